Context: an optimization exercise on an open-source flow, tuned for small area. The choices shown serve that exercise and are no tape-out recipe.
In this exercise RTL edits were held to simulation tests only and were not proved equivalent to the original.
Runs are listed by start time; runs that overlapped did not see each other's results, and the first one shown may already differ from the original design.
The series may have gaps, and a smaller design here may also do less where the tests do not look.
Power figures rest on the tool's default switching activity, not on a simulated workload.

==> flow/run.sh <==
#!/bin/bash
# synth_recipe.tcl (not shown) runs the flow's synth.tcl, then flattens the netlist and writes it again
# the make line also repeats each setting of config.mk as NAME=value (left out here)
make -C /OpenROAD-flow-scripts/flow DESIGN_CONFIG=/design/flow/config.mk WORK_HOME=/design/flow/orfs CLKGATE_MAP_FILE= SYNTH_SCRIPT=/design/flow/synth_recipe.tcl finish
==> flow/config.mk <==
export PLATFORM = sky130hd
export DESIGN_NAME = log_perf_ctrl
export DESIGN_NICKNAME = log_perf_ctrl
export VERILOG_FILES = /design/flow/design.v
export SDC_FILE = /design/flow/constraint.sdc
export NUM_CORES = 4
export LEC_CHECK = 0
export CAP_MARGIN = 20
export CORE_MARGIN = 2
export CORE_UTILIZATION = 40
export SLEW_MARGIN = 20
==> flow/constraint.sdc <==
create_clock -name core_clock -period 7.0 [get_ports {clock}]
set_input_delay 1.4000 -clock core_clock [delete_from_list [all_inputs] [get_ports {clock}]]
set_output_delay 1.4000 -clock core_clock [all_outputs]
set_load 0.01 [all_outputs]
==> flow/design.v <==
module log_perf_ctrl #(
  parameter int unsigned NUM_CNT  = 8,
  parameter int unsigned CNT_W    = 20,
  parameter int unsigned INC_W    = 6,
  parameter int unsigned TIMER_W  = 20,
  parameter int unsigned PERIOD_W = 16,
  parameter int unsigned IDX_W    = (NUM_CNT > 1) ? $clog2(NUM_CNT) : 1
) (
  input  logic                     clock,
  input  logic                     reset,
  input  logic [NUM_CNT*INC_W-1:0] perf_inc,
  input  logic [TIMER_W-1:0]       log_begin,
  input  logic [TIMER_W-1:0]       log_end,
  input  logic [PERIOD_W-1:0]      dump_period,
  input  logic                     auto_clean,
  input  logic                     dump_req,
  input  logic                     clean_req,
  input  logic                     out_ready,
  output logic [TIMER_W-1:0]       timer,
  output logic                     logEnable,
  output logic                     clean,
  output logic                     dump,
  output logic                     out_valid,
  output logic [IDX_W-1:0]         out_idx,
  output logic [CNT_W-1:0]         out_data,
  output logic                     out_last,
  output logic                     dump_overrun
);
  typedef enum logic {IDLE, STREAM} state_t;
  state_t              state, state_nxt;
  logic [TIMER_W-1:0]  timer_q;
  logic [PERIOD_W-1:0] period_cnt;
  logic [PERIOD_W-1:0] period_last;
  logic [IDX_W-1:0]    idx, idx_nxt;
  logic                dump_q, dump_nxt;
  logic                overrun, overrun_nxt;
  logic                clean_q;
  logic                snap;
  logic                log_en;
  logic                period_chg;
  logic                auto_req;
  logic                dump_rq;
  logic                last_beat;
  logic [CNT_W-1:0]    acc    [NUM_CNT];
  logic [CNT_W-1:0]    shadow [NUM_CNT];
  function automatic logic [CNT_W-1:0] sat_add(input logic [CNT_W-1:0] a,
                                               input logic [INC_W-1:0] b);
    logic [CNT_W:0] s;
    s = {1'b0, a} + {{(CNT_W+1-INC_W){1'b0}}, b};
    if (s[CNT_W]) sat_add = {CNT_W{1'b1}};
    else sat_add = s[CNT_W-1:0];
  endfunction
  assign log_en     = (timer_q >= log_begin) && (timer_q < log_end);
  assign period_chg = (dump_period != period_last);
  assign auto_req   = (dump_period != PERIOD_W'(0)) && !period_chg &&
                      (period_cnt == dump_period - PERIOD_W'(1));
  assign dump_rq    = dump_req | auto_req;
  assign last_beat  = (idx == IDX_W'(NUM_CNT - 1));
  always_ff @(posedge clock or negedge reset) begin
    if (!reset) begin
      timer_q     <= '0;
      period_cnt  <= '0;
      period_last <= '0;
    end else begin
      timer_q     <= timer_q + TIMER_W'(1);
      period_last <= dump_period;
      if (period_chg || (dump_period == PERIOD_W'(0)) || auto_req)
        period_cnt <= '0;
      else
        period_cnt <= period_cnt + PERIOD_W'(1);
    end
  end
  always_ff @(posedge clock or negedge reset) begin
    if (!reset) begin
      state   <= IDLE;
      idx     <= '0;
      dump_q  <= 1'b0;
      overrun <= 1'b0;
      clean_q <= 1'b0;
    end else begin
      state   <= state_nxt;
      idx     <= idx_nxt;
      dump_q  <= dump_nxt;
      overrun <= overrun_nxt;
      clean_q <= clean_req | (auto_clean & dump_q);
    end
  end
  always_comb begin
    state_nxt   = state;
    idx_nxt     = idx;
    dump_nxt    = 1'b0;
    overrun_nxt = overrun;
    snap        = 1'b0;
    case (state)
      IDLE: begin
        if (dump_rq) begin
          state_nxt = STREAM;
          idx_nxt   = '0;
          dump_nxt  = 1'b1;
          snap      = 1'b1;
        end
      end
      STREAM: begin
        if (dump_rq) overrun_nxt = 1'b1;
        if (out_ready) begin
          if (last_beat) begin
            state_nxt = IDLE;
            idx_nxt   = '0;
          end else begin
            idx_nxt = idx + IDX_W'(1);
          end
        end
      end
      default: state_nxt = IDLE;
    endcase
  end
  always_ff @(posedge clock or negedge reset) begin
    if (!reset) begin
      for (int i = 0; i < NUM_CNT; i++) begin
        acc[i]    <= '0;
        shadow[i] <= '0;
      end
    end else begin
      for (int i = 0; i < NUM_CNT; i++) begin
        if (clean_q)
          acc[i] <= '0;
        else if (log_en)
          acc[i] <= sat_add(acc[i], perf_inc[i*INC_W +: INC_W]);
        if (snap) shadow[i] <= acc[i];
      end
    end
  end
  assign timer        = timer_q;
  assign logEnable    = log_en;
  assign clean        = clean_q;
  assign dump         = dump_q;
  assign out_valid    = (state == STREAM);
  assign out_idx      = idx;
  assign out_data     = shadow[idx];
  assign out_last     = (state == STREAM) && last_beat;
  assign dump_overrun = overrun;
endmodule
==> impl_metrics.json, run 1 <==
{
  "outcome": "finished clean",
  "crit_family": "buffers and inverters",
  "layout_common_cells": "dfrtp_1 (378), nor2_1 (169), clkdlybuf4s50_1 (157), ha_1 (97), inv_1 (94)",
  "insertion_delay_ns": 0.58,
  "cts_tree": "done",
  "ant_nets": 0,
  "initial_utilization_pct": 40.41,
  "nFillCells": 4863,
  "final.setup.tns_ns": 0,
  "core_um2": 52550,
  "syn-num-nets": 2241,
  "place_ws_ns": 1.055,
  "ctsResizeCount": 0,
  "reg2regPathDepth": 11,
  "num_rows": 84,
  "numCtsBuffers": 43,
  "finalWirelength_um": 58450,
  "die_area_um2": 54950,
  "critPathMaxFanout": 3,
  "fin_util_pct": 47.35,
  "die_w_um": 234.4,
  "grt_pass1_vias": 16290,
  "worstHoldPathType": "reg -> reg",
  "synth_enable_flop_cells": 0,
  "max_clock_freq_ghz": 0.1678,
  "post_cts_buffers": 0,
  "startpoint": "log_end[5]",
  "finalCriticalPeriod_ns": 5.961,
  "start_kind": "primary input",
  "portBuffers": 158,
  "drive_gt1_share_pct": 13.57,
  "crit_path_end_kind": "output pin",
  "grt_max_degree": 231,
  "synth_ff_type": "dfrtp_1",
  "hold_viol": 0,
  "antenna_found_initial": 1,
  "grt_pass1_wl_um": 92830,
  "fin_nets": 2347,
  "rsz0062_at_grt": "false",
  "wl_per_cell_um": 20.48,
  "dp.cells": 2775,
  "max_cap_viol_count": 0,
  "cp_data_required_time_ns": 5.60,
  "crit_slowest_cell": "nor4_1",
  "worst_slack_ns": 1.039,
  "skew_ns": 0.02788,
  "avgViaCountPerCell": 5.812,
  "syn_to_final_growth_pct": 17.19,
  "cts-hold-fix-buffers": 0,
  "hpwl_um": 39820,
  "fin_total_pwr_uw": 5796,
  "timing.slew.headroom_pct": 27.69,
  "cpMostUsedCell": "clkdlybuf4s50_1",
  "worst_slew_pin_slew_ns": 1.085,
  "gp_congestion": 0.8501,
  "reg2reg_from": "timer_q[5]",
  "overflow": 0,
  "syn-cell-area_um2": 21240,
  "async_flop_share_pct": 100.0,
  "maxSlewViolCount": 0,
  "diodes": 0,
  "vias": 16590,
  "top_level_ports": 159,
  "final_cells": 2854,
  "syn_area_per_cell_um2": 10.48,
  "reg2reg_setup_slack_ns": 2.92,
  "grt_usage_pct": 21.41,
  "yosysWarnings": 3,
  "post-route-period-util_pct": 85.15,
  "syn_inst": 2026,
  "finalSetupViolations": 0,
  "multiInputGateArea_um2": 10880,
  "min_from": "overrun",
  "drtIter0Drc": 1374,
  "seq_area_um2": 9488,
  "cp.depth": 11,
  "r2r-end": "acc[0][16]",
  "yosysSeqAreaShare_pct": 44.66,
  "p_leak_uw": 0.01130,
  "endpoint": "logEnable",
  "final_common_cell": "dfrtp_1",
  "drt_pass1_iterations": 6,
  "cp_cell_sequence": "clkdlybuf4s50_1 > inv_1 > ha_1 > a211o_1 > o211ai_1 > a21oi_1 > o41a_1 > nor4_1 > nand2_2 > inv_6 > clkdlybuf4s50_1",
  "cp.arrival_ns": 4.56,
  "cts-root-buf": "clkbuf_16",
  "drcViolationCount": 0,
  "die-height_um": 234.4,
  "path_class": "in -> out",
  "clock_sinks": 379,
  "htreeDepth": 2,
  "clkTransAtPathRegs_ns": 0.06,
  "power.density_nw_per_um2": 232.9,
  "slowest_delay_ns": 0.62,
  "clockBufferDepth": 3,
  "ys_ff_latch": 379,
  "synth.distinct_cells": 71,
  "cp_num_buf_inv": 4,
  "vdd_drop_max_mv": 0.2200
}
-- layout make-up --
cell class                 count  area share, %
inverter                      96          1.468
clock buffer                  59          4.973
sequential                   379          38.13
multi-input combinational   1436          43.72
tap                          688          3.459
clock inverter                20          1.131
timing repair buffer         176          7.120
-- layer usage --
| layer | GRT usage, % | vias to the layer above | wire length, µm |
|---|---|---|---|
| met1 | 31.96 | 8265 | 28280 |
| met3 | 3.464 | 73 | 3372 |
| met2 | 32.06 | 493 | 25460 |
| met5 | 0 | - | 0 |
| li1 | - | 7756 | - |
| met4 | 5.896 | 0 | 1341 |
-- per-stage QoR --
step,hold WS (ns),cell area (µm²)
global placement,0.4644,23360
floorplan,0.4683,21240
global route,0.5113,24890
CTS,0.4822,24880
detailed placement,0.4687,23360
finish,0.4825,24890
-- cells by family (layout without fill, tap and decap cells) --
group / after synthesis / after routing / synth area share, %
adder cells (fa/ha/maj): 105 / 105 / 6.469
flip-flops: 379 / 379 / 44.66
XOR/XNOR: 97 / 97 / 4.001
AO/OA/AOI/OAI: 458 / 458 / 15.40
buffers and inverters: 211 / 351 / 4.172
multiplexers: 182 / 182 / 11.19
AND/OR/NAND/NOR: 594 / 594 / 14.11
-- sequential cells by signal (all words and copies together), names as in the netlist, 3 cells and up --
signal       flops
period_cnt      16
idx              3
period_last     16
shadow         160
acc            160
timer_q         20
-- how the worst min path moves through the flow --
stage / end / slack [ns] / depth (start not counted)
after floorplan: shadow[5][1] / 0.47 / 2
after global placement: overrun / 0.46 / 1
after detailed placement: overrun / 0.47 / 1
after CTS: overrun / 0.48 / 1
after global routing: overrun / 0.51 / 1
final: overrun / 0.48 / 1
-- synthesized netlist by cell type, types with 9 or more instances --
library cell,count,area [µm²]
mux2_4,88,1321
and2_1,20,125.1
dfrtp_1,379,9484
buf_2,9,45.04
clkbuf_1,94,352.8
nand3_1,55,275.3
and3_1,50,312.8
a211oi_1,12,90.09
o21ai_0,84,420.4
inv_1,95,356.6
nand2b_1,9,56.30
nor2b_1,18,112.6
a222oi_1,20,200.2
o311a_1,9,90.09
nor2_1,169,634.4
o21bai_1,12,90.09
a21oi_1,79,395.4
xnor2_1,44,385.4
a221oi_1,25,219.0
xor2_1,53,464.2
nand4_1,29,181.4
ha_1,97,1214
a41oi_1,31,271.5
a311oi_1,71,621.9
a21o_1,16,120.1
nor4_1,27,168.9
mux2_2,91,1025
a41o_1,12,120.1
nand2_1,94,352.8
and4_1,9,78.83
buf_6,11,123.9
nor3_1,69,345.3
o21a_1,12,90.09
a31oi_1,43,269.0
-- where the power goes --
| part | switching [µW] | total [µW] | leakage (µW) | internal (µW) |
|---|---|---|---|---|
| Sequential | 36.6 | 2270 | 0.00522 | 2230 |
| Clock | 951 | 2420 | 0.000744 | 1470 |
| Combinational | 670 | 1110 | 0.00534 | 442 |
==> inputs of run 2 (changes only) <==
==> flow/design.v (replaced) <==
module lpc_inv   (input logic a, output logic y);                           assign y = ~a;                 endmodule
module lpc_and2  (input logic a, input logic b, output logic y);            assign y = a & b;              endmodule
module lpc_or2   (input logic a, input logic b, output logic y);            assign y = a | b;              endmodule
module lpc_nand2 (input logic a, input logic b, output logic y);            assign y = ~(a & b);           endmodule
module lpc_nor2  (input logic a, input logic b, output logic y);            assign y = ~(a | b);           endmodule
module lpc_xor2  (input logic a, input logic b, output logic y);            assign y = a ^ b;              endmodule
module lpc_xnor2 (input logic a, input logic b, output logic y);            assign y = ~(a ^ b);           endmodule
module lpc_nand3 (input logic a, input logic b, input logic c, output logic y); assign y = ~(a & b & c);   endmodule
module lpc_nor4  (input logic a, input logic b, input logic c, input logic d, output logic y); assign y = ~(a | b | c | d); endmodule
module lpc_nand4 (input logic a, input logic b, input logic c, input logic d, output logic y); assign y = ~(a & b & c & d); endmodule
module lpc_and3b (input logic an, input logic b, input logic c, output logic y); assign y = ~an & b & c;   endmodule
module lpc_nor3b (input logic a, input logic b, input logic cn, output logic y); assign y = ~(a | b | ~cn); endmodule
module lpc_nor2b (input logic a, input logic bn, output logic y);          assign y = ~(a | ~bn);         endmodule
module lpc_mux2  (input logic s, input logic a0, input logic a1, output logic y); assign y = s ? a1 : a0;  endmodule
module lpc_mux2i (input logic s, input logic a0, input logic a1, output logic y); assign y = ~(s ? a1 : a0); endmodule
module lpc_a21oi (input logic a1, input logic a2, input logic b1, output logic y); assign y = ~((a1 & a2) | b1); endmodule
module lpc_a21o  (input logic a1, input logic a2, input logic b1, output logic y); assign y = (a1 & a2) | b1; endmodule
module lpc_a22oi (input logic a1, input logic a2, input logic b1, input logic b2, output logic y);
  assign y = ~((a1 & a2) | (b1 & b2));
endmodule
module lpc_a222oi (input logic a1, input logic a2, input logic b1, input logic b2, input logic c1, input logic c2,
                   output logic y);
  assign y = ~((a1 & a2) | (b1 & b2) | (c1 & c2));
endmodule
module lpc_ha (input logic a, input logic b, output logic s, output logic co);
  assign s  = a ^ b;
  assign co = a & b;
endmodule
module lpc_fa (input logic a, input logic b, input logic ci, output logic s, output logic co);
  assign s  = a ^ b ^ ci;
  assign co = (a & b) | (ci & (a ^ b));
endmodule
module lpc_window #(
  parameter int unsigned W = 20
) (
  input  logic [W-1:0] timer_q,
  input  logic [W-1:0] log_begin,
  input  logic [W-1:0] log_end,
  output logic         log_en
);
  assign log_en = (timer_q >= log_begin) && (timer_q < log_end);
endmodule
module lpc_cnt_nxt #(
  parameter int unsigned CNT_W = 20,
  parameter int unsigned INC_W = 6
) (
  input  logic [CNT_W-1:0] acc,
  input  logic [INC_W-1:0] inc,
  input  logic             log_en,
  input  logic             clean_q,
  output logic [CNT_W-1:0] nxt
);
  localparam int unsigned HI_W = CNT_W - INC_W;
  logic [INC_W:0]   c;
  logic [INC_W-1:0] s;
  logic [HI_W:0]    p;        
  logic             t0;       
  logic             eon;      
  logic [INC_W-1:0] yn;
  logic [HI_W-1:0]  qn, hn;
  lpc_ha u_a0 (.a(acc[0]), .b(inc[0]), .s(s[0]), .co(c[1]));
  for (genvar b = 1; b < INC_W; b++) begin : g_add
    lpc_fa u_a (.a(acc[b]), .b(inc[b]), .ci(c[b]), .s(s[b]), .co(c[b+1]));
  end
  assign p[1] = acc[INC_W];
  for (genvar b = 1; b < HI_W; b++) begin : g_pre
    lpc_and2 u_p (.a(p[b]), .b(acc[INC_W+b]), .y(p[b+1]));
  end
  lpc_and3b u_t0 (.an(p[HI_W]), .b(log_en), .c(c[INC_W]), .y(t0));
  lpc_nand3 u_eo (.a(p[HI_W]), .b(log_en), .c(c[INC_W]), .y(eon));
  for (genvar b = 0; b < INC_W; b++) begin : g_lo
    lpc_mux2i u_m (.s(log_en), .a0(acc[b]), .a1(s[b]), .y(yn[b]));
    lpc_a21oi u_o (.a1(yn[b]), .a2(eon), .b1(clean_q), .y(nxt[b]));
  end
  lpc_xnor2 u_x0 (.a(acc[INC_W]), .b(t0), .y(hn[0]));
  lpc_nor2  u_n0 (.a(clean_q), .b(hn[0]), .y(nxt[INC_W]));
  for (genvar b = 1; b < HI_W; b++) begin : g_hi
    lpc_nand2 u_q (.a(t0), .b(p[b]), .y(qn[b]));
    lpc_xor2  u_x (.a(acc[INC_W+b]), .b(qn[b]), .y(hn[b]));
    lpc_nor2  u_n (.a(clean_q), .b(hn[b]), .y(nxt[INC_W+b]));
  end
endmodule
module lpc_timer_nxt #(
  parameter int unsigned W = 20
) (
  input  logic [W-1:0] t,
  output logic [W-1:0] nxt
);
  logic [W-1:0] c;
  lpc_inv u_i0 (.a(t[0]), .y(nxt[0]));
  assign c[1] = t[0];
  for (genvar b = 1; b < W - 1; b++) begin : g_inc
    lpc_ha u_h (.a(t[b]), .b(c[b]), .s(nxt[b]), .co(c[b+1]));
  end
  lpc_xor2 u_x (.a(t[W-1]), .b(c[W-1]), .y(nxt[W-1]));
endmodule
module lpc_period_nxt #(
  parameter int unsigned W = 16
) (
  input  logic [W-1:0] dump_period,
  input  logic [W-1:0] last,
  input  logic [W-1:0] rem,
  output logic [W-1:0] rem_nxt,
  output logic         auto_req
);
  localparam int unsigned G = W / 4;
  logic [W-1:0] x, dec;
  logic [W:0]   bwn;         
  logic [G-1:0] xg, zg, rg;
  logic         chg, nz, is1, rld_n, rhi_n;
  for (genvar b = 0; b < W; b++) begin : g_x
    lpc_xor2 u_x (.a(dump_period[b]), .b(last[b]), .y(x[b]));
  end
  for (genvar g = 0; g < G; g++) begin : g_or
    lpc_nor4 u_xg (.a(x[4*g]), .b(x[4*g+1]), .c(x[4*g+2]), .d(x[4*g+3]), .y(xg[g]));
    lpc_nor4 u_zg (.a(dump_period[4*g]), .b(dump_period[4*g+1]),
                   .c(dump_period[4*g+2]), .d(dump_period[4*g+3]), .y(zg[g]));
  end
  lpc_nor4 u_r0 (.a(rem[1]),  .b(rem[2]),  .c(rem[3]),  .d(rem[4]),  .y(rg[0]));
  lpc_nor4 u_r1 (.a(rem[5]),  .b(rem[6]),  .c(rem[7]),  .d(rem[8]),  .y(rg[1]));
  lpc_nor4 u_r2 (.a(rem[9]),  .b(rem[10]), .c(rem[11]), .d(rem[12]), .y(rg[2]));
  lpc_nor4 u_r3 (.a(rem[13]), .b(rem[14]), .c(rem[15]), .d(1'b0),   .y(rg[3]));
  lpc_nand4 u_chg (.a(xg[0]), .b(xg[1]), .c(xg[2]), .d(xg[3]), .y(chg));
  lpc_nand4 u_nz  (.a(zg[0]), .b(zg[1]), .c(zg[2]), .d(zg[3]), .y(nz));
  lpc_nand4 u_rhi (.a(rg[0]), .b(rg[1]), .c(rg[2]), .d(rg[3]), .y(rhi_n));
  lpc_nor2b u_is1 (.a(rhi_n), .bn(rem[0]), .y(is1));
  lpc_and3b u_ar  (.an(chg), .b(nz), .c(is1), .y(auto_req));
  lpc_nor3b u_rld (.a(chg), .b(is1), .cn(nz), .y(rld_n));
  assign bwn[1] = rem[0];
  for (genvar b = 1; b < W - 1; b++) begin : g_bw
    lpc_or2 u_b (.a(bwn[b]), .b(rem[b]), .y(bwn[b+1]));
  end
  lpc_inv u_d0 (.a(rem[0]), .y(dec[0]));
  for (genvar b = 1; b < W; b++) begin : g_dec
    lpc_xnor2 u_d (.a(rem[b]), .b(bwn[b]), .y(dec[b]));
  end
  for (genvar b = 0; b < W; b++) begin : g_mx
    lpc_mux2 u_m (.s(rld_n), .a0(dump_period[b]), .a1(dec[b]), .y(rem_nxt[b]));
  end
endmodule
module lpc_rd_bit (
  input  logic [7:0] d,
  input  logic [7:0] sel,
  output logic       y
);
  logic [2:0] n;
  lpc_a222oi u_0 (.a1(d[0]), .a2(sel[0]), .b1(d[1]), .b2(sel[1]), .c1(d[2]), .c2(sel[2]), .y(n[0]));
  lpc_a222oi u_1 (.a1(d[3]), .a2(sel[3]), .b1(d[4]), .b2(sel[4]), .c1(d[5]), .c2(sel[5]), .y(n[1]));
  lpc_a22oi  u_2 (.a1(d[6]), .a2(sel[6]), .b1(d[7]), .b2(sel[7]), .y(n[2]));
  lpc_nand3  u_3 (.a(n[0]), .b(n[1]), .c(n[2]), .y(y));
endmodule
module log_perf_ctrl #(
  parameter int unsigned NUM_CNT  = 8,
  parameter int unsigned CNT_W    = 20,
  parameter int unsigned INC_W    = 6,
  parameter int unsigned TIMER_W  = 20,
  parameter int unsigned PERIOD_W = 16,
  parameter int unsigned IDX_W    = (NUM_CNT > 1) ? $clog2(NUM_CNT) : 1
) (
  input  logic                     clock,
  input  logic                     reset,
  input  logic [NUM_CNT*INC_W-1:0] perf_inc,
  input  logic [TIMER_W-1:0]       log_begin,
  input  logic [TIMER_W-1:0]       log_end,
  input  logic [PERIOD_W-1:0]      dump_period,
  input  logic                     auto_clean,
  input  logic                     dump_req,
  input  logic                     clean_req,
  input  logic                     out_ready,
  output logic [TIMER_W-1:0]       timer,
  output logic                     logEnable,
  output logic                     clean,
  output logic                     dump,
  output logic                     out_valid,
  output logic [IDX_W-1:0]         out_idx,
  output logic [CNT_W-1:0]         out_data,
  output logic                     out_last,
  output logic                     dump_overrun
);
  logic [TIMER_W-1:0]  timer_q, timer_nxt;
  logic [PERIOD_W-1:0] period_rem, period_rem_nxt;
  logic [PERIOD_W-1:0] period_last;
  logic [NUM_CNT-1:0]  beat;          
  logic                streaming;
  logic                dump_q;
  logic                overrun;
  logic                clean_q;
  logic                snap;
  logic                log_en;
  logic                auto_req;
  logic                dump_rq;
  logic [CNT_W-1:0]    acc     [NUM_CNT];
  logic [CNT_W-1:0]    acc_nxt [NUM_CNT];
  logic [CNT_W-1:0]    shadow  [NUM_CNT];
  lpc_window #(.W(TIMER_W)) u_win (
    .timer_q(timer_q), .log_begin(log_begin), .log_end(log_end), .log_en(log_en)
  );
  lpc_timer_nxt #(.W(TIMER_W)) u_tmr (.t(timer_q), .nxt(timer_nxt));
  lpc_period_nxt #(.W(PERIOD_W)) u_per (
    .dump_period(dump_period), .last(period_last), .rem(period_rem),
    .rem_nxt(period_rem_nxt), .auto_req(auto_req)
  );
  assign dump_rq   = dump_req | auto_req;
  assign streaming = |beat;
  assign snap      = dump_rq & ~streaming;
  always_ff @(posedge clock or negedge reset) begin
    if (!reset) begin
      timer_q     <= '0;
      period_rem  <= '0;
      period_last <= '0;
      beat        <= '0;
      dump_q      <= 1'b0;
      overrun     <= 1'b0;
      clean_q     <= 1'b0;
    end else begin
      timer_q     <= timer_nxt;
      period_last <= dump_period;
      period_rem  <= period_rem_nxt;
      dump_q      <= snap;
      clean_q     <= clean_req | (auto_clean & dump_q);
      if (streaming & dump_rq) overrun <= 1'b1;
      beat[0] <= snap | (beat[0] & ~out_ready);
      for (int k = 1; k < NUM_CNT; k++)
        beat[k] <= out_ready ? beat[k-1] : beat[k];
    end
  end
  for (genvar i = 0; i < NUM_CNT; i++) begin : g_cnt
    lpc_cnt_nxt #(.CNT_W(CNT_W), .INC_W(INC_W)) u_nxt (
      .acc(acc[i]), .inc(perf_inc[i*INC_W +: INC_W]), .log_en(log_en),
      .clean_q(clean_q), .nxt(acc_nxt[i])
    );
    always_ff @(posedge clock or negedge reset) begin
      if (!reset) acc[i] <= '0;
      else        acc[i] <= acc_nxt[i];
    end
    always_ff @(posedge clock) begin
      if (snap) shadow[i] <= acc[i];
    end
  end
  for (genvar b = 0; b < CNT_W; b++) begin : g_rd
    logic [NUM_CNT-1:0] d;
    for (genvar i = 0; i < NUM_CNT; i++) begin : g_d
      assign d[i] = shadow[i][b];
    end
    lpc_rd_bit u_rd (.d(d), .sel(beat), .y(out_data[b]));
  end
  always_comb begin
    out_idx = '0;
    for (int i = 0; i < NUM_CNT; i++)
      if (beat[i]) out_idx = out_idx | IDX_W'(i);
  end
  assign timer        = timer_q;
  assign logEnable    = log_en;
  assign clean        = clean_q;
  assign dump         = dump_q;
  assign out_valid    = streaming;
  assign out_last     = beat[NUM_CNT-1];
  assign dump_overrun = overrun;
endmodule
==> flow/flow/run.sh (new file) <==
#!/bin/bash
# Standard layout (standard.sh) with these changes:
#  - port buffers use the smallest buffer cell;
#  - clock tree synthesis without dummy loads;
#  - after floorplan, combinational cells go to their smallest drive
#    strength (flow/downsize.tcl); later repair passes size up as needed.
set -euo pipefail
bash standard.sh \
  BUFFER_PORTS_ARGS="-buffer_cell sky130_fd_sc_hd__buf_1" \
  CTS_ARGS="-sink_clustering_enable -repair_clock_nets -dont_use_dummy_load" \
  POST_FLOORPLAN_TCL="$PWD/flow/downsize.tcl" \
  finish > standard.log 2>&1
==> flow/flow/downsize.tcl (new file) <==
# POST_FLOORPLAN hook: put every combinational cell at the smallest drive
# strength of its function. The resizer's later repair_design and
# repair_timing passes size up again wherever slew, load or timing need it.
set block [ord::get_db_block]
set db [ord::get_db]
set skip {^(df|edf|sdf|sedf|dl|conb|tap|fill|decap|probe|lpflow|clk)}
set count 0
foreach inst [$block getInsts] {
  set name [[$inst getMaster] getName]
  if {![regexp {^sky130_fd_sc_hd__([a-z0-9]+)_([0-9]+)$} $name -> base drive]} { continue }
  if {[regexp $skip $base]} { continue }
  set best $name
  set best_area [expr {[[$inst getMaster] getWidth] * [[$inst getMaster] getHeight]}]
  foreach d {0 1} {
    set m [$db findMaster sky130_fd_sc_hd__${base}_$d]
    if {$m eq "NULL" || $m eq ""} { continue }
    set a [expr {[$m getWidth] * [$m getHeight]}]
    if {$a < $best_area} {
      set best [$m getName]
      set best_area $a
    }
  }
  if {$best ne $name} {
    replace_cell [$inst getName] $best
    incr count
  }
}
puts "downsize: replaced $count cells"
==> flow/standard.sh (new file) <==
#!/bin/bash
# synth_recipe.tcl (not shown) runs the flow's synth.tcl, then flattens the netlist and writes it again
# the make line also repeats each setting of config.mk as NAME=value (left out here)
make -C /OpenROAD-flow-scripts/flow DESIGN_CONFIG=/design/flow/config.mk WORK_HOME=/design/flow/orfs CLKGATE_MAP_FILE= SYNTH_SCRIPT=/design/flow/synth_recipe.tcl "${@:-finish}"
--- a/flow/config.mk
+++ b/flow/config.mk
@@ -11 +11,2 @@
 export SLEW_MARGIN = 20
+export SYNTH_HIERARCHICAL = 1
removed: flow/run.sh
==> run 2 against run 1 <==
Net effect:
- still clean
- non-clock buffer count fell by 10
- synthesized cell count is 35% lower
- sequential power increased by 29%
- final cell count is 26% lower
- sequential share of layout area grew 14 points
- clock skew rose by 0.020 ns
- hold slack worse by 0.0094 ns
- largest cell class is now sequential cells
==> impl_metrics.json, run 2 <==
{
  "wl_per_cell_um": 16.47,
  "numCtsBuffers": 42,
  "post-route-period-util_pct": 65.44,
  "ys_top_cells_by_count": "dfrtp_1 (223), edfxtp_1 (160), xor2_1 (121), nor2_1 (120), nand2_1 (115)",
  "yosysWarnings": 12,
  "r2r-end": "period_rem[15]",
  "async_flop_share_pct": 58.22,
  "synth_ff_type": "dfrtp_1",
  "htreeDepth": 2,
  "syn_area_per_cell_um2": 13.46,
  "stdcell_area_um2": 19750,
  "worstHoldPathType": "reg -> reg",
  "finalCriticalPeriod_ns": 4.580,
  "grt_usage_pct": 15.71,
  "antenna_found_initial": 0,
  "power.density_nw_per_um2": 285.5,
  "num_rows": 77,
  "endpoint": "logEnable",
  "synth_top_area_share_pct": 31.58,
  "syn-cell-area_um2": 17670,
  "crit_path_end_kind": "output pin",
  "skew_ns": 0.04756,
  "cts-hold-fix-buffers": 0,
  "drtIter0Drc": 752,
  "core_um2": 43930,
  "maxSlewViolCount": 0,
  "p_leak_uw": 0.007896,
  "fin_nets": 1737,
  "startpoint": "log_begin[2]",
  "cp.arrival_ns": 3.18,
  "place_ws_ns": 2.140,
  "reg2reg_from": "period_rem[0]",
  "gp_congestion": 0.8076,
  "clockBufferDepth": 3,
  "initial_utilization_pct": 40.23,
  "switching_share_pct": 28.95,
  "cts-root-buf": "clkbuf_16",
  "diodes": 0,
  "synth.most_common_cell": "dfrtp_1",
  "layout_common_cells": "dfrtp_1 (222), edfxtp_1 (160), buf_1 (157), xor2_1 (121), nor2_1 (119)",
  "hold_viol": 0,
  "grt_pass1_wl_um": 58490,
  "syn-num-nets": 1528,
  "clock_sinks": 383,
  "ys_ff_latch": 383,
  "synth_top_area_cell": "dfrtp_1",
  "die_w_um": 214.2,
  "worst_slew_pin_slew_ns": 1.028,
  "overflow": 0,
  "syn_to_final_growth_pct": 11.75,
  "post_cts_buffers": 0,
  "timing.slew.headroom_pct": 31.44,
  "netlist_top_cells_area": "dfrtp_1 (32%), edfxtp_1 (27%), xor2_1 (6.0%)",
  "sequentialPowerShare_pct": 51.9,
  "reg2reg_setup_slack_ns": 2.72,
  "drive_gt1_share_pct": 4.145,
  "outcome": "finished clean",
  "reg_top3": "acc x160, shadow x160, timer_q x20",
  "vias": 10360,
  "grt_max_degree": 135,
  "ant_nets": 0,
  "p_clk_share_pct": 32.4,
  "reg2regPathDepth": 16,
  "worst_slack_ns": 2.420,
  "die-height_um": 214.2,
  "netSwitchingPower_uw": 1632,
  "fin_total_pwr_uw": 5638,
  "final_common_cell": "dfrtp_1",
  "p_int_uw": 4006,
  "max_cap_viol_count": 0,
  "ctsResizeCount": 0,
  "avgViaCountPerCell": 4.907,
  "rsz0062_at_grt": "false",
  "place_area_um2": 18670,
  "max_clock_freq_ghz": 0.2183,
  "yosysSeqAreaShare_pct": 58.77,
  "finalWirelength_um": 34780,
  "drt_pass1_iterations": 9,
  "top_level_ports": 159,
  "drcViolationCount": 0,
  "cp_data_required_time_ns": 5.60,
  "portBuffers": 158,
  "cts_tree": "done",
  "synth_enable_flop_cells": 160,
  "critPathMaxFanout": 2,
  "path_class": "in -> out",
  "finalSetupViolations": 0,
  "hpwl_um": 23860,
  "grt_pass1_vias": 10850,
  "start_kind": "primary input",
  "syn_inst": 1313,
  "insertion_delay_ns": 0.54,
  "die_area_um2": 45880,
  "synth.distinct_cells": 44,
  "vdd_drop_max_mv": 0.2169,
  "comb_power_share_pct": 15.7,
  "clkTransAtPathRegs_ns": 0.06,
  "final.setup.tns_ns": 0
}
## run 2: through the flow
stage | instances | hold WS (ns) | util (%)
finish | 2112 | 0.4731 | 44.95
global route | 2112 | 0.4878 | 44.95
CTS | 2111 | 0.4763 | 44.89
detailed placement | 2069 | 0.4609 | 42.50
global placement | 2069 | 0.4569 | 42.48
floorplan | 1313 | 0.4524 | -
## run 2: worst min-delay path by stage
stage	from	end	slack, ns	cells after the start
5_1_grt	acc[6][8]	shadow[6][8]	0.49	0
2_1_floorplan	acc[0][0]	shadow[0][0]	0.45	0
6_report	acc[5][0]	shadow[5][0]	0.47	0
4_1_cts	overrun	overrun	0.48	1
3_3_place_gp	overrun	overrun	0.46	1
3_5_place_dp	overrun	overrun	0.46	1
## run 2: cell type report
type / count / area, µm²
inverters: 43 / 161.4
multi-input cells: 886 / 6704
repair buffers: 166 / 701.9
flip-flops and latches: 383 / 10390
well taps: 592 / 740.7
fillers: 4094 / 24180
clock buffers: 42 / 1051
## run 2: per-module statistics from Yosys (local to each module, per instance), a selection
module	times used	area [µm²]	flops+latches
lpc_nand3	28	5.005	0
lpc_xor2	121	8.758	0
log_perf_ctrl	1	10550	383
lpc_a22oi	20	12.51	0
lpc_ha	26	12.51	0
lpc_a222oi	40	10.01	0
lpc_nand4	3	6.256	0
lpc_xnor2	23	8.758	0
lpc_and2	104	6.256	0
lpc_fa	40	20.02	0
lpc_or2	14	6.256	0
## run 2: power by group through the flow
stage	clock network (µW)	logic [µW]	registers (µW)
global placement	0	901	2970
detailed placement	0	913	2970
finish	1830	883	2930
CTS	1900	918	2930
floorplan	0	503	2950
global route	1990	980	2970
## run 2: layer usage
metal,vias to the layer above,track usage (%),wire (µm)
met5,-,0,0
met4,0,3.588,577
met3,47,2.865,1540
met2,194,25.63,16410
met1,5079,21.92,16250
li1,5043,-,-
## run 2: cells by family (layout without fill, tap and decap cells)
logic type / count (synthesis) / count (layout) / synth area share, %
other cells: 1 / 1 / 0.02122
buf+inv: 44 / 251 / 0.9416
compound gates: 143 / 143 / 7.349
flops: 383 / 383 / 58.77
mux: 71 / 71 / 4.524
simple gates: 422 / 422 / 12.13
xor+xnor: 144 / 144 / 7.137
fa+ha+maj: 105 / 105 / 9.133
## run 2: worst max-delay path: stages
cell and delay [ns]:
buf_1 0.07, inv_1 0.04, ha_1 0.29, a211o_1 0.30, a31oi_1 0.16, o31ai_1 0.13, a221oi_1 0.41, a21oi_4 0.13
buf_1 0.26
==> inputs of run 3 (changes only) <==
--- a/flow/flow/run.sh
+++ b/flow/flow/run.sh
@@ -9,3 +9,3 @@
   BUFFER_PORTS_ARGS="-buffer_cell sky130_fd_sc_hd__buf_1" \
-  CTS_ARGS="-sink_clustering_enable -repair_clock_nets -dont_use_dummy_load" \
+  CTS_ARGS="-sink_clustering_enable -repair_clock_nets -dont_use_dummy_load -buf_list {sky130_fd_sc_hd__clkbuf_4 sky130_fd_sc_hd__clkbuf_8} -root_buf sky130_fd_sc_hd__clkbuf_8" \
   POST_FLOORPLAN_TCL="$PWD/flow/downsize.tcl" \
==> run 3 against run 2 <==
Net effect:
- via count up 1.5%
- sequential power is essentially flat
- largest power group unchanged
- clock power is 8% lower
- sequential share of layout area grew 0.25 points
- first-iteration DRC count up 4.8%
- power decreased by 2.5%
- global-route usage rose by 0.28 points
- worst setup slack better by 0.0046 ns
- final cell count up 1.3%
- clock-buffer cell count rose by 28
- non-clock buffer count unchanged
- combinational power increased by 0.5%
==> impl_metrics.json, run 3 <==
{
  "cts_tree": "done",
  "crit_path_end_kind": "output pin",
  "fin_nets": 1765,
  "multiInputGateArea_um2": 6704,
  "yosys.area_share.simple_pct": 12.13,
  "place_area_um2": 18670,
  "synth_comb_area_leader": "simple AND/OR/NAND/NOR gates",
  "p_leak_uw": 0.007879,
  "finalCriticalPeriod_ns": 4.576,
  "synth_enable_flop_cells": 160,
  "syn_area_per_cell_um2": 13.46,
  "yosysSeqAreaShare_pct": 58.77,
  "cp.arrival_ns": 3.18,
  "nFillCells": 4116,
  "synth_xor_area_share_pct": 7.137,
  "avgViaCountPerCell": 4.913,
  "fin_total_pwr_uw": 5496,
  "outcome": "finished clean",
  "critPathMaxFanout": 2,
  "ctsResizeCount": 0,
  "drtIter0Drc": 788,
  "netlist_top_cells_area": "dfrtp_1 (32%), edfxtp_1 (27%), xor2_1 (6.0%)",
  "power.density_nw_per_um2": 279.7,
  "post-route-period-util_pct": 65.37,
  "portBuffers": 158,
  "ant_nets": 0,
  "start_kind": "primary input",
  "syn_to_final_growth_pct": 11.21,
  "core_um2": 43930,
  "synth-compound-area-share_pct": 7.349,
  "final_common_cell": "dfrtp_1",
  "async_flop_share_pct": 58.22,
  "clock_sinks": 383,
  "drt_pass1_iterations": 8,
  "max_clock_freq_ghz": 0.2185,
  "vias": 10510,
  "grt_max_degree": 135,
  "vdd_drop_max_mv": 0.2183,
  "synth_top_area_cell": "dfrtp_1",
  "grt_pass1_wl_um": 59000,
  "hold_viol": 0,
  "ys_ff_latch": 383,
  "diodes": 0,
  "antenna_found_initial": 0,
  "top_level_ports": 159,
  "overflow": 0,
  "htreeDepth": 3,
  "wl_per_cell_um": 16.49,
  "syn-num-nets": 1528,
  "finalSetupViolations": 0,
  "max_cap_viol_count": 0,
  "insertion_delay_ns": 0.60,
  "layout_common_cells": "dfrtp_1 (222), edfxtp_1 (160), buf_1 (157), xor2_1 (121), nor2_1 (119)",
  "cts-root-buf": "clkbuf_8",
  "skew_ns": 0.06710,
  "post_cts_buffers": 0,
  "synth_top_area_share_pct": 31.58,
  "worstHoldPathType": "reg -> reg",
  "cts-hold-fix-buffers": 0,
  "gp_congestion": 0.8076,
  "die_area_um2": 45880,
  "timing.slew.headroom_pct": 30.56,
  "drcViolationCount": 0,
  "rsz0062_at_grt": "false",
  "synth.distinct_cells": 44,
  "numCtsBuffers": 70,
  "syn_inst": 1313,
  "synthMuxAreaShare_pct": 4.524,
  "worst_slew_pin_slew_ns": 1.042,
  "initial_utilization_pct": 40.23,
  "die_w_um": 214.2,
  "finalWirelength_um": 35290,
  "die-height_um": 214.2,
  "yosysWarnings": 12,
  "maxSlewViolCount": 0,
  "final.setup.tns_ns": 0,
  "path_class": "in -> out",
  "cp_data_required_time_ns": 5.60,
  "synth.most_common_cell": "dfrtp_1",
  "ys_top_cells_by_count": "dfrtp_1 (223), edfxtp_1 (160), xor2_1 (121), nor2_1 (120), nand2_1 (115)",
  "stdcell_area_um2": 19650,
  "num_rows": 77,
  "reg_top3": "acc x160, shadow x160, timer_q x20",
  "drive_gt1_share_pct": 5.879,
  "synth_adder_area_share_pct": 9.133,
  "clockBufferDepth": 3,
  "clkTransAtPathRegs_ns": 0.06,
  "synth_ff_type": "dfrtp_1",
  "grt_usage_pct": 15.99,
  "grt_pass1_vias": 11040,
  "seq_area_um2": 10390,
  "syn-cell-area_um2": 17670,
  "hpwl_um": 23860
}
==> run 3: worst paths after layout <==
kind / end / slack, ns / cells after the start / start
setup / recovery: logEnable / 2.42 / 9 / log_begin[2]
hold / removal: shadow[6][15] / 0.47 / 0 / acc[6][15]
setup reg to reg: period_rem[15] / 2.72 / 16 / period_rem[0]
hold reg to reg: shadow[6][15] / 0.47 / 0 / acc[6][15]
max in group asynchronous: acc[1][3] / 5.21 / 2 / reset
min in group asynchronous: acc[2][9] / 0.73 / 1 / reset
==> run 3: area by class of cell <==
type | count | share of cell area (%)
clock buffers | 70 | 4.902
inverters | 43 | 0.8213
repair buffers | 166 | 3.533
flip-flops and latches | 383 | 52.86
well taps | 592 | 3.769
multi-input cells | 886 | 34.11
==> run 3: cells by family after synthesis <==
family | after synthesis
AOI/OAI and AO/OA | 143
buffers and inverters | 44
muxes | 71
and+or+nand+nor | 422
DFF | 383
adders and majority gates | 105
other | 1
xor gates and xnor gates | 144
==> run 3: through the flow <==
step	std cells	hold WS (ns)	utilization (%)	worst slack [ns]
after global routing	2140	0.4843	44.73	2.268
after global placement	2069	0.4569	42.48	2.185
after CTS	2139	0.4694	44.69	2.371
after floorplan	1313	0.4524	-	0.1529
final	2140	0.4659	44.73	2.424
after detailed placement	2069	0.4609	42.50	2.140
==> run 3: worst max-delay path, cell delays in order <==
cell,delay [ns]
buf_1,0.07
inv_1,0.04
ha_1,0.29
a211o_1,0.30
a31oi_1,0.16
o31ai_1,0.13
a221oi_1,0.41
a21oi_4,0.13
buf_1,0.25
==> run 3: routing by layer <==
layer / track usage, % / share of wire (%) / vias up
li1: - / - / 5093
met2: 25.74 / 47 / 232
met5: 0 / 0 / -
met1: 21.66 / 46 / 5139
met3: 3.390 / 4.8 / 50
met4: 5.278 / 1.8 / 0
==> run 3: Yosys stat by module, one instance, submodules excluded, a selection <==
module	cells	flip-flops and latches	times used	cell area, µm²
log_perf_ctrl	404	383	1	10550
lpc_and2	1	0	104	6.256
lpc_fa	1	0	40	20.02
lpc_ha	1	0	26	12.51
lpc_inv	1	0	2	3.754
lpc_nand3	1	0	28	5.005
lpc_nor2	1	0	112	3.754
lpc_nor3b	1	0	1	12.51
lpc_or2	1	0	14	6.256
lpc_xor2	1	0	121	8.758
==> run 3: report_power, final <==
| group | switching, µW | total, µW | internal [µW] |
|---|---|---|---|
| logic | 602 | 887 | 285 |
| clock network | 799 | 1680 | 878 |
| registers | 259 | 2930 | 2670 |
==> inputs of run 4 (changes only) <==
--- a/flow/flow/run.sh
+++ b/flow/flow/run.sh
@@ -9,3 +9,3 @@
   BUFFER_PORTS_ARGS="-buffer_cell sky130_fd_sc_hd__buf_1" \
-  CTS_ARGS="-sink_clustering_enable -repair_clock_nets -dont_use_dummy_load -buf_list {sky130_fd_sc_hd__clkbuf_4 sky130_fd_sc_hd__clkbuf_8} -root_buf sky130_fd_sc_hd__clkbuf_8" \
+  CTS_ARGS="-sink_clustering_enable -repair_clock_nets -dont_use_dummy_load -buf_list sky130_fd_sc_hd__clkbuf_8 -sink_clustering_size 20" \
   POST_FLOORPLAN_TCL="$PWD/flow/downsize.tcl" \
==> run 4 against run 3 <==
Net effect:
- flip-flop and latch count stayed put
- combinational power hardly changed
- clock power hardly changed
- worst setup slack stayed put
- still clean
- via count stayed put
- register-to-register slack hardly changed
- area after synthesis stayed put
- first-iteration DRC count stayed put
==> impl_metrics.json, run 4 <==
{
  "clockBufferDepth": 3,
  "cp.arrival_ns": 3.18,
  "syn_area_per_cell_um2": 13.46,
  "numCtsBuffers": 70,
  "ys_top_cells_by_count": "dfrtp_1 (223), edfxtp_1 (160), xor2_1 (121), nor2_1 (120), nand2_1 (115)",
  "finalWirelength_um": 35290,
  "drtIter0Drc": 788,
  "final_cells": 2140,
  "htreeDepth": 3,
  "critPathMaxFanout": 2,
  "outcome": "finished clean",
  "gp_congestion": 0.8076,
  "grt_usage_pct": 15.99,
  "ctsResizeCount": 0,
  "final_common_cell": "dfrtp_1",
  "yosysSeqAreaShare_pct": 58.77,
  "initial_utilization_pct": 40.23,
  "layout_common_cells": "dfrtp_1 (222), edfxtp_1 (160), buf_1 (157), xor2_1 (121), nor2_1 (119)",
  "antenna_found_initial": 0,
  "cp_data_required_time_ns": 5.60,
  "power.density_nw_per_um2": 279.7,
  "drt_pass1_iterations": 8,
  "worstHoldPathType": "reg -> reg",
  "grt_pass1_wl_um": 59000,
  "synth.distinct_cells": 44,
  "vias": 10510,
  "top_level_ports": 159,
  "ys_ff_latch": 383,
  "cts-root-buf": "clkbuf_8",
  "cts-hold-fix-buffers": 0,
  "reg2regPathDepth": 16,
  "maxSlewViolCount": 0,
  "syn_to_final_growth_pct": 11.21,
  "syn_inst": 1313,
  "r2r-end": "period_rem[15]",
  "syn-cell-area_um2": 17670,
  "portBuffers": 158,
  "post-route-period-util_pct": 65.37,
  "cts_tree": "done",
  "ant_nets": 0,
  "rsz0062_at_grt": "false",
  "diodes": 0,
  "timing.slew.headroom_pct": 30.56,
  "crit_path_end_kind": "output pin",
  "skew_ns": 0.06710,
  "die_w_um": 214.2,
  "drcViolationCount": 0,
  "finalCriticalPeriod_ns": 4.576,
  "post_cts_buffers": 0,
  "core_um2": 43930,
  "drive_gt1_share_pct": 5.879,
  "reg2reg_from": "period_rem[0]",
  "max_cap_viol_count": 0,
  "worst_slack_ns": 2.424,
  "die_area_um2": 45880,
  "synth.most_common_cell": "dfrtp_1",
  "reg2reg_setup_slack_ns": 2.72,
  "synth_top_area_cell": "dfrtp_1",
  "netlist_top_cells_area": "dfrtp_1 (32%), edfxtp_1 (27%), xor2_1 (6.0%)",
  "nFillCells": 4116,
  "overflow": 0,
  "hold_viol": 0,
  "hold_end": "shadow[6][15]",
  "fin_nets": 1765,
  "insertion_delay_ns": 0.60,
  "p_leak_uw": 0.007879,
  "die-height_um": 214.2,
  "min_from": "acc[6][15]",
  "start_kind": "primary input",
  "wl_per_cell_um": 16.49,
  "path_class": "in -> out",
  "dp.cells": 2069,
  "worst_slew_pin_slew_ns": 1.042,
  "synth_enable_flop_cells": 160,
  "grt_max_degree": 135,
  "synth_ff_type": "dfrtp_1",
  "clkTransAtPathRegs_ns": 0.06,
  "avgViaCountPerCell": 4.913,
  "vdd_drop_max_mv": 0.2183,
  "hold_depth": 0,
  "syn-num-nets": 1528,
  "clock_sinks": 383,
  "reg_top3": "acc x160, shadow x160, timer_q x20",
  "hpwl_um": 23860,
  "yosysWarnings": 12,
  "finalSetupViolations": 0,
  "grt_pass1_vias": 11040,
  "async_flop_share_pct": 58.22,
  "max_clock_freq_ghz": 0.2185,
  "synth_top_area_share_pct": 31.58,
  "final.setup.tns_ns": 0,
  "place_ws_ns": 2.140,
  "num_rows": 77
}
## run 4: cell counts in the layout (fill, tap and decap cells not counted)
No cell type changed its count.
## run 4: worst max-delay path, cell delays in order
cell	delay (ns)
buf_1	0.07
inv_1	0.04
ha_1	0.29
a211o_1	0.30
a31oi_1	0.16
o31ai_1	0.13
a221oi_1	0.41
a21oi_4	0.13
buf_1	0.25
## run 4: through the flow
step	hold WS [ns]	util (%)	total power [µW]	cell area, µm²
after floorplan	0.4524	-	3456	17680
after global placement	0.4569	42.48	3867	18660
after detailed placement	0.4609	42.50	3886	18670
after CTS	0.4694	44.69	5609	19630
after global routing	0.4843	44.73	5797	19650
final	0.4659	44.73	5496	19650
## run 4: area by class of cell
| class | instances | area, µm² | area share (%) |
|---|---|---|---|
| Inverter | 43 | 161.4 | 0.8213 |
| Sequential cell | 383 | 10390 | 52.86 |
| Multi-Input combinational cell | 886 | 6704 | 34.11 |
| Timing Repair Buffer | 166 | 694.4 | 3.533 |
| Clock buffer | 70 | 963.4 | 4.902 |
| Tap cell | 592 | 740.7 | 3.769 |
## run 4: modules after synthesis (local to each module, per instance), a selection
module         copies in the design  flip-flops and latches  cells
lpc_nand3                        28                       0      1
lpc_and3b                         9                       0      1
lpc_xnor2                        23                       0      1
lpc_fa                           40                       0      1
lpc_inv                           2                       0      1
log_perf_ctrl                     1                     383    404
lpc_a21oi                        48                       0      1
lpc_nand2                       104                       0      1
lpc_xor2                        121                       0      1
lpc_nand4                         3                       0      1
lpc_nor3b                         1                       0      1
## run 4: kinds of logic (layout without fill, tap and decap cells)
kind of cell,count (synthesis),count (layout),synth area share (%)
buffers and inverters,44,279,0.9416
xor gates and xnor gates,144,144,7.137
other,1,1,0.02122
AOI/OAI and AO/OA,143,143,7.349
adders and majority gates,105,105,9.133
and+or+nand+nor,422,422,12.13
DFF,383,383,58.77
muxes,71,71,4.524
## run 4: worst max-delay path by stage
stage / from / end / slack [ns] / cells past startpoint
final: log_begin[2] / logEnable / 2.42 / 9
after global routing: log_end[13] / logEnable / 2.27 / 9
after CTS: log_end[17] / logEnable / 2.37 / 9
after detailed placement: log_end[17] / acc[7][10] / 2.14 / 13
after global placement: log_end[17] / acc[7][8] / 2.18 / 13
after floorplan: dump_period[9] / shadow[0][0] / 0.15 / 6
## run 4: metal layers
layer  global-route usage (%)  vias up  share of wire, %
li1                         -     5093                 -
met1                    21.66     5139                46
met2                    25.74      232                47
met3                    3.390       50               4.8
met4                    5.278        0               1.8
met5                        0        -                 0
## run 4: power breakdown
part	total, µW	leakage (µW)	switching [µW]	internal [µW]
clock	1680	0.000503	799	878
sequential	2930	0.00452	259	2670
combinational	887	0.00285	602	285
==> inputs of run 5 (changes only) <==
--- a/flow/design.v
+++ b/flow/design.v
@@ -8,2 +8,3 @@
 module lpc_nand3 (input logic a, input logic b, input logic c, output logic y); assign y = ~(a & b & c);   endmodule
+module lpc_nor3  (input logic a, input logic b, input logic c, output logic y); assign y = ~(a | b | c);       endmodule
 module lpc_nor4  (input logic a, input logic b, input logic c, input logic d, output logic y); assign y = ~(a | b | c | d); endmodule
@@ -24,2 +25,5 @@
 endmodule
+module lpc_maj3 (input logic a, input logic b, input logic c, output logic y);
+  assign y = (a & b) | (c & (a | b));
+endmodule
 module lpc_ha (input logic a, input logic b, output logic s, output logic co);
@@ -31,2 +35,24 @@
   assign co = (a & b) | (ci & (a ^ b));
+endmodule
+module lpc_lt #(
+  parameter int unsigned W = 20
+) (
+  input  logic [W-1:0] tn,    
+  input  logic [W-1:0] x,
+  output logic         lt     
+);
+  localparam int unsigned L = W / 2;
+  logic [L:0]   c;
+  logic [W:L]   c0, c1;
+  lpc_and2 u_l0 (.a(tn[0]), .b(x[0]), .y(c[1]));
+  for (genvar i = 1; i < L; i++) begin : g_lo
+    lpc_maj3 u_m (.a(tn[i]), .b(x[i]), .c(c[i]), .y(c[i+1]));
+  end
+  lpc_and2 u_h0 (.a(tn[L]), .b(x[L]), .y(c0[L+1]));
+  lpc_or2  u_h1 (.a(tn[L]), .b(x[L]), .y(c1[L+1]));
+  for (genvar i = L + 1; i < W; i++) begin : g_hi
+    lpc_maj3 u_m0 (.a(tn[i]), .b(x[i]), .c(c0[i]), .y(c0[i+1]));
+    lpc_maj3 u_m1 (.a(tn[i]), .b(x[i]), .c(c1[i]), .y(c1[i+1]));
+  end
+  lpc_mux2 u_sel (.s(c[L]), .a0(c0[W]), .a1(c1[W]), .y(lt));
 endmodule
@@ -40,3 +66,10 @@
 );
-  assign log_en = (timer_q >= log_begin) && (timer_q < log_end);
+  logic [W-1:0] tn;
+  logic         lt_begin, lt_end;
+  for (genvar i = 0; i < W; i++) begin : g_tn
+    lpc_inv u_i (.a(timer_q[i]), .y(tn[i]));
+  end
+  lpc_lt #(.W(W)) u_b (.tn(tn), .x(log_begin), .lt(lt_begin));
+  lpc_lt #(.W(W)) u_e (.tn(tn), .x(log_end),   .lt(lt_end));
+  lpc_nor2b u_en (.a(lt_begin), .bn(lt_end), .y(log_en));
 endmodule
@@ -121,3 +154,3 @@
   lpc_nor4 u_r2 (.a(rem[9]),  .b(rem[10]), .c(rem[11]), .d(rem[12]), .y(rg[2]));
-  lpc_nor4 u_r3 (.a(rem[13]), .b(rem[14]), .c(rem[15]), .d(1'b0),   .y(rg[3]));
+  lpc_nor3 u_r3 (.a(rem[13]), .b(rem[14]), .c(rem[15]), .y(rg[3]));
   lpc_nand4 u_chg (.a(xg[0]), .b(xg[1]), .c(xg[2]), .d(xg[3]), .y(chg));
@@ -205,2 +238,5 @@
   assign snap      = dump_rq & ~streaming;
+  always_ff @(posedge clock) begin
+    period_rem <= period_rem_nxt;
+  end
   always_ff @(posedge clock or negedge reset) begin
@@ -208,3 +244,2 @@
       timer_q     <= '0;
-      period_rem  <= '0;
       period_last <= '0;
@@ -217,3 +252,2 @@
       period_last <= dump_period;
-      period_rem  <= period_rem_nxt;
       dump_q      <= snap;
--- a/flow/flow/run.sh
+++ b/flow/flow/run.sh
@@ -9,3 +9,3 @@
   BUFFER_PORTS_ARGS="-buffer_cell sky130_fd_sc_hd__buf_1" \
-  CTS_ARGS="-sink_clustering_enable -repair_clock_nets -dont_use_dummy_load -buf_list sky130_fd_sc_hd__clkbuf_8 -sink_clustering_size 20" \
+  CTS_ARGS="-sink_clustering_enable -repair_clock_nets -dont_use_dummy_load -buf_list sky130_fd_sc_hd__clkbuf_16 -sink_clustering_size 24 -sink_clustering_max_diameter 80" \
   POST_FLOORPLAN_TCL="$PWD/flow/downsize.tcl" \
==> run 5 against run 4 <==
Net effect:
- clock-buffer cell count fell by 47
- flip-flop and latch count did not move
- global-route usage fell by 0.82 points
- fmax fell by 33%
- via count fell by 5.5%
- first-iteration DRC count fell by 0.76%
- clock skew fell by 0.013 ns
- hold slack got worse by 0.026 ns
- clock power fell by 24%
- final cell count fell by 4.7%
- critical path type unchanged
==> impl_metrics.json, run 5 <==
{
  "start_kind": "primary input",
  "rsz0062_at_grt": "false",
  "synth_ff_type": "dfrtp_1",
  "synth_top_area_share_pct": 29.80,
  "syn-cell-area_um2": 17380,
  "grt_usage_pct": 15.17,
  "synth-compound-area-share_pct": 6.305,
  "ys_ff_latch": 383,
  "syn-num-nets": 1435,
  "drt_pass1_iterations": 8,
  "die_w_um": 212.5,
  "worst_slew_pin_slew_ns": 1.027,
  "synth_top_area_cell": "dfrtp_1",
  "power.density_nw_per_um2": 266.8,
  "cp_data_required_time_ns": 5.60,
  "post-route-period-util_pct": 97.80,
  "wl_met2_um": 15110,
  "cts_tree": "done",
  "overflow": 0,
  "diodes": 0,
  "numCtsBuffers": 23,
  "htreeDepth": 1,
  "grt_max_degree": 162,
  "avgViaCountPerCell": 4.872,
  "drcViolationCount": 0,
  "syn_to_final_growth_pct": 9.601,
  "cts-root-buf": "clkbuf_16",
  "wl_met3_um": 1836,
  "top_level_ports": 159,
  "die_area_um2": 45140,
  "final_common_cell": "dfrtp_1",
  "clkTransAtPathRegs_ns": 0.08,
  "die-height_um": 212.5,
  "synth_xor_area_share_pct": 7.255,
  "critPathMaxFanout": 2,
  "yosys.area_share.simple_pct": 11.87,
  "hpwl_um": 23400,
  "insertion_delay_ns": 0.56,
  "clockBufferDepth": 3,
  "drive_gt1_share_pct": 3.780,
  "outcome": "finished clean",
  "max_cap_viol_count": 0,
  "fin_util_pct": 44.33,
  "synth_enable_flop_cells": 160,
  "core_um2": 42980,
  "cp.arrival_ns": 5.45,
  "ctsResizeCount": 0,
  "vias": 9938,
  "layout_common_cells": "dfrtp_1 (206), edfxtp_1 (160), buf_1 (156), xor2_1 (121), nor2_1 (113)",
  "ant_nets": 0,
  "clock_sinks": 383,
  "yosysSeqAreaShare_pct": 59.28,
  "finalSetupViolations": 0,
  "synth.most_common_cell": "dfrtp_1",
  "finalWirelength_um": 33820,
  "yosysWarnings": 12,
  "fin_nets": 1633,
  "ys_top_cells_by_count": "dfrtp_1 (207), edfxtp_1 (160), xor2_1 (121), nor2_1 (114), and2_1 (108)",
  "met1_length_um": 16300,
  "num_rows": 76,
  "initial_utilization_pct": 40.45,
  "syn_inst": 1259,
  "antenna_found_initial": 3,
  "skew_ns": 0.05435,
  "timing.slew.headroom_pct": 31.55,
  "worst_slack_ns": 0.1543,
  "cts-hold-fix-buffers": 0,
  "drtIter0Drc": 782,
  "path_class": "in -> out",
  "synthMuxAreaShare_pct": 4.772,
  "vdd_drop_max_mv": 0.2389,
  "post_cts_buffers": 0,
  "p_leak_uw": 0.007107,
  "hold_viol": 0,
  "finalCriticalPeriod_ns": 6.846,
  "fin_total_pwr_uw": 5084,
  "crit_path_end_kind": "output pin",
  "wl_per_cell_um": 16.58,
  "synth_adder_area_share_pct": 9.976,
  "reg_top3": "acc x160, shadow x160, timer_q x20",
  "max_clock_freq_ghz": 0.1461,
  "netlist_top_cells_area": "dfrtp_1 (30%), edfxtp_1 (28%), xor2_1 (6.1%)",
  "worstHoldPathType": "reg -> reg",
  "syn_area_per_cell_um2": 13.81,
  "final.setup.tns_ns": 0,
  "synth.distinct_cells": 32,
  "place_ws_ns": 0.09327,
  "maxSlewViolCount": 0,
  "top_layer_used": "met5",
  "grt_pass1_vias": 9785,
  "portBuffers": 158,
  "grt_pass1_wl_um": 54010,
  "async_flop_share_pct": 54.05,
  "gp_congestion": 0.7814,
  "synth_comb_area_leader": "simple AND/OR/NAND/NOR gates"
}
-- run 5: cell count changes after synthesis, sizes merged, moves of 4 or more --
| cell | change |
|---|---|
| a21o | -4 |
| a21oi | -12 |
| and2 | +4 |
| dfrtp | -16 |
| dfxtp | +16 |
| ha | -39 |
| inv | -19 |
| maj3 | +54 |
| nand2 | -10 |
| nor2 | -6 |
| o21ai | -7 |
-- run 5: metrics by stage --
stage	instance area [µm²]	hold WS, ns	instances
after floorplan	17390	0.4524	1259
after detailed placement	18470	0.4529	2017
after global routing	19050	0.4592	2040
after CTS	19050	0.4474	2040
after global placement	18470	0.4460	2017
final	19050	0.4401	2040
-- run 5: critical path, stage by stage --
cell,delay [ns]
buf_1,0.08
or2_1,0.20
maj3_1,0.37
maj3_1,0.36
maj3_1,0.35
maj3_1,0.35
maj3_1,0.37
maj3_1,0.35
maj3_1,0.35
maj3_1,0.35
maj3_1,0.36
mux2_2,0.30
nor2b_4,0.12
clkbuf_2,0.13
-- run 5: logic make-up after synthesis --
| logic type | count (synthesis) |
|---|---|
| buf+inv | 25 |
| simple gates | 403 |
| mux | 73 |
| compound gates | 111 |
| flops | 383 |
| xor+xnor | 144 |
| fa+ha+maj | 120 |
-- run 5: per-module statistics from Yosys, one instance, submodules excluded, excerpt --
module / cells / cell area (µm²)
lpc_nor4: 1 / 12.51
lpc_nand3: 1 / 5.005
lpc_nor3: 1 / 10.01
lpc_mux2: 1 / 15.01
lpc_a21oi: 1 / 8.758
lpc_fa: 1 / 20.02
lpc_inv: 1 / 3.754
lpc_nor3b: 1 / 12.51
lpc_and3b: 1 / 8.758
lpc_ha: 1 / 12.51
lpc_or2: 1 / 6.256
lpc_nand4: 1 / 6.256
lpc_a22oi: 1 / 12.51
-- run 5: worst paths after layout --
path,to,depth (start not counted),startpoint,slack (ns)
max,logEnable,14,log_begin[10],0.15
min,shadow[2][19],0,acc[2][19],0.44
max reg2reg,acc[3][19],20,timer_q[10],1.29
min reg2reg,shadow[2][19],0,acc[2][19],0.44
max in group asynchronous,acc[2][19],3,reset,4.47
min in group asynchronous,timer_q[17],1,reset,0.86
-- run 5: final cells by class --
type	instances	area, µm²
Tap cell	585	732.0
Multi-Input combinational cell	851	6491
Sequential cell	383	10310
Inverter	24	90.09
Clock buffer	23	575.6
Fill cell	4032	23930
Timing Repair Buffer	174	855.8
-- run 5: power breakdown --
part,internal [µW],switching (µW)
clock network,584,694
logic,276,611
registers,2670,251
-- run 5: layer usage --
metal	vias up	global-route usage [%]
met1	4819	22.45
li1	4849	-
met2	228	23.71
met5	-	0
met3	36	2.452
met4	6	2.942
==> inputs of run 6 (changes only) <==
--- a/flow/flow/run.sh
+++ b/flow/flow/run.sh
@@ -9,3 +9,3 @@
   BUFFER_PORTS_ARGS="-buffer_cell sky130_fd_sc_hd__buf_1" \
-  CTS_ARGS="-sink_clustering_enable -repair_clock_nets -dont_use_dummy_load -buf_list sky130_fd_sc_hd__clkbuf_16 -sink_clustering_size 24 -sink_clustering_max_diameter 80" \
+  CTS_ARGS="-sink_clustering_enable -repair_clock_nets -dont_use_dummy_load -buf_list sky130_fd_sc_hd__clkbuf_16 -sink_clustering_size 30 -sink_clustering_max_diameter 100" \
   POST_FLOORPLAN_TCL="$PWD/flow/downsize.tcl" \
==> run 6 against run 5 <==
Net effect:
- design area decreased by 0.79%
- critical path type unchanged
- combinational power about the same
- area after synthesis is the same
- largest cell class unchanged
- fmax hardly changed
- global-route usage down 0.17 points
- clock-buffer cell count decreased by 6
- register-to-register slack barely moved
==> impl_metrics.json, run 6 <==
{
  "synth_top_area_share_pct": 29.80,
  "finalWirelength_um": 33670,
  "finalSetupViolations": 0,
  "syn_inst": 1259,
  "top_level_ports": 159,
  "maxSlewViolCount": 0,
  "max_clock_freq_ghz": 0.1460,
  "synth_top_area_cell": "dfrtp_1",
  "slowest_delay_ns": 0.37,
  "synth_enable_flop_cells": 160,
  "num_rows": 76,
  "timing.slew.headroom_pct": 32.33,
  "gp_congestion": 0.7814,
  "syn-cell-area_um2": 17380,
  "grt_max_degree": 162,
  "path_class": "in -> out",
  "diodes": 0,
  "cts_tree": "done",
  "netlist_top_cells_area": "dfrtp_1 (30%), edfxtp_1 (28%), xor2_1 (6.1%)",
  "hpwl_um": 23400,
  "vias": 9843,
  "yosysWarnings": 12,
  "cts-root-buf": "clkbuf_16",
  "cp_data_required_time_ns": 5.60,
  "synth_ff_type": "dfrtp_1",
  "multiInputGateArea_um2": 6491,
  "die-height_um": 212.5,
  "final_cells": 2034,
  "crit_slowest_cell": "maj3_1",
  "synth.distinct_cells": 32,
  "ys_ff_latch": 383,
  "grt_pass1_wl_um": 53900,
  "rsz0062_at_grt": "false",
  "layout_common_cells": "dfrtp_1 (206), edfxtp_1 (160), buf_1 (156), xor2_1 (121), nor2_1 (113)",
  "critPathMaxFanout": 2,
  "p_leak_uw": 0.007033,
  "clkTransAtPathRegs_ns": 0.11,
  "worst_slew_pin_slew_ns": 1.015,
  "async_flop_share_pct": 54.05,
  "drtIter0Drc": 744,
  "clockBufferDepth": 3,
  "syn_area_per_cell_um2": 13.81,
  "antenna_found_initial": 3,
  "post-route-period-util_pct": 97.86,
  "die_w_um": 212.5,
  "numCtsBuffers": 17,
  "outcome": "finished clean",
  "p_clk_share_pct": 22.5,
  "cts-hold-fix-buffers": 0,
  "stdcell_area_um2": 18900,
  "worstHoldPathType": "reg -> reg",
  "drcViolationCount": 0,
  "core_um2": 42980,
  "syn-num-nets": 1435,
  "fin_nets": 1627,
  "ant_nets": 0,
  "netSwitchingPower_uw": 1530,
  "final_common_cell": "dfrtp_1",
  "dp.cells": 2017,
  "htreeDepth": 1,
  "clock_sinks": 383,
  "cp.arrival_ns": 5.45,
  "ys_top_cells_by_count": "dfrtp_1 (207), edfxtp_1 (160), xor2_1 (121), nor2_1 (114), and2_1 (108)",
  "grt_usage_pct": 15.00,
  "start_kind": "primary input",
  "avgViaCountPerCell": 4.839,
  "comb_power_share_pct": 18.1,
  "drt_pass1_iterations": 9,
  "hold_viol": 0,
  "drive_gt1_share_pct": 3.382,
  "syn_to_final_growth_pct": 8.737,
  "max_cap_viol_count": 0,
  "p_int_uw": 3384,
  "yosysSeqAreaShare_pct": 59.28,
  "initial_utilization_pct": 40.45,
  "nFillCells": 4050,
  "whs_ns": 0.4541,
  "vdd_drop_max_mv": 0.2430,
  "synth.most_common_cell": "dfrtp_1",
  "crit_path_end_kind": "output pin",
  "switching_share_pct": 31.13,
  "sequentialPowerShare_pct": 59.4,
  "finalCriticalPeriod_ns": 6.850,
  "overflow": 0,
  "cp_num_buf_inv": 2,
  "insertion_delay_ns": 0.53,
  "skew_ns": 0.05220,
  "seq_area_um2": 10310,
  "grt_pass1_vias": 9728,
  "die_area_um2": 45140,
  "cp_cell_sequence": "buf_1 > or2_1 > maj3_1 > maj3_1 > maj3_1 > maj3_1 > maj3_1 > maj3_1 > maj3_1 > maj3_1 > maj3_1 > mux2_2 > nor2b_4 > clkbuf_2",
  "portBuffers": 158,
  "reg_top3": "acc x160, shadow x160, timer_q x20",
  "wl_per_cell_um": 16.55,
  "place_area_um2": 18470,
  "crit_family": "adder cells",
  "power.density_nw_per_um2": 259.9,
  "cpMostUsedCell": "maj3_1"
}
run 6: cell counts after synthesis:
Identical to the previous run, type by type.
run 6: per-stage QoR:
step / TNS, ns / total power (µW) / setup slack (ns) / util, %
floorplan: -0.1800 / 3449 / -0.1800 / -
global placement: 0 / 3852 / 0.08437 / 42.97
detailed placement: 0 / 3879 / 0.09327 / 42.98
CTS: 0 / 4991 / 0.09031 / 43.97
global route: 0 / 5150 / 0.03245 / 43.98
finish: 0 / 4913 / 0.1501 / 43.98
run 6: logic make-up after synthesis:
| kind of cell | Yosys count | synth area share (%) |
|---|---|---|
| and+or+nand+nor | 403 | 11.87 |
| muxes | 73 | 4.772 |
| xor gates and xnor gates | 144 | 7.255 |
| adders and majority gates | 120 | 9.976 |
| DFF | 383 | 59.28 |
| AOI/OAI and AO/OA | 111 | 6.305 |
| buffers and inverters | 25 | 0.5470 |
run 6: area by class of cell:
type	count	share of cell area (%)
well taps	585	3.872
clock buffers	17	2.250
repair buffers	174	4.527
flip-flops and latches	383	54.53
multi-input cells	851	34.34
inverters	24	0.4766
run 6: final timing paths:
kind                            slack (ns)  cells after the start           from            end
worst max-delay path                  0.15                     14  log_begin[10]      logEnable
worst min-delay path                  0.45                      0     acc[2][13]  shadow[2][13]
worst max register to register        1.30                     20    timer_q[10]     acc[3][19]
worst min register to register        0.45                      0     acc[2][13]  shadow[2][13]
max in group asynchronous             4.47                      3          reset      acc[2][8]
min in group asynchronous             0.90                      1          reset    timer_q[16]
run 6: what timing repair did:
item / 4_1_cts / 5_1_grt
setup buffers: 0 / 0
resized for setup: 0 / 4
setup endpoints to repair: 0 / 1
run 6: power by group through the flow:
stage                     Sequential [µW]  Clock (µW)  Combinational (µW)
after global placement               2960           0                 892
after CTS                            2920        1160                 910
final                                2920        1100                 889
after detailed placement             2970           0                 906
after global routing                 2960        1220                 967
after floorplan                      2950           0                 496
run 6: routing by layer:
| layer | GRT usage (%) | share of wire [%] | wire length [µm] |
|---|---|---|---|
| met5 | 0 | 0.11 | 37 |
| met4 | 2.363 | 1.4 | 459 |
| met3 | 1.950 | 4.9 | 1664 |
| met2 | 23.68 | 45 | 15080 |
| met1 | 22.52 | 49 | 16420 |
run 6: worst reg2reg max path, delay by kind of cell (launching register included):
kind                       cells  cell delay (ns)
DFF                            1             0.40
muxes                          1             0.30
and+or+nand+nor                5             0.80
adders and majority gates      9             3.21
buffers and inverters          4             0.68
xor gates and xnor gates       1             0.16
run 6: per-module statistics from Yosys, one instance, submodules excluded, excerpt:
module / flops+latches / copies in the design / cell area, µm² / cells
log_perf_ctrl: 383 / 1 / 10470 / 404
lpc_inv: 0 / 22 / 3.754 / 1
lpc_xor2: 0 / 121 / 8.758 / 1
lpc_a21oi: 0 / 48 / 8.758 / 1
lpc_a222oi: 0 / 40 / 10.01 / 1
lpc_nor3b: 0 / 1 / 12.51 / 1
lpc_nand3: 0 / 28 / 5.005 / 1
lpc_xnor2: 0 / 23 / 8.758 / 1
lpc_ha: 0 / 26 / 12.51 / 1
==> inputs of run 7 (changes only) <==
--- a/flow/config.mk
+++ b/flow/config.mk
@@ -7,6 +7,6 @@
 export LEC_CHECK = 0
-export CAP_MARGIN = 20
+export CAP_MARGIN = 5
 export CORE_MARGIN = 2
 export CORE_UTILIZATION = 40
-export SLEW_MARGIN = 20
+export SLEW_MARGIN = 5
 export SYNTH_HIERARCHICAL = 1
==> run 7 against run 6 <==
Net effect:
- sequential power is essentially flat
- clock skew shrank 0.0030 ns
- worst setup slack lost 0.012 ns
- first-iteration DRC count shrank 1.6%
- power shrank 0.27%
- largest cell class unchanged
- largest power group unchanged
==> impl_metrics.json, run 7 <==
{
  "grt_usage_pct": 14.90,
  "timing.slew.headroom_pct": 34.44,
  "fin_nets": 1627,
  "cts_tree": "done",
  "top_level_ports": 159,
  "maxSlewViolCount": 0,
  "finalCriticalPeriod_ns": 6.861,
  "switching_share_pct": 30.94,
  "sequentialPowerShare_pct": 59.5,
  "synth_comb_area_leader": "simple AND/OR/NAND/NOR gates",
  "wl_per_cell_um": 16.46,
  "htreeDepth": 1,
  "cp_data_required_time_ns": 5.60,
  "overflow": 0,
  "die_area_um2": 45140,
  "seq_area_um2": 10310,
  "comb_power_share_pct": 18.1,
  "synth.distinct_cells": 32,
  "p_leak_uw": 0.007032,
  "diodes": 0,
  "synth_ff_type": "dfrtp_1",
  "antenna_found_initial": 3,
  "cp_cell_sequence": "buf_1 > or2_1 > maj3_1 > maj3_1 > maj3_1 > maj3_1 > maj3_1 > maj3_1 > maj3_1 > maj3_1 > maj3_1 > mux2_2 > nor2b_4 > clkbuf_2",
  "worstHoldPathType": "reg -> reg",
  "ant_nets": 0,
  "clkTransAtPathRegs_ns": 0.11,
  "cp.arrival_ns": 5.46,
  "die_w_um": 212.5,
  "netlist_top_cells_area": "dfrtp_1 (30%), edfxtp_1 (28%), xor2_1 (6.1%)",
  "netSwitchingPower_uw": 1516,
  "multiInputGateArea_um2": 6490,
  "portBuffers": 158,
  "critPathMaxFanout": 2,
  "vdd_drop_max_mv": 0.2487,
  "crit_slowest_cell": "maj3_1",
  "synth_adder_area_share_pct": 9.976,
  "crit_family": "adder cells",
  "num_rows": 76,
  "syn_area_per_cell_um2": 13.81,
  "synth_xor_area_share_pct": 7.255,
  "finalSetupViolations": 0,
  "clockBufferDepth": 3,
  "max_cap_viol_count": 0,
  "finalWirelength_um": 33480,
  "power.density_nw_per_um2": 259.2,
  "post-route-period-util_pct": 98.02,
  "numCtsBuffers": 17,
  "final_cells": 2034,
  "final_common_cell": "dfrtp_1",
  "synth_top_area_share_pct": 29.80,
  "syn-num-nets": 1435,
  "grt_max_degree": 162,
  "path_class": "in -> out",
  "cts-root-buf": "clkbuf_16",
  "drive_gt1_share_pct": 3.313,
  "vias": 9893,
  "crit_path_end_kind": "output pin",
  "hpwl_um": 23340,
  "skew_ns": 0.04917,
  "reg_top3": "acc x160, shadow x160, timer_q x20",
  "yosys.area_share.simple_pct": 11.87,
  "synth_top_area_cell": "dfrtp_1",
  "whs_ns": 0.4362,
  "final.setup.tns_ns": 0,
  "ys_ff_latch": 383,
  "dp.cells": 2017,
  "place_area_um2": 18470,
  "initial_utilization_pct": 40.45,
  "gp_congestion": 0.7814,
  "cpMostUsedCell": "maj3_1",
  "ys_top_cells_by_count": "dfrtp_1 (207), edfxtp_1 (160), xor2_1 (121), nor2_1 (114), and2_1 (108)",
  "synth-compound-area-share_pct": 6.305,
  "hold_viol": 0,
  "cts-hold-fix-buffers": 0,
  "layout_common_cells": "dfrtp_1 (206), edfxtp_1 (160), buf_1 (156), xor2_1 (121), nor2_1 (113)",
  "yosysSeqAreaShare_pct": 59.28,
  "grt_pass1_vias": 9622,
  "nFillCells": 4090,
  "syn_inst": 1259,
  "rsz0062_at_grt": "false",
  "syn_to_final_growth_pct": 8.731,
  "drtIter0Drc": 732,
  "yosysWarnings": 12,
  "synth.most_common_cell": "dfrtp_1",
  "slowest_delay_ns": 0.37,
  "drcViolationCount": 0,
  "syn-cell-area_um2": 17380,
  "max_clock_freq_ghz": 0.1457,
  "worst_slew_pin_slew_ns": 0.9833,
  "outcome": "finished clean",
  "grt_pass1_wl_um": 53380,
  "synth_enable_flop_cells": 160,
  "insertion_delay_ns": 0.52,
  "clock_sinks": 383,
  "synthMuxAreaShare_pct": 4.772,
  "start_kind": "primary input",
  "p_clk_share_pct": 22.4,
  "p_int_uw": 3384,
  "core_um2": 42980,
  "async_flop_share_pct": 54.05,
  "stdcell_area_um2": 18900,
  "avgViaCountPerCell": 4.864,
  "die-height_um": 212.5,
  "drt_pass1_iterations": 8,
  "cp_num_buf_inv": 2
}
## run 7: kinds of logic after synthesis
group                    Yosys count
flip-flops                       383
AND/OR/NAND/NOR                  403
adder cells (fa/ha/maj)          120
XOR/XNOR                         144
multiplexers                      73
buffers and inverters             25
AO/OA/AOI/OAI                    111
## run 7: worst paths after layout
check | slack (ns) | end | from | depth (start not counted)
max in group asynchronous | 4.44 | acc[1][6] | reset | 3
worst max register to register | 1.28 | acc[3][19] | timer_q[10] | 20
min in group asynchronous | 0.89 | timer_q[16] | reset | 1
worst max-delay path | 0.14 | logEnable | log_begin[10] | 14
worst min register to register | 0.44 | shadow[1][10] | acc[1][10] | 0
worst min-delay path | 0.44 | shadow[1][10] | acc[1][10] | 0
## run 7: layer usage
| metal | up-vias | global-route usage (%) | share of wire, % |
|---|---|---|---|
| li1 | 4841 | - | - |
| met1 | 4800 | 22.14 | 49 |
| met2 | 212 | 23.45 | 45 |
| met3 | 36 | 2.230 | 5.2 |
| met4 | 4 | 2.628 | 1.5 |
| met5 | - | 0 | 0.066 |
## run 7: power groups by stage
| stage | sequential [µW] | clock, µW | combinational, µW |
|---|---|---|---|
| final | 2920 | 1100 | 887 |
| after global routing | 2960 | 1220 | 965 |
| after CTS | 2920 | 1150 | 910 |
| after detailed placement | 2970 | 0 | 906 |
| after global placement | 2960 | 0 | 892 |
| after floorplan | 2950 | 0 | 496 |
## run 7: per-module statistics from Yosys, one instance, submodules excluded, excerpt
| module | copies in the design | cells | cell area, µm² | flip-flops and latches |
|---|---|---|---|---|
| lpc_fa | 40 | 1 | 20.02 | 0 |
| lpc_nor2b | 2 | 1 | 13.76 | 0 |
| lpc_nor4 | 11 | 1 | 12.51 | 0 |
| lpc_maj3 | 54 | 1 | 11.26 | 0 |
| lpc_a222oi | 40 | 1 | 10.01 | 0 |
| lpc_nor3 | 1 | 1 | 10.01 | 0 |
| lpc_a21oi | 48 | 1 | 8.758 | 0 |
| lpc_and3b | 9 | 1 | 8.758 | 0 |
| lpc_xnor2 | 23 | 1 | 8.758 | 0 |
| lpc_nand4 | 3 | 1 | 6.256 | 0 |
| lpc_or2 | 16 | 1 | 6.256 | 0 |
| lpc_nand3 | 28 | 1 | 5.005 | 0 |
| lpc_nor2 | 112 | 1 | 3.754 | 0 |
| lpc_nand2 | 104 | 1 | 3.754 | 0 |
## run 7: metrics by stage
step / total power, µW / util [%] / setup slack (ns)
after floorplan: 3449 / - / -0.1800
after global placement: 3852 / 42.97 / 0.08437
after detailed placement: 3878 / 42.97 / 0.09072
after CTS: 4984 / 43.96 / 0.08343
after global routing: 5139 / 43.98 / 0.03199
final: 4900 / 43.98 / 0.1385
## run 7: repair_timing
action | CTS | global route
endpoints found under the setup margin | 0 | 1
setup buffers | 0 | 0
gates resized for setup | 0 | 3
## run 7: cell type report
type | count | share of cell area (%)
Clock buffer | 17 | 2.251
Inverter | 24 | 0.4766
Timing Repair Buffer | 174 | 4.528
Multi-Input combinational cell | 851 | 34.34
Sequential cell | 383 | 54.54
Tap cell | 585 | 3.872
==> inputs of run 8 (changes only) <==
--- a/flow/design.v
+++ b/flow/design.v
@@ -215,4 +215,6 @@
   logic [PERIOD_W-1:0] period_last;
-  logic [NUM_CNT-1:0]  beat;          
+  logic [IDX_W-1:0]    idx;           
+  logic [NUM_CNT-1:0]  sel;           
   logic                streaming;
+  logic                last_beat;
   logic                dump_q;
@@ -236,4 +238,4 @@
   assign dump_rq   = dump_req | auto_req;
-  assign streaming = |beat;
   assign snap      = dump_rq & ~streaming;
+  assign last_beat = (idx == IDX_W'(NUM_CNT - 1));
   always_ff @(posedge clock) begin
@@ -245,3 +247,4 @@
       period_last <= '0;
-      beat        <= '0;
+      streaming   <= 1'b0;
+      idx         <= '0;
       dump_q      <= 1'b0;
@@ -255,5 +258,5 @@
       if (streaming & dump_rq) overrun <= 1'b1;
-      beat[0] <= snap | (beat[0] & ~out_ready);
-      for (int k = 1; k < NUM_CNT; k++)
-        beat[k] <= out_ready ? beat[k-1] : beat[k];
+      if (snap) streaming <= 1'b1;
+      else if (out_ready & last_beat) streaming <= 1'b0;
+      if (streaming & out_ready) idx <= idx + IDX_W'(1);
     end
@@ -278,8 +281,6 @@
     end
-    lpc_rd_bit u_rd (.d(d), .sel(beat), .y(out_data[b]));
-  end
-  always_comb begin
-    out_idx = '0;
-    for (int i = 0; i < NUM_CNT; i++)
-      if (beat[i]) out_idx = out_idx | IDX_W'(i);
+    lpc_rd_bit u_rd (.d(d), .sel(sel), .y(out_data[b]));
+  end
+  for (genvar i = 0; i < NUM_CNT; i++) begin : g_sel
+    assign sel[i] = (idx == IDX_W'(i));
   end
@@ -290,3 +291,4 @@
   assign out_valid    = streaming;
-  assign out_last     = beat[NUM_CNT-1];
+  assign out_idx      = idx;
+  assign out_last     = streaming & last_beat;
   assign dump_overrun = overrun;
--- a/flow/config.mk
+++ b/flow/config.mk
@@ -7,6 +7,6 @@
 export LEC_CHECK = 0
-export CAP_MARGIN = 5
+export CAP_MARGIN = 20
 export CORE_MARGIN = 2
 export CORE_UTILIZATION = 40
-export SLEW_MARGIN = 5
+export SLEW_MARGIN = 20
 export SYNTH_HIERARCHICAL = 1
==> run 8 against run 7 <==
Net effect:
- critical endpoint unchanged
- largest cell class unchanged
- largest power group unchanged
- design area shrank 0.33%
- highest routed layer is now met4
- global-route usage shrank 0.19 points
- final cell count grew 0.25%
==> impl_metrics.json, run 8 <==
{
  "hold_depth": 0,
  "post-route-period-util_pct": 97.77,
  "max_cap_viol_count": 0,
  "yosysSeqAreaShare_pct": 58.91,
  "max_clock_freq_ghz": 0.1461,
  "portBuffers": 158,
  "post_cts_buffers": 0,
  "p_leak_uw": 0.007028,
  "top_level_ports": 159,
  "syn-cell-area_um2": 17320,
  "dp.cells": 2021,
  "final_common_cell": "dfrtp_1",
  "cp_data_required_time_ns": 5.60,
  "vdd_drop_max_mv": 0.2877,
  "grt_max_degree": 162,
  "skew_ns": 0.1147,
  "timing.slew.headroom_pct": 34.36,
  "gp_congestion": 0.8357,
  "reg2reg_setup_slack_ns": 1.30,
  "start_kind": "primary input",
  "clock_sinks": 379,
  "numCtsBuffers": 17,
  "crit_path_end_kind": "output pin",
  "final_cells": 2039,
  "initial_utilization_pct": 40.40,
  "finalSetupViolations": 0,
  "syn_to_final_growth_pct": 8.746,
  "ys_ff_latch": 379,
  "slowest_delay_ns": 0.40,
  "ant_nets": 0,
  "fin_total_pwr_uw": 4490,
  "hold_end": "shadow[6][15]",
  "critPathMaxFanout": 2,
  "worst_slew_pin_slew_ns": 0.9846,
  "syn_inst": 1261,
  "netlist_top_cells_area": "dfrtp_1 (29%), edfxtp_1 (28%), xor2_1 (6.1%)",
  "clkTransAtPathRegs_ns": 0.11,
  "die-height_um": 212.1,
  "vias": 9803,
  "nFillCells": 4009,
  "cts-root-buf": "clkbuf_16",
  "finalWirelength_um": 32360,
  "drive_gt1_share_pct": 3.028,
  "layout_common_cells": "dfrtp_1 (202), edfxtp_1 (160), buf_1 (156), xor2_1 (121), nor2_1 (113)",
  "drt_pass1_iterations": 10,
  "avgViaCountPerCell": 4.808,
  "cp.arrival_ns": 5.44,
  "whs_ns": 0.4437,
  "ys_top_cells_by_count": "dfrtp_1 (203), edfxtp_1 (160), xor2_1 (121), nor2_1 (114), and2_1 (111)",
  "antenna_found_initial": 1,
  "power.density_nw_per_um2": 238.4,
  "core_um2": 42890,
  "crit_slowest_cell": "maj3_1",
  "min_from": "acc[6][15]",
  "htreeDepth": 1,
  "synth.most_common_cell": "dfrtp_1",
  "cp_cell_sequence": "buf_1 > and2_1 > maj3_1 > maj3_1 > maj3_1 > maj3_1 > maj3_1 > maj3_1 > maj3_1 > maj3_1 > maj3_1 > mux2_1 > nor2b_4 > clkbuf_2",
  "syn-num-nets": 1443,
  "synth_ff_type": "dfrtp_1",
  "insertion_delay_ns": 0.55,
  "finalCriticalPeriod_ns": 6.844,
  "grt_pass1_vias": 9710,
  "synth_top_area_share_pct": 29.32,
  "overflow": 0,
  "die_w_um": 212.1,
  "worstHoldPathType": "reg -> reg",
  "fin_nets": 1637,
  "yosysWarnings": 12,
  "startpoint": "log_end[0]",
  "wl_per_cell_um": 15.87,
  "cts_tree": "done",
  "drcViolationCount": 0,
  "synth.distinct_cells": 33,
  "drtIter0Drc": 871,
  "hold_viol": 0,
  "grt_pass1_wl_um": 53100,
  "syn_area_per_cell_um2": 13.74,
  "synth_top_area_cell": "dfrtp_1",
  "async_flop_share_pct": 53.56,
  "outcome": "finished clean",
  "rsz0062_at_grt": "false",
  "reg_top3": "acc x160, shadow x160, timer_q x20",
  "grt_usage_pct": 14.71,
  "reg2regPathDepth": 20,
  "die_area_um2": 44990,
  "path_class": "in -> out",
  "maxSlewViolCount": 0,
  "r2r-end": "acc[0][14]",
  "synth_enable_flop_cells": 160,
  "hpwl_um": 22500,
  "num_rows": 76,
  "cpMostUsedCell": "maj3_1",
  "fin_util_pct": 43.93,
  "reg2reg_from": "timer_q[10]",
  "clockBufferDepth": 3
}
run 8: changes by cell type in the layout (fill, tap and decap cells not counted), sizes merged, moves of 2 or more:
cell   previous run  this run
nor4             13        11
ha               26        32
mux2             25        19
and2            108       112
or4               2         0
dfrtp           207       203
nor2b             2         5
run 8: timing repair:
action | 4_1_cts | 5_1_grt
hold buffers | 0 | 0
endpoints found under the setup margin | 0 | 1
resized for setup | 0 | 5
run 8: how the worst max path moves through the flow:
stage           endpoint  cells after the start  slack [ns]
2_1_floorplan  logEnable                     12       -0.18
3_3_place_gp   logEnable                     14        0.06
3_5_place_dp   logEnable                     14        0.06
4_1_cts        logEnable                     14        0.06
5_1_grt        logEnable                     14        0.01
6_report       logEnable                     14        0.16
run 8: layer usage:
metal / GRT usage, % / share of wire, %
met1: 22.78 / 51
met2: 22.23 / 43
met4: 3.181 / 1.3
met5: 0 / 0
met3: 1.654 / 4.2
run 8: where the power goes:
group	leakage, µW	internal, µW	switching, µW	total, µW
sequential	0.00441	2470	56.1	2520
combinational	0.00241	254	612	867
clock	0.000209	440	660	1100
run 8: cell families (layout without fill, tap and decap cells):
logic type,after synthesis,in the layout,share of synthesized area (%)
fa+ha+maj,126,126,10.44
simple gates,407,407,12.02
flops,379,379,58.91
xor+xnor,145,145,7.331
other cells,0,1,0
buf+inv,25,217,0.5417
compound gates,111,111,6.283
mux,68,68,4.478
run 8: modules after synthesis, one instance, submodules excluded, excerpt:
| module | cells inside | copies in the design | cell area [µm²] |
|---|---|---|---|
| lpc_a22oi | 1 | 20 | 12.51 |
| lpc_and2 | 1 | 108 | 6.256 |
| lpc_fa | 1 | 40 | 20.02 |
| lpc_ha | 1 | 26 | 12.51 |
| lpc_mux2i | 1 | 48 | 10.01 |
| lpc_nand3 | 1 | 28 | 5.005 |
| lpc_nor2 | 1 | 112 | 3.754 |
| lpc_nor2b | 1 | 2 | 13.76 |
| lpc_nor3b | 1 | 1 | 12.51 |
| lpc_xnor2 | 1 | 23 | 8.758 |
| lpc_xor2 | 1 | 121 | 8.758 |
run 8: critical path: cells and delay by family:
family,cells,cell delay [ns]
fa+ha+maj,9,3.28
mux,1,0.33
simple gates,2,0.26
buf+inv,2,0.18
run 8: area by class of cell:
class,count,area [µm²],area share (%)
Sequential cell,379,10210,54.19
Multi-Input combinational cell,857,6539,34.71
Timing Repair Buffer,175,838.3,4.450
Tap cell,585,732.0,3.885
Clock buffer,17,425.4,2.258
Inverter,25,93.84,0.4981
Antenna cell,1,2.502,0.01328
run 8: through the flow:
step	area (µm²)	setup TNS [ns]	setup WS (ns)
global placement	18400	0	0.05997
finish	18840	0	0.1560
detailed placement	18410	0	0.06154
global route	18840	0	0.01370
floorplan	17330	-0.1800	-0.1800
CTS	18830	0	0.06064
==> inputs of run 9 (changes only) <==
--- a/flow/design.v
+++ b/flow/design.v
@@ -215,6 +215,4 @@
   logic [PERIOD_W-1:0] period_last;
-  logic [IDX_W-1:0]    idx;           
-  logic [NUM_CNT-1:0]  sel;           
+  logic [NUM_CNT-1:0]  beat;          
   logic                streaming;
-  logic                last_beat;
   logic                dump_q;
@@ -238,4 +236,4 @@
   assign dump_rq   = dump_req | auto_req;
+  assign streaming = |beat;
   assign snap      = dump_rq & ~streaming;
-  assign last_beat = (idx == IDX_W'(NUM_CNT - 1));
   always_ff @(posedge clock) begin
@@ -247,4 +245,3 @@
       period_last <= '0;
-      streaming   <= 1'b0;
-      idx         <= '0;
+      beat        <= '0;
       dump_q      <= 1'b0;
@@ -258,5 +255,5 @@
       if (streaming & dump_rq) overrun <= 1'b1;
-      if (snap) streaming <= 1'b1;
-      else if (out_ready & last_beat) streaming <= 1'b0;
-      if (streaming & out_ready) idx <= idx + IDX_W'(1);
+      beat[0] <= snap | (beat[0] & ~out_ready);
+      for (int k = 1; k < NUM_CNT; k++)
+        beat[k] <= out_ready ? beat[k-1] : beat[k];
     end
@@ -281,6 +278,8 @@
     end
-    lpc_rd_bit u_rd (.d(d), .sel(sel), .y(out_data[b]));
-  end
-  for (genvar i = 0; i < NUM_CNT; i++) begin : g_sel
-    assign sel[i] = (idx == IDX_W'(i));
+    lpc_rd_bit u_rd (.d(d), .sel(beat), .y(out_data[b]));
+  end
+  always_comb begin
+    out_idx = '0;
+    for (int i = 0; i < NUM_CNT; i++)
+      if (beat[i]) out_idx = out_idx | IDX_W'(i);
   end
@@ -291,4 +290,3 @@
   assign out_valid    = streaming;
-  assign out_idx      = idx;
-  assign out_last     = streaming & last_beat;
+  assign out_last     = beat[NUM_CNT-1];
   assign dump_overrun = overrun;
--- a/flow/flow/run.sh
+++ b/flow/flow/run.sh
@@ -9,3 +9,3 @@
   BUFFER_PORTS_ARGS="-buffer_cell sky130_fd_sc_hd__buf_1" \
-  CTS_ARGS="-sink_clustering_enable -repair_clock_nets -dont_use_dummy_load -buf_list sky130_fd_sc_hd__clkbuf_16 -sink_clustering_size 30 -sink_clustering_max_diameter 100" \
+  CTS_ARGS="-sink_clustering_enable -repair_clock_nets -dont_use_dummy_load -buf_list sky130_fd_sc_hd__clkbuf_8 -sink_clustering_size 16 -sink_clustering_max_diameter 100" \
   POST_FLOORPLAN_TCL="$PWD/flow/downsize.tcl" \
==> run 9 against run 8 <==
Net effect:
- still clean on timing, DRC and antenna
- area after synthesis grew 0.35%
- routed wire length grew 4.8%
- hold slack gained 0.026 ns
- sequential power is 16% higher
- design area about the same
- final cell count increased by 0.25%
- combinational power increased by 2.4%
- first-iteration DRC count shrank 7.2%
- clock power decreased by 7%
- flip-flop and latch count increased by 4
- synthesized cell count fell by 0.16%
- register-to-register slack got worse by 0.03 ns
==> impl_metrics.json, run 9 <==
{
  "outcome": "finished clean",
  "async_flop_share_pct": 54.05,
  "clkTransAtPathRegs_ns": 0.11,
  "critPathMaxFanout": 2,
  "grt_usage_pct": 15.18,
  "whs_ns": 0.4701,
  "die-height_um": 212.5,
  "final_common_cell": "dfrtp_1",
  "crit_path_end_kind": "output pin",
  "overflow": 0,
  "syn_to_final_growth_pct": 8.428,
  "wl_per_cell_um": 16.59,
  "syn_area_per_cell_um2": 13.81,
  "maxSlewViolCount": 0,
  "cts_tree": "done",
  "diodes": 0,
  "rsz0062_at_grt": "false",
  "ys_top_cells_by_count": "dfrtp_1 (207), edfxtp_1 (160), xor2_1 (121), nor2_1 (114), and2_1 (108)",
  "hold_viol": 0,
  "avgViaCountPerCell": 4.847,
  "synth_ff_type": "dfrtp_1",
  "clockBufferDepth": 3,
  "cp.arrival_ns": 5.44,
  "drive_gt1_share_pct": 4.044,
  "htreeDepth": 1,
  "clock_sinks": 383,
  "path_class": "in -> out",
  "core_um2": 42980,
  "synth.distinct_cells": 32,
  "hpwl_um": 23400,
  "synth.most_common_cell": "dfrtp_1",
  "portBuffers": 158,
  "synth_top_area_share_pct": 29.80,
  "top_level_ports": 159,
  "worst_slew_pin_slew_ns": 0.9967,
  "synth_top_area_cell": "dfrtp_1",
  "initial_utilization_pct": 40.45,
  "reg_top3": "acc x160, shadow x160, timer_q x20",
  "fin_nets": 1637,
  "die_w_um": 212.5,
  "worst_slack_ns": 0.1559,
  "ant_nets": 0,
  "netlist_top_cells_area": "dfrtp_1 (30%), edfxtp_1 (28%), xor2_1 (6.1%)",
  "yosysSeqAreaShare_pct": 59.28,
  "num_rows": 76,
  "insertion_delay_ns": 0.61,
  "timing.slew.headroom_pct": 33.55,
  "finalCriticalPeriod_ns": 6.844,
  "power.density_nw_per_um2": 255.9,
  "die_area_um2": 45140,
  "max_cap_viol_count": 0,
  "vias": 9908,
  "finalSetupViolations": 0,
  "layout_common_cells": "dfrtp_1 (206), edfxtp_1 (160), buf_1 (156), xor2_1 (121), nor2_1 (113)",
  "synth_enable_flop_cells": 160,
  "drt_pass1_iterations": 9,
  "fin_util_pct": 43.85,
  "drcViolationCount": 0,
  "syn-cell-area_um2": 17380,
  "max_clock_freq_ghz": 0.1461,
  "ys_ff_latch": 383,
  "cp_data_required_time_ns": 5.60,
  "syn-num-nets": 1435,
  "antenna_found_initial": 3,
  "grt_pass1_vias": 9839,
  "gp_congestion": 0.7814,
  "syn_inst": 1259,
  "start_kind": "primary input",
  "cts-root-buf": "clkbuf_8",
  "place_ws_ns": 0.09327,
  "grt_max_degree": 162,
  "vdd_drop_max_mv": 0.2571,
  "p_leak_uw": 0.007017,
  "post-route-period-util_pct": 97.77,
  "skew_ns": 0.02720,
  "finalWirelength_um": 33920,
  "drtIter0Drc": 808,
  "grt_pass1_wl_um": 54170,
  "yosysWarnings": 12,
  "numCtsBuffers": 27,
  "worstHoldPathType": "reg -> reg"
}
-- run 9: power breakdown --
part           internal [µW]  switching, µW
combinational            276            612
sequential              2670            250
clock                    346            673
-- run 9: per-module statistics from Yosys, one instance, submodules excluded, a selection --
module,cells,copies in the design,flip-flops and latches,area [µm²]
lpc_and3b,1,9,0,8.758
lpc_nand2,1,104,0,3.754
lpc_nand4,1,3,0,6.256
lpc_nor2,1,112,0,3.754
lpc_nor2b,1,2,0,13.76
lpc_nor4,1,11,0,12.51
lpc_xnor2,1,23,0,8.758
-- run 9: worst max-delay path: stages --
cell	delay, ns
buf_1	0.08
or2_1	0.20
maj3_1	0.37
maj3_1	0.36
maj3_1	0.35
maj3_1	0.35
maj3_1	0.37
maj3_1	0.35
maj3_1	0.35
maj3_1	0.35
maj3_1	0.36
mux2_2	0.30
nor2b_4	0.12
clkbuf_2	0.13
-- run 9: cell type report --
cell class	instances	area (µm²)
Sequential cell	383	10310
Fill cell	4066	24130
Inverter	24	90.09
Timing Repair Buffer	174	855.8
Tap cell	585	732.0
Clock buffer	27	371.6
Multi-Input combinational cell	851	6491
-- run 9: what timing repair did --
action / CTS / global route
resized for setup: 0 / 4
hold endpoints to repair: 0 / 0
setup endpoints to repair: 0 / 1
setup buffers: 0 / 0
hold buffers: 0 / 0
-- run 9: routing by layer --
metal,wire [µm],track usage (%),vias up
li1,-,-,4844
met1,16350,22.52,4800
met3,1847,2.526,47
met2,15140,23.63,213
met4,562,2.918,4
met5,23,0,-
-- run 9: kinds of logic after synthesis --
kind of cell    Yosys count  share of synthesized area [%]
xor+xnor                144                          7.255
simple gates            403                          11.87
fa+ha+maj               120                          9.976
compound gates          111                          6.305
buf+inv                  25                         0.5470
mux                      73                          4.772
flops                   383                          59.28
-- run 9: worst paths after layout --
check | startpoint | end | slack, ns | cells past startpoint
worst max-delay path | log_begin[10] | logEnable | 0.16 | 14
worst min-delay path | overrun | overrun | 0.47 | 1
worst max register to register | timer_q[10] | acc[5][7] | 1.27 | 20
worst min register to register | overrun | overrun | 0.47 | 1
max in group asynchronous | reset | acc[1][6] | 4.56 | 3
min in group asynchronous | reset | timer_q[16] | 0.79 | 1
-- run 9: through the flow --
| stage | TNS, ns | instances | power [µW] | area (µm²) |
|---|---|---|---|---|
| finish | 0 | 2044 | 4824 | 18850 |
| global route | 0 | 2044 | 5072 | 18850 |
| CTS | 0 | 2044 | 4906 | 18850 |
| detailed placement | 0 | 2017 | 3879 | 18470 |
| global placement | 0 | 2017 | 3852 | 18470 |
| floorplan | -0.1800 | 1259 | 3449 | 17390 |
==> inputs of run 10 (changes only) <==
--- a/flow/design.v
+++ b/flow/design.v
@@ -215,4 +215,6 @@
   logic [PERIOD_W-1:0] period_last;
-  logic [NUM_CNT-1:0]  beat;          
+  logic [IDX_W-1:0]    idx;           
+  logic [NUM_CNT-1:0]  sel;           
   logic                streaming;
+  logic                last_beat;
   logic                dump_q;
@@ -236,4 +238,4 @@
   assign dump_rq   = dump_req | auto_req;
-  assign streaming = |beat;
   assign snap      = dump_rq & ~streaming;
+  assign last_beat = (idx == IDX_W'(NUM_CNT - 1));
   always_ff @(posedge clock) begin
@@ -245,3 +247,4 @@
       period_last <= '0;
-      beat        <= '0;
+      streaming   <= 1'b0;
+      idx         <= '0;
       dump_q      <= 1'b0;
@@ -255,5 +258,5 @@
       if (streaming & dump_rq) overrun <= 1'b1;
-      beat[0] <= snap | (beat[0] & ~out_ready);
-      for (int k = 1; k < NUM_CNT; k++)
-        beat[k] <= out_ready ? beat[k-1] : beat[k];
+      if (snap) streaming <= 1'b1;
+      else if (out_ready & last_beat) streaming <= 1'b0;
+      if (streaming & out_ready) idx <= idx + IDX_W'(1);
     end
@@ -278,8 +281,6 @@
     end
-    lpc_rd_bit u_rd (.d(d), .sel(beat), .y(out_data[b]));
-  end
-  always_comb begin
-    out_idx = '0;
-    for (int i = 0; i < NUM_CNT; i++)
-      if (beat[i]) out_idx = out_idx | IDX_W'(i);
+    lpc_rd_bit u_rd (.d(d), .sel(sel), .y(out_data[b]));
+  end
+  for (genvar i = 0; i < NUM_CNT; i++) begin : g_sel
+    assign sel[i] = (idx == IDX_W'(i));
   end
@@ -290,3 +291,4 @@
   assign out_valid    = streaming;
-  assign out_last     = beat[NUM_CNT-1];
+  assign out_idx      = idx;
+  assign out_last     = streaming & last_beat;
   assign dump_overrun = overrun;
--- a/flow/flow/run.sh
+++ b/flow/flow/run.sh
@@ -9,3 +9,3 @@
   BUFFER_PORTS_ARGS="-buffer_cell sky130_fd_sc_hd__buf_1" \
-  CTS_ARGS="-sink_clustering_enable -repair_clock_nets -dont_use_dummy_load -buf_list sky130_fd_sc_hd__clkbuf_8 -sink_clustering_size 16 -sink_clustering_max_diameter 100" \
+  CTS_ARGS="-sink_clustering_enable -repair_clock_nets -dont_use_dummy_load -buf_list sky130_fd_sc_hd__clkbuf_16 -sink_clustering_size 30 -sink_clustering_max_diameter 100" \
   POST_FLOORPLAN_TCL="$PWD/flow/downsize.tcl" \
--- a/flow/config.mk
+++ b/flow/config.mk
@@ -9,3 +9,4 @@
 export CORE_MARGIN = 2
-export CORE_UTILIZATION = 40
+export CORE_UTILIZATION = 60
+export PLACE_DENSITY = 0.72
 export SLEW_MARGIN = 20
==> run 10 against run 9 <==
Net effect:
- power down 8.4%
- critical path depth did not move
- final cell count down 10%
- largest power group unchanged
==> impl_metrics.json, run 10 <==
{
  "grt_usage_pct": 21.17,
  "worstHoldPathType": "reg -> reg",
  "cp.arrival_ns": 5.47,
  "p_leak_uw": 0.007026,
  "rsz0062_at_grt": "false",
  "grt_pass1_wl_um": 51840,
  "portBuffers": 158,
  "clockBufferDepth": 3,
  "synth.most_common_cell": "dfrtp_1",
  "path_class": "in -> out",
  "max_cap_viol_count": 0,
  "cts_tree": "done",
  "cp_data_required_time_ns": 5.60,
  "die-height_um": 173.9,
  "seq_area_um2": 10210,
  "yosysWarnings": 12,
  "htreeDepth": 1,
  "post-route-period-util_pct": 98.21,
  "gp_congestion": 0.8199,
  "reg_top3": "acc x160, shadow x160, timer_q x20",
  "netlist_top_cells_area": "dfrtp_1 (29%), edfxtp_1 (28%), xor2_1 (6.1%)",
  "drtIter0Drc": 737,
  "clkTransAtPathRegs_ns": 0.11,
  "final_common_cell": "dfrtp_1",
  "drt_pass1_iterations": 7,
  "synth_ff_type": "dfrtp_1",
  "nFillCells": 2264,
  "layout_common_cells": "dfrtp_1 (202), edfxtp_1 (160), buf_1 (156), xor2_1 (121), nor2_1 (113)",
  "synth_enable_flop_cells": 160,
  "finalCriticalPeriod_ns": 6.875,
  "worst_slew_pin_slew_ns": 0.9395,
  "synth.distinct_cells": 33,
  "syn_to_final_growth_pct": 6.912,
  "cts-root-buf": "clkbuf_16",
  "drcViolationCount": 0,
  "insertion_delay_ns": 0.51,
  "antenna_found_initial": 0,
  "ant_nets": 0,
  "reg2reg_from": "timer_q[0]",
  "hold_viol": 0,
  "power.density_nw_per_um2": 238.7,
  "synth_top_area_share_pct": 29.32,
  "place_ws_ns": 0.02857,
  "ys_ff_latch": 379,
  "syn-num-nets": 1443,
  "worst_slack_ns": 0.1254,
  "cpMostUsedCell": "maj3_1",
  "hpwl_um": 21670,
  "slowest_delay_ns": 0.38,
  "die_area_um2": 30250,
  "initial_utilization_pct": 60.69,
  "die_w_um": 173.9,
  "wl_per_cell_um": 17.03,
  "multiInputGateArea_um2": 6543,
  "crit_slowest_cell": "maj3_1",
  "place_area_um2": 18090,
  "crit_path_end_kind": "output pin",
  "critPathMaxFanout": 2,
  "stdcell_area_um2": 18520,
  "ys_top_cells_by_count": "dfrtp_1 (203), edfxtp_1 (160), xor2_1 (121), nor2_1 (114), and2_1 (111)",
  "async_flop_share_pct": 53.56,
  "max_clock_freq_ghz": 0.1455,
  "synth_top_area_cell": "dfrtp_1",
  "timing.slew.headroom_pct": 37.36,
  "diodes": 0,
  "syn_inst": 1261,
  "skew_ns": 0.03149,
  "finalWirelength_um": 31310,
  "core_um2": 28550,
  "min_from": "acc[2][18]",
  "cp_cell_sequence": "buf_1 > and2_1 > maj3_1 > maj3_1 > maj3_1 > maj3_1 > maj3_1 > maj3_1 > maj3_1 > maj3_1 > maj3_1 > mux2_1 > nor2b_4 > buf_6",
  "outcome": "finished clean",
  "syn-cell-area_um2": 17320,
  "fin_nets": 1639,
  "startpoint": "log_end[0]",
  "top_level_ports": 159,
  "clock_sinks": 379,
  "overflow": 0,
  "grt_max_degree": 162,
  "grt_pass1_vias": 10060,
  "vias": 9940,
  "num_rows": 62,
  "vdd_drop_max_mv": 0.2795,
  "start_kind": "primary input",
  "cts-hold-fix-buffers": 0,
  "numCtsBuffers": 16,
  "finalSetupViolations": 0,
  "drive_gt1_share_pct": 3.162,
  "avgViaCountPerCell": 5.405,
  "yosysSeqAreaShare_pct": 58.91,
  "reg2reg_setup_slack_ns": 0.99,
  "maxSlewViolCount": 0,
  "syn_area_per_cell_um2": 13.74
}
run 10: layer usage:
metal,GRT usage [%],wire (µm),vias to the layer above
met5,0,0,-
met1,31.11,14360,4866
met3,2.253,1458,30
met2,34.84,15020,230
met4,4.377,466,0
li1,-,-,4814
run 10: worst paths after layout:
| check | endpoint | depth (start not counted) |
|---|---|---|
| max in group asynchronous | timer_q[14] | 2 |
| min reg2reg | shadow[2][18] | 0 |
| max | logEnable | 14 |
| min | shadow[2][18] | 0 |
| min in group asynchronous | clean_q | 1 |
| max reg2reg | acc[6][13] | 21 |
run 10: cells by family (layout without fill, tap and decap cells):
| logic type | Yosys count | after routing | share of synthesized area [%] |
|---|---|---|---|
| simple gates | 407 | 407 | 12.02 |
| flops | 379 | 379 | 58.91 |
| xor+xnor | 145 | 145 | 7.331 |
| fa+ha+maj | 126 | 126 | 10.44 |
| compound gates | 111 | 111 | 6.283 |
| mux | 68 | 68 | 4.478 |
| buf+inv | 25 | 219 | 0.5417 |
run 10: modules after synthesis, one instance, submodules excluded, excerpt:
| module | flip-flops and latches | cell area, µm² | times used |
|---|---|---|---|
| lpc_and2 | 0 | 6.256 | 108 |
| lpc_and3b | 0 | 8.758 | 9 |
| lpc_inv | 0 | 3.754 | 22 |
| lpc_maj3 | 0 | 11.26 | 54 |
| lpc_mux2 | 0 | 15.01 | 18 |
| lpc_mux2i | 0 | 10.01 | 48 |
| lpc_nand2 | 0 | 3.754 | 104 |
| lpc_nor2b | 0 | 13.76 | 2 |
| lpc_nor4 | 0 | 12.51 | 11 |
| lpc_xor2 | 0 | 8.758 | 121 |
run 10: critical path, delay by kind of cell:
kind	cells	cell delay (ns)
adder cells (fa/ha/maj)	9	3.31
buffers and inverters	2	0.18
multiplexers	1	0.32
AND/OR/NAND/NOR	2	0.27
run 10: area by class of cell:
class,count,share of cell area (%)
Inverter,25,0.5067
Multi-Input combinational cell,857,35.32
Tap cell,384,2.594
Timing Repair Buffer,178,4.296
Clock buffer,16,2.162
Sequential cell,379,55.12
run 10: metrics by stage:
step / power (µW) / hold slack (ns) / TNS, ns / utilization (%) / cells
floorplan: 3084 / 0.4524 / -0.1800 / - / 1261
global placement: 3414 / 0.4542 / 0 / 63.36 / 1822
detailed placement: 3434 / 0.4602 / 0 / 63.39 / 1822
CTS: 4477 / 0.4681 / 0 / 64.79 / 1838
global route: 4623 / 0.4821 / 0 / 64.88 / 1839
finish: 4421 / 0.4608 / 0 / 64.88 / 1839
run 10: power breakdown:
group	leakage [µW]	switching [µW]	internal, µW	total (µW)
clock	0.000197	624	416	1040
sequential	0.00441	67.5	2470	2530
combinational	0.00242	592	254	846
run 10: repair_timing:
| item | CTS | global route |
|---|---|---|
| endpoints found under the setup margin | 0 | 1 |
| setup buffers | 0 | 1 |
| gates resized for setup | 0 | 7 |
==> inputs of run 11 (changes only) <==
--- a/flow/flow/run.sh
+++ b/flow/flow/run.sh
@@ -9,3 +9,3 @@
   BUFFER_PORTS_ARGS="-buffer_cell sky130_fd_sc_hd__buf_1" \
-  CTS_ARGS="-sink_clustering_enable -repair_clock_nets -dont_use_dummy_load -buf_list sky130_fd_sc_hd__clkbuf_16 -sink_clustering_size 30 -sink_clustering_max_diameter 100" \
+  CTS_ARGS="-sink_clustering_enable -repair_clock_nets -dont_use_dummy_load -buf_list sky130_fd_sc_hd__clkbuf_8 -sink_clustering_size 16 -sink_clustering_max_diameter 100" \
   POST_FLOORPLAN_TCL="$PWD/flow/downsize.tcl" \
==> run 11 against run 10 <==
Net effect:
- still clean on timing, DRC and antenna
- synthesized cell count unchanged
- area after synthesis unchanged
- first-iteration DRC count is 0.27% higher
- power shrank 1.3%
- critical endpoint unchanged
- largest cell class unchanged
==> impl_metrics.json, run 11 <==
{
  "outcome": "finished clean",
  "syn_inst": 1261,
  "yosysSeqAreaShare_pct": 58.91,
  "drt_pass1_iterations": 11,
  "whs_ns": 0.4712,
  "clockBufferDepth": 3,
  "crit_family": "adder cells",
  "initial_utilization_pct": 60.69,
  "fin_total_pwr_uw": 4365,
  "cts-root-buf": "clkbuf_8",
  "syn-num-nets": 1443,
  "power.density_nw_per_um2": 236.1,
  "reg_top3": "acc x160, shadow x160, timer_q x20",
  "p_leak_uw": 0.007023,
  "skew_ns": 0.02960,
  "ant_nets": 0,
  "synth_top_area_share_pct": 29.32,
  "vdd_drop_max_mv": 0.2804,
  "overflow": 0,
  "maxSlewViolCount": 0,
  "synth_enable_flop_cells": 160,
  "critPathMaxFanout": 2,
  "synth_ff_type": "dfrtp_1",
  "grt_max_degree": 162,
  "synth.distinct_cells": 33,
  "grt_pass1_vias": 10170,
  "syn_to_final_growth_pct": 6.745,
  "crit_path_end_kind": "output pin",
  "post-route-period-util_pct": 98.52,
  "ys_top_cells_by_count": "dfrtp_1 (203), edfxtp_1 (160), xor2_1 (121), nor2_1 (114), and2_1 (111)",
  "finalWirelength_um": 31420,
  "max_clock_freq_ghz": 0.1450,
  "finalCriticalPeriod_ns": 6.897,
  "cp_cell_sequence": "buf_1 > and2_1 > maj3_1 > maj3_1 > maj3_1 > maj3_1 > maj3_1 > maj3_1 > maj3_1 > maj3_1 > maj3_1 > mux2_1 > nor2b_4 > buf_6",
  "layout_common_cells": "dfrtp_1 (202), edfxtp_1 (160), buf_1 (156), xor2_1 (121), nor2_1 (113)",
  "stdcell_area_um2": 18490,
  "clkTransAtPathRegs_ns": 0.10,
  "syn-cell-area_um2": 17320,
  "yosysWarnings": 12,
  "finalSetupViolations": 0,
  "cp_data_required_time_ns": 5.60,
  "htreeDepth": 1,
  "numCtsBuffers": 27,
  "drcViolationCount": 0,
  "top_level_ports": 159,
  "async_flop_share_pct": 53.56,
  "netlist_top_cells_area": "dfrtp_1 (29%), edfxtp_1 (28%), xor2_1 (6.1%)",
  "cts-hold-fix-buffers": 0,
  "die_w_um": 173.9,
  "die_area_um2": 30250,
  "final.setup.tns_ns": 0,
  "synth_top_area_cell": "dfrtp_1",
  "cp.arrival_ns": 5.50,
  "cpMostUsedCell": "maj3_1",
  "clock_sinks": 379,
  "cp_num_buf_inv": 2,
  "fin_nets": 1650,
  "cts_tree": "done",
  "synth.most_common_cell": "dfrtp_1",
  "start_kind": "primary input",
  "hpwl_um": 21670,
  "path_class": "in -> out",
  "grt_usage_pct": 21.33,
  "rsz0062_at_grt": "false",
  "max_cap_viol_count": 0,
  "antenna_found_initial": 0,
  "insertion_delay_ns": 0.58,
  "die-height_um": 173.9,
  "grt_pass1_wl_um": 52120,
  "worst_slew_pin_slew_ns": 0.9587,
  "slowest_delay_ns": 0.38,
  "drtIter0Drc": 739,
  "vias": 9990,
  "final_common_cell": "dfrtp_1",
  "crit_slowest_cell": "maj3_1",
  "ys_ff_latch": 379,
  "syn_area_per_cell_um2": 13.74,
  "core_um2": 28550,
  "drive_gt1_share_pct": 3.888,
  "timing.slew.headroom_pct": 36.09,
  "worstHoldPathType": "reg -> reg",
  "wl_per_cell_um": 16.99,
  "gp_congestion": 0.8199,
  "hold_viol": 0,
  "num_rows": 62,
  "diodes": 0,
  "portBuffers": 158,
  "avgViaCountPerCell": 5.400,
  "place_area_um2": 18090
}
[run 11: cell counts after synthesis]
No cell type changed its count.
[run 11: area by class of cell]
type	instances	area, µm²
Clock buffer	27	371.6
Fill cell	2271	10050
Inverter	25	93.84
Multi-Input combinational cell	857	6543
Sequential cell	379	10210
Tap cell	384	480.5
Timing Repair Buffer	178	795.8
[run 11: repair_timing]
action                                  CTS  global route
gates resized for setup                   0             7
endpoints found under the setup margin    0             1
setup buffers                             0             1
[run 11: final timing paths]
path / start / endpoint / slack (ns) / depth (start not counted)
setup / recovery: log_end[0] / logEnable / 0.10 / 14
hold reg to reg: acc[0][11] / shadow[0][11] / 0.47 / 0
setup reg to reg: timer_q[0] / acc[2][7] / 1.04 / 21
hold / removal: acc[0][11] / shadow[0][11] / 0.47 / 0
max in group asynchronous: reset / acc[3][1] / 4.70 / 2
min in group asynchronous: reset / clean_q / 0.97 / 1
[run 11: through the flow]
step,utilization (%),instances,setup WS (ns)
2_1_floorplan,-,1261,-0.1800
3_3_place_gp,63.36,1822,0.03649
3_5_place_dp,63.39,1822,0.02857
4_1_cts,64.69,1849,0.01304
5_1_grt,64.78,1850,0.01471
6_report,64.78,1850,0.1034
[run 11: Yosys stat by module (local to each module, per instance), a selection]
| module | area [µm²] | flops+latches | times used |
|---|---|---|---|
| log_perf_ctrl | 10410 | 379 | 1 |
| lpc_a222oi | 10.01 | 0 | 40 |
| lpc_and2 | 6.256 | 0 | 108 |
| lpc_fa | 20.02 | 0 | 40 |
| lpc_ha | 12.51 | 0 | 26 |
| lpc_inv | 3.754 | 0 | 22 |
| lpc_mux2 | 15.01 | 0 | 18 |
| lpc_nor2 | 3.754 | 0 | 112 |
| lpc_nor3 | 10.01 | 0 | 1 |
| lpc_or2 | 6.256 | 0 | 16 |
| lpc_xnor2 | 8.758 | 0 | 23 |
| lpc_xor2 | 8.758 | 0 | 121 |
[run 11: kinds of logic after synthesis]
family | count (synthesis) | synth area share, %
buffers and inverters | 25 | 0.5417
AO/OA/AOI/OAI | 111 | 6.283
multiplexers | 68 | 4.478
flip-flops | 379 | 58.91
adder cells (fa/ha/maj) | 126 | 10.44
AND/OR/NAND/NOR | 407 | 12.02
XOR/XNOR | 145 | 7.331
[run 11: layer usage]
layer	up-vias	GRT usage, %	share of wire, %	wire length (µm)
li1	4825	-	-	-
met1	4897	30.78	46	14350
met2	225	35.36	47	14920
met3	43	2.756	5.0	1561
met5	-	0	0	0
met4	0	4.412	1.9	592
[run 11: worst register-to-register path, stage by stage, from the launching register on]
cell and delay (ns):
dfrtp_1 0.41, inv_1 0.08, and2_1 0.16, maj3_1 0.35
maj3_1 0.37, maj3_1 0.38, maj3_1 0.37, maj3_1 0.36
maj3_1 0.37, maj3_1 0.36, maj3_1 0.37, maj3_2 0.34
mux2_4 0.32, nor2b_4 0.16, buf_4 0.12, buf_4 0.10
buf_4 0.42, and3b_1 0.26, buf_4 0.20, nand2_1 0.10
xor2_1 0.15, nor2_1 0.06
[run 11: power by group]
| group | total, µW | internal, µW | leakage, µW | switching [µW] |
|---|---|---|---|---|
| Combinational | 845 | 254 | 0.00242 | 591 |
| Clock | 985 | 346 | 0.000194 | 639 |
| Sequential | 2530 | 2470 | 0.00441 | 67.8 |
| Total | 4370 | 3070 | 0.00702 | 1300 |
==> inputs of run 12 (changes only) <==
--- a/flow/config.mk
+++ b/flow/config.mk
@@ -9,4 +9,4 @@
 export CORE_MARGIN = 2
-export CORE_UTILIZATION = 60
-export PLACE_DENSITY = 0.72
+export CORE_UTILIZATION = 70
+export PLACE_DENSITY = 0.82
 export SLEW_MARGIN = 20
==> run 12 against run 11 <==
Net effect:
- power shrank 0.73%
- non-clock buffer count shrank 2
- hold slack lost 0.0034 ns
- clock-buffer cell count is the same
- area after synthesis is the same
- worst setup slack lost 0.0021 ns
- critical endpoint unchanged
- via count grew 1.1%
- fmax is essentially flat
- critical path depth is the same
==> impl_metrics.json, run 12 <==
{
  "outcome": "finished clean",
  "antenna_found_initial": 0,
  "final_cells": 1788,
  "path_class": "in -> out",
  "ys_top_cells_by_count": "dfrtp_1 (203), edfxtp_1 (160), xor2_1 (121), nor2_1 (114), and2_1 (111)",
  "p_clk_share_pct": 22.6,
  "timing.slew.headroom_pct": 29.62,
  "clockBufferDepth": 3,
  "cpMostUsedCell": "maj3_1",
  "core_um2": 24320,
  "layout_common_cells": "dfrtp_1 (202), edfxtp_1 (160), buf_1 (156), xor2_1 (121), nor2_1 (113)",
  "yosysWarnings": 12,
  "initial_utilization_pct": 71.24,
  "diodes": 0,
  "max_cap_viol_count": 0,
  "insertion_delay_ns": 0.58,
  "rsz0062_at_grt": "false",
  "finalSetupViolations": 0,
  "synth.distinct_cells": 33,
  "synth.most_common_cell": "dfrtp_1",
  "syn_to_final_growth_pct": 6.196,
  "place_area_um2": 18010,
  "ys_ff_latch": 379,
  "drcViolationCount": 0,
  "netSwitchingPower_uw": 1266,
  "drtIter0Drc": 889,
  "overflow": 0,
  "top_level_ports": 159,
  "clock_sinks": 379,
  "final_common_cell": "dfrtp_1",
  "cp_data_required_time_ns": 5.60,
  "drt_pass1_iterations": 10,
  "cp.arrival_ns": 5.50,
  "async_flop_share_pct": 53.56,
  "synth_top_area_share_pct": 29.32,
  "cts-hold-fix-buffers": 0,
  "avgViaCountPerCell": 5.649,
  "hold_viol": 0,
  "ant_nets": 0,
  "crit_path_end_kind": "output pin",
  "p_leak_uw": 0.007005,
  "cts_tree": "done",
  "num_rows": 57,
  "whs_ns": 0.4677,
  "critPathMaxFanout": 2,
  "start_kind": "primary input",
  "gp_congestion": 0.7870,
  "synth_enable_flop_cells": 160,
  "post_cts_buffers": 0,
  "p_int_uw": 3068,
  "die_w_um": 161.3,
  "syn-num-nets": 1443,
  "power.density_nw_per_um2": 235.6,
  "vdd_drop_max_mv": 0.4278,
  "htreeDepth": 1,
  "yosysSeqAreaShare_pct": 58.91,
  "switching_share_pct": 29.21,
  "netlist_top_cells_area": "dfrtp_1 (29%), edfxtp_1 (28%), xor2_1 (6.1%)",
  "drive_gt1_share_pct": 3.893,
  "dp.cells": 1761,
  "grt_pass1_wl_um": 51240,
  "sequentialPowerShare_pct": 58.5,
  "cp_cell_sequence": "buf_1 > or2_1 > maj3_1 > maj3_1 > maj3_2 > maj3_1 > maj3_1 > maj3_1 > maj3_1 > maj3_1 > maj3_1 > mux2_1 > nor2b_4 > buf_6",
  "numCtsBuffers": 27,
  "worst_slew_pin_slew_ns": 1.056,
  "synth_top_area_cell": "dfrtp_1",
  "max_clock_freq_ghz": 0.1450,
  "clkTransAtPathRegs_ns": 0.10,
  "vias": 10100,
  "grt_max_degree": 162,
  "cts-root-buf": "clkbuf_8",
  "die_area_um2": 26020,
  "portBuffers": 158,
  "syn_inst": 1261,
  "reg_top3": "acc x160, shadow x160, timer_q x20",
  "hpwl_um": 21660,
  "maxSlewViolCount": 0,
  "nFillCells": 1618,
  "syn_area_per_cell_um2": 13.74,
  "finalCriticalPeriod_ns": 6.899,
  "fin_nets": 1648,
  "fin_total_pwr_uw": 4334,
  "worstHoldPathType": "reg -> reg",
  "syn-cell-area_um2": 17320,
  "finalWirelength_um": 31030,
  "synth_ff_type": "dfrtp_1",
  "post-route-period-util_pct": 98.55,
  "grt_usage_pct": 24.33,
  "wl_per_cell_um": 17.35,
  "comb_power_share_pct": 18.9,
  "die-height_um": 161.3,
  "slowest_delay_ns": 0.37,
  "skew_ns": 0.03707,
  "crit_slowest_cell": "maj3_1",
  "stdcell_area_um2": 18400,
  "grt_pass1_vias": 10260
}
==> run 12: cell type report <==
class                           count  area [µm²]  share of cell area (%)
Clock buffer                       27       371.6                   2.020
Inverter                           25       93.84                  0.5101
Tap cell                          324       405.4                   2.203
Sequential cell                   379       10210                   55.49
Multi-Input combinational cell    857        6541                   35.56
Timing Repair Buffer              176       777.0                   4.223
==> run 12: power groups by stage <==
stage | registers, µW | logic (µW) | clock network, µW
after floorplan | 2610 | 478 | 0
after global placement | 2580 | 799 | 0
after detailed placement | 2580 | 817 | 0
after CTS | 2540 | 821 | 1010
after global routing | 2550 | 893 | 1080
final | 2540 | 818 | 979
==> run 12: critical path: cells and delay by family <==
family / cells / cell delay (ns)
adders and majority gates: 9 / 3.20
and+or+nand+nor: 2 / 0.38
buffers and inverters: 2 / 0.19
muxes: 1 / 0.31
==> run 12: kinds of logic (layout without fill, tap and decap cells) <==
| kind of cell | count (synthesis) | in the layout | share of synthesized area (%) |
|---|---|---|---|
| simple gates | 407 | 407 | 12.02 |
| fa+ha+maj | 126 | 126 | 10.44 |
| mux | 68 | 68 | 4.478 |
| compound gates | 111 | 111 | 6.283 |
| flops | 379 | 379 | 58.91 |
| xor+xnor | 145 | 145 | 7.331 |
| buf+inv | 25 | 228 | 0.5417 |
==> run 12: per-layer routing <==
metal  vias to the layer above  GRT usage [%]  part of all wire, %
met5                         -              0                    0
met4                         0          3.815                  1.4
met3                        30          3.107                  4.6
met2                       253          40.85                   50
met1                      4981          35.52                   44
li1                       4836              -                    -
==> run 12: timing repair <==
| item | CTS | global route |
|---|---|---|
| setup endpoints to repair | 1 | 1 |
| resized for setup | 3 | 5 |
| cloned | 0 | 0 |
| hold endpoints to repair | 0 | 0 |
| pin swaps | 0 | 0 |
==> run 12: final timing paths <==
kind / depth (start not counted) / end / slack, ns / from
max in group asynchronous: 2 / acc[2][8] / 5.07 / reset
min in group asynchronous: 1 / acc[7][10] / 0.77 / reset
max: 14 / logEnable / 0.10 / log_end[10]
min reg2reg: 0 / shadow[2][8] / 0.47 / acc[2][8]
min: 0 / shadow[2][8] / 0.47 / acc[2][8]
max reg2reg: 20 / acc[5][16] / 1.21 / timer_q[0]
==> run 12: stage by stage <==
| stage | util [%] | TNS, ns | setup slack, ns |
|---|---|---|---|
| finish | 75.65 | 0 | 0.1012 |
| global route | 75.65 | 0 | 0.01848 |
| CTS | 75.62 | 0 | 0.03129 |
| detailed placement | 74.06 | -0.01548 | -0.01548 |
| global placement | 74.04 | -0.007892 | -0.007892 |
| floorplan | - | -0.1800 | -0.1800 |
==> run 12: per-module statistics from Yosys, one instance, submodules excluded, a selection <==
module | flops+latches | cells inside | times used | cell area, µm²
log_perf_ctrl | 379 | 406 | 1 | 10410
lpc_a21oi | 0 | 1 | 48 | 8.758
lpc_and2 | 0 | 1 | 108 | 6.256
lpc_and3b | 0 | 1 | 9 | 8.758
lpc_fa | 0 | 1 | 40 | 20.02
lpc_ha | 0 | 1 | 26 | 12.51
lpc_inv | 0 | 1 | 22 | 3.754
lpc_mux2i | 0 | 1 | 48 | 10.01
lpc_nand2 | 0 | 1 | 104 | 3.754
lpc_nand3 | 0 | 1 | 28 | 5.005
lpc_nand4 | 0 | 1 | 3 | 6.256
lpc_nor2 | 0 | 1 | 112 | 3.754
lpc_nor4 | 0 | 1 | 11 | 12.51
lpc_xnor2 | 0 | 1 | 23 | 8.758
lpc_xor2 | 0 | 1 | 121 | 8.758
==> inputs of run 13 (changes only) <==
--- a/flow/flow/run.sh
+++ b/flow/flow/run.sh
@@ -9,3 +9,3 @@
   BUFFER_PORTS_ARGS="-buffer_cell sky130_fd_sc_hd__buf_1" \
-  CTS_ARGS="-sink_clustering_enable -repair_clock_nets -dont_use_dummy_load -buf_list sky130_fd_sc_hd__clkbuf_8 -sink_clustering_size 16 -sink_clustering_max_diameter 100" \
+  CTS_ARGS="-sink_clustering_enable -repair_clock_nets -dont_use_dummy_load -buf_list sky130_fd_sc_hd__clkbuf_4 -sink_clustering_size 10 -sink_clustering_max_diameter 60" \
   POST_FLOORPLAN_TCL="$PWD/flow/downsize.tcl" \
==> run 13 against run 12 <==
Net effect:
- still clean on timing, DRC and antenna
- register-to-register slack about the same
- largest power group unchanged
- fmax about the same
- hold slack improved by 0.0020 ns
- critical path type unchanged
- flip-flop and latch count unchanged
==> impl_metrics.json, run 13 <==
{
  "cp_num_buf_inv": 2,
  "drive_gt1_share_pct": 4.932,
  "ys_ff_latch": 379,
  "start_kind": "primary input",
  "cts-root-buf": "clkbuf_4",
  "fin_total_pwr_uw": 4281,
  "gp_congestion": 0.7870,
  "top_level_ports": 159,
  "htreeDepth": 2,
  "antenna_found_initial": 1,
  "rsz0062_at_grt": "false",
  "syn_area_per_cell_um2": 13.74,
  "drt_pass1_iterations": 9,
  "synth_top_area_share_pct": 29.32,
  "maxSlewViolCount": 0,
  "netSwitchingPower_uw": 1275,
  "core_um2": 24320,
  "async_flop_share_pct": 53.56,
  "path_class": "in -> out",
  "syn_to_final_growth_pct": 5.930,
  "cp_cell_sequence": "buf_1 > or2_1 > maj3_1 > maj3_1 > maj3_2 > maj3_1 > maj3_1 > maj3_1 > maj3_1 > maj3_1 > maj3_1 > mux2_1 > nor2b_4 > buf_6",
  "cp.depth": 14,
  "vdd_drop_max_mv": 0.3851,
  "reg2reg_from": "timer_q[0]",
  "hpwl_um": 21660,
  "synth_top_area_cell": "dfrtp_1",
  "seq_area_um2": 10210,
  "outcome": "finished clean",
  "syn_inst": 1261,
  "max_cap_viol_count": 0,
  "num_rows": 57,
  "wl_per_cell_um": 17.23,
  "vias": 10150,
  "startpoint": "log_end[10]",
  "avgViaCountPerCell": 5.621,
  "initial_utilization_pct": 71.24,
  "insertion_delay_ns": 0.67,
  "max_clock_freq_ghz": 0.1449,
  "yosysSeqAreaShare_pct": 58.91,
  "die-height_um": 161.3,
  "clockBufferDepth": 3,
  "worst_slack_ns": 0.09927,
  "drcViolationCount": 0,
  "reg2regPathDepth": 20,
  "syn-num-nets": 1443,
  "grt_pass1_wl_um": 51360,
  "power.density_nw_per_um2": 233.3,
  "whs_ns": 0.4698,
  "reg_top3": "acc x160, shadow x160, timer_q x20",
  "synth_ff_type": "dfrtp_1",
  "post_cts_buffers": 0,
  "crit_family": "adder cells",
  "skew_ns": 0.06760,
  "netlist_top_cells_area": "dfrtp_1 (29%), edfxtp_1 (28%), xor2_1 (6.1%)",
  "slowest_delay_ns": 0.37,
  "finalCriticalPeriod_ns": 6.901,
  "syn-cell-area_um2": 17320,
  "grt_usage_pct": 24.63,
  "fin_nets": 1664,
  "ys_top_cells_by_count": "dfrtp_1 (203), edfxtp_1 (160), xor2_1 (121), nor2_1 (114), and2_1 (111)",
  "overflow": 0,
  "cpMostUsedCell": "maj3_1",
  "numCtsBuffers": 43,
  "timing.slew.headroom_pct": 30.73,
  "die_w_um": 161.3,
  "cp_data_required_time_ns": 5.60,
  "p_int_uw": 3007,
  "portBuffers": 158,
  "post-route-period-util_pct": 98.58,
  "synth_enable_flop_cells": 160,
  "synth.most_common_cell": "dfrtp_1",
  "sequentialPowerShare_pct": 59.2,
  "crit_path_end_kind": "output pin",
  "r2r-end": "acc[3][16]",
  "place_ws_ns": -0.01548,
  "grt_pass1_vias": 10310,
  "cp.arrival_ns": 5.50,
  "reg2reg_setup_slack_ns": 1.21,
  "worst_slew_pin_slew_ns": 1.039,
  "cts_tree": "done",
  "clock_sinks": 379,
  "comb_power_share_pct": 19.1,
  "switching_share_pct": 29.77,
  "endpoint": "logEnable",
  "final_common_cell": "dfrtp_1",
  "p_clk_share_pct": 21.7,
  "clkTransAtPathRegs_ns": 0.10,
  "grt_max_degree": 162,
  "hold_viol": 0,
  "p_leak_uw": 0.007009,
  "die_area_um2": 26020,
  "crit_slowest_cell": "maj3_1",
  "nFillCells": 1633,
  "ant_nets": 0,
  "multiInputGateArea_um2": 6541,
  "critPathMaxFanout": 2,
  "finalSetupViolations": 0,
  "yosysWarnings": 12,
  "synth.distinct_cells": 33,
  "worstHoldPathType": "reg -> reg",
  "drtIter0Drc": 996,
  "layout_common_cells": "dfrtp_1 (202), edfxtp_1 (160), buf_1 (156), xor2_1 (121), nor2_1 (113)",
  "finalWirelength_um": 31100
}
[run 13: final cells by class]
class / instances / share of cell area [%]
sequential: 379 / 55.63
multi-input combinational: 857 / 35.64
timing repair buffer: 176 / 4.234
tap: 324 / 2.209
clock buffer: 43 / 1.759
inverter: 25 / 0.5114
antenna: 1 / 0.01364
[run 13: metal layers]
layer  vias to the layer above  global-route usage, %  wire [µm]
met4                         0                  5.641        522
met1                      4974                  35.67      13810
met3                        39                  3.852       1498
li1                       4889                      -          -
met2                       244                  40.27      15270
met5                         -                      0          0
[run 13: cells by family (layout without fill, tap and decap cells)]
| group | after synthesis | count (layout) | share of synthesized area, % |
|---|---|---|---|
| AO/OA/AOI/OAI | 111 | 111 | 6.283 |
| XOR/XNOR | 145 | 145 | 7.331 |
| adder cells (fa/ha/maj) | 126 | 126 | 10.44 |
| buffers and inverters | 25 | 244 | 0.5417 |
| flip-flops | 379 | 379 | 58.91 |
| multiplexers | 68 | 68 | 4.478 |
| other | 0 | 1 | 0 |
| AND/OR/NAND/NOR | 407 | 407 | 12.02 |
[run 13: through the flow]
| stage | cells | cell area (µm²) | setup TNS, ns | utilization (%) |
|---|---|---|---|---|
| final | 1805 | 18350 | 0 | 75.46 |
| after global routing | 1805 | 18350 | 0 | 75.46 |
| after CTS | 1804 | 18340 | 0 | 75.42 |
| after detailed placement | 1761 | 18010 | -0.01548 | 74.06 |
| after global placement | 1761 | 18010 | -0.007892 | 74.04 |
| after floorplan | 1261 | 17330 | -0.1800 | - |
[run 13: how the worst min path moves through the flow]
stage	from	endpoint	slack, ns	depth (start not counted)
floorplan	acc[0][0]	shadow[0][0]	0.45	0
global placement	overrun	overrun	0.46	1
detailed placement	overrun	overrun	0.45	1
CTS	acc[7][0]	shadow[7][0]	0.46	0
global route	acc[6][10]	shadow[6][10]	0.50	0
finish	acc[6][10]	shadow[6][10]	0.47	0
[run 13: power groups by stage]
stage          logic (µW)  registers, µW  clock network [µW]
6_report              817           2540                 928
2_1_floorplan         478           2610                   0
3_5_place_dp          817           2580                   0
5_1_grt               897           2550                1050
4_1_cts               823           2540                 960
3_3_place_gp          799           2580                   0
[run 13: modules after synthesis, one instance, submodules excluded, a selection]
module	flip-flops and latches	times used	cells inside	area, µm²
lpc_mux2	0	18	1	15.01
lpc_nor2b	0	2	1	13.76
lpc_nor3b	0	1	1	12.51
lpc_nor4	0	11	1	12.51
lpc_and2	0	108	1	6.256
lpc_nand2	0	104	1	3.754
lpc_or2	0	16	1	6.256
lpc_xor2	0	121	1	8.758
lpc_nor2	0	112	1	3.754
lpc_mux2i	0	48	1	10.01
lpc_inv	0	22	1	3.754
lpc_nand4	0	3	1	6.256
lpc_nand3	0	28	1	5.005
lpc_fa	0	40	1	20.02
[run 13: what timing repair did]
action / CTS / global route
hold buffers: 0 / 0
resized for setup: 3 / 5
setup endpoints to repair: 1 / 1
==> inputs of run 14 (changes only) <==
--- a/flow/config.mk
+++ b/flow/config.mk
@@ -9,4 +9,4 @@
 export CORE_MARGIN = 2
-export CORE_UTILIZATION = 70
-export PLACE_DENSITY = 0.82
+export CORE_UTILIZATION = 78
+export PLACE_DENSITY = 0.88
 export SLEW_MARGIN = 20
==> run 14 against run 13 <==
Net effect:
- fmax is 0.66% lower
- area after synthesis did not move
- still clean on timing, DRC and antenna
- combinational power is 1% higher
- non-clock buffer count unchanged
- power increased by 0.31%
- register-to-register slack worse by 0.15 ns
- hold slack gained 0.0018 ns
- clock skew shrank 0.012 ns
- highest routed layer unchanged
- sequential power about the same
- critical endpoint unchanged
- die area decreased by 10%
- sequential share of layout area shrank 0.12 points
==> impl_metrics.json, run 14 <==
{
  "syn_area_per_cell_um2": 13.74,
  "hold_viol": 0,
  "cts_tree": "done",
  "cts-root-buf": "clkbuf_4",
  "clock_sinks": 379,
  "yosysSeqAreaShare_pct": 58.91,
  "outcome": "finished clean",
  "top_level_ports": 159,
  "fin_util_pct": 84.28,
  "initial_utilization_pct": 79.38,
  "post-route-period-util_pct": 99.24,
  "netlist_top_cells_area": "dfrtp_1 (29%), edfxtp_1 (28%), xor2_1 (6.1%)",
  "wl_per_cell_um": 18.65,
  "ys_ff_latch": 379,
  "syn_to_final_growth_pct": 6.168,
  "min_from": "acc[7][11]",
  "fin_nets": 1664,
  "timing.slew.headroom_pct": 32.56,
  "hold_depth": 0,
  "r2r-end": "acc[4][12]",
  "synth_top_area_share_pct": 29.32,
  "cp_cell_sequence": "buf_1 > and2_1 > maj3_1 > maj3_1 > maj3_1 > maj3_1 > maj3_1 > maj3_1 > maj3_1 > maj3_1 > maj3_1 > mux2_2 > nor2b_4 > buf_6",
  "fin_total_pwr_uw": 4295,
  "die-height_um": 153.0,
  "grt_pass1_wl_um": 54540,
  "grt_max_degree": 124,
  "avgViaCountPerCell": 5.981,
  "whs_ns": 0.4715,
  "finalWirelength_um": 32850,
  "overflow": 0,
  "num_rows": 54,
  "antenna_found_initial": 1,
  "drt_pass1_iterations": 8,
  "max_clock_freq_ghz": 0.1440,
  "drcViolationCount": 0,
  "vdd_drop_max_mv": 0.3020,
  "clkTransAtPathRegs_ns": 0.10,
  "cpMostUsedCell": "maj3_1",
  "cp.arrival_ns": 5.55,
  "hpwl_um": 22780,
  "syn-num-nets": 1443,
  "finalSetupViolations": 0,
  "power.density_nw_per_um2": 233.5,
  "cts-hold-fix-buffers": 0,
  "ant_nets": 0,
  "vias": 10530,
  "core_um2": 21820,
  "synth_ff_type": "dfrtp_1",
  "reg_top3": "acc x160, shadow x160, timer_q x20",
  "reg2reg_setup_slack_ns": 1.06,
  "crit_family": "adder cells",
  "maxSlewViolCount": 0,
  "crit_path_end_kind": "output pin",
  "slowest_delay_ns": 0.38,
  "path_class": "in -> out",
  "synth.most_common_cell": "dfrtp_1",
  "die_area_um2": 23420,
  "syn-cell-area_um2": 17320,
  "htreeDepth": 2,
  "syn_inst": 1261,
  "synth.distinct_cells": 33,
  "p_leak_uw": 0.007037,
  "portBuffers": 158,
  "synth_enable_flop_cells": 160,
  "numCtsBuffers": 43,
  "layout_common_cells": "dfrtp_1 (202), edfxtp_1 (160), buf_1 (156), xor2_1 (121), nor2_1 (113)",
  "grt_pass1_vias": 11070,
  "ys_top_cells_by_count": "dfrtp_1 (203), edfxtp_1 (160), xor2_1 (121), nor2_1 (114), and2_1 (111)",
  "die_w_um": 153.0,
  "reg2reg_from": "timer_q[10]",
  "rsz0062_at_grt": "false",
  "finalCriticalPeriod_ns": 6.947,
  "gp_congestion": 0.8011,
  "final_common_cell": "dfrtp_1",
  "cp_num_buf_inv": 2,
  "hold_end": "shadow[7][11]",
  "worst_slew_pin_slew_ns": 1.007,
  "synth_top_area_cell": "dfrtp_1",
  "drtIter0Drc": 885,
  "start_kind": "primary input",
  "worstHoldPathType": "reg -> reg",
  "cp_data_required_time_ns": 5.60,
  "drive_gt1_share_pct": 5.135,
  "critPathMaxFanout": 2,
  "skew_ns": 0.05609,
  "clockBufferDepth": 3,
  "crit_slowest_cell": "maj3_1",
  "insertion_delay_ns": 0.67,
  "final.setup.tns_ns": 0,
  "max_cap_viol_count": 0,
  "async_flop_share_pct": 53.56,
  "yosysWarnings": 12,
  "reg2regPathDepth": 20,
  "grt_usage_pct": 29.09
}
[run 14: cell types whose count changed in the layout (fill, tap and decap cells not counted)]
| cell | before | now |
|---|---|---|
| buf_12 | 3 | 10 |
| buf_4 | 15 | 8 |
| mux2_1 | 18 | 17 |
| mux2_4 | 0 | 1 |
| nor2b_1 | 4 | 2 |
| nor2b_2 | 0 | 2 |
[run 14: modules after synthesis (local to each module, per instance), excerpt]
module,flops+latches,times used,cells inside,area (µm²)
lpc_nor2,0,112,1,3.754
lpc_inv,0,22,1,3.754
lpc_a22oi,0,20,1,12.51
lpc_nor3b,0,1,1,12.51
lpc_mux2i,0,48,1,10.01
lpc_maj3,0,54,1,11.26
lpc_a222oi,0,40,1,10.01
lpc_mux2,0,18,1,15.01
lpc_nand2,0,104,1,3.754
lpc_xor2,0,121,1,8.758
lpc_or2,0,16,1,6.256
[run 14: worst max-delay path by stage]
| stage | start | to | slack [ns] | depth (start not counted) |
|---|---|---|---|---|
| after floorplan | log_begin[10] | logEnable | -0.18 | 12 |
| after global placement | log_begin[10] | logEnable | -0.01 | 14 |
| after detailed placement | log_begin[10] | logEnable | -0.03 | 14 |
| after CTS | log_begin[10] | logEnable | 0.02 | 14 |
| after global routing | log_begin[10] | logEnable | 0.0008 | 14 |
| final | log_begin[10] | logEnable | 0.05 | 14 |
[run 14: kinds of logic (layout without fill, tap and decap cells)]
| logic type | Yosys count | in the layout | synth area share [%] |
|---|---|---|---|
| AO/OA/AOI/OAI | 111 | 111 | 6.283 |
| AND/OR/NAND/NOR | 407 | 407 | 12.02 |
| other | 0 | 1 | 0 |
| flip-flops | 379 | 379 | 58.91 |
| multiplexers | 68 | 68 | 4.478 |
| adder cells (fa/ha/maj) | 126 | 126 | 10.44 |
| XOR/XNOR | 145 | 145 | 7.331 |
| buffers and inverters | 25 | 244 | 0.5417 |
[run 14: per-stage QoR]
| stage | setup slack [ns] | instances | cell area, µm² |
|---|---|---|---|
| after global routing | 0.0008402 | 1761 | 18390 |
| after CTS | 0.02484 | 1760 | 18380 |
| after global placement | -0.01350 | 1717 | 18040 |
| after detailed placement | -0.03085 | 1717 | 18050 |
| final | 0.05315 | 1761 | 18390 |
| after floorplan | -0.1800 | 1261 | 17330 |
[run 14: routing by layer]
| metal | vias up | GRT usage (%) | wire [µm] |
|---|---|---|---|
| met5 | - | 0 | 0 |
| met4 | 0 | 9.877 | 1024 |
| met3 | 73 | 4.196 | 1841 |
| met2 | 347 | 48.96 | 16680 |
| met1 | 5229 | 39.83 | 13300 |
| li1 | 4884 | - | - |
[run 14: cell type report]
type                    count  area [µm²]
flip-flops and latches    379       10210
inverters                  25       93.84
fillers                  1180        3431
repair buffers            176       864.6
multi-input cells         857        6550
diodes                      1       2.502
clock buffers              43       322.8
well taps                 280       350.3
[run 14: worst reg2reg max path, stage by stage, from the launching register on]
cell     delay (ns)
dfrtp_1        0.39
inv_1          0.09
and2_1         0.17
maj3_1         0.35
maj3_1         0.37
maj3_1         0.38
maj3_1         0.37
maj3_1         0.36
maj3_1         0.36
maj3_1         0.36
maj3_1         0.37
maj3_1         0.35
mux2_2         0.29
nor2b_4        0.21
buf_4          0.17
buf_4          0.38
and3b_1        0.30
buf_12         0.15
nand2_1        0.09
xor2_1         0.20
nor2_1         0.07
[run 14: report_power, final]
| group | internal, µW | switching [µW] |
|---|---|---|
| Sequential | 2470 | 76.6 |
| Combinational | 252 | 575 |
| Clock | 284 | 641 |
| Total | 3000 | 1290 |
[run 14: what timing repair did]
action	4_1_cts	5_1_grt
resized for setup	4	5
endpoints found under the setup margin	1	1
setup buffers	0	0
==> inputs of run 15 (changes only) <==
--- a/flow/design.v
+++ b/flow/design.v
@@ -2,2 +2,3 @@
 module lpc_and2  (input logic a, input logic b, output logic y);            assign y = a & b;              endmodule
+module lpc_and3  (input logic a, input logic b, input logic c, output logic y); assign y = a & b & c;      endmodule
 module lpc_or2   (input logic a, input logic b, output logic y);            assign y = a | b;              endmodule
@@ -135,2 +136,3 @@
   input  logic [W-1:0] rem,
+  input  logic         first_n,     
   output logic [W-1:0] rem_nxt,
@@ -142,3 +144,3 @@
   logic [G-1:0] xg, zg, rg;
-  logic         chg, nz, is1, rld_n, rhi_n;
+  logic         chg, chg_n, nz, is1, rld_n, rhi_n;
   for (genvar b = 0; b < W; b++) begin : g_x
@@ -159,4 +161,5 @@
   lpc_nor2b u_is1 (.a(rhi_n), .bn(rem[0]), .y(is1));
-  lpc_and3b u_ar  (.an(chg), .b(nz), .c(is1), .y(auto_req));
-  lpc_nor3b u_rld (.a(chg), .b(is1), .cn(nz), .y(rld_n));
+  lpc_nor2b u_cn  (.a(chg), .bn(first_n), .y(chg_n));
+  lpc_and3  u_ar  (.a(chg_n), .b(nz), .c(is1), .y(auto_req));
+  lpc_and3b u_rld (.an(is1), .b(chg_n), .c(nz), .y(rld_n));
   assign bwn[1] = rem[0];
@@ -184,2 +187,42 @@
 endmodule
+module lpc_ctrl_nxt (
+  input  logic       streaming,
+  input  logic [2:0] idx,
+  input  logic       dump_q,
+  input  logic       overrun,
+  input  logic       dump_req,
+  input  logic       auto_req,
+  input  logic       auto_clean,
+  input  logic       clean_req,
+  input  logic       out_ready,
+  output logic       snap,
+  output logic       streaming_nxt,
+  output logic [2:0] idx_nxt,
+  output logic       overrun_nxt,
+  output logic       clean_nxt,
+  output logic       last,
+  output logic [7:0] sel
+);
+  logic dump_rq, adv, c1, c2, last_beat, stay;
+  lpc_or2   u_rq (.a(dump_req), .b(auto_req), .y(dump_rq));
+  lpc_nor2b u_sn (.a(streaming), .bn(dump_rq), .y(snap));
+  lpc_a21o  u_ov (.a1(streaming), .a2(dump_rq), .b1(overrun), .y(overrun_nxt));
+  lpc_a21o  u_cl (.a1(auto_clean), .a2(dump_q), .b1(clean_req), .y(clean_nxt));
+  lpc_and2  u_ad (.a(streaming), .b(out_ready), .y(adv));
+  lpc_ha    u_i0 (.a(idx[0]), .b(adv), .s(idx_nxt[0]), .co(c1));
+  lpc_ha    u_i1 (.a(idx[1]), .b(c1), .s(idx_nxt[1]), .co(c2));
+  lpc_xor2  u_i2 (.a(idx[2]), .b(c2), .y(idx_nxt[2]));
+  lpc_and3  u_lb (.a(idx[0]), .b(idx[1]), .c(idx[2]), .y(last_beat));
+  lpc_and2  u_ol (.a(streaming), .b(last_beat), .y(last));
+  lpc_nand2 u_st (.a(out_ready), .b(last_beat), .y(stay));
+  lpc_mux2  u_sm (.s(streaming), .a0(dump_rq), .a1(stay), .y(streaming_nxt));
+  lpc_nor3  u_s0 (.a(idx[0]), .b(idx[1]), .c(idx[2]), .y(sel[0]));
+  lpc_nor3b u_s1 (.a(idx[1]), .b(idx[2]), .cn(idx[0]), .y(sel[1]));
+  lpc_nor3b u_s2 (.a(idx[0]), .b(idx[2]), .cn(idx[1]), .y(sel[2]));
+  lpc_and3b u_s3 (.an(idx[2]), .b(idx[0]), .c(idx[1]), .y(sel[3]));
+  lpc_nor3b u_s4 (.a(idx[0]), .b(idx[1]), .cn(idx[2]), .y(sel[4]));
+  lpc_and3b u_s5 (.an(idx[1]), .b(idx[0]), .c(idx[2]), .y(sel[5]));
+  lpc_and3b u_s6 (.an(idx[0]), .b(idx[1]), .c(idx[2]), .y(sel[6]));
+  assign sel[7] = last_beat;
+endmodule
 module log_perf_ctrl #(
@@ -216,5 +259,8 @@
   logic [IDX_W-1:0]    idx;           
+  logic [IDX_W-1:0]    idx_nxt;
   logic [NUM_CNT-1:0]  sel;           
-  logic                streaming;
-  logic                last_beat;
+  logic                streaming, streaming_nxt;
+  logic                first_n;       
+  logic                overrun_nxt;
+  logic                clean_nxt;
   logic                dump_q;
@@ -225,3 +271,2 @@
   logic                auto_req;
-  logic                dump_rq;
   logic [CNT_W-1:0]    acc     [NUM_CNT];
@@ -235,9 +280,14 @@
     .dump_period(dump_period), .last(period_last), .rem(period_rem),
-    .rem_nxt(period_rem_nxt), .auto_req(auto_req)
+    .first_n(first_n), .rem_nxt(period_rem_nxt), .auto_req(auto_req)
+  );
+  lpc_ctrl_nxt u_ctl (
+    .streaming(streaming), .idx(idx), .dump_q(dump_q), .overrun(overrun),
+    .dump_req(dump_req), .auto_req(auto_req), .auto_clean(auto_clean),
+    .clean_req(clean_req), .out_ready(out_ready), .snap(snap),
+    .streaming_nxt(streaming_nxt), .idx_nxt(idx_nxt), .overrun_nxt(overrun_nxt),
+    .clean_nxt(clean_nxt), .last(out_last), .sel(sel)
   );
-  assign dump_rq   = dump_req | auto_req;
-  assign snap      = dump_rq & ~streaming;
-  assign last_beat = (idx == IDX_W'(NUM_CNT - 1));
   always_ff @(posedge clock) begin
-    period_rem <= period_rem_nxt;
+    period_rem  <= period_rem_nxt;
+    period_last <= dump_period;
   end
@@ -246,3 +296,3 @@
       timer_q     <= '0;
-      period_last <= '0;
+      first_n     <= 1'b0;
       streaming   <= 1'b0;
@@ -254,9 +304,8 @@
       timer_q     <= timer_nxt;
-      period_last <= dump_period;
+      first_n     <= 1'b1;
       dump_q      <= snap;
-      clean_q     <= clean_req | (auto_clean & dump_q);
-      if (streaming & dump_rq) overrun <= 1'b1;
-      if (snap) streaming <= 1'b1;
-      else if (out_ready & last_beat) streaming <= 1'b0;
-      if (streaming & out_ready) idx <= idx + IDX_W'(1);
+      clean_q     <= clean_nxt;
+      overrun     <= overrun_nxt;
+      streaming   <= streaming_nxt;
+      idx         <= idx_nxt;
     end
@@ -283,5 +332,2 @@
   end
-  for (genvar i = 0; i < NUM_CNT; i++) begin : g_sel
-    assign sel[i] = (idx == IDX_W'(i));
-  end
   assign timer        = timer_q;
@@ -292,3 +338,2 @@
   assign out_idx      = idx;
-  assign out_last     = streaming & last_beat;
   assign dump_overrun = overrun;
--- a/flow/config.mk
+++ b/flow/config.mk
@@ -9,4 +9,4 @@
 export CORE_MARGIN = 2
-export CORE_UTILIZATION = 78
-export PLACE_DENSITY = 0.88
+export CORE_UTILIZATION = 70
+export PLACE_DENSITY = 0.82
 export SLEW_MARGIN = 20
==> run 15 against run 14 <==
Net effect:
- worst setup slack better by 0.051 ns
- via count is 1.9% lower
- largest cell class unchanged
- global-route usage is 4.3 points lower
- clock skew is 0.0020 ns lower
- critical path type unchanged
- design area is 0.55% lower
- non-clock buffer count is 3 higher
- flip-flop and latch count is 1 higher
- highest routed layer unchanged
- first-iteration DRC count is 11% higher
- sequential power hardly changed
==> impl_metrics.json, run 15 <==
{
  "outcome": "finished clean",
  "synth_top_area_cell": "edfxtp_1",
  "max_clock_freq_ghz": 0.1450,
  "power.density_nw_per_um2": 232.4,
  "drcViolationCount": 0,
  "crit_path_end_kind": "output pin",
  "num_rows": 57,
  "initial_utilization_pct": 71.18,
  "core_um2": 24250,
  "cp_data_required_time_ns": 5.60,
  "synth.distinct_cells": 29,
  "overflow": 0,
  "p_int_uw": 2989,
  "antenna_found_initial": 1,
  "clkTransAtPathRegs_ns": 0.11,
  "skew_ns": 0.05406,
  "worst_slew_pin_slew_ns": 1.030,
  "worstHoldPathType": "reg -> reg",
  "maxSlewViolCount": 0,
  "whs_ns": 0.4539,
  "comb_power_share_pct": 18.8,
  "reg2reg_from": "timer_q[10]",
  "vias": 10330,
  "final_common_cell": "dfrtp_1",
  "switching_share_pct": 29.70,
  "ys_ff_latch": 380,
  "yosysWarnings": 12,
  "critPathMaxFanout": 2,
  "vdd_drop_max_mv": 0.2090,
  "synth.most_common_cell": "dfrtp_1",
  "drt_pass1_iterations": 9,
  "rsz0062_at_grt": "false",
  "syn_area_per_cell_um2": 13.73,
  "fin_util_pct": 75.43,
  "hold_viol": 0,
  "insertion_delay_ns": 0.66,
  "finalSetupViolations": 0,
  "syn-cell-area_um2": 17260,
  "synth_enable_flop_cells": 160,
  "cts_tree": "done",
  "die_w_um": 161.0,
  "numCtsBuffers": 43,
  "path_class": "in -> out",
  "drtIter0Drc": 981,
  "clock_sinks": 380,
  "use_met1_pct": 34.83,
  "wl_per_cell_um": 17.18,
  "grt_pass1_wl_um": 51610,
  "die-height_um": 161.0,
  "reg_top3": "acc x160, shadow x160, timer_q x20",
  "drive_gt1_share_pct": 5.142,
  "synth_top_area_share_pct": 27.84,
  "yosysSeqAreaShare_pct": 58.80,
  "start_kind": "primary input",
  "synth_ff_type": "dfrtp_1",
  "top_level_ports": 159,
  "p_leak_uw": 0.006970,
  "portBuffers": 158,
  "ys_top_cells_by_count": "dfrtp_1 (188), edfxtp_1 (160), xor2_1 (122), nor2_1 (112), and2_1 (110)",
  "netlist_top_cells_area": "edfxtp_1 (28%), dfrtp_1 (27%), xor2_1 (6.2%)",
  "grt_usage_pct": 24.78,
  "syn_inst": 1257,
  "use_met3_pct": 3.236,
  "syn_to_final_growth_pct": 5.973,
  "ant_nets": 0,
  "cts-hold-fix-buffers": 0,
  "fin_nets": 1658,
  "nFillCells": 1636,
  "sequentialPowerShare_pct": 59.3,
  "die_area_um2": 25930,
  "use_met2_pct": 41.49,
  "cts-root-buf": "clkbuf_4",
  "top_usage_layer": "met2",
  "min_from": "acc[6][18]",
  "final.setup.tns_ns": 0,
  "layout_common_cells": "dfrtp_1 (187), edfxtp_1 (160), buf_1 (156), xor2_1 (122), nor2_1 (112)",
  "worst_slack_ns": 0.1046,
  "clockBufferDepth": 3,
  "gp_congestion": 0.7830,
  "hpwl_um": 21620,
  "place_ws_ns": 0.01518,
  "cp.arrival_ns": 5.50,
  "netSwitchingPower_uw": 1262,
  "max_cap_viol_count": 0,
  "grt_pass1_vias": 10450,
  "post-route-period-util_pct": 98.51,
  "post_cts_buffers": 0,
  "finalWirelength_um": 30990,
  "grt_max_degree": 184,
  "avgViaCountPerCell": 5.726,
  "timing.slew.headroom_pct": 31.32,
  "syn-num-nets": 1435,
  "async_flop_share_pct": 49.47,
  "startpoint": "log_end[10]",
  "ctsResizeCount": 0,
  "htreeDepth": 2,
  "finalCriticalPeriod_ns": 6.895,
  "p_clk_share_pct": 21.8
}
==> run 15: changes by cell type after synthesis, sizes merged, moves of 2 or more <==
cell   change
and3b      +3
and2       -2
dfxtp     +16
inv        -3
and3       +2
nor2       -2
ha         -4
dfrtp     -15
nor3b      +2
==> run 15: routing by layer <==
layer | routed length, µm | vias to the layer above
met4 | 643 | 0
met1 | 13310 | 5117
met5 | 0 | -
met3 | 1475 | 49
met2 | 15560 | 266
li1 | - | 4897
==> run 15: layout make-up <==
type / count / area [µm²] / share of cell area (%)
Antenna cell: 2 / 5.005 / 0.02736
Clock buffer: 43 / 322.8 / 1.765
Inverter: 22 / 82.58 / 0.4515
Multi-Input combinational cell: 854 / 6521 / 35.65
Sequential cell: 380 / 10150 / 55.51
Tap cell: 324 / 405.4 / 2.216
Timing Repair Buffer: 179 / 800.8 / 4.378
==> run 15: critical path, stage by stage <==
cell      delay, ns
buf_1          0.08
or2_1          0.23
maj3_1         0.36
maj3_1         0.37
maj3_1         0.37
maj3_2         0.32
maj3_1         0.36
maj3_1         0.37
maj3_1         0.37
maj3_1         0.36
maj3_1         0.35
mux2_1         0.31
nor2b_4        0.13
clkbuf_2       0.12
==> run 15: through the flow <==
stage	area (µm²)	power (µW)	std cells
6_report	18290	4251	1804
5_1_grt	18290	4448	1804
4_1_cts	18250	4282	1801
3_5_place_dp	17930	3365	1758
3_3_place_gp	17930	3335	1758
2_1_floorplan	17260	3037	1257
==> run 15: final timing paths <==
| check | endpoint | slack, ns | cells after the start |
|---|---|---|---|
| worst max-delay path | logEnable | 0.10 | 14 |
| worst min-delay path | shadow[6][18] | 0.45 | 0 |
| worst max register to register | acc[6][18] | 1.07 | 18 |
| worst min register to register | shadow[6][18] | 0.45 | 0 |
| max in group asynchronous | acc[1][19] | 5.27 | 3 |
| min in group asynchronous | overrun | 0.57 | 1 |
==> run 15: kinds of logic after synthesis <==
| family | count (synthesis) | synth area share [%] |
|---|---|---|
| AND/OR/NAND/NOR | 409 | 12.37 |
| flip-flops | 380 | 58.80 |
| XOR/XNOR | 145 | 7.358 |
| adder cells (fa/ha/maj) | 122 | 10.19 |
| AO/OA/AOI/OAI | 110 | 6.292 |
| multiplexers | 67 | 4.436 |
| buffers and inverters | 23 | 0.5219 |
| other | 1 | 0.02173 |
==> run 15: power groups by stage <==
stage / Combinational (µW) / Sequential, µW / Clock [µW]
final: 800 / 2520 / 928
after global routing: 865 / 2530 / 1050
after global placement: 773 / 2560 / 0
after CTS: 801 / 2520 / 963
after detailed placement: 798 / 2570 / 0
after floorplan: 452 / 2590 / 0
==> run 15: per-module statistics from Yosys, one instance, submodules excluded, excerpt <==
module	cells	area (µm²)	flip-flops and latches
lpc_fa	1	20.02	0
lpc_and3b	1	8.758	0
lpc_xor2	1	8.758	0
lpc_nor2	1	3.754	0
lpc_a21oi	1	8.758	0
lpc_ctrl_nxt	1	7.507	0
lpc_nor3	1	10.01	0
log_perf_ctrl	381	10150	380
lpc_and2	1	6.256	0
lpc_a222oi	1	10.01	0
==> inputs of run 16 (changes only) <==
--- a/flow/config.mk
+++ b/flow/config.mk
@@ -10,2 +10,4 @@
 export CORE_UTILIZATION = 70
+export GPL_ROUTABILITY_DRIVEN = 0
+export GPL_TIMING_DRIVEN = 0
 export PLACE_DENSITY = 0.82
==> run 16 against run 15 <==
Net effect:
- sequential share of layout area is 0.76 points lower
- worst setup slack better by 0.0075 ns
- largest power group unchanged
- first-iteration DRC count is 8.3% lower
- synthesized cell count stayed put
- combinational power is 3.9% higher
==> impl_metrics.json, run 16 <==
{
  "timing.slew.headroom_pct": 35.84,
  "yosysSeqAreaShare_pct": 58.80,
  "hold_depth": 0,
  "reg_top3": "acc x160, shadow x160, timer_q x20",
  "synth_ff_type": "dfrtp_1",
  "fin_total_pwr_uw": 4294,
  "cts-root-buf": "clkbuf_4",
  "place_area_um2": 18180,
  "hold_viol": 0,
  "maxSlewViolCount": 0,
  "fin_nets": 1662,
  "yosysWarnings": 12,
  "dp.cells": 1760,
  "whs_ns": 0.4654,
  "vias": 10150,
  "p_leak_uw": 0.007059,
  "drtIter0Drc": 900,
  "synth.distinct_cells": 29,
  "hpwl_um": 22600,
  "syn-num-nets": 1435,
  "vdd_drop_max_mv": 0.2105,
  "numCtsBuffers": 44,
  "top_level_ports": 159,
  "crit_path_end_kind": "output pin",
  "drcViolationCount": 0,
  "clkTransAtPathRegs_ns": 0.11,
  "num_rows": 57,
  "finalCriticalPeriod_ns": 6.888,
  "ant_nets": 0,
  "cp_data_required_time_ns": 5.60,
  "rsz0062_at_grt": "false",
  "power.density_nw_per_um2": 231.5,
  "die_area_um2": 25930,
  "drive_gt1_share_pct": 5.668,
  "worst_slew_pin_slew_ns": 0.9624,
  "netlist_top_cells_area": "edfxtp_1 (28%), dfrtp_1 (27%), xor2_1 (6.2%)",
  "ys_ff_latch": 380,
  "worstHoldPathType": "reg -> reg",
  "avgViaCountPerCell": 5.612,
  "syn_to_final_growth_pct": 7.452,
  "grt_usage_pct": 24.89,
  "final_common_cell": "dfrtp_1",
  "core_um2": 24250,
  "wl_per_cell_um": 17.10,
  "syn-cell-area_um2": 17260,
  "max_cap_viol_count": 0,
  "cts_tree": "done",
  "max_clock_freq_ghz": 0.1452,
  "die_w_um": 161.0,
  "drt_pass1_iterations": 9,
  "path_class": "in -> out",
  "initial_utilization_pct": 71.18,
  "critPathMaxFanout": 2,
  "synth_top_area_cell": "edfxtp_1",
  "cts-hold-fix-buffers": 0,
  "overflow": 0,
  "worst_slack_ns": 0.1121,
  "place_ws_ns": -0.4871,
  "ys_top_cells_by_count": "dfrtp_1 (188), edfxtp_1 (160), xor2_1 (122), nor2_1 (112), and2_1 (110)",
  "finalWirelength_um": 30920,
  "cp.arrival_ns": 5.49,
  "portBuffers": 158,
  "die-height_um": 161.0,
  "finalSetupViolations": 0,
  "start_kind": "primary input",
  "nFillCells": 1659,
  "synth_top_area_share_pct": 27.84,
  "synth.most_common_cell": "dfrtp_1",
  "htreeDepth": 2,
  "reg2regPathDepth": 20,
  "stdcell_area_um2": 18550,
  "insertion_delay_ns": 0.66,
  "post-route-period-util_pct": 98.40,
  "outcome": "finished clean",
  "syn_inst": 1257,
  "clockBufferDepth": 3,
  "skew_ns": 0.05709,
  "async_flop_share_pct": 49.47,
  "grt_pass1_vias": 10480,
  "clock_sinks": 380,
  "layout_common_cells": "dfrtp_1 (187), edfxtp_1 (160), buf_1 (157), xor2_1 (122), nor2_1 (112)",
  "syn_area_per_cell_um2": 13.73,
  "final_cells": 1808,
  "grt_pass1_wl_um": 51760,
  "synth_enable_flop_cells": 160,
  "antenna_found_initial": 1,
  "grt_max_degree": 66
}
## run 16: cell counts after synthesis
No cell type changed its count.
## run 16: what timing repair did
item                                    4_1_cts  5_1_grt
resized for setup                             2        8
endpoints found under the setup margin        1        1
gates cloned                                  1        0
setup buffers                                 1        0
hold endpoints to repair                      0        0
pin swaps                                     0        0
## run 16: path summary, 6_finish.rpt
check,start,end,slack [ns]
max in group asynchronous,reset,acc[1][16],5.13
worst min register to register,acc[0][6],shadow[0][6],0.47
worst max register to register,timer_q[10],acc[5][16],0.92
worst min-delay path,acc[0][6],shadow[0][6],0.47
min in group asynchronous,reset,dump_q,0.79
worst max-delay path,log_begin[10],logEnable,0.11
## run 16: worst max-delay path, cell delays in order
cell and delay, ns:
buf_1 0.08, and2_1 0.13, maj3_1 0.36, maj3_1 0.36, maj3_1 0.37, maj3_1 0.37
maj3_1 0.37, maj3_1 0.36, maj3_1 0.36, maj3_1 0.36, maj3_1 0.36, mux2_4 0.31
nor2b_4 0.14, clkbuf_2 0.14
## run 16: area by class of cell
class / count / area [µm²] / area share (%)
timing repair buffer: 180 / 1033 / 5.572
multi-input combinational: 855 / 6533 / 35.22
tap: 324 / 405.4 / 2.186
buffer: 1 / 3.754 / 0.02024
sequential: 380 / 10150 / 54.75
inverter: 22 / 82.58 / 0.4453
antenna: 2 / 5.005 / 0.02699
clock buffer: 44 / 330.3 / 1.781
## run 16: per-module statistics from Yosys (local to each module, per instance), excerpt
module / flops+latches / times used
lpc_nor4: 0 / 11
lpc_nand3: 0 / 28
lpc_and2: 0 / 110
lpc_mux2i: 0 / 48
lpc_a21oi: 0 / 48
lpc_nor3b: 0 / 3
lpc_nand2: 0 / 105
lpc_and3b: 0 / 12
lpc_ctrl_nxt: 0 / 1
## run 16: per-stage QoR
step | setup TNS (ns) | util [%]
floorplan | -0.1800 | -
global placement | -2697.05 | 73.04
detailed placement | -23.84 | 74.98
CTS | 0 | 76.41
global route | 0 | 76.49
finish | 0 | 76.49
## run 16: per-layer routing
metal,track usage (%),part of all wire [%],vias up
met5,0,0,-
met4,6.088,2.0,0
met3,4.186,4.9,47
met2,42.35,50,237
met1,34.18,43,4964
li1,-,-,4898
## run 16: kinds of logic after synthesis
| group | after synthesis | share of synthesized area (%) |
|---|---|---|
| AND/OR/NAND/NOR | 409 | 12.37 |
| flip-flops | 380 | 58.80 |
| XOR/XNOR | 145 | 7.358 |
| adder cells (fa/ha/maj) | 122 | 10.19 |
| AO/OA/AOI/OAI | 110 | 6.292 |
| multiplexers | 67 | 4.436 |
| buffers and inverters | 23 | 0.5219 |
| other | 1 | 0.02173 |
## run 16: report_power, final
group	leakage, µW	internal (µW)	switching (µW)	total, µW
combinational	0.00248	296	535	831
sequential	0.00437	2450	79.1	2530
clock	0.000202	291	643	934
==> inputs of run 17 (changes only) <==
--- a/flow/flow/run.sh
+++ b/flow/flow/run.sh
@@ -9,3 +9,3 @@
   BUFFER_PORTS_ARGS="-buffer_cell sky130_fd_sc_hd__buf_1" \
-  CTS_ARGS="-sink_clustering_enable -repair_clock_nets -dont_use_dummy_load -buf_list sky130_fd_sc_hd__clkbuf_4 -sink_clustering_size 10 -sink_clustering_max_diameter 60" \
+  CTS_ARGS="-sink_clustering_enable -repair_clock_nets -dont_use_dummy_load -buf_list sky130_fd_sc_hd__clkbuf_4 -sink_clustering_size 12 -sink_clustering_max_diameter 50" \
   POST_FLOORPLAN_TCL="$PWD/flow/downsize.tcl" \
--- a/flow/config.mk
+++ b/flow/config.mk
@@ -10,4 +10,2 @@
 export CORE_UTILIZATION = 70
-export GPL_ROUTABILITY_DRIVEN = 0
-export GPL_TIMING_DRIVEN = 0
 export PLACE_DENSITY = 0.82
==> run 17 against run 16 <==
Net effect:
- utilization shrank 1.2 points
- power shrank 2.3%
- flip-flop and latch count is the same
- area after synthesis is the same
- largest power group unchanged
- register-to-register slack gained 0.14 ns
- worst setup slack lost 0.0045 ns
- clock skew shrank 0.0050 ns
- combinational power shrank 4.1%
- critical path depth is the same
- first-iteration DRC count grew 7.0%
- synthesized cell count is the same
- critical path type unchanged
- routed wire length shrank 0.67%
- still clean
==> impl_metrics.json, run 17 <==
{
  "place_area_um2": 17930,
  "netlist_top_cells_area": "edfxtp_1 (28%), dfrtp_1 (27%), xor2_1 (6.2%)",
  "drtIter0Drc": 963,
  "finalSetupViolations": 0,
  "clkTransAtPathRegs_ns": 0.12,
  "drive_gt1_share_pct": 4.820,
  "outcome": "finished clean",
  "grt_max_degree": 184,
  "wl_per_cell_um": 17.07,
  "grt_pass1_wl_um": 51020,
  "cp.arrival_ns": 5.49,
  "cts-hold-fix-buffers": 0,
  "finalCriticalPeriod_ns": 6.892,
  "layout_common_cells": "dfrtp_1 (187), edfxtp_1 (160), buf_1 (156), xor2_1 (122), nor2_1 (112)",
  "crit_slowest_cell": "maj3_1",
  "crit_path_end_kind": "output pin",
  "stdcell_area_um2": 18250,
  "gp_congestion": 0.7830,
  "num_rows": 57,
  "ys_top_cells_by_count": "dfrtp_1 (188), edfxtp_1 (160), xor2_1 (122), nor2_1 (112), and2_1 (110)",
  "syn-cell-area_um2": 17260,
  "die_w_um": 161.0,
  "hold_viol": 0,
  "reg2regPathDepth": 18,
  "grt_pass1_vias": 10340,
  "synth.most_common_cell": "dfrtp_1",
  "htreeDepth": 2,
  "post_cts_buffers": 0,
  "cts-root-buf": "clkbuf_4",
  "post-route-period-util_pct": 98.46,
  "drt_pass1_iterations": 8,
  "vdd_drop_max_mv": 0.2594,
  "worst_slew_pin_slew_ns": 1.050,
  "syn-num-nets": 1435,
  "skew_ns": 0.05207,
  "ys_ff_latch": 380,
  "critPathMaxFanout": 2,
  "synth_top_area_share_pct": 27.84,
  "clockBufferDepth": 3,
  "worstHoldPathType": "reg -> reg",
  "insertion_delay_ns": 0.64,
  "antenna_found_initial": 1,
  "die_area_um2": 25930,
  "reg_top3": "acc x160, shadow x160, timer_q x20",
  "top_level_ports": 159,
  "overflow": 0,
  "clock_sinks": 380,
  "reg2reg_setup_slack_ns": 1.06,
  "maxSlewViolCount": 0,
  "fin_nets": 1653,
  "timing.slew.headroom_pct": 30.02,
  "rsz0062_at_grt": "false",
  "fin_util_pct": 75.28,
  "cts_tree": "done",
  "async_flop_share_pct": 49.47,
  "initial_utilization_pct": 71.18,
  "yosysSeqAreaShare_pct": 58.80,
  "final.setup.tns_ns": 0,
  "synth.distinct_cells": 29,
  "ant_nets": 0,
  "portBuffers": 158,
  "vias": 10200,
  "cp_cell_sequence": "buf_1 > or2_1 > maj3_1 > maj3_1 > maj3_1 > maj3_2 > maj3_1 > maj3_1 > maj3_1 > maj3_1 > maj3_1 > mux2_1 > nor2b_4 > clkbuf_2",
  "startpoint": "log_end[10]",
  "drcViolationCount": 0,
  "grt_usage_pct": 24.46,
  "r2r-end": "acc[6][16]",
  "avgViaCountPerCell": 5.672,
  "syn_inst": 1257,
  "finalWirelength_um": 30720,
  "max_clock_freq_ghz": 0.1451,
  "ctsResizeCount": 0,
  "numCtsBuffers": 38,
  "slowest_delay_ns": 0.37,
  "p_leak_uw": 0.006947,
  "path_class": "in -> out",
  "endpoint": "logEnable",
  "die-height_um": 161.0,
  "cp_data_required_time_ns": 5.60,
  "power.density_nw_per_um2": 229.8,
  "synth_enable_flop_cells": 160,
  "start_kind": "primary input",
  "place_ws_ns": 0.01518,
  "reg2reg_from": "timer_q[10]",
  "cpMostUsedCell": "maj3_1",
  "max_cap_viol_count": 0,
  "final_common_cell": "dfrtp_1",
  "yosysWarnings": 12,
  "worst_slack_ns": 0.1076,
  "hpwl_um": 21620,
  "synth_ff_type": "dfrtp_1",
  "synth_top_area_cell": "edfxtp_1",
  "syn_to_final_growth_pct": 5.756,
  "core_um2": 24250,
  "syn_area_per_cell_um2": 13.73
}
run 17: cell count changes in the layout (fill, tap and decap cells not counted), sizes merged:
cell / change
clkbuf: -5
nor2b: -1
buf: -3
run 17: worst min-delay path by stage:
stage / to / from / slack, ns / depth (start not counted)
after detailed placement: overrun / overrun / 0.44 / 1
after floorplan: shadow[0][0] / acc[0][0] / 0.45 / 0
after global routing: shadow[0][6] / acc[0][6] / 0.48 / 0
after global placement: overrun / overrun / 0.44 / 1
final: overrun / overrun / 0.47 / 1
after CTS: overrun / overrun / 0.47 / 1
run 17: kinds of logic after synthesis:
family / share of synthesized area, %
AO/OA/AOI/OAI: 6.292
buffers and inverters: 0.5219
other: 0.02173
multiplexers: 4.436
adder cells (fa/ha/maj): 10.19
XOR/XNOR: 7.358
AND/OR/NAND/NOR: 12.37
flip-flops: 58.80
run 17: metal layers:
metal	global-route usage, %	vias to the layer above	wire length (µm)
met5	0	-	0
met4	6.169	0	548
met3	3.133	39	1408
met2	41.05	247	15420
met1	34.75	5047	13340
li1	-	4871	-
run 17: report_power, final:
group          switching, µW  total, µW  internal, µW
Combinational            545        797           253
Sequential              71.8       2520          2450
Clock                    621        874           253
run 17: worst max-delay path: cells and delay by family:
kind / cells / cell delay [ns]
and+or+nand+nor: 2 / 0.37
adders and majority gates: 9 / 3.23
muxes: 1 / 0.31
buffers and inverters: 2 / 0.20
run 17: stage by stage:
stage	hold slack, ns	power [µW]	std cells
after global routing	0.4837	4392	1799
after floorplan	0.4524	3037	1257
after detailed placement	0.4437	3365	1758
final	0.4709	4196	1799
after CTS	0.4716	4233	1796
after global placement	0.4368	3335	1758
run 17: area by class of cell:
cell class / count / area, µm²
multi-input combinational: 854 / 6521
fill: 1631 / 5995
timing repair buffer: 179 / 800.8
antenna: 2 / 5.005
clock buffer: 38 / 285.3
tap: 324 / 405.4
sequential: 380 / 10150
inverter: 22 / 82.58
run 17: per-module statistics from Yosys (local to each module, per instance), excerpt:
module	times used	flops+latches	area (µm²)	cells inside
lpc_and2	110	0	6.256	1
lpc_mux2	19	0	15.01	1
lpc_nand4	3	0	6.256	1
lpc_ha	28	0	12.51	1
lpc_nor2b	4	0	13.76	1
lpc_ctrl_nxt	1	0	7.507	1
lpc_a21oi	48	0	8.758	1
lpc_mux2i	48	0	10.01	1
lpc_a22oi	20	0	12.51	1
lpc_xnor2	23	0	8.758	1
lpc_nor3b	3	0	12.51	1
lpc_maj3	54	0	11.26	1
lpc_nor2	112	0	3.754	1
lpc_nand3	28	0	5.005	1
==> inputs of run 18 (changes only) <==
--- a/flow/design.v
+++ b/flow/design.v
@@ -98,5 +98,12 @@
   end
-  assign p[1] = acc[INC_W];
-  for (genvar b = 1; b < HI_W; b++) begin : g_pre
-    lpc_and2 u_p (.a(p[b]), .b(acc[INC_W+b]), .y(p[b+1]));
+  assign p[0] = 1'b1;
+  lpc_and2 u_p2 (.a(acc[INC_W]), .b(acc[INC_W+1]), .y(p[2]));
+  for (genvar b = 4; b <= HI_W; b += 2) begin : g_pre
+    lpc_and3 u_p (.a(p[b-2]), .b(acc[INC_W+b-2]), .c(acc[INC_W+b-1]), .y(p[b]));
+  end
+  if (HI_W % 2 == 1) begin : g_pre_odd
+    lpc_and2 u_p (.a(p[HI_W-1]), .b(acc[CNT_W-1]), .y(p[HI_W]));
+  end
+  for (genvar b = 1; b < HI_W; b += 2) begin : g_pre_nu
+    assign p[b] = 1'b0;   
   end
@@ -111,3 +118,9 @@
   for (genvar b = 1; b < HI_W; b++) begin : g_hi
-    lpc_nand2 u_q (.a(t0), .b(p[b]), .y(qn[b]));
+    if (b == 1) begin : g_q1
+      lpc_nand2 u_q (.a(t0), .b(acc[INC_W]), .y(qn[b]));
+    end else if (b % 2 == 0) begin : g_qe
+      lpc_nand2 u_q (.a(t0), .b(p[b]), .y(qn[b]));
+    end else begin : g_qo
+      lpc_nand3 u_q (.a(t0), .b(p[b-1]), .c(acc[INC_W+b-1]), .y(qn[b]));
+    end
     lpc_xor2  u_x (.a(acc[INC_W+b]), .b(qn[b]), .y(hn[b]));
--- a/flow/flow/run.sh
+++ b/flow/flow/run.sh
@@ -9,3 +9,3 @@
   BUFFER_PORTS_ARGS="-buffer_cell sky130_fd_sc_hd__buf_1" \
-  CTS_ARGS="-sink_clustering_enable -repair_clock_nets -dont_use_dummy_load -buf_list sky130_fd_sc_hd__clkbuf_4 -sink_clustering_size 12 -sink_clustering_max_diameter 50" \
+  CTS_ARGS="-sink_clustering_enable -repair_clock_nets -dont_use_dummy_load -buf_list sky130_fd_sc_hd__clkbuf_4 -sink_clustering_size 10 -sink_clustering_max_diameter 60" \
   POST_FLOORPLAN_TCL="$PWD/flow/downsize.tcl" \
==> run 18 against run 17 <==
Net effect:
- still clean
- flip-flop and latch count unchanged
- combinational power increased by 0.6%
- register-to-register slack better by 0.18 ns
- utilization shrank 0.59 points
- global-route usage rose by 1.2 points
- power rose by 1.6%
==> impl_metrics.json, run 18 <==
{
  "async_flop_share_pct": 49.47,
  "cts-hold-fix-buffers": 0,
  "grt_usage_pct": 25.65,
  "rsz0062_at_grt": "false",
  "die-height_um": 159.9,
  "synth.most_common_cell": "dfrtp_1",
  "place_area_um2": 17660,
  "max_clock_freq_ghz": 0.1452,
  "ys_top_cells_by_count": "dfrtp_1 (188), edfxtp_1 (160), xor2_1 (122), nor2_1 (112), nand3_1 (76)",
  "htreeDepth": 2,
  "maxSlewViolCount": 0,
  "yosysWarnings": 12,
  "num_rows": 57,
  "yosysSeqAreaShare_pct": 59.63,
  "p_leak_uw": 0.006955,
  "syn_to_final_growth_pct": 5.778,
  "drt_pass1_iterations": 10,
  "start_kind": "primary input",
  "synth_top_area_share_pct": 28.23,
  "max_cap_viol_count": 0,
  "path_class": "in -> out",
  "stdcell_area_um2": 18000,
  "cp.arrival_ns": 5.49,
  "finalSetupViolations": 0,
  "drtIter0Drc": 893,
  "synth_enable_flop_cells": 160,
  "core_um2": 24110,
  "finalCriticalPeriod_ns": 6.889,
  "final_common_cell": "dfrtp_1",
  "top_level_ports": 159,
  "numCtsBuffers": 43,
  "finalWirelength_um": 32160,
  "dp.cells": 1707,
  "hold_viol": 0,
  "hold_depth": 0,
  "cts_tree": "done",
  "netlist_top_cells_area": "edfxtp_1 (28%), dfrtp_1 (28%), xor2_1 (6.3%)",
  "gp_congestion": 0.7977,
  "post-route-period-util_pct": 98.41,
  "worstHoldPathType": "reg -> reg",
  "portBuffers": 158,
  "syn_inst": 1209,
  "grt_pass1_wl_um": 52610,
  "syn_area_per_cell_um2": 14.08,
  "ant_nets": 0,
  "insertion_delay_ns": 0.66,
  "grt_pass1_vias": 10500,
  "syn-cell-area_um2": 17020,
  "die_area_um2": 25580,
  "drcViolationCount": 0,
  "hpwl_um": 22230,
  "synth_top_area_cell": "edfxtp_1",
  "layout_common_cells": "dfrtp_1 (187), edfxtp_1 (160), buf_1 (156), xor2_1 (122), nor2_1 (112)",
  "synth_ff_type": "dfrtp_1",
  "seq_area_um2": 10150,
  "fin_nets": 1607,
  "wl_per_cell_um": 18.35,
  "synth.distinct_cells": 29,
  "clkTransAtPathRegs_ns": 0.11,
  "crit_path_end_kind": "output pin",
  "ys_ff_latch": 380,
  "reg_top3": "acc x160, shadow x160, timer_q x20",
  "vias": 10200,
  "worst_slew_pin_slew_ns": 0.9718,
  "reg2regPathDepth": 20,
  "cts-root-buf": "clkbuf_4",
  "vdd_drop_max_mv": 0.2061,
  "clock_sinks": 380,
  "syn-num-nets": 1387,
  "cp_data_required_time_ns": 5.60,
  "outcome": "finished clean",
  "grt_max_degree": 162,
  "skew_ns": 0.06258,
  "drive_gt1_share_pct": 4.975,
  "power.density_nw_per_um2": 236.8,
  "final.setup.tns_ns": 0,
  "nFillCells": 1661,
  "avgViaCountPerCell": 5.821,
  "antenna_found_initial": 1,
  "clockBufferDepth": 3,
  "initial_utilization_pct": 70.61,
  "critPathMaxFanout": 2,
  "final_cells": 1752,
  "multiInputGateArea_um2": 6279,
  "whs_ns": 0.4706,
  "timing.slew.headroom_pct": 35.21,
  "overflow": 0,
  "die_w_um": 159.9
}
run 18: report_power, final:
| part | internal, µW | total, µW | switching [µW] | leakage, µW |
|---|---|---|---|---|
| sequential | 2450 | 2520 | 69.9 | 0.00437 |
| combinational | 248 | 802 | 554 | 0.00238 |
| clock | 284 | 936 | 652 | 0.000198 |
run 18: kinds of logic (layout without fill, tap and decap cells):
logic type               Yosys count  in the layout  share of synthesized area (%)
AO/OA/AOI/OAI                    110            110                          6.381
multiplexers                      67             67                          4.499
XOR/XNOR                         145            145                          7.462
buffers and inverters             23            241                         0.5293
flip-flops                       380            380                          59.63
AND/OR/NAND/NOR                  361            361                          11.14
adder cells (fa/ha/maj)          122            122                          10.34
other                              1              2                        0.02203
run 18: Yosys stat by module, one instance, submodules excluded, a selection:
module | cells inside | flops+latches
lpc_nor3b | 1 | 0
lpc_ha | 1 | 0
lpc_and2 | 1 | 0
lpc_and3b | 1 | 0
lpc_nor4 | 1 | 0
lpc_a21o | 1 | 0
lpc_nor2b | 1 | 0
lpc_inv | 1 | 0
lpc_maj3 | 1 | 0
lpc_a22oi | 1 | 0
log_perf_ctrl | 381 | 380
lpc_or2 | 1 | 0
run 18: final timing paths:
check,from,endpoint,slack (ns)
setup reg to reg,timer_q[0],acc[5][9],1.24
max in group asynchronous,reset,acc[6][2],4.57
hold reg to reg,acc[2][17],shadow[2][17],0.47
setup / recovery,log_end[10],logEnable,0.11
hold / removal,acc[2][17],shadow[2][17],0.47
min in group asynchronous,reset,acc[5][6],0.88
run 18: per-stage QoR:
| stage | power, µW | setup WS, ns | utilization [%] |
|---|---|---|---|
| after floorplan | 3037 | -0.1800 | - |
| after global placement | 3344 | 0.08287 | 73.27 |
| after detailed placement | 3369 | 0.04868 | 73.27 |
| after CTS | 4285 | 0.04868 | 74.61 |
| after global routing | 4451 | 0.0007585 | 74.69 |
| final | 4263 | 0.1113 | 74.69 |
run 18: cell type report:
class	count	area share (%)
multi-input combinational	806	34.87
inverter	22	0.4587
tap	324	2.252
clock buffer	43	1.793
timing repair buffer	176	4.212
antenna	1	0.01390
sequential	380	56.40
run 18: worst max-delay path, stage by stage:
cell and delay (ns):
buf_1 0.07, or2_1 0.22, maj3_1 0.35, maj3_1 0.36, maj3_1 0.36, maj3_1 0.37
maj3_1 0.37, maj3_1 0.36, maj3_1 0.36, maj3_1 0.36, maj3_1 0.35, mux2_1 0.30
nor2b_4 0.13, clkbuf_2 0.12
run 18: what timing repair did:
action,4_1_cts,5_1_grt
setup endpoints to repair,0,1
endpoints found under the hold margin,0,0
resized for setup,0,2
setup buffers,0,1
run 18: per-layer routing:
layer | wire length [µm] | global-route usage (%) | vias up
li1 | - | - | 4815
met1 | 13380 | 35.24 | 5045
met2 | 16430 | 43.84 | 293
met3 | 1734 | 3.792 | 45
met4 | 611 | 6.593 | 0
met5 | 0 | 0 | -
==> inputs of run 19 (changes only) <==
--- a/flow/design.v
+++ b/flow/design.v
@@ -14,2 +14,3 @@
 module lpc_nor3b (input logic a, input logic b, input logic cn, output logic y); assign y = ~(a | b | ~cn); endmodule
+module lpc_nand2b (input logic an, input logic b, output logic y);        assign y = ~(~an & b);          endmodule
 module lpc_nor2b (input logic a, input logic bn, output logic y);          assign y = ~(a | ~bn);         endmodule
@@ -94,3 +95,7 @@
   logic [HI_W-1:0]  qn, hn;
-  lpc_ha u_a0 (.a(acc[0]), .b(inc[0]), .s(s[0]), .co(c[1]));
+  logic             en0n;
+  lpc_and2  u_c1 (.a(acc[0]), .b(inc[0]), .y(c[1]));
+  lpc_nand2 u_e0 (.a(log_en), .b(inc[0]), .y(en0n));
+  lpc_xor2  u_s0 (.a(acc[0]), .b(en0n), .y(yn[0]));
+  assign s[0] = 1'b0;   
   for (genvar b = 1; b < INC_W; b++) begin : g_add
@@ -112,3 +117,5 @@
   for (genvar b = 0; b < INC_W; b++) begin : g_lo
-    lpc_mux2i u_m (.s(log_en), .a0(acc[b]), .a1(s[b]), .y(yn[b]));
+    if (b > 0) begin : g_m
+      lpc_mux2i u_m (.s(log_en), .a0(acc[b]), .a1(s[b]), .y(yn[b]));
+    end
     lpc_a21oi u_o (.a1(yn[b]), .a2(eon), .b1(clean_q), .y(nxt[b]));
@@ -177,9 +184,19 @@
   lpc_and3b u_rld (.an(is1), .b(chg_n), .c(nz), .y(rld_n));
+  assign bwn[0] = 1'b0;     
   assign bwn[1] = rem[0];
   for (genvar b = 1; b < W - 1; b++) begin : g_bw
-    lpc_or2 u_b (.a(bwn[b]), .b(rem[b]), .y(bwn[b+1]));
+    if (b % 2 == 1) begin : g_o
+      lpc_nor2  u_b (.a(bwn[b]), .b(rem[b]), .y(bwn[b+1]));
+    end else begin : g_e
+      lpc_nand2b u_b (.an(rem[b]), .b(bwn[b]), .y(bwn[b+1]));
+    end
   end
+  assign bwn[W] = 1'b0;     
   lpc_inv u_d0 (.a(rem[0]), .y(dec[0]));
   for (genvar b = 1; b < W; b++) begin : g_dec
-    lpc_xnor2 u_d (.a(rem[b]), .b(bwn[b]), .y(dec[b]));
+    if (b % 2 == 1) begin : g_o
+      lpc_xnor2 u_d (.a(rem[b]), .b(bwn[b]), .y(dec[b]));
+    end else begin : g_e
+      lpc_xor2  u_d (.a(rem[b]), .b(bwn[b]), .y(dec[b]));
+    end
   end
==> run 19 against run 18 <==
Net effect:
- area after synthesis fell by 0.28%
- non-clock buffer count shrank 1
- via count is 0.39% higher
- synthesized cell count increased by 0.66%
- power is 0.19% higher
- global-route usage down 0.15 points
- combinational power shrank 0.5%
- routed wire length decreased by 1.9%
- critical path type unchanged
- critical endpoint unchanged
- highest routed layer unchanged
==> impl_metrics.json, run 19 <==
{
  "synth.distinct_cells": 30,
  "portBuffers": 158,
  "skew_ns": 0.06674,
  "worstHoldPathType": "reg -> reg",
  "netlist_top_cells_area": "edfxtp_1 (28%), dfrtp_1 (28%), xor2_1 (7.1%)",
  "drcViolationCount": 0,
  "cts-hold-fix-buffers": 0,
  "rsz0062_at_grt": "false",
  "reg_top3": "acc x160, shadow x160, timer_q x20",
  "reg2reg_from": "timer_q[0]",
  "top_level_ports": 159,
  "cts_tree": "done",
  "grt_max_degree": 145,
  "syn_area_per_cell_um2": 13.95,
  "async_flop_share_pct": 49.47,
  "synth_ff_type": "dfrtp_1",
  "grt_usage_pct": 25.50,
  "hold_viol": 0,
  "outcome": "finished clean",
  "gp_congestion": 0.7951,
  "wl_met2_um": 15370,
  "finalSetupViolations": 0,
  "clkTransAtPathRegs_ns": 0.10,
  "insertion_delay_ns": 0.67,
  "hpwl_um": 21670,
  "synth.most_common_cell": "dfrtp_1",
  "die_w_um": 159.7,
  "cp.arrival_ns": 5.49,
  "power.density_nw_per_um2": 237.8,
  "ys_top_cells_by_count": "dfrtp_1 (188), edfxtp_1 (160), xor2_1 (137), nor2_1 (119), nand3_1 (76)",
  "endpoint": "logEnable",
  "syn_inst": 1217,
  "layout_common_cells": "dfrtp_1 (187), edfxtp_1 (160), buf_1 (156), xor2_1 (137), nor2_1 (119)",
  "avgViaCountPerCell": 5.834,
  "yosysWarnings": 12,
  "cp_num_buf_inv": 2,
  "cp.depth": 14,
  "wl_per_cell_um": 17.98,
  "max_cap_viol_count": 0,
  "reg2regPathDepth": 19,
  "finalWirelength_um": 31550,
  "core_um2": 23610,
  "path_class": "in -> out",
  "crit_slowest_cell": "maj3_1",
  "cp_data_required_time_ns": 5.60,
  "cts-root-buf": "clkbuf_4",
  "whs_ns": 0.4672,
  "overflow": 0,
  "final_common_cell": "dfrtp_1",
  "p_leak_uw": 0.006953,
  "ys_ff_latch": 380,
  "cp_cell_sequence": "buf_1 > and2_1 > maj3_1 > maj3_1 > maj3_1 > maj3_1 > maj3_1 > maj3_1 > maj3_1 > maj3_1 > maj3_1 > mux2_1 > nor2b_4 > clkbuf_2",
  "crit_family": "adder cells",
  "syn_to_final_growth_pct": 5.802,
  "antenna_found_initial": 1,
  "critPathMaxFanout": 2,
  "initial_utilization_pct": 71.88,
  "maxSlewViolCount": 0,
  "clock_sinks": 380,
  "syn-cell-area_um2": 16970,
  "slowest_delay_ns": 0.40,
  "grt_pass1_vias": 10450,
  "syn-num-nets": 1387,
  "drt_pass1_iterations": 8,
  "r2r-end": "acc[1][17]",
  "start_kind": "primary input",
  "ant_nets": 0,
  "startpoint": "log_end[0]",
  "worst_slew_pin_slew_ns": 1.128,
  "met1_length_um": 13680,
  "min_from": "acc[7][4]",
  "drive_gt1_share_pct": 5.017,
  "htreeDepth": 2,
  "post_cts_buffers": 0,
  "timing.slew.headroom_pct": 24.66,
  "synth_top_area_share_pct": 28.31,
  "synth_top_area_cell": "edfxtp_1",
  "yosysSeqAreaShare_pct": 59.80,
  "max_clock_freq_ghz": 0.1452,
  "synth_enable_flop_cells": 160,
  "reg2reg_setup_slack_ns": 1.31,
  "grt_pass1_wl_um": 52340,
  "drtIter0Drc": 1014,
  "vias": 10240,
  "vdd_drop_max_mv": 0.2680,
  "finalCriticalPeriod_ns": 6.889,
  "cpMostUsedCell": "maj3_1",
  "die-height_um": 159.7,
  "fin_nets": 1607,
  "wl_met3_um": 1885,
  "fin_total_pwr_uw": 4271,
  "numCtsBuffers": 44,
  "num_rows": 56,
  "ctsResizeCount": 0,
  "top_layer_used": "met4",
  "post-route-period-util_pct": 98.41,
  "crit_path_end_kind": "output pin",
  "clockBufferDepth": 3,
  "die_area_um2": 25510
}
## run 19: cell count changes after synthesis
cell      delta
or2_1       -14
ha_1         -8
mux2i_1      -8
nand2b_1     +7
and2_1       +8
nor2_1       +7
nand2_1      +8
xor2_1      +15
xnor2_1      -7
## run 19: worst min-delay path by stage
stage,endpoint,depth (start not counted)
3_3_place_gp,overrun,1
6_report,shadow[7][4],0
5_1_grt,shadow[7][4],0
4_1_cts,shadow[7][4],0
2_1_floorplan,shadow[0][7],0
3_5_place_dp,clean_q,1
## run 19: layout make-up
cell class,count,area (µm²)
Sequential cell,380,10150
Multi-Input combinational cell,814,6226
Fill cell,1644,5655
Timing Repair Buffer,175,763.2
Tap cell,319,399.1
Clock buffer,44,330.3
Inverter,22,82.58
Antenna cell,1,2.502
## run 19: kinds of logic (layout without fill, tap and decap cells)
logic type / Yosys count / in the layout / share of synthesized area [%]
AOI/OAI and AO/OA: 110 / 110 / 6.399
xor gates and xnor gates: 153 / 153 / 7.895
adders and majority gates: 114 / 114 / 9.775
buffers and inverters: 23 / 241 / 0.5308
DFF: 380 / 380 / 59.80
muxes: 59 / 59 / 4.040
other: 1 / 2 / 0.02209
and+or+nand+nor: 377 / 377 / 11.54
## run 19: per-layer routing
metal  vias up  track usage [%]
met1      5040            35.79
met4         0            6.818
li1       4848                -
met5         -                0
met3        50            4.519
met2       300            41.93
## run 19: metrics by stage
stage,setup slack [ns],instance area (µm²),TNS [ns],instances,util (%)
after CTS,0.01685,17950,0,1754,76.03
after floorplan,-0.1006,16970,-0.1006,1217,-
final,0.1113,17960,0,1755,76.05
after global routing,0.002669,17960,0,1755,76.05
after detailed placement,0.01795,17620,0,1710,74.63
after global placement,0.08844,17620,0,1710,74.63
## run 19: modules after synthesis, one instance, submodules excluded, a selection
| module | area (µm²) | flops+latches | times used | cells inside |
|---|---|---|---|---|
| lpc_a21o | 7.507 | 0 | 2 | 1 |
| lpc_a21oi | 8.758 | 0 | 48 | 1 |
| lpc_ha | 12.51 | 0 | 20 | 1 |
| lpc_maj3 | 11.26 | 0 | 54 | 1 |
| lpc_mux2 | 15.01 | 0 | 19 | 1 |
| lpc_nand3 | 5.005 | 0 | 76 | 1 |
| lpc_nor2 | 3.754 | 0 | 119 | 1 |
| lpc_nor3 | 10.01 | 0 | 2 | 1 |
| lpc_or2 | 6.256 | 0 | 3 | 1 |
## run 19: report_power, final
part	switching [µW]	leakage, µW	internal (µW)
combinational	550	0.00238	248
clock	649	0.000202	290
sequential	80.8	0.00437	2450
total	1280	0.00695	2990
==> inputs of run 20 (changes only) <==
--- a/flow/design.v
+++ b/flow/design.v
@@ -47,3 +47,5 @@
   logic [L:0]   c;
-  logic [W:L]   c0, c1;
+  logic [W:L]   c0;
+  logic [W-1:L] pn;          
+  logic         p_all;
   lpc_and2 u_l0 (.a(tn[0]), .b(x[0]), .y(c[1]));
@@ -53,8 +55,18 @@
   lpc_and2 u_h0 (.a(tn[L]), .b(x[L]), .y(c0[L+1]));
-  lpc_or2  u_h1 (.a(tn[L]), .b(x[L]), .y(c1[L+1]));
   for (genvar i = L + 1; i < W; i++) begin : g_hi
     lpc_maj3 u_m0 (.a(tn[i]), .b(x[i]), .c(c0[i]), .y(c0[i+1]));
-    lpc_maj3 u_m1 (.a(tn[i]), .b(x[i]), .c(c1[i]), .y(c1[i+1]));
   end
-  lpc_mux2 u_sel (.s(c[L]), .a0(c0[W]), .a1(c1[W]), .y(lt));
+  for (genvar i = L; i < W; i++) begin : g_pn
+    lpc_nor2 u_p (.a(tn[i]), .b(x[i]), .y(pn[i]));
+  end
+  if (W - L == 10) begin : g_p10
+    logic [2:0] pg;
+    lpc_nor4 u_g0 (.a(pn[L]),   .b(pn[L+1]), .c(pn[L+2]), .d(pn[L+3]), .y(pg[0]));
+    lpc_nor4 u_g1 (.a(pn[L+4]), .b(pn[L+5]), .c(pn[L+6]), .d(pn[L+7]), .y(pg[1]));
+    lpc_nor2 u_g2 (.a(pn[L+8]), .b(pn[L+9]), .y(pg[2]));
+    lpc_and3 u_p  (.a(pg[0]), .b(pg[1]), .c(pg[2]), .y(p_all));
+  end else begin : g_pw
+    assign p_all = ~|pn;
+  end
+  lpc_a21o u_sel (.a1(p_all), .a2(c[L]), .b1(c0[W]), .y(lt));
 endmodule
==> run 20 against run 19 <==
Net effect:
- sequential power about the same
- largest cell class unchanged
- synthesized cell count increased by 0.66%
- hold slack improved by 0.012 ns
- critical path type unchanged
- still clean
- clock skew decreased by 0.042 ns
==> impl_metrics.json, run 20 <==
{
  "outcome": "finished clean",
  "clock_sinks": 380,
  "die_w_um": 159.3,
  "core_um2": 23610,
  "grt_usage_pct": 26.03,
  "crit_path_end_kind": "output pin",
  "clkTransAtPathRegs_ns": 0.11,
  "yosysWarnings": 12,
  "drcViolationCount": 0,
  "drtIter0Drc": 1061,
  "ys_ff_latch": 380,
  "ctsResizeCount": 0,
  "start_kind": "primary input",
  "syn_to_final_growth_pct": 5.771,
  "maxSlewViolCount": 0,
  "seq_area_um2": 10150,
  "cp_num_buf_inv": 2,
  "grt_pass1_wl_um": 53160,
  "critPathMaxFanout": 2,
  "finalWirelength_um": 31840,
  "yosysSeqAreaShare_pct": 60.10,
  "cp.arrival_ns": 5.41,
  "cts_tree": "done",
  "insertion_delay_ns": 0.67,
  "rsz0062_at_grt": "false",
  "post_cts_buffers": 0,
  "final_common_cell": "dfrtp_1",
  "fin_util_pct": 75.65,
  "max_clock_freq_ghz": 0.1468,
  "p_leak_uw": 0.006977,
  "grt_max_degree": 162,
  "power.density_nw_per_um2": 238.9,
  "crit_slowest_cell": "maj3_1",
  "ant_nets": 0,
  "gp_congestion": 0.8303,
  "worst_slew_pin_slew_ns": 0.9435,
  "cp_cell_sequence": "buf_1 > and2_1 > maj3_1 > maj3_1 > maj3_1 > maj3_1 > maj3_1 > maj3_1 > maj3_1 > maj3_1 > maj3_1 > a21o_1 > nor2b_4 > buf_1",
  "antenna_found_initial": 1,
  "ys_top_cells_by_count": "dfrtp_1 (188), edfxtp_1 (160), nor2_1 (141), xor2_1 (137), nand3_1 (76)",
  "max_cap_viol_count": 0,
  "die_area_um2": 25380,
  "nFillCells": 1587,
  "skew_ns": 0.02521,
  "layout_common_cells": "dfrtp_1 (187), edfxtp_1 (160), buf_1 (157), nor2_1 (141), xor2_1 (137)",
  "post-route-period-util_pct": 97.31,
  "initial_utilization_pct": 71.52,
  "slowest_delay_ns": 0.39,
  "synth.most_common_cell": "dfrtp_1",
  "syn_inst": 1225,
  "syn-cell-area_um2": 16890,
  "cts-root-buf": "clkbuf_4",
  "avgViaCountPerCell": 5.886,
  "hold_viol": 0,
  "synth_top_area_cell": "edfxtp_1",
  "finalSetupViolations": 0,
  "worstHoldPathType": "reg -> reg",
  "cp_data_required_time_ns": 5.60,
  "synth.distinct_cells": 30,
  "die-height_um": 159.3,
  "wl_per_cell_um": 18.09,
  "fin_total_pwr_uw": 4268,
  "synth_enable_flop_cells": 160,
  "syn_area_per_cell_um2": 13.79,
  "vias": 10360,
  "clockBufferDepth": 3,
  "top_level_ports": 159,
  "timing.slew.headroom_pct": 37.10,
  "synth_ff_type": "dfrtp_1",
  "num_rows": 56,
  "cts-hold-fix-buffers": 0,
  "htreeDepth": 2,
  "overflow": 0,
  "vdd_drop_max_mv": 0.2255,
  "syn-num-nets": 1395,
  "numCtsBuffers": 43,
  "hpwl_um": 21380,
  "grt_pass1_vias": 10510,
  "async_flop_share_pct": 49.47,
  "drt_pass1_iterations": 11,
  "reg_top3": "acc x160, shadow x160, timer_q x20",
  "cpMostUsedCell": "maj3_1",
  "netlist_top_cells_area": "edfxtp_1 (28%), dfrtp_1 (28%), xor2_1 (7.1%)",
  "portBuffers": 158,
  "synth_top_area_share_pct": 28.45,
  "multiInputGateArea_um2": 6151,
  "fin_nets": 1612,
  "final.setup.tns_ns": 0,
  "drive_gt1_share_pct": 4.583,
  "finalCriticalPeriod_ns": 6.812,
  "crit_family": "adder cells",
  "path_class": "in -> out",
  "reg2reg_setup_slack_ns": 1.33
}
## run 20: final timing paths
path	from	end	depth (start not counted)
setup / recovery	log_begin[0]	logEnable	14
hold / removal	overrun	overrun	1
setup reg to reg	timer_q[10]	acc[2][17]	19
hold reg to reg	overrun	overrun	1
max in group asynchronous	reset	clean_q	2
min in group asynchronous	reset	timer_q[13]	1
## run 20: Yosys stat by module (local to each module, per instance), a selection
module,flops+latches,cell area (µm²),cells inside
lpc_nor3b,0,12.51,1
log_perf_ctrl,380,10150,381
lpc_maj3,0,11.26,1
lpc_inv,0,3.754,1
lpc_nand2b,0,6.256,1
lpc_xnor2,0,8.758,1
lpc_a22oi,0,12.51,1
lpc_fa,0,20.02,1
lpc_mux2i,0,10.01,1
lpc_nand3,0,5.005,1
lpc_and3b,0,8.758,1
lpc_a21o,0,7.507,1
## run 20: cell families after synthesis
logic type               count (synthesis)  share of synthesized area, %
AND/OR/NAND/NOR                        403                         12.38
flip-flops                             380                         60.10
adder cells (fa/ha/maj)                 96                         8.624
XOR/XNOR                               153                         7.935
AO/OA/AOI/OAI                          112                         6.520
buffers and inverters                   23                        0.5335
other                                    1                       0.02221
multiplexers                            57                         3.882
## run 20: routing by layer
metal,wire length [µm],up-vias,GRT usage [%]
met5,0,-,0
met4,747,0,8.099
met3,2018,58,4.011
met2,15330,347,41.64
met1,13740,5107,37.69
li1,-,4848,-
## run 20: final cells by class
type	count	share of cell area, %
flip-flops and latches	380	56.84
clock buffers	43	1.807
repair buffers	173	4.203
diodes	1	0.01401
inverters	22	0.4623
well taps	319	2.235
multi-input cells	822	34.44
## run 20: power by group
group	switching [µW]	total (µW)	internal, µW
logic	547	794	247
clock network	653	937	284
registers	82.8	2540	2450
## run 20: per-stage QoR
| stage | cell area, µm² | worst slack, ns | instances | hold slack, ns |
|---|---|---|---|---|
| 3_3_place_gp | 17530 | 0.2548 | 1716 | 0.4360 |
| 5_1_grt | 17860 | 0.03946 | 1760 | 0.4882 |
| 6_report | 17860 | 0.1884 | 1760 | 0.4797 |
| 4_1_cts | 17850 | 0.2009 | 1759 | 0.4811 |
| 2_1_floorplan | 16890 | 0.03699 | 1225 | 0.4577 |
| 3_5_place_dp | 17530 | 0.2003 | 1716 | 0.4561 |

==> port drivers added, routing unchanged <==
In the flow no input, the clock included, has a driving cell. The finished layouts below were timed again as built, in two steps. Step 1 assumes that a clkbuf_16 drives the clock port and a buf_2 every other input. Step 2, shift: input delay + t, output delay - t, t = (earliest + latest rising clock arrival at the registers) / 2. This alone moves slack from input paths to output paths. Three values: ideal, step 1, step 2; two values: the first two.
run	shift t [ns]	slack for setup (ns)	worst setup path after step 2	worst data-port slew with drivers (ns)
run 1	0.617	1.039 / 1.016 / 1.016	input to output	0.05
run 2	0.568	2.420 / 2.394 / 2.162	input to register	0.07
run 3	0.619	2.424 / 2.398 / 2.133	input to register	0.07
run 4	0.619	2.424 / 2.398 / 2.133	input to register	0.07
run 5	0.586	0.154 / 0.129 / 0.129	input to output	0.07
run 6	0.554	0.150 / 0.125 / 0.125	input to output	0.07
run 7	0.543	0.139 / 0.116 / 0.116	input to output	0.07
run 8	0.547	0.156 / 0.136 / 0.136	input to output	0.07
run 9	0.644	0.156 / 0.131 / 0.131	input to output	0.07
run 10	0.538	0.125 / 0.106 / 0.035	input to register	0.07
run 11	0.607	0.103 / 0.084 / 0.074	input to register	0.07
run 12	0.607	0.101 / 0.072 / 0.072	input to output	0.05
run 13	0.680	0.099 / 0.070 / 0.070	input to output	0.05
run 14	0.688	0.053 / 0.033 / 0.033	input to output	0.07
run 15	0.683	0.105 / 0.084 / 0.065	input to register	0.05
run 16	0.673	0.112 / 0.093 / -0.073	input to register	0.05
run 17	0.662	0.108 / 0.087 / 0.073	input to register	0.05
run 18	0.677	0.111 / 0.088 / 0.088	input to output	0.05
run 19	0.682	0.111 / 0.089 / 0.089	input to output	0.05
run 20	0.702	0.188 / 0.162 / 0.162	input to output	0.05
With both steps, setup timing fails in run 16, where it was met with ideal ports.
